Context: an optimization exercise on an open-source flow, tuned for small area. The choices shown serve that exercise and are no tape-out recipe. Where RTL was checked, it was by simulation tests only, not by an equivalence proof against the original. The runs stand in the order in which they began. Some may have run side by side, so a run need not build on the results above it, and the first need not be the original design. Some runs may be left out. An edit can pass the tests and still lose a function that they never use. No functional check of the RTL was part of runs 2 and 3. Power figures rest on the tool's default switching activity, not on a simulated workload. The flow treats the clock pin as an ideal source, which a real chip does not have.

`design/flow/config.mk`:
```
export PLATFORM = sky130hd
export DESIGN_NAME = ws2812_apb_chain
export DESIGN_NICKNAME = ws2812_apb_chain
export VERILOG_FILES = /design/flow/design.v
export SDC_FILE = /design/flow/constraint.sdc
export NUM_CORES = 4
export LEC_CHECK = 0
export CAP_MARGIN = 20
export CELL_PAD_IN_SITES_DETAIL_PLACEMENT = 2
export CELL_PAD_IN_SITES_GLOBAL_PLACEMENT = 4
export CORE_MARGIN = 2
export CORE_UTILIZATION = 30
export PLACE_DENSITY = 0.45
export SLEW_MARGIN = 20
```
`design/flow/constraint.sdc`:
```
create_clock -name core_clock -period 10.0 [get_ports {PCLK}]
set_input_delay 2.0000 -clock core_clock [delete_from_list [all_inputs] [get_ports {PCLK}]]
set_output_delay 2.0000 -clock core_clock [all_outputs]
set_load 0.01 [all_outputs]
```
`design/flow/design.v`:
```
module ws2812_apb_chain #(
  parameter int NUM_LEDS     = 24,
  parameter int BIT_CYCLES   = 125,
  parameter int T0H_CYCLES   = 40,
  parameter int T1H_CYCLES   = 80,
  parameter int RESET_CYCLES = 6000
) (
  input  logic        PCLK,
  input  logic        PRESET,
  input  logic        PSEL,
  input  logic        PENABLE,
  input  logic        PWRITE,
  input  logic [31:0] PADDR,
  input  logic [31:0] PWDATA,
  output logic [31:0] PRDATA,
  output logic        PREADY,
  output logic        PSLVERR,
  output logic        LED,
  output logic        FRAME_DONE
);
  localparam int PW = (NUM_LEDS > 1) ? $clog2(NUM_LEDS) : 1;
  localparam int CW = $clog2(BIT_CYCLES);
  localparam int LW = (RESET_CYCLES > 1) ? $clog2(RESET_CYCLES) : 1;
  localparam logic [PW-1:0] PMAX = PW'(NUM_LEDS - 1);
  localparam logic [CW-1:0] CMAX = CW'(BIT_CYCLES - 1);
  localparam logic [CW-1:0] T0H  = CW'(T0H_CYCLES);
  localparam logic [CW-1:0] T1H  = CW'(T1H_CYCLES);
  localparam logic [LW-1:0] LMAX = LW'(RESET_CYCLES - 1);
  typedef enum logic [1:0] {IDLE, SEND, LATCH} state_e;
  state_e        state_q, state_d;
  logic [PW-1:0] pixel_q, pixel_d;
  logic [4:0]    bit_q, bit_d;
  logic [CW-1:0] cyc_q, cyc_d;
  logic [LW-1:0] lat_q, lat_d;
  logic [23:0]   shift_q, shift_d;
  logic          auto_q, auto_d;
  logic          done_q, done_d;
  logic          led_q, led_d;
  logic          fd_q, fd_d;
  logic [23:0]   pix_q [NUM_LEDS];
  logic [9:0]    w;
  logic [PW-1:0] pix_w;
  logic [PW-1:0] pix_nxt;
  logic [CW-1:0] thigh;
  logic          acc, wr, busy;
  logic          hit_pix, hit_ctrl, hit_stat;
  logic          start_wr;
  logic          unused_ok;
  assign w        = PADDR[11:2];
  assign pix_w    = w[PW-1:0];
  assign acc      = PSEL & PENABLE;
  assign wr       = acc & PWRITE;
  assign hit_pix  = w < 10'(NUM_LEDS);
  assign hit_ctrl = w == 10'h3FE;
  assign hit_stat = w == 10'h3FF;
  assign start_wr = wr & hit_ctrl & PWDATA[0];
  assign busy     = state_q != IDLE;
  assign pix_nxt  = pixel_q + PW'(1);
  assign thigh    = shift_q[23] ? T1H : T0H;
  assign PREADY     = 1'b1;
  assign PSLVERR    = acc & ~(hit_pix | hit_ctrl | hit_stat);
  assign LED        = led_q;
  assign FRAME_DONE = fd_q;
  assign unused_ok  = ^{PADDR[31:12], PADDR[1:0], PWDATA[31:24]};
  always_comb begin
    PRDATA = '0;
    if (acc) begin
      unique case (1'b1)
        hit_pix:  PRDATA = {8'h00, pix_q[pix_w]};
        hit_ctrl: PRDATA = {30'h0, auto_q, 1'b0};
        hit_stat: PRDATA = {30'h0, done_q, busy};
        default:  PRDATA = '0;
      endcase
    end
  end
  always_ff @(posedge PCLK or posedge PRESET) begin
    if (PRESET) begin
      for (int i = 0; i < NUM_LEDS; i++) pix_q[i] <= '0;
    end else if (wr && hit_pix) begin
      pix_q[pix_w] <= PWDATA[23:0];
    end
  end
  always_comb begin
    state_d = state_q;
    pixel_d = pixel_q;
    bit_d   = bit_q;
    cyc_d   = cyc_q;
    lat_d   = lat_q;
    shift_d = shift_q;
    led_d   = 1'b0;
    fd_d    = 1'b0;
    auto_d  = auto_q;
    done_d  = done_q;
    if (wr && hit_ctrl) auto_d = PWDATA[1];
    if (wr && hit_stat && PWDATA[1]) done_d = 1'b0;
    unique case (state_q)
      IDLE: begin
        if (start_wr) begin
          state_d = SEND;
          pixel_d = '0;
          bit_d   = 5'd23;
          cyc_d   = '0;
          shift_d = pix_q[0];
        end
      end
      SEND: begin
        led_d = cyc_q < thigh;
        if (cyc_q == CMAX) begin
          cyc_d = '0;
          if (bit_q == 5'd0) begin
            bit_d = 5'd23;
            if (pixel_q == PMAX) begin
              state_d = LATCH;
              lat_d   = '0;
            end else begin
              pixel_d = pix_nxt;
              shift_d = pix_q[pix_nxt];
            end
          end else begin
            bit_d   = bit_q - 5'd1;
            shift_d = {shift_q[22:0], 1'b0};
          end
        end else begin
          cyc_d = cyc_q + CW'(1);
        end
      end
      LATCH: begin
        if (lat_q == LMAX) begin
          fd_d   = 1'b1;
          done_d = 1'b1;
          if (auto_q) begin
            state_d = SEND;
            pixel_d = '0;
            bit_d   = 5'd23;
            cyc_d   = '0;
            shift_d = pix_q[0];
          end else begin
            state_d = IDLE;
          end
        end else begin
          lat_d = lat_q + LW'(1);
        end
      end
      default: state_d = IDLE;
    endcase
  end
  always_ff @(posedge PCLK or posedge PRESET) begin
    if (PRESET) begin
      state_q <= IDLE;
      pixel_q <= '0;
      bit_q   <= '0;
      cyc_q   <= '0;
      lat_q   <= '0;
      shift_q <= '0;
      auto_q  <= 1'b0;
      done_q  <= 1'b0;
      led_q   <= 1'b0;
      fd_q    <= 1'b0;
    end else begin
      state_q <= state_d;
      pixel_q <= pixel_d;
      bit_q   <= bit_d;
      cyc_q   <= cyc_d;
      lat_q   <= lat_d;
      shift_q <= shift_d;
      auto_q  <= auto_d;
      done_q  <= done_d;
      led_q   <= led_d;
      fd_q    <= fd_d;
    end
  end
endmodule
```
`design/flow/run.sh`:
```
#!/bin/bash
# synth_recipe.tcl (not shown) runs the flow's synth.tcl, then flattens the netlist and writes it again
# the make line also repeats each setting of config.mk as NAME=value (left out here)
make -C /OpenROAD-flow-scripts/flow DESIGN_CONFIG=/design/flow/config.mk WORK_HOME=/design/flow/orfs CLKGATE_MAP_FILE= SYNTH_SCRIPT=/design/flow/synth_recipe.tcl finish
```
==> implementation parameters, run 1 <==
Parameter                              Value

STA
  Hold violation total from the final report ... 0
  Period utilisation layout ... 85.7%
  Worst Slack Setup Final ... 1.43 ns
  Transition at the pin with the smallest max-transition slack ... 1.16 ns
  Worst hold slack ... 0.477 ns
  Total negative slack for setup checks ... 0 ns
  Time the worst path needs with I/O delays and setup ... 8.57 ns
  Final count of negative-setup-slack endpoints ... 0
  FMAX ... 117 MHz
  Normalized max-slew margin ... 22.3%
  RSZ-0062 raised after global routing ... no
  Final worst clock skew ... 0.0196 ns
  Slew Viols, Final ... 0

Die
  Chip height ... 338 µm
  Width of the die ... 338 µm
  Die Footprint ... 0.114 mm²
  Boundary pin count ... 105
  Starting Density ... 30.3%
  Placement Rows ... 122
  Core Footprint ... 0.111 mm²

Layout
  Post-route standard cell area excluding fillers ... 0.0394 mm²
  Final core area utilization ... 35.5%
  Post-route non-filler standard cell count ... 4,504
  Total number of nets in the final design ... 3,023
  Area added between synthesis and finish ... 17.5%
  Layout cell share with drive strength beyond 1 ... 32.1%
  Filler cells ... 11.5k
  Multi-input gate area ... 0.0168 mm²
  Area occupied by registers ... 0.0159 mm²

Global route
  Maximum number of pins on one net before global-route repair ... 138
  Global-route congestion overflow total ... 0
  Number of global-route vias before repair ... 31.1k
  Global-route wire length before repair ... 284,000 µm
  Total routing usage reported by global routing ... 36.2%
  Initial antenna violation count ... 10

Clock tree
  Clock buffers created by TritonCTS ... 82
  Clock latency (worst-skew pair) ... 0.68 ns
  Deepest clock path buffer count ... 3
  Clock transition time at the flip-flop clock pins of the worst setup and hold paths ... 0.05 ns
  Number of H-tree levels ... 3
  TritonCTS sink count ... 636
  Post-CTS Hold Fix Bufs ... 0
  Gates resized, CTS repair ... 0
  Root buffer cell ... sky130_fd_sc_hd__clkbuf_16
  Clock tree from TritonCTS ... done
  Setup bufs post-CTS ... 0

Setup path
  Launching element of the worst setup path ... PADDR[3]
  Maximum fanout encountered on the critical timing path ... 12
  Reg2Reg Launch Point ... pixel_q[0]
  Critical path endpoint ... PRDATA[1]
  Worst reg2reg path endpoint ... shift_q[7]
  FF-to-FF path depth ... 12
  Kind of start point of the critical path ... input port
  Critical Setup Path Class ... in -> out
  Crit path capture type ... output pin
  Crit path required time ... 8.00 ns
  Flop2flop setup slack ... 4.76 ns
  Worst path arrival time ... 6.57 ns

Place
  Half-perimeter wire length after detailed placement ... 130,000 µm
  Setup WS pre-CTS ... 1.47 ns
  Count of buffers from port buffering ... 65
  Final estimated routing congestion in global placement ... 0.892
  Number of cells after detailed placement ... 4,346
  Placed cell areas ... 0.0366 mm²

Min path
  Hold Path Cell Cnt ... 1
  Worst Hold Class ... reg -> reg

Drt
  DRC violation count after routing ... 0
  Antenna-violating nets left ... 0
  Post-detailed-route via-to-cell ratio ... 6.65
  Number of detailed-route iterations in the first pass ... 8
  Count of vias placed by the detailed router ... 29.9k
  Wirelength, routed ... 210,000 µm
  Routed WL per cell ... 46.7 µm
  Initial drt markers ... 3,433

Synthesis
  Share of async-settable or async-resettable flops after synthesis ... 100%
  Number of register bits inferred by synthesis ... 636
  Top area cells in the synthesized netlist ... sky130_fd_sc_hd__dfrtp_1 47%, sky130_fd_sc_hd__mux2_2 19%, sky130_fd_sc_hd__a22oi_1 5.7%, sky130_fd_sc_hd__a22o_1 2.1%, sky130_fd_sc_hd__clkbuf_1 1.9%
  Yosys warns ... 2
  Most frequently used cell type in the post-synthesis netlist ... sky130_fd_sc_hd__dfrtp_1
  Library cells used by synthesis ... 91
  Top cell type by total area after synthesis ... sky130_fd_sc_hd__dfrtp_1
  Number of enable-type register cells in the synthesized netlist ... 0
  Fraction of post-synthesis cell area in the top cell type by area ... 47.5%
  Most used flip-flop cell after synthesis ... sky130_fd_sc_hd__dfrtp_1
  Area of the mapped netlist ... 0.0335 mm²
  Syn_area_per_cell ... 11.5 µm²
  Most numerous cell types in the synthesized netlist ... 636 x sky130_fd_sc_hd__dfrtp_1, 579 x sky130_fd_sc_hd__mux2_2, 256 x sky130_fd_sc_hd__a22oi_1
  Number of cells produced by synthesis ... 2,925
  Sequential element share of the synthesized area ... 47.5%

Pwr
  Power density over cell area ... 152 mW/mm²
  Worst IR drop on VDD ... 0.122 mV
  Total chip power ... 5.98 mW
  Pleak ... 17.4 nW

Outcome
  Status ... finished clean

Run
  Max-cap violation count ... 0
## final cells by class
class	instances	area share (%)
Inverter	21	0.210
Tap cell	1488	4.73
Timing Repair Buffer	208	4.80
Clock inverter	33	1.06
Clock buffer	119	6.00
Sequential cell	636	40.4
Multi-Input combinational cell	1993	42.8
Antenna cell	6	0.0381
## kinds of logic (layout without fill, tap and decap cells)
| family | after synthesis | in the layout | share of synthesized area [%] |
|---|---|---|---|
| AO/OA/AOI/OAI | 811 | 811 | 18.6 |
| flip-flops | 636 | 636 | 47.5 |
| multiplexers | 621 | 621 | 20.8 |
| AND/OR/NAND/NOR | 530 | 530 | 8.44 |
| buffers and inverters | 303 | 381 | 3.90 |
| adder cells (fa/ha/maj) | 12 | 12 | 0.448 |
| XOR/XNOR | 10 | 10 | 0.373 |
| other | 2 | 15 | 0.0224 |
## state kept, by name (all words and copies together) (netlist names)
name and flops:
cyc_q 7, pixel_q 5, fd_q 1, state_q 2
auto_q 1, pix_q 576, shift_q 24, done_q 1
bit_q 5, lat_q 13, led_q 1
## cell usage in the layout, fill, tap and decap left out, types with 16 or more instances in the layout
master	n
sky130_fd_sc_hd__a21oi_1	60
sky130_fd_sc_hd__a221oi_1	71
sky130_fd_sc_hd__a222oi_1	34
sky130_fd_sc_hd__a22o_1	80
sky130_fd_sc_hd__a22oi_1	256
sky130_fd_sc_hd__a32oi_1	29
sky130_fd_sc_hd__buf_4	130
sky130_fd_sc_hd__clkbuf_1	21
sky130_fd_sc_hd__clkbuf_16	83
sky130_fd_sc_hd__clkdlybuf4s50_1	63
sky130_fd_sc_hd__dfrtp_1	635
sky130_fd_sc_hd__inv_1	18
sky130_fd_sc_hd__mux2_2	579
sky130_fd_sc_hd__mux2i_1	35
sky130_fd_sc_hd__nand2_1	105
sky130_fd_sc_hd__nand3_1	82
sky130_fd_sc_hd__nand4_1	55
sky130_fd_sc_hd__nor2_1	90
sky130_fd_sc_hd__nor3_1	18
sky130_fd_sc_hd__nor3_4	18
sky130_fd_sc_hd__nor4_1	16
sky130_fd_sc_hd__o21ai_0	76
sky130_fd_sc_hd__o22ai_1	18
## how the worst min path moves through the flow
| stage | startpoint | end | slack, ns |
|---|---|---|---|
| after floorplan | done_q | done_q | 0.45 |
| after global placement | done_q | done_q | 0.46 |
| after detailed placement | done_q | done_q | 0.47 |
| after CTS | done_q | done_q | 0.48 |
| after global routing | done_q | done_q | 0.52 |
| final | done_q | done_q | 0.48 |
## per-layer routing
layer,wire [µm],track usage [%],up-vias
met3,16300,7.89,489
met5,13,0,-
met4,12300,18.2,2
met1,90200,48.9,16400
met2,91600,54.4,1625
li1,-,-,11400
## critical path, cell delays in order
cell                              delay [ns]
sky130_fd_sc_hd__clkdlybuf4s50_1        1.04
sky130_fd_sc_hd__nand4b_1               1.07
sky130_fd_sc_hd__buf_4                  0.56
sky130_fd_sc_hd__nor2_1                 0.17
sky130_fd_sc_hd__buf_4                  0.21
sky130_fd_sc_hd__a22oi_1                0.15
sky130_fd_sc_hd__nand4_1                0.19
sky130_fd_sc_hd__o221ai_1               0.22
sky130_fd_sc_hd__a21oi_1                0.31
sky130_fd_sc_hd__clkdlybuf4s50_1        0.59
## power breakdown
part,leakage [nW],total [mW],internal (mW),switching [mW]
Clock,1.37,3.15,1.85,1.30
Sequential,8.83,2.59,2.58,0.00863
Combinational,7.16,0.237,0.0470,0.190
Total,17.4,5.98,4.48,1.50
==> run 2, diff against run 1 <==
==> design/flow/design.v (replaced) <==
module ws2812_apb_chain #(
  parameter int NUM_LEDS     = 24,
  parameter int BIT_CYCLES   = 125,
  parameter int T0H_CYCLES   = 40,
  parameter int T1H_CYCLES   = 80,
  parameter int RESET_CYCLES = 6000
) (
  input  logic        PCLK,
  input  logic        PRESET,
  input  logic        PSEL,
  input  logic        PENABLE,
  input  logic        PWRITE,
  input  logic [31:0] PADDR,
  input  logic [31:0] PWDATA,
  output logic [31:0] PRDATA,
  output logic        PREADY,
  output logic        PSLVERR,
  output logic        LED,
  output logic        FRAME_DONE
);
  localparam int N  = NUM_LEDS;
  localparam int CW = $clog2(BIT_CYCLES);
  localparam logic [CW-1:0] CMAX = CW'(BIT_CYCLES - 1);
  localparam logic [CW-1:0] CPRE = CW'(BIT_CYCLES - 2);
  localparam logic [CW-1:0] T0H  = CW'(T0H_CYCLES);
  localparam logic [CW-1:0] T1H  = CW'(T1H_CYCLES);
  logic [23:0]  d_q [N];
  logic [N-1:0] v_q;
  logic [4:0]   rot_q;
  logic          busy_q, lat_q, pend_q;
  logic [4:0]    np_q;       
  logic [4:0]    bit_q;      
  logic [CW-1:0] cyc_q;
  logic [23:0]   s_q;        
  logic          auto_q, done_q, led_q, fd_q;
  logic [9:0]  w;
  logic        acc, wr, rd, setw;
  logic        hit_pix, hit_ctrl, hit_stat;
  logic        start, cend, cpre, bnd, pb, need, ldb, fe, evt, early, cap;
  logic [4:0]  idx, midx;
  logic        men;
  logic [5:0]  rsum, wsum;
  logic [4:0]  rpos, wpos;
  logic [N-1:0] wp;
  logic [23:0] rdat;
  logic        unused_ok;
  assign w        = PADDR[11:2];
  assign acc      = PSEL & PENABLE;
  assign wr       = acc & PWRITE;
  assign rd       = acc & ~PWRITE;
  assign setw     = PSEL & ~PENABLE & PWRITE;
  assign hit_pix  = (w[9:5] == 5'd0) & (w[4:0] < 5'(N));
  assign hit_ctrl = w == 10'h3FE;
  assign hit_stat = w == 10'h3FF;
  assign unused_ok = ^{PADDR[31:12], PADDR[1:0], PWDATA[31:24]};
  always_ff @(posedge PCLK)
    rot_q <= (rot_q >= 5'(N - 1)) ? 5'd0 : rot_q + 5'd1;
  assign wsum = {1'b0, w[4:0]} + {1'b0, rot_q} + 6'd1;
  assign wpos = (wsum >= 6'(N)) ? 5'(wsum - 6'(N)) : wsum[4:0];
  always_comb
    for (int k = 0; k < N; k++)
      wp[k] = (k % 2 == 0) && PSEL && PWRITE && hit_pix && wpos == 5'(k);
  always_ff @(posedge PCLK)
    for (int k = 0; k < N; k++)
      d_q[k] <= wp[k] ? PWDATA[23:0] : d_q[(k + N - 1) % N];
  always_ff @(posedge PCLK or posedge PRESET) begin
    if (PRESET) v_q <= '0;
    else
      for (int k = 0; k < N; k++)
        v_q[k] <= wp[k] | v_q[(k + N - 1) % N];
  end
  assign idx  = (busy_q & ~(lat_q & np_q[1])) ? np_q : 5'd0;
  assign midx = rd ? w[4:0] : idx;
  assign men  = ~rd | hit_pix;
  assign rsum = {1'b0, midx} + {1'b0, rot_q};
  assign rpos = (rsum >= 6'(N)) ? 5'(rsum - 6'(N)) : rsum[4:0];
  always_comb begin
    rdat = '0;
    for (int k = 0; k < N; k++)
      if (men && v_q[k] && rpos == 5'(k)) rdat = rdat | d_q[k];
  end
  assign PREADY  = 1'b1;
  assign PSLVERR = acc & ~(hit_pix | hit_ctrl | hit_stat);
  assign PRDATA  = {8'h00, rdat[23:2],
                    rdat[1:0] | (hit_ctrl ? {auto_q, 1'b0} :
                                 hit_stat ? {done_q, busy_q} : 2'b00)};
  assign LED        = led_q;
  assign FRAME_DONE = fd_q;
  assign start = ~busy_q & wr & hit_ctrl & PWDATA[0];
  assign cend  = cyc_q == CMAX;
  assign cpre  = cyc_q == CPRE;
  assign bnd   = busy_q & cend & (bit_q == 5'd0);
  assign pb    = busy_q & cpre & (bit_q == 5'd0);
  assign need  = lat_q ? (np_q[1] & auto_q) : (np_q != 5'(N));
  assign ldb   = bnd & need;
  assign fe    = bnd & lat_q & np_q[1];               
  assign evt   = start | ldb | pend_q;
  assign early = pb & need & setw;
  assign cap   = early | (evt & ~rd & ~(ldb & wr));
  always_ff @(posedge PCLK) begin
    if (cap) s_q <= rdat;
    if (!busy_q || cend) cyc_q <= '0;
    else                 cyc_q <= cyc_q + CW'(1);
    if (!busy_q)         bit_q <= 5'd23;
    else if (cend)       bit_q <= (bit_q == 5'd0) ? 5'd23 : bit_q - 5'd1;
    if (evt && !rd)      np_q <= idx + 5'd1;
    else if (fe)         np_q <= 5'd0;
    else if (bnd && (lat_q || np_q == 5'(N))) np_q <= np_q + 5'd1;
    pend_q <= (ldb | pend_q) & rd;
    if (!busy_q || fe)   lat_q <= 1'b0;
    else if (bnd && np_q == 5'(N)) lat_q <= 1'b1;
  end
  always_ff @(posedge PCLK or posedge PRESET) begin
    if (PRESET) begin
      busy_q <= 1'b0;
      auto_q <= 1'b0;
      done_q <= 1'b0;
      led_q  <= 1'b0;
      fd_q   <= 1'b0;
    end else begin
      if (start)           busy_q <= 1'b1;
      else if (fe && !auto_q) busy_q <= 1'b0;
      if (wr && hit_ctrl)  auto_q <= PWDATA[1];
      if (fe)              done_q <= 1'b1;
      else if (wr && hit_stat && PWDATA[1]) done_q <= 1'b0;
      led_q <= busy_q & ~lat_q & (cyc_q < (s_q[bit_q] ? T1H : T0H));
      fd_q  <= fe;
    end
  end
endmodule
==> design/flow/config.mk (replaced) <==
export PLATFORM = sky130hd
export DESIGN_NAME = ws2812_apb_chain
export DESIGN_NICKNAME = ws2812_apb_chain
export VERILOG_FILES = /design/flow/design.v
export SDC_FILE = /design/flow/constraint.sdc
export NUM_CORES = 4
export LEC_CHECK = 0
export ABC_AREA = 1
export CAP_MARGIN = 0
export CORE_MARGIN = 2
export CORE_UTILIZATION = 55
export PLACE_DENSITY = 0.65
export SLEW_MARGIN = 0
==> run 2 against run 1 <==
Against the previous run:
- core utilization up 27 points
- power down 11%
- worst setup slack worse by 0.63 ns
- cell count down 19%
- largest cell class is now sequential cells
==> implementation parameters, run 2 <==
Parameter                              Value

Clock tree
  Number of H-tree levels ... 3 (unchanged)
  Deepest clock path buffer count ... 3 (unchanged)
  Clock tree from TritonCTS ... done
  Clock buffers created by TritonCTS ... 67 (-18%)
  Root buffer cell ... sky130_fd_sc_hd__clkbuf_16
  Post-CTS Hold Fix Bufs ... 0 (unchanged)
  Clock latency (worst-skew pair) ... 0.59 ns (-0.09 ns)
  TritonCTS sink count ... 653 (+2.7%)
  Clock transition time at the flip-flop clock pins of the worst setup and hold paths ... 0.06 ns (about the same)
  Setup bufs post-CTS ... 0 (unchanged)
  Gates resized, CTS repair ... 0 (unchanged)

Synthesis
  Sequential element share of the synthesized area ... 56.1% (+8.6 points)
  Yosys warns ... 2 (unchanged)
  Top area cells in the synthesized netlist ... sky130_fd_sc_hd__dfxtp_1 49%, sky130_fd_sc_hd__nand2_1 19%, sky130_fd_sc_hd__nand3_1 4.8%, sky130_fd_sc_hd__edfxtp_1 3.6%, sky130_fd_sc_hd__o21ai_0 3.5%
  Top cell type by total area after synthesis ... sky130_fd_sc_hd__dfxtp_1
  Number of register bits inferred by synthesis ... 653 (+2.7%)
  Number of enable-type register cells in the synthesized netlist ... 29 (+29)
  Area of the mapped netlist ... 0.0241 mm² (-28%)
  Most used flip-flop cell after synthesis ... sky130_fd_sc_hd__dfxtp_1
  Most frequently used cell type in the post-synthesis netlist ... sky130_fd_sc_hd__nand2_1
  Number of cells produced by synthesis ... 2,990 (+2.2%)
  Fraction of post-synthesis cell area in the top cell type by area ... 49.4% (+2.0 points)
  Syn_area_per_cell ... 8.06 µm² (-30%)
  Most numerous cell types in the synthesized netlist ... 1,214 x sky130_fd_sc_hd__nand2_1, 595 x sky130_fd_sc_hd__dfxtp_1, 232 x sky130_fd_sc_hd__nand3_1
  Share of async-settable or async-resettable flops after synthesis ... 4.44% (-96 points)
  Library cells used by synthesis ... 51 (-44%)

Layout
  Post-route non-filler standard cell count ... 3,661 (-19%)
  Layout cell share with drive strength beyond 1 ... 7.22% (-25 points)
  Total number of nets in the final design ... 3,116 (+3.1%)
  Post-route standard cell area excluding fillers ... 0.0272 mm² (-31%)
  Flip-flop count of the largest register after layout ... 576 (unchanged)
  Area added between synthesis and finish ... 12.7%
  Highest-count cells in the layout ignoring fill and taps ... 1,211 x sky130_fd_sc_hd__nand2_1, 595 x sky130_fd_sc_hd__dfxtp_1, 232 x sky130_fd_sc_hd__nand3_1
  Commonest non-fill, non-tap cell in the layout ... sky130_fd_sc_hd__nand2_1
  Reg with most FFs ... d_q
  Regs by FF count ... d_q x576, s_q x24, v_q x24

Pwr
  Pleak ... 12.3 nW (-29%)
  Worst IR drop on VDD ... 0.139 mV (+13%)
  Power density over cell area ... 195 mW/mm² (+29%)

Setup path
  CP top delay family ... simple AND/OR/NAND/NOR gates
  Cell occurring most often along the worst timing path ... sky130_fd_sc_hd__nand2_1
  Crit path buffers/inverters ... 4 (unchanged)
  Critical Setup Path Class ... in -> out
  Sequence of cells on the critical path ... clkdlybuf4s50_1 -> nand2_1 -> nor2_1 -> inv_1 -> nand2_1 -> o21ai_0 -> ha_1 -> fa_1 -> nand2_1 -> nand3_1 -> nand3_1 -> nand2_1 -> nand3_2 -> nand4_1 -> nor2_2 -> buf_4 -> nand2_1 -> nand2_1 -> nor2_1 -> nand2_1 -> nor2_1 -> nand2_1 -> clkdlybuf4s50_1
  Largest incremental delay on the critical path ... 0.86 ns (-0.21 ns)
  Maximum fanout encountered on the critical timing path ... 11 (-1)
  Crit path required time ... 8.00 ns (about the same)
  Kind of start point of the critical path ... input port
  Worst path arrival time ... 7.20 ns (+0.63 ns)
  Crit path capture type ... output pin
  Critical Path Slowest Stage Cell ... sky130_fd_sc_hd__nor2_2

STA
  Normalized max-slew margin ... 13.9% (-8.4 points)
  Time the worst path needs with I/O delays and setup ... 9.20 ns (+0.631 ns)
  Worst hold slack ... 0.343 ns (-0.134 ns)
  Worst Slack Setup Final ... 0.801 ns (-0.631 ns)
  Final worst clock skew ... 0.0230 ns (+0.00340 ns)
  FMAX ... 109 MHz (-6.9%)
  Final count of negative-setup-slack endpoints ... 0 (unchanged)
  Period utilisation layout ... 92.0% (+6.3 points)
  Transition at the pin with the smallest max-transition slack ... 1.29 ns (+0.126 ns)
  Total negative slack for setup checks ... 0 ns (unchanged)
  Hold violation total from the final report ... 0 (unchanged)
  RSZ-0062 raised after global routing ... no
  Slew Viols, Final ... 0 (unchanged)

Die
  Width of the die ... 213 µm (-37%)
  Starting Density ... 55.8% (+26 points)
  Core Footprint ... 0.0432 mm² (-61%)
  Placement Rows ... 76 (-38%)
  Die Footprint ... 0.0455 mm² (-60%)
  Boundary pin count ... 105 (unchanged)
  Chip height ... 213 µm (-37%)

Global route
  Global-route congestion overflow total ... 0 (unchanged)
  Maximum number of pins on one net before global-route repair ... 50 (-64%)
  Global-route wire length before repair ... 119,000 µm (-58%)
  Initial antenna violation count ... 3 (-7)
  Total routing usage reported by global routing ... 35.8% (-0.40 points)
  Number of global-route vias before repair ... 19.5k (-37%)

Place
  Final estimated routing congestion in global placement ... 0.889 (-0.34%)
  Count of buffers from port buffering ... 65 (unchanged)
  Number of cells after detailed placement ... 3,542 (-18%)
  Setup WS pre-CTS ... 0.908 ns (-0.560 ns)
  Placed cell areas ... 0.0249 mm² (-32%)
  Half-perimeter wire length after detailed placement ... 45,200 µm (-65%)

Min path
  Worst Hold Class ... reg -> reg

Drt
  Count of vias placed by the detailed router ... 20.6k (-31%)
  Post-detailed-route via-to-cell ratio ... 5.63 (-15%)
  Wirelength, routed ... 80,600 µm (-62%)
  Routed WL per cell ... 22.0 µm (-53%)
  DRC violation count after routing ... 0 (unchanged)
  Number of detailed-route iterations in the first pass ... 6 (-2)
  Initial drt markers ... 2,333 (-32%)
  Antenna-violating nets left ... 0 (unchanged)

Run
  Max-cap violation count ... 0 (unchanged)

Outcome
  Status ... finished clean
run 2: changes by cell type after synthesis, sizes merged, moves of 125 or more:
cell / previous run / this run
nand3: 85 / 237
clkbuf: 167 / 23
dfxtp: 0 / 595
nor2: 106 / 231
a22oi: 256 / 4
nand2: 107 / 1218
o21ai: 88 / 215
mux2: 585 / 1
dfrtp: 636 / 29
run 2: cell type report:
type                    count  area (µm²)
fillers                  3903       16000
flip-flops and latches    653       13500
multi-input cells        2064        9140
clock buffers             108        2150
repair buffers            117        1050
well taps                 585         732
inverters                 123         464
clock inverters             9         106
diodes                      2        5.00
run 2: logic make-up (layout without fill, tap and decap cells):
group                      Yosys count  after routing  synth area share (%)
buffers and inverters              280            357                  6.14
and+or+nand+nor                   1777           1777                  30.8
other                                2             11                0.0312
xor gates and xnor gates             9              9                 0.358
adders and majority gates           21             21                  1.12
DFF                                653            653                  56.1
AOI/OAI and AO/OA                  247            247                  5.39
muxes                                1              1                0.0467
run 2: path summary, 6_finish.rpt:
kind                       startpoint         end  slack [ns]  cells past startpoint
hold reg to reg            d_q[22][1]  d_q[23][1]        0.34                      0
min in group asynchronous      PRESET       led_q        1.82                      3
hold / removal             d_q[22][1]  d_q[23][1]        0.34                      0
max in group asynchronous      PRESET     v_q[15]        7.86                      3
setup reg to reg               busy_q      s_q[7]        5.02                     22
setup / recovery              PENABLE   PRDATA[9]        0.80                     23
run 2: power by group:
part,switching (mW),leakage (nW),internal (mW)
clock network,1.03,1.12,1.52
registers,0.00588,5.38,2.63
logic,0.0837,5.77,0.0294
run 2: per-layer routing:
layer,global-route usage (%),share of wire [%],vias to the layer above
met5,0,0.015,-
met4,18.2,5.3,2
met3,6.75,11,273
met2,56.4,44,1097
met1,47.0,40,9664
li1,-,-,9584
run 2: worst register-to-register path, stage by stage (launching register included):
cell                       delay [ns]
sky130_fd_sc_hd__dfrtp_1         0.46
sky130_fd_sc_hd__inv_1           0.17
sky130_fd_sc_hd__nor2_1          0.30
sky130_fd_sc_hd__inv_1           0.16
sky130_fd_sc_hd__nor2_1          0.22
sky130_fd_sc_hd__nand2_1         0.07
sky130_fd_sc_hd__o21ai_0         0.13
sky130_fd_sc_hd__ha_1            0.32
sky130_fd_sc_hd__fa_1            0.30
sky130_fd_sc_hd__nand2_1         0.07
sky130_fd_sc_hd__nand3_1         0.07
sky130_fd_sc_hd__nand3_1         0.11
sky130_fd_sc_hd__nand2_1         0.13
sky130_fd_sc_hd__nand3_2         0.19
sky130_fd_sc_hd__nand4_1         0.18
sky130_fd_sc_hd__clkinv_1        0.61
sky130_fd_sc_hd__buf_4           0.51
sky130_fd_sc_hd__nand3_1         0.11
sky130_fd_sc_hd__nand2_1         0.06
sky130_fd_sc_hd__nor2_1          0.12
sky130_fd_sc_hd__nand2_1         0.06
sky130_fd_sc_hd__nor2_1          0.10
sky130_fd_sc_hd__nand2_1         0.21
run 2: metrics by stage:
step           total power, mW  utilization (%)
6_report                  5.30             62.9
5_1_grt                   5.44             62.9
4_1_cts                   5.31             62.9
3_5_place_dp              2.80             57.7
3_3_place_gp              2.80             57.7
2_1_floorplan             2.75                -
==> run 3, diff against run 2 <==
--- a/design/flow/config.mk
+++ b/design/flow/config.mk
@@ -7,3 +7,2 @@
 export LEC_CHECK = 0
-export ABC_AREA = 1
 export CAP_MARGIN = 0
==> run 3 against run 2 <==
Against the previous run:
- still clean
- die area down 0.76%
- maximum frequency down 2.8%
- synthesized area down 0.78%
- highest routed layer unchanged
==> implementation parameters, run 3 <==
Parameter                              Value

STA
  Worst hold slack ... 0.338 ns (-0.00538 ns)
  Final worst clock skew ... 0.0350 ns (+0.0120 ns)
  Transition at the pin with the smallest max-transition slack ... 1.15 ns (-0.136 ns)
  RSZ-0062 raised after global routing ... no
  Hold violation total from the final report ... 0 (unchanged)
  Final count of negative-setup-slack endpoints ... 0 (unchanged)
  Normalized max-slew margin ... 23.2% (+9.3 points)
  FMAX ... 106 MHz (-2.8%)
  Slew Viols, Final ... 0 (unchanged)
  Time the worst path needs with I/O delays and setup ... 9.46 ns (+0.263 ns)
  Total negative slack for setup checks ... 0 ns (unchanged)
  Period utilisation layout ... 94.6% (+2.6 points)

Die
  Core Footprint ... 0.0430 mm² (-0.44%)
  Starting Density ... 55.6% (-0.19 points)
  Die Footprint ... 0.0451 mm² (-0.76%)
  Width of the die ... 212 µm (-0.38%)
  Placement Rows ... 76 (unchanged)
  Chip height ... 212 µm (-0.38%)
  Boundary pin count ... 105 (unchanged)

Global route
  Maximum number of pins on one net before global-route repair ... 66 (+32%)
  Number of global-route vias before repair ... 17.6k (-9.4%)
  Total routing usage reported by global routing ... 36.0% (+0.23 points)
  Global-route congestion overflow total ... 0 (unchanged)
  Initial antenna violation count ... 4 (+1)
  Global-route wire length before repair ... 117,000 µm (-0.94%)

Layout
  Total inserted antenna cells ... 0 (-2)
  Area added between synthesis and finish ... 15.3%
  Regs by FF count ... d_q x576, s_q x24, v_q x24
  Layout cell share with drive strength beyond 1 ... 22.6% (+15 points)
  Reg with most FFs ... d_q
  Filler cells ... 3,407 (-13%)
  Commonest non-fill, non-tap cell in the layout ... sky130_fd_sc_hd__dfxtp_1
  Flip-flop count of the largest register after layout ... 576 (unchanged)
  Total number of nets in the final design ... 2,209 (-29%)
  Highest-count cells in the layout ignoring fill and taps ... 595 x sky130_fd_sc_hd__dfxtp_1, 219 x sky130_fd_sc_hd__mux2_2, 103 x sky130_fd_sc_hd__buf_4

Synthesis
  Top cell type by total area after synthesis ... sky130_fd_sc_hd__dfxtp_1
  Yosys warns ... 2 (unchanged)
  Share of async-settable or async-resettable flops after synthesis ... 4.44% (unchanged)
  Sequential element share of the synthesized area ... 56.5% (+0.44 points)
  Most frequently used cell type in the post-synthesis netlist ... sky130_fd_sc_hd__dfxtp_1
  Fraction of post-synthesis cell area in the top cell type by area ... 49.8% (+0.39 points)
  Top area cells in the synthesized netlist ... sky130_fd_sc_hd__dfxtp_1 50%, sky130_fd_sc_hd__mux2_2 10%, sky130_fd_sc_hd__edfxtp_1 3.6%, sky130_fd_sc_hd__dfrtp_1 3.0%, sky130_fd_sc_hd__mux2_1 2.9%
  Most numerous cell types in the synthesized netlist ... 595 x sky130_fd_sc_hd__dfxtp_1, 219 x sky130_fd_sc_hd__mux2_2, 97 x sky130_fd_sc_hd__clkbuf_1
  Syn_area_per_cell ... 11.6 µm² (+45%)
  Number of cells produced by synthesis ... 2,052 (-31%)
  Number of register bits inferred by synthesis ... 653 (unchanged)
  Number of enable-type register cells in the synthesized netlist ... 29 (unchanged)
  Library cells used by synthesis ... 81 (+59%)
  Most used flip-flop cell after synthesis ... sky130_fd_sc_hd__dfxtp_1
  Area of the mapped netlist ... 0.0239 mm² (-0.78%)

Place
  Half-perimeter wire length after detailed placement ... 51,300 µm (+14%)
  Final estimated routing congestion in global placement ... 0.931 (+4.7%)
  Count of buffers from port buffering ... 65 (unchanged)

Drt
  Wirelength, routed ... 81,400 µm (+1.0%)
  Initial drt markers ... 2,083 (-11%)
  Post-detailed-route via-to-cell ratio ... 6.58 (+17%)
  DRC violation count after routing ... 0 (unchanged)
  Number of detailed-route iterations in the first pass ... 7 (+1)
  Count of vias placed by the detailed router ... 18.1k (-12%)
  Antenna-violating nets left ... 0 (unchanged)
  Routed WL per cell ... 29.6 µm (+34%)

Pwr
  Cell internal pwr ... 4.16 mW (-0.51%)
  Clock Power Share ... 47.0% (-1.1 points)
  Sequential fraction of design power ... 49.9% (+0.2 points)
  Power density over cell area ... 192 mW/mm² (-1.8%)
  Relative contribution of combinational cells to total power ... 3.0% (+0.9 points)
  Sw Pwr ... 1.13 mW (+0.48%)
  Total chip power ... 5.28 mW (-0.30%)
  Fraction of power spent switching nets ... 21.3% (+0.17 points)
  Pleak ... 11.3 nW (-7.7%)
  Worst IR drop on VDD ... 0.127 mV (-8.9%)

Clock tree
  Gates resized, CTS repair ... 0 (unchanged)
  Clock transition time at the flip-flop clock pins of the worst setup and hold paths ... 0.06 ns (about the same)
  TritonCTS sink count ... 653 (unchanged)
  Clock tree from TritonCTS ... done
  Clock buffers created by TritonCTS ... 66 (-1.5%)
  Root buffer cell ... sky130_fd_sc_hd__clkbuf_16
  Clock latency (worst-skew pair) ... 0.59 ns (about the same)
  Setup bufs post-CTS ... 0 (unchanged)
  Deepest clock path buffer count ... 3 (unchanged)
  Number of H-tree levels ... 3 (unchanged)
  Post-CTS Hold Fix Bufs ... 0 (unchanged)

Min path
  Worst Hold Class ... reg -> reg

Setup path
  Kind of start point of the critical path ... input port
  Maximum fanout encountered on the critical timing path ... 8 (-3)
  Crit path required time ... 8.00 ns (about the same)
  Crit path capture type ... output pin
  Critical Setup Path Class ... in -> out
  Worst path arrival time ... 7.46 ns (+0.26 ns)

Run
  Max-cap violation count ... 0 (unchanged)

Outcome
  Status ... finished clean
[run 3: changes by cell type in the layout (fill, tap and decap cells not counted), moves of 99 or more]
cell	before	now
sky130_fd_sc_hd__inv_1	113	14
sky130_fd_sc_hd__o21ai_0	170	35
sky130_fd_sc_hd__nand3_1	232	71
sky130_fd_sc_hd__mux2_2	1	219
sky130_fd_sc_hd__nor2_1	201	75
sky130_fd_sc_hd__nand2_1	1211	81
[run 3: area by class of cell]
class | count | area [µm²] | area share, %
clock inverter | 23 | 288 | 1.04
clock buffer | 91 | 1870 | 6.78
multi-input combinational | 1204 | 9460 | 34.3
timing repair buffer | 180 | 1660 | 6.04
inverter | 14 | 52.6 | 0.191
tap | 585 | 732 | 2.65
sequential | 653 | 13500 | 49.0
[run 3: final timing paths]
check	startpoint	to	slack, ns	cells past startpoint
setup / recovery	PWRITE	PRDATA[20]	0.54	14
hold / removal	d_q[6][12]	d_q[7][12]	0.34	0
setup reg to reg	lat_q	s_q[18]	4.69	17
hold reg to reg	d_q[6][12]	d_q[7][12]	0.34	0
max in group asynchronous	PRESET	v_q[0]	7.86	3
min in group asynchronous	PRESET	v_q[9]	1.82	3
[run 3: layer usage]
metal | wire length (µm) | vias to the layer above | global-route usage (%)
li1 | - | 7746 | -
met1 | 31800 | 8989 | 46.8
met2 | 36200 | 1074 | 55.7
met3 | 8960 | 268 | 9.31
met4 | 4360 | 8 | 18.0
met5 | 58 | - | 0
[run 3: worst max-delay path, stage by stage]
cell and delay (ns):
sky130_fd_sc_hd__clkdlybuf4s50_1 0.54, sky130_fd_sc_hd__nand3b_1 0.24, sky130_fd_sc_hd__mux2_2 0.38, sky130_fd_sc_hd__ha_1 0.23, sky130_fd_sc_hd__fa_1 0.50, sky130_fd_sc_hd__xnor2_1 0.70
sky130_fd_sc_hd__buf_4 0.31, sky130_fd_sc_hd__and3_1 0.49, sky130_fd_sc_hd__and3_1 0.68, sky130_fd_sc_hd__buf_4 0.32, sky130_fd_sc_hd__a22oi_1 0.09, sky130_fd_sc_hd__nand2_1 0.06
sky130_fd_sc_hd__or3_1 0.30, sky130_fd_sc_hd__clkdlybuf4s50_1 0.60
[run 3: metrics by stage]
step	utilization [%]	instances	area (µm²)	worst slack (ns)
floorplan	-	2059	23900	2.53
global route	64.1	2750	27600	0.468
CTS	64.1	2750	27600	0.672
detailed placement	59.1	2636	25400	0.692
global placement	59.1	2636	25400	0.610
finish	64.1	2750	27600	0.538
[run 3: kinds of logic (layout without fill, tap and decap cells)]
family | after synthesis | count (layout) | synth area share, %
muxes | 306 | 306 | 15.0
buffers and inverters | 202 | 308 | 4.32
and+or+nand+nor | 416 | 416 | 9.05
other | 2 | 9 | 0.0314
xor gates and xnor gates | 14 | 14 | 0.513
AOI/OAI and AO/OA | 438 | 438 | 13.5
DFF | 653 | 653 | 56.5
adders and majority gates | 21 | 21 | 1.13
[run 3: power by group through the flow]
stage,combinational (mW),clock (mW),sequential (mW)
final,0.160,2.49,2.64
after detailed placement,0.155,0,2.69
after global placement,0.154,0,2.69
after global routing,0.167,2.61,2.64
after floorplan,0.0804,0,2.69
after CTS,0.156,2.50,2.64
==> run 4, diff against run 3 <==
--- a/design/flow/design.v
+++ b/design/flow/design.v
@@ -26,5 +26,6 @@
   localparam logic [CW-1:0] T1H  = CW'(T1H_CYCLES);
+  localparam int NR = N / 4;
   logic [23:0]  d_q [N];
   logic [N-1:0] v_q;
-  logic [4:0]   rot_q;
+  logic [1:0]   rot_q;
   logic          busy_q, lat_q, pend_q;
@@ -41,5 +42,4 @@
   logic        men;
-  logic [5:0]  rsum, wsum;
-  logic [4:0]  rpos, wpos;
-  logic [N-1:0] wp;
+  logic [1:0]  rslot, wslot;
+  logic [N-1:0] wp, sel;
   logic [23:0] rdat;
@@ -56,11 +56,16 @@
   always_ff @(posedge PCLK)
-    rot_q <= (rot_q >= 5'(N - 1)) ? 5'd0 : rot_q + 5'd1;
-  assign wsum = {1'b0, w[4:0]} + {1'b0, rot_q} + 6'd1;
-  assign wpos = (wsum >= 6'(N)) ? 5'(wsum - 6'(N)) : wsum[4:0];
+    rot_q <= rot_q + 2'd1;
+  assign wslot = w[1:0] + rot_q + 2'd1;
   always_comb
     for (int k = 0; k < N; k++)
-      wp[k] = (k % 2 == 0) && PSEL && PWRITE && hit_pix && wpos == 5'(k);
+      wp[k] = (k % 2 == 0) && PSEL && PWRITE && hit_pix &&
+              w[4:2] == 3'(k / 4) && wslot == 2'(k % 4);
   always_ff @(posedge PCLK)
     for (int k = 0; k < N; k++)
-      d_q[k] <= wp[k] ? PWDATA[23:0] : d_q[(k + N - 1) % N];
+      if (k % 4 == 0)
+        d_q[k] <= ~(wp[k] ? ~PWDATA[23:0] : d_q[k + 3]);
+      else if (k % 4 == 2)
+        d_q[k] <= ~(wp[k] ? PWDATA[23:0] : d_q[k - 1]);
+      else
+        d_q[k] <= d_q[k - 1];
   always_ff @(posedge PCLK or posedge PRESET) begin
@@ -69,3 +74,3 @@
       for (int k = 0; k < N; k++)
-        v_q[k] <= wp[k] | v_q[(k + N - 1) % N];
+        v_q[k] <= wp[k] | v_q[(k % 4 == 0) ? k + 3 : k - 1];
   end
@@ -74,4 +79,6 @@
   assign men  = ~rd | hit_pix;
-  assign rsum = {1'b0, midx} + {1'b0, rot_q};
-  assign rpos = (rsum >= 6'(N)) ? 5'(rsum - 6'(N)) : rsum[4:0];
+  assign rslot = midx[1:0] + rot_q;
+  always_comb
+    for (int k = 0; k < N; k++)
+      sel[k] = men && v_q[k] && midx[4:2] == 3'(k / 4) && rslot == 2'(k % 4);
   always_comb begin
@@ -79,3 +86,3 @@
     for (int k = 0; k < N; k++)
-      if (men && v_q[k] && rpos == 5'(k)) rdat = rdat | d_q[k];
+      rdat = rdat | ({24{sel[k]}} & ((k % 4 >= 2) ? ~d_q[k] : d_q[k]));
   end
==> design/flow/flow/run.sh (new file) <==
#!/bin/bash
# Standard ORFS layout with an area-oriented ABC mapping script and small
# port buffers. Synthesis is the standard script (synth_recipe.tcl);
# only the ABC script it reads from SCRIPTS_DIR differs.
set -euo pipefail
here=$(pwd)
rm -rf "$here/scripts_mod"
cp -r "$FLOW_HOME/scripts" "$here/scripts_mod"
cp "$here/flow/abc_area.script" "$here/scripts_mod/abc_area.script"
cp "$here/flow/abc_area.script" "$here/scripts_mod/abc_speed.script"
bash standard.sh SCRIPTS_DIR="$here/scripts_mod" \
  BUFFER_PORTS_ARGS="-buffer_cell sky130_fd_sc_hd__buf_1" \
  finish > "$here/make_finish.log" 2>&1
==> design/flow/flow/abc_area.script (new file) <==
strash
&get -n
&st
&dch -f
&nf -R 1000
&put
topo
==> design/flow/standard.sh (new file) <==
#!/bin/bash
# synth_recipe.tcl (not shown) runs the flow's synth.tcl, then flattens the netlist and writes it again
# the make line also repeats each setting of config.mk as NAME=value (left out here)
make -C /OpenROAD-flow-scripts/flow DESIGN_CONFIG=/design/flow/config.mk WORK_HOME=/design/flow/orfs CLKGATE_MAP_FILE= SYNTH_SCRIPT=/design/flow/synth_recipe.tcl "${@:-finish}"
--- a/design/flow/config.mk
+++ b/design/flow/config.mk
@@ -7,2 +7,3 @@
 export LEC_CHECK = 0
+export ABC_AREA = 1
 export CAP_MARGIN = 0
@@ -10,2 +11,5 @@
 export CORE_UTILIZATION = 55
+export CTS_BUF_LIST = sky130_fd_sc_hd__clkbuf_8
+export CTS_CLUSTER_DIAMETER = 40
+export CTS_CLUSTER_SIZE = 16
 export PLACE_DENSITY = 0.65
removed: design/flow/run.sh
==> run 4 against run 3 <==
Against the previous run:
- final area shrank 17%
- die area shrank 14%
- sequential share of layout area grew 9.5 points
- register-to-register slack lost 0.60 ns
- clock skew shrank 0.014 ns
- non-clock buffer count shrank 82
- global-route usage shrank 11 points
- worst hold slack gained 0.0019 ns
- critical path type unchanged
- largest cell class unchanged
==> implementation parameters, run 4 <==
Parameter                              Value

Clock tree
  TritonCTS sink count ... 650 (-0.46%)
  Number of H-tree levels ... 3 (unchanged)
  Root buffer cell ... sky130_fd_sc_hd__clkbuf_8
  Clock tree from TritonCTS ... done
  Setup bufs post-CTS ... 0 (unchanged)
  Clock transition time at the flip-flop clock pins of the worst setup and hold paths ... 0.09 ns (+0.03 ns)
  Clock latency (worst-skew pair) ... 0.63 ns (+0.04 ns)
  Gates resized, CTS repair ... 0 (unchanged)
  Deepest clock path buffer count ... 3 (unchanged)
  Post-CTS Hold Fix Bufs ... 0 (unchanged)
  Clock buffers created by TritonCTS ... 72 (+9.1%)

Synthesis
  Syn_area_per_cell ... 12.4 µm² (+6.7%)
  Top cell type by total area after synthesis ... sky130_fd_sc_hd__dfxtp_1
  Most used flip-flop cell after synthesis ... sky130_fd_sc_hd__dfxtp_1
  Most numerous cell types in the synthesized netlist ... 592 x sky130_fd_sc_hd__dfxtp_1, 147 x sky130_fd_sc_hd__nand2_1, 145 x sky130_fd_sc_hd__mux2i_1
  Number of enable-type register cells in the synthesized netlist ... 29 (unchanged)
  Most frequently used cell type in the post-synthesis netlist ... sky130_fd_sc_hd__dfxtp_1
  Number of register bits inferred by synthesis ... 650 (-0.46%)
  Yosys warns ... 2 (unchanged)
  Top area cells in the synthesized netlist ... sky130_fd_sc_hd__dfxtp_1 58%, sky130_fd_sc_hd__mux2i_1 7.1%, sky130_fd_sc_hd__o221ai_1 6.1%, sky130_fd_sc_hd__a221oi_1 5.2%, sky130_fd_sc_hd__edfxtp_1 4.3%
  Area of the mapped netlist ... 0.0204 mm² (-15%)
  Fraction of post-synthesis cell area in the top cell type by area ... 58.1% (+8.3 points)
  Sequential element share of the synthesized area ... 65.9% (+9.4 points)
  Library cells used by synthesis ... 45 (-44%)
  Share of async-settable or async-resettable flops after synthesis ... 4.46% (+0.020 points)
  Number of cells produced by synthesis ... 1,642 (-20%)

STA
  Total negative slack for setup checks ... 0 ns (unchanged)
  Final worst clock skew ... 0.0212 ns (-0.0138 ns)
  Transition at the pin with the smallest max-transition slack ... 1.17 ns (+0.0132 ns)
  Final count of negative-setup-slack endpoints ... 0 (unchanged)
  Hold violation total from the final report ... 0 (unchanged)
  Worst Slack Setup Final ... 0.611 ns (+0.0730 ns)
  Worst hold slack ... 0.339 ns (+0.00186 ns)
  Normalized max-slew margin ... 22.3% (-0.88 points)
  Slew Viols, Final ... 0 (unchanged)
  RSZ-0062 raised after global routing ... no
  Period utilisation layout ... 93.9% (-0.73 points)
  Time the worst path needs with I/O delays and setup ... 9.39 ns (-0.0730 ns)
  FMAX ... 107 MHz (+0.78%)

Setup path
  Crit path required time ... 8.00 ns (about the same)
  Kind of start point of the critical path ... input port
  Worst path arrival time ... 7.39 ns (-0.07 ns)
  Flop2flop setup slack ... 4.09 ns (-0.60 ns)
  Critical Setup Path Class ... in -> out
  Reg2Reg Launch Point ... busy_q
  Launching element of the worst setup path ... PENABLE
  Maximum fanout encountered on the critical timing path ... 14 (+6)
  FF-to-FF path depth ... 23 (+6)
  Crit path capture type ... output pin

Layout
  Regs by FF count ... d_q x576, s_q x24, v_q x24
  Flip-flop count of the largest register after layout ... 576 (unchanged)
  Reg with most FFs ... d_q
  Total inserted antenna cells ... 0 (unchanged)
  Highest-count cells in the layout ignoring fill and taps ... 592 x sky130_fd_sc_hd__dfxtp_1, 147 x sky130_fd_sc_hd__nand2_1, 145 x sky130_fd_sc_hd__mux2i_1
  Post-route standard cell area excluding fillers ... 0.0230 mm² (-17%)
  Commonest non-fill, non-tap cell in the layout ... sky130_fd_sc_hd__dfxtp_1
  Layout cell share with drive strength beyond 1 ... 9.63% (-13 points)
  Final core area utilization ... 62.8% (-1.4 points)
  Total number of nets in the final design ... 1,869 (-15%)
  Post-route non-filler standard cell count ... 2,317 (-16%)
  Area added between synthesis and finish ... 12.6%

Drt
  Routed WL per cell ... 20.5 µm (-31%)
  Post-detailed-route via-to-cell ratio ... 5.93 (-9.9%)
  DRC violation count after routing ... 0 (unchanged)
  Count of vias placed by the detailed router ... 13.7k (-24%)
  Antenna-violating nets left ... 0 (unchanged)
  Wirelength, routed ... 47,600 µm (-42%)
  Initial drt markers ... 718 (-66%)
  Number of detailed-route iterations in the first pass ... 5 (-2)

Global route
  Number of global-route vias before repair ... 13.7k (-22%)
  Global-route congestion overflow total ... 0 (unchanged)
  Global-route wire length before repair ... 76,400 µm (-35%)
  Maximum number of pins on one net before global-route repair ... 50 (-24%)
  Initial antenna violation count ... 0 (-4)
  Total routing usage reported by global routing ... 25.0% (-11 points)

Run
  Max-cap violation count ... 0 (unchanged)

Place
  Count of buffers from port buffering ... 65 (unchanged)
  Final estimated routing congestion in global placement ... 0.848 (-8.9%)
  Half-perimeter wire length after detailed placement ... 30,600 µm (-40%)
  Setup WS pre-CTS ... 0.680 ns (-0.0111 ns)
  Placed cell areas ... 0.0213 mm² (-16%)
  Number of cells after detailed placement ... 2,184 (-17%)

Pwr
  Worst IR drop on VDD ... 0.126 mV (-0.42%)
  Total chip power ... 4.62 mW (-13%)
  Pleak ... 8.50 nW (-25%)
  Power density over cell area ... 201 mW/mm² (+4.9%)

Die
  Core Footprint ... 0.0366 mm² (-15%)
  Die Footprint ... 0.0386 mm² (-14%)
  Chip height ... 197 µm (-7.5%)
  Placement Rows ... 70 (-7.9%)
  Starting Density ... 55.7% (+0.11 points)
  Boundary pin count ... 105 (unchanged)
  Width of the die ... 197 µm (-7.5%)

Min path
  Hold Path Cell Cnt ... 0 (unchanged)
  Worst Hold Class ... reg -> reg
  Startpoint of the most critical hold path ... d_q[10][18]

Outcome
  Status ... finished clean
-- run 4: cell types whose count changed after synthesis, sizes merged, moves of 47 or more --
cell / change
a21oi: -53
a221oi: +53
a22oi: -47
buf: -60
clkbuf: -97
mux2: -293
mux2i: +141
nand2: +61
nand3: -50
o21ai: +94
o221ai: +142
-- run 4: area by class of cell --
cell class / count / area (µm²)
fillers: 2949 / 13600
flip-flops and latches: 650 / 13400
multi-input cells: 954 / 6760
clock buffers: 77 / 1060
well taps: 468 / 586
clock inverters: 56 / 578
repair buffers: 98 / 492
inverters: 14 / 52.6
-- run 4: critical path, stage by stage --
cell,delay (ns)
sky130_fd_sc_hd__buf_1,0.21
sky130_fd_sc_hd__nand3b_1,0.20
sky130_fd_sc_hd__nand2_1,0.11
sky130_fd_sc_hd__o21ai_0,0.12
sky130_fd_sc_hd__ha_1,0.21
sky130_fd_sc_hd__xor2_1,0.15
sky130_fd_sc_hd__xnor2_1,0.36
sky130_fd_sc_hd__clkinv_1,0.18
sky130_fd_sc_hd__nand2_1,0.19
sky130_fd_sc_hd__nor2_1,0.14
sky130_fd_sc_hd__and3_1,0.41
sky130_fd_sc_hd__buf_4,0.30
sky130_fd_sc_hd__a22oi_1,0.17
sky130_fd_sc_hd__o221ai_1,0.16
sky130_fd_sc_hd__a221oi_1,0.22
sky130_fd_sc_hd__o221ai_1,0.18
sky130_fd_sc_hd__a221oi_1,0.23
sky130_fd_sc_hd__o221ai_1,0.21
sky130_fd_sc_hd__a221oi_1,0.26
sky130_fd_sc_hd__o221ai_1,0.22
sky130_fd_sc_hd__a221oi_1,0.28
sky130_fd_sc_hd__o221ai_1,0.19
sky130_fd_sc_hd__a221oi_1,0.26
sky130_fd_sc_hd__o221ai_1,0.23
sky130_fd_sc_hd__buf_1,0.18
-- run 4: power breakdown --
| part | internal, mW | total [mW] | switching [mW] |
|---|---|---|---|
| Combinational | 0.0114 | 0.0546 | 0.0432 |
| Sequential | 2.62 | 2.62 | 0.00552 |
| Clock | 0.926 | 1.94 | 1.02 |
-- run 4: logic make-up (layout without fill, tap and decap cells) --
logic type / Yosys count / after routing / share of synthesized area, %
buffers and inverters: 45 / 245 / 1.40
other: 2 / 9 / 0.0368
AO/OA/AOI/OAI: 466 / 466 / 16.8
multiplexers: 154 / 154 / 8.00
adder cells (fa/ha/maj): 10 / 10 / 0.613
AND/OR/NAND/NOR: 300 / 300 / 6.54
flip-flops: 650 / 650 / 65.9
XOR/XNOR: 15 / 15 / 0.644
-- run 4: worst paths after layout --
kind / endpoint
min reg2reg: d_q[11][18]
min: d_q[11][18]
max: PRDATA[16]
min in group asynchronous: auto_q
max reg2reg: s_q[16]
max in group asynchronous: v_q[9]
-- run 4: per-layer routing --
metal	global-route usage [%]	up-vias	wire (µm)
met5	0	-	0
met4	6.71	0	812
met3	4.07	65	2080
met2	38.7	304	21300
met1	36.5	6754	23400
li1	-	6612	-
==> run 5, diff against run 4 <==
--- a/design/flow/config.mk
+++ b/design/flow/config.mk
@@ -11,5 +11,5 @@
 export CORE_UTILIZATION = 55
-export CTS_BUF_LIST = sky130_fd_sc_hd__clkbuf_8
-export CTS_CLUSTER_DIAMETER = 40
-export CTS_CLUSTER_SIZE = 16
+export CTS_BUF_LIST = sky130_fd_sc_hd__clkbuf_16
+export CTS_CLUSTER_DIAMETER = 60
+export CTS_CLUSTER_SIZE = 24
 export PLACE_DENSITY = 0.65
==> run 5 against run 4 <==
Against the previous run:
- still clean
- routed wire length shrank 1.3%
- synthesized area unchanged
- worst setup slack gained 0.049 ns
- largest power group unchanged
- highest routed layer unchanged
==> implementation parameters, run 5 <==
Parameter                              Value

Outcome
  Status ... finished clean

Synthesis
  Most numerous cell types in the synthesized netlist ... 592 x sky130_fd_sc_hd__dfxtp_1, 147 x sky130_fd_sc_hd__nand2_1, 145 x sky130_fd_sc_hd__mux2i_1
  Area of the mapped netlist ... 0.0204 mm² (unchanged)
  Top area cells in the synthesized netlist ... sky130_fd_sc_hd__dfxtp_1 58%, sky130_fd_sc_hd__mux2i_1 7.1%, sky130_fd_sc_hd__o221ai_1 6.1%, sky130_fd_sc_hd__a221oi_1 5.2%, sky130_fd_sc_hd__edfxtp_1 4.3%
  Number of enable-type register cells in the synthesized netlist ... 29 (unchanged)
  Syn_area_per_cell ... 12.4 µm² (unchanged)
  Fraction of post-synthesis cell area in the top cell type by area ... 58.1% (unchanged)
  Number of cells produced by synthesis ... 1,642 (unchanged)
  Most used flip-flop cell after synthesis ... sky130_fd_sc_hd__dfxtp_1
  Library cells used by synthesis ... 45 (unchanged)
  Sequential element share of the synthesized area ... 65.9% (unchanged)
  Yosys warns ... 2 (unchanged)
  Share of async-settable or async-resettable flops after synthesis ... 4.46% (unchanged)
  Most frequently used cell type in the post-synthesis netlist ... sky130_fd_sc_hd__dfxtp_1
  Number of register bits inferred by synthesis ... 650 (unchanged)
  Top cell type by total area after synthesis ... sky130_fd_sc_hd__dfxtp_1

Global route
  Global-route congestion overflow total ... 0 (unchanged)
  Total routing usage reported by global routing ... 24.4% (-0.64 points)
  Global-route wire length before repair ... 75,000 µm (-1.8%)
  Number of global-route vias before repair ... 13.3k (-3.2%)
  Initial antenna violation count ... 0 (unchanged)
  Maximum number of pins on one net before global-route repair ... 50 (unchanged)

Layout
  Highest-count cells in the layout ignoring fill and taps ... 592 x sky130_fd_sc_hd__dfxtp_1, 147 x sky130_fd_sc_hd__nand2_1, 145 x sky130_fd_sc_hd__mux2i_1
  Post-route non-filler standard cell count ... 2,244 (-3.2%)
  Flip-flop count of the largest register after layout ... 576 (unchanged)
  Reg with most FFs ... d_q
  Total inserted antenna cells ... 0 (unchanged)
  Layout cell share with drive strength beyond 1 ... 6.14% (-3.5 points)
  Area added between synthesis and finish ... 10.3%
  Post-route standard cell area excluding fillers ... 0.0225 mm² (-2.1%)
  Total number of nets in the final design ... 1,834 (-1.9%)
  Commonest non-fill, non-tap cell in the layout ... sky130_fd_sc_hd__dfxtp_1
  Regs by FF count ... d_q x576, s_q x24, v_q x24
  Filler cells ... 2,965 (+0.54%)
  Final core area utilization ... 61.5% (-1.3 points)

Min path
  Worst hold endpoint ... d_q[15][0]
  Hold Path Cell Cnt ... 0 (unchanged)
  Worst Hold Class ... reg -> reg
  Startpoint of the most critical hold path ... d_q[14][0]

STA
  Worst Slack Setup Final ... 0.660 ns (+0.0490 ns)
  Hold violation total from the final report ... 0 (unchanged)
  Period utilisation layout ... 93.4% (-0.49 points)
  Normalized max-slew margin ... 20.8% (-1.4 points)
  Transition at the pin with the smallest max-transition slack ... 1.19 ns (+0.0217 ns)
  Slew Viols, Final ... 0 (unchanged)
  RSZ-0062 raised after global routing ... no
  FMAX ... 107 MHz (+0.52%)
  Total negative slack for setup checks ... 0 ns (unchanged)
  Final count of negative-setup-slack endpoints ... 0 (unchanged)
  Final worst clock skew ... 0.0152 ns (-0.00601 ns)
  Time the worst path needs with I/O delays and setup ... 9.34 ns (-0.0490 ns)
  Worst hold slack ... 0.338 ns (-0.00141 ns)

Place
  Setup WS pre-CTS ... 0.680 ns (unchanged)
  Number of cells after detailed placement ... 2,184 (unchanged)
  Half-perimeter wire length after detailed placement ... 30,600 µm (unchanged)
  Final estimated routing congestion in global placement ... 0.848 (unchanged)
  Placed cell areas ... 0.0213 mm² (unchanged)
  Count of buffers from port buffering ... 65 (unchanged)

Setup path
  Flop2flop setup slack ... 4.16 ns (+0.07 ns)
  FF-to-FF path depth ... 23 (unchanged)
  Worst path arrival time ... 7.34 ns (-0.05 ns)
  Maximum fanout encountered on the critical timing path ... 14 (unchanged)
  Critical Setup Path Class ... in -> out
  Worst reg2reg path endpoint ... s_q[22]
  Crit path required time ... 8.00 ns (about the same)
  Reg2Reg Launch Point ... busy_q
  Kind of start point of the critical path ... input port
  Crit path capture type ... output pin

Pwr
  Worst IR drop on VDD ... 0.111 mV (-12%)
  Power density over cell area ... 191 mW/mm² (-5.0%)
  Pleak ... 8.25 nW (-2.9%)
  Total chip power ... 4.30 mW (-7.0%)

Die
  Boundary pin count ... 105 (unchanged)
  Placement Rows ... 70 (unchanged)
  Starting Density ... 55.7% (unchanged)
  Chip height ... 197 µm (unchanged)
  Core Footprint ... 0.0366 mm² (unchanged)
  Die Footprint ... 0.0386 mm² (unchanged)
  Width of the die ... 197 µm (unchanged)

Clock tree
  Clock latency (worst-skew pair) ... 0.55 ns (-0.08 ns)
  TritonCTS sink count ... 650 (unchanged)
  Post-CTS Hold Fix Bufs ... 0 (unchanged)
  Root buffer cell ... sky130_fd_sc_hd__clkbuf_16
  Gates resized, CTS repair ... 0 (unchanged)
  Clock tree from TritonCTS ... done
  Deepest clock path buffer count ... 3 (unchanged)
  Setup bufs post-CTS ... 0 (unchanged)
  Clock transition time at the flip-flop clock pins of the worst setup and hold paths ... 0.09 ns (about the same)
  Number of H-tree levels ... 2 (-1)
  Clock buffers created by TritonCTS ... 37 (-49%)

Drt
  Count of vias placed by the detailed router ... 13.6k (-1.3%)
  Wirelength, routed ... 47,000 µm (-1.3%)
  Post-detailed-route via-to-cell ratio ... 6.04 (+1.9%)
  Number of detailed-route iterations in the first pass ... 5 (unchanged)
  DRC violation count after routing ... 0 (unchanged)
  Routed WL per cell ... 20.9 µm (+1.9%)
  Initial drt markers ... 751 (+4.6%)
  Antenna-violating nets left ... 0 (unchanged)

Run
  Max-cap violation count ... 0 (unchanged)
==> run 5: cell counts after synthesis <==
No cell type changed its count.
==> run 5: worst max path at each step <==
stage / from / endpoint / depth (start not counted)
2_1_floorplan: PWRITE / PRDATA[1] / 23
3_3_place_gp: PENABLE / PRDATA[1] / 25
3_5_place_dp: PENABLE / PRDATA[16] / 25
4_1_cts: PENABLE / PRDATA[16] / 25
5_1_grt: PENABLE / PRDATA[2] / 25
6_report: PENABLE / PRDATA[22] / 25
==> run 5: cell families (layout without fill, tap and decap cells) <==
family,count (synthesis),count (layout),share of synthesized area (%)
and+or+nand+nor,300,300,6.54
AOI/OAI and AO/OA,466,466,16.8
DFF,650,650,65.9
xor gates and xnor gates,15,15,0.644
adders and majority gates,10,10,0.613
other,2,9,0.0368
buffers and inverters,45,172,1.40
muxes,154,154,8.00
==> run 5: where the power goes <==
part,internal [mW],total [mW],leakage (nW),switching (mW)
Combinational,0.0114,0.0547,2.14,0.0433
Sequential,2.62,2.62,5.53,0.00551
Clock,0.751,1.62,0.585,0.871
Total,3.38,4.30,8.25,0.920
==> run 5: cell type report <==
class	count	area, µm²	area share (%)
Multi-Input combinational cell	954	6760	30.1
Clock buffer	40	1000	4.45
Sequential cell	650	13400	59.8
Inverter	14	52.6	0.234
Timing Repair Buffer	98	492	2.19
Tap cell	468	586	2.60
Clock inverter	20	163	0.723
==> run 5: layer usage <==
metal,share of wire [%],GRT usage [%],wire length (µm)
met1,50,36.4,23300
met5,0,0,0
met2,45,38.5,21100
met4,1.5,4.71,682
met3,4.1,2.86,1910
==> run 5: worst max-delay path, cell delays in order <==
cell and delay [ns]:
sky130_fd_sc_hd__buf_1 0.21, sky130_fd_sc_hd__nand3b_1 0.20, sky130_fd_sc_hd__nand2_1 0.11, sky130_fd_sc_hd__o21ai_0 0.12, sky130_fd_sc_hd__ha_1 0.21, sky130_fd_sc_hd__xor2_1 0.15
sky130_fd_sc_hd__xnor2_1 0.36, sky130_fd_sc_hd__clkinv_1 0.18, sky130_fd_sc_hd__nand2_1 0.19, sky130_fd_sc_hd__nor2_1 0.14, sky130_fd_sc_hd__and3_1 0.40, sky130_fd_sc_hd__buf_4 0.29
sky130_fd_sc_hd__a22oi_1 0.18, sky130_fd_sc_hd__o221ai_1 0.15, sky130_fd_sc_hd__a221oi_1 0.22, sky130_fd_sc_hd__o221ai_1 0.18, sky130_fd_sc_hd__a221oi_1 0.23, sky130_fd_sc_hd__o221ai_1 0.21
sky130_fd_sc_hd__a221oi_1 0.27, sky130_fd_sc_hd__o221ai_1 0.21, sky130_fd_sc_hd__a221oi_1 0.29, sky130_fd_sc_hd__o221ai_1 0.21, sky130_fd_sc_hd__a221oi_1 0.25, sky130_fd_sc_hd__o221ai_1 0.19
sky130_fd_sc_hd__buf_1 0.17
==> run 6, diff against run 5 <==
--- a/design/flow/config.mk
+++ b/design/flow/config.mk
@@ -10,7 +10,7 @@
 export CORE_MARGIN = 2
-export CORE_UTILIZATION = 55
+export CORE_UTILIZATION = 65
 export CTS_BUF_LIST = sky130_fd_sc_hd__clkbuf_16
-export CTS_CLUSTER_DIAMETER = 60
-export CTS_CLUSTER_SIZE = 24
-export PLACE_DENSITY = 0.65
+export CTS_CLUSTER_DIAMETER = 80
+export CTS_CLUSTER_SIZE = 32
+export PLACE_DENSITY = 0.75
 export SLEW_MARGIN = 0
==> run 6 against run 5 <==
Against the previous run:
- still clean
- core utilization grew 9.9 points
- clock skew up 0.00095 ns
- sequential share of layout area up 1.5 points
- register-to-register slack got worse by 0.08 ns
- routed wire length rose by 0.13%
- clock power decreased by 23%
- die area fell by 15%
- critical path depth shrank 1
- first-iteration DRC count rose by 49%
- via count increased by 1.5%
- sequential cell count is the same
- synthesized cell count stayed put
==> implementation parameters, run 6 <==
Parameter                              Value

Outcome
  Status ... finished clean

Synthesis
  Share of async-settable or async-resettable flops after synthesis ... 4.46% (unchanged)
  Number of enable-type register cells in the synthesized netlist ... 29 (unchanged)
  Number of cells produced by synthesis ... 1,642 (unchanged)
  Most numerous cell types in the synthesized netlist ... 592 x sky130_fd_sc_hd__dfxtp_1, 147 x sky130_fd_sc_hd__nand2_1, 145 x sky130_fd_sc_hd__mux2i_1
  Top cell type by total area after synthesis ... sky130_fd_sc_hd__dfxtp_1
  Number of register bits inferred by synthesis ... 650 (unchanged)
  Syn_area_per_cell ... 12.4 µm² (unchanged)
  Sequential element share of the synthesized area ... 65.9% (unchanged)
  Library cells used by synthesis ... 45 (unchanged)
  Top area cells in the synthesized netlist ... sky130_fd_sc_hd__dfxtp_1 58%, sky130_fd_sc_hd__mux2i_1 7.1%, sky130_fd_sc_hd__o221ai_1 6.1%, sky130_fd_sc_hd__a221oi_1 5.2%, sky130_fd_sc_hd__edfxtp_1 4.3%
  Most frequently used cell type in the post-synthesis netlist ... sky130_fd_sc_hd__dfxtp_1
  Yosys warns ... 2 (unchanged)
  Most used flip-flop cell after synthesis ... sky130_fd_sc_hd__dfxtp_1
  Fraction of post-synthesis cell area in the top cell type by area ... 58.1% (unchanged)
  Area of the mapped netlist ... 0.0204 mm² (unchanged)

Die
  Die Footprint ... 0.0328 mm² (-15%)
  Core Footprint ... 0.0307 mm² (-16%)
  Chip height ... 181 µm (-7.8%)
  Starting Density ... 66.3% (+11 points)
  Placement Rows ... 64 (-8.6%)
  Boundary pin count ... 105 (unchanged)
  Width of the die ... 181 µm (-7.8%)

Pwr
  Worst IR drop on VDD ... 0.157 mV (+41%)
  Power density over cell area ... 179 mW/mm² (-6.5%)
  Pleak ... 8.03 nW (-2.7%)

STA
  Transition at the pin with the smallest max-transition slack ... 1.21 ns (+0.0222 ns)
  Final count of negative-setup-slack endpoints ... 0 (unchanged)
  RSZ-0062 raised after global routing ... no
  Final worst clock skew ... 0.0161 ns (+0.000949 ns)
  Hold violation total from the final report ... 0 (unchanged)
  Total negative slack for setup checks ... 0 ns (unchanged)
  Period utilisation layout ... 92.9% (-0.49 points)
  Normalized max-slew margin ... 19.4% (-1.5 points)
  Time the worst path needs with I/O delays and setup ... 9.29 ns (-0.0490 ns)
  FMAX ... 108 MHz (+0.53%)
  Slew Viols, Final ... 0 (unchanged)

Place
  Placed cell areas ... 0.0212 mm² (-0.48%)
  Number of cells after detailed placement ... 2,112 (-3.3%)
  Final estimated routing congestion in global placement ... 0.824 (-2.8%)
  Count of buffers from port buffering ... 65 (unchanged)
  Half-perimeter wire length after detailed placement ... 30,600 µm (about the same)

Global route
  Total routing usage reported by global routing ... 28.4% (+4.1 points)
  Met3 track utilization from global routing ... 3.12% (+0.27 points)
  Top Usage Layer GRT ... met2
  Number of global-route vias before repair ... 13.5k (+1.8%)
  Maximum number of pins on one net before global-route repair ... 50 (unchanged)
  Met1 track demand over resource ... 41.6% (+5.1 points)
  Global routing usage on met2 ... 46.2% (+7.7 points)
  Global-route congestion overflow total ... 0 (unchanged)
  Global-route wire length before repair ... 75,100 µm (+0.11%)
  Initial antenna violation count ... 0 (unchanged)

Drt
  Post-detailed-route via-to-cell ratio ... 6.41 (+6.0%)
  Routed WL per cell ... 21.9 µm (+4.7%)
  Wirelength, routed ... 47,000 µm (+0.13%)
  Initial drt markers ... 1,121 (+49%)
  Count of vias placed by the detailed router ... 13.8k (+1.5%)
  DRC violation count after routing ... 0 (unchanged)
  Number of detailed-route iterations in the first pass ... 5 (unchanged)
  Antenna-violating nets left ... 0 (unchanged)

Layout
  Layout cell share with drive strength beyond 1 ... 4.68% (-1.5 points)
  Regs by FF count ... d_q x576, s_q x24, v_q x24
  Filler cells ... 2,223 (-25%)
  Total number of nets in the final design ... 1,821 (-0.71%)
  Reg with most FFs ... d_q
  Final core area utilization ... 71.4% (+9.9 points)
  Post-route non-filler standard cell count ... 2,147 (-4.3%)
  Total inserted antenna cells ... 0 (unchanged)
  Highest-count cells in the layout ignoring fill and taps ... 592 x sky130_fd_sc_hd__dfxtp_1, 147 x sky130_fd_sc_hd__nand2_1, 145 x sky130_fd_sc_hd__mux2i_1
  Multi-input gate area ... 0.00675 mm² (-0.19%)
  Area added between synthesis and finish ... 7.56%
  Area occupied by registers ... 0.0134 mm² (unchanged)
  Flip-flop count of the largest register after layout ... 576 (unchanged)
  Post-route standard cell area excluding fillers ... 0.0219 mm² (-2.5%)
  Commonest non-fill, non-tap cell in the layout ... sky130_fd_sc_hd__dfxtp_1

Clock tree
  Root buffer cell ... sky130_fd_sc_hd__clkbuf_16
  Clock buffers created by TritonCTS ... 24 (-35%)
  Deepest clock path buffer count ... 3 (unchanged)
  Post-CTS Hold Fix Bufs ... 0 (unchanged)
  Clock latency (worst-skew pair) ... 0.57 ns (+0.02 ns)
  Clock transition time at the flip-flop clock pins of the worst setup and hold paths ... 0.11 ns (+0.02 ns)
  Number of H-tree levels ... 1 (-1)
  Clock tree from TritonCTS ... done
  Setup bufs post-CTS ... 0 (unchanged)
  TritonCTS sink count ... 650 (unchanged)
  Gates resized, CTS repair ... 0 (unchanged)

Min path
  Worst Hold Class ... reg -> reg

Setup path
  Maximum fanout encountered on the critical timing path ... 23 (+9)
  Critical Setup Path Class ... in -> out
  Crit path capture type ... output pin
  Worst path arrival time ... 7.29 ns (-0.05 ns)
  Kind of start point of the critical path ... input port
  Crit path required time ... 8.00 ns (about the same)

Run
  Max-cap violation count ... 0 (unchanged)
run 6: area by class of cell:
cell class / count / area share (%)
clock inverter: 10 / 0.348
tap: 396 / 2.26
inverter: 14 / 0.240
multi-input combinational: 954 / 30.8
timing repair buffer: 98 / 2.24
clock buffer: 25 / 2.85
sequential: 650 / 61.3
run 6: per-stage QoR:
step | worst slack (ns) | power, mW | hold WS (ns)
after floorplan | 1.67 | 2.70 | 0.331
after global placement | 0.872 | 2.73 | 0.333
after detailed placement | 0.830 | 2.73 | 0.338
after CTS | 0.753 | 3.93 | 0.350
after global routing | 0.143 | 4.03 | 0.354
final | 0.709 | 3.92 | 0.350
run 6: logic make-up (layout without fill, tap and decap cells):
logic type / after synthesis / count (layout) / share of synthesized area (%)
XOR/XNOR: 15 / 15 / 0.644
buffers and inverters: 45 / 147 / 1.40
multiplexers: 154 / 154 / 8.00
AO/OA/AOI/OAI: 466 / 466 / 16.8
adder cells (fa/ha/maj): 10 / 10 / 0.613
flip-flops: 650 / 650 / 65.9
AND/OR/NAND/NOR: 300 / 300 / 6.54
other: 2 / 9 / 0.0368
run 6: worst max-delay path, stage by stage:
cell and delay, ns:
sky130_fd_sc_hd__buf_1 0.19, sky130_fd_sc_hd__nand3b_1 0.18, sky130_fd_sc_hd__o21ai_0 0.28, sky130_fd_sc_hd__ha_1 0.21
sky130_fd_sc_hd__xor2_1 0.07, sky130_fd_sc_hd__xnor2_1 0.37, sky130_fd_sc_hd__clkinv_1 0.19, sky130_fd_sc_hd__nand2_1 0.17
sky130_fd_sc_hd__nor2_1 0.12, sky130_fd_sc_hd__and3_1 0.24, sky130_fd_sc_hd__buf_4 0.25, sky130_fd_sc_hd__a22oi_1 0.17
sky130_fd_sc_hd__o221ai_1 0.14, sky130_fd_sc_hd__a221oi_1 0.25, sky130_fd_sc_hd__o221ai_1 0.19, sky130_fd_sc_hd__a221oi_1 0.28
sky130_fd_sc_hd__o221ai_1 0.26, sky130_fd_sc_hd__a221oi_1 0.35, sky130_fd_sc_hd__o221ai_1 0.20, sky130_fd_sc_hd__a221oi_1 0.28
sky130_fd_sc_hd__o221ai_1 0.19, sky130_fd_sc_hd__a221oi_1 0.24, sky130_fd_sc_hd__o221ai_1 0.26, sky130_fd_sc_hd__buf_1 0.19
run 6: worst paths after layout:
path                             startpoint          end  slack, ns  cells after the start
worst max-delay path                PENABLE    PRDATA[6]       0.71                     24
worst min register to register  d_q[22][20]  d_q[23][20]       0.35                      0
min in group asynchronous            PRESET        led_q       1.53                      2
worst min-delay path            d_q[22][20]  d_q[23][20]       0.35                      0
max in group asynchronous            PRESET      v_q[21]       7.98                      2
worst max register to register      np_q[1]       s_q[6]       4.08                     24
run 6: layer usage:
metal | up-vias | part of all wire, %
met1 | 6868 | 48
met2 | 356 | 46
met5 | - | 0
met4 | 0 | 1.8
li1 | 6473 | -
met3 | 57 | 4.7
run 6: where the power goes:
| group | internal, mW | switching (mW) |
|---|---|---|
| sequential | 2.62 | 0.00566 |
| combinational | 0.0114 | 0.0425 |
| clock | 0.487 | 0.754 |
| total | 3.12 | 0.802 |
==> run 7, diff against run 6 <==
--- a/design/flow/design.v
+++ b/design/flow/design.v
@@ -28,3 +28,3 @@
   logic [23:0]  d_q [N];
-  logic [N-1:0] v_q;
+  logic         v_q;
   logic [1:0]   rot_q;
@@ -43,3 +43,4 @@
   logic [1:0]  rslot, wslot;
-  logic [N-1:0] wp, sel;
+  logic [N-1:0] we, wd, sel;
+  logic         clr;
   logic [23:0] rdat;
@@ -58,6 +59,9 @@
   assign wslot = w[1:0] + rot_q + 2'd1;
+  assign clr   = ~v_q & PSEL & PWRITE & hit_pix;
   always_comb
-    for (int k = 0; k < N; k++)
-      wp[k] = (k % 2 == 0) && PSEL && PWRITE && hit_pix &&
+    for (int k = 0; k < N; k++) begin
+      wd[k] = (k % 2 == 0) && PSEL && PWRITE && hit_pix &&
               w[4:2] == 3'(k / 4) && wslot == 2'(k % 4);
+      we[k] = (k % 2 == 0) && (clr || wd[k]);
+    end
   always_ff @(posedge PCLK)
@@ -65,5 +69,5 @@
       if (k % 4 == 0)
-        d_q[k] <= ~(wp[k] ? ~PWDATA[23:0] : d_q[k + 3]);
+        d_q[k] <= we[k] ? (wd[k] ? PWDATA[23:0] : 24'h000000) : ~d_q[k + 3];
       else if (k % 4 == 2)
-        d_q[k] <= ~(wp[k] ? PWDATA[23:0] : d_q[k - 1]);
+        d_q[k] <= we[k] ? (wd[k] ? ~PWDATA[23:0] : 24'hFFFFFF) : ~d_q[k - 1];
       else
@@ -71,6 +75,4 @@
   always_ff @(posedge PCLK or posedge PRESET) begin
-    if (PRESET) v_q <= '0;
-    else
-      for (int k = 0; k < N; k++)
-        v_q[k] <= wp[k] | v_q[(k % 4 == 0) ? k + 3 : k - 1];
+    if (PRESET) v_q <= 1'b0;
+    else if (wr && hit_pix) v_q <= 1'b1;
   end
@@ -78,3 +80,3 @@
   assign midx = rd ? w[4:0] : idx;
-  assign men  = ~rd | hit_pix;
+  assign men  = v_q & (~rd | hit_pix);
   assign rslot = midx[1:0] + rot_q;
@@ -82,3 +84,3 @@
     for (int k = 0; k < N; k++)
-      sel[k] = men && v_q[k] && midx[4:2] == 3'(k / 4) && rslot == 2'(k % 4);
+      sel[k] = men && midx[4:2] == 3'(k / 4) && rslot == 2'(k % 4);
   always_comb begin
==> run 7 against run 6 <==
Against the previous run:
- still clean
- synthesized area is 3.7% lower
- register-to-register slack worse by 0.08 ns
- clock power is 7% lower
- combinational power grew to 2.5 times the previous value
- cell count is 2.3% higher
- power is 2.4% higher
==> implementation parameters, run 7 <==
Parameter                              Value

Global route
  Total routing usage reported by global routing ... 30.8% (+2.4 points)
  Initial antenna violation count ... 0 (unchanged)
  Number of global-route vias before repair ... 14.1k (+4.7%)
  Global-route congestion overflow total ... 0 (unchanged)
  Maximum number of pins on one net before global-route repair ... 34 (-32%)
  Global-route wire length before repair ... 77,800 µm (+3.6%)

Pwr
  Worst IR drop on VDD ... 0.140 mV (-11%)
  Power density over cell area ... 189 mW/mm² (+6.1%)
  Total chip power ... 4.01 mW (+2.4%)
  Pleak ... 8.24 nW (+2.6%)

Drt
  DRC violation count after routing ... 0 (unchanged)
  Initial drt markers ... 1,329 (+19%)
  Antenna-violating nets left ... 0 (unchanged)
  Number of detailed-route iterations in the first pass ... 7 (+2)
  Routed WL per cell ... 22.3 µm (+1.9%)
  Wirelength, routed ... 49,100 µm (+4.3%)
  Count of vias placed by the detailed router ... 14.7k (+7.0%)
  Post-detailed-route via-to-cell ratio ... 6.70 (+4.6%)

Layout
  Reg with most FFs ... d_q
  Area added between synthesis and finish ... 7.85%
  Total number of nets in the final design ... 1,879 (+3.2%)
  Regs by FF count ... d_q x576, s_q x24, cyc_q x7
  Highest-count cells in the layout ignoring fill and taps ... 592 x sky130_fd_sc_hd__dfxtp_1, 220 x sky130_fd_sc_hd__nand2_1, 177 x sky130_fd_sc_hd__o21ai_0
  Total inserted antenna cells ... 0 (unchanged)
  Final core area utilization ... 71.3% (about the same)
  Commonest non-fill, non-tap cell in the layout ... sky130_fd_sc_hd__dfxtp_1
  Layout cell share with drive strength beyond 1 ... 4.98% (+0.30 points)
  Filler cells ... 2,172 (-2.3%)
  Flip-flop count of the largest register after layout ... 576 (unchanged)

Min path
  Worst Hold Class ... reg -> reg

STA
  Final worst clock skew ... 0.0323 ns (+0.0162 ns)
  Normalized max-slew margin ... 20.2% (+0.82 points)
  Hold violation total from the final report ... 0 (unchanged)
  Transition at the pin with the smallest max-transition slack ... 1.20 ns (-0.0124 ns)
  Time the worst path needs with I/O delays and setup ... 9.05 ns (-0.237 ns)
  Final count of negative-setup-slack endpoints ... 0 (unchanged)
  FMAX ... 110 MHz (+2.6%)
  RSZ-0062 raised after global routing ... no
  Total negative slack for setup checks ... 0 ns (unchanged)
  Slew Viols, Final ... 0 (unchanged)
  Period utilisation layout ... 90.5% (-2.4 points)

Setup path
  Worst path arrival time ... 7.05 ns (-0.24 ns)
  Kind of start point of the critical path ... input port
  Cell occurring most often along the worst timing path ... sky130_fd_sc_hd__o221ai_1
  Critical Path Slowest Stage Cell ... sky130_fd_sc_hd__or2_0
  Maximum fanout encountered on the critical timing path ... 22 (-4.3%)
  Crit path capture type ... output pin
  Sequence of cells on the critical path ... buf_1 -> nand2_1 -> or2_0 -> nor2_1 -> a21oi_1 -> ha_1 -> xnor2_1 -> xnor2_1 -> nand2b_1 -> nor2_2 -> buf_4 -> a22oi_1 -> o221ai_1 -> a221oi_1 -> o221ai_1 -> a221oi_1 -> o221ai_1 -> a221oi_1 -> o221ai_1 -> a221oi_1 -> o221ai_1 -> a221oi_1 -> o221ai_1 -> buf_1
  Largest incremental delay on the critical path ... 0.31 ns (-0.06 ns)
  Crit path required time ... 8.00 ns (about the same)
  Critical Setup Path Class ... in -> out

Place
  Count of buffers from port buffering ... 65 (unchanged)
  Half-perimeter wire length after detailed placement ... 32,500 µm (+6.2%)
  Final estimated routing congestion in global placement ... 0.886 (+7.6%)

Die
  Boundary pin count ... 105 (unchanged)
  Chip height ... 178 µm (-1.8%)
  Width of the die ... 178 µm (-1.8%)
  Die Footprint ... 0.0316 mm² (-3.6%)
  Starting Density ... 66.1% (-0.23 points)
  Core Footprint ... 0.0297 mm² (-3.4%)
  Placement Rows ... 63 (-1.6%)

Clock tree
  Root buffer cell ... sky130_fd_sc_hd__clkbuf_16
  Clock tree from TritonCTS ... done
  Gates resized, CTS repair ... 0 (unchanged)
  Deepest clock path buffer count ... 3 (unchanged)
  TritonCTS sink count ... 627 (-3.5%)
  Clock latency (worst-skew pair) ... 0.58 ns (about the same)
  Setup bufs post-CTS ... 0 (unchanged)
  Post-CTS Hold Fix Bufs ... 0 (unchanged)
  Clock transition time at the flip-flop clock pins of the worst setup and hold paths ... 0.12 ns (about the same)
  Number of H-tree levels ... 1 (unchanged)
  Clock buffers created by TritonCTS ... 23 (-4.2%)

Synthesis
  Sequential element share of the synthesized area ... 65.5% (-0.40 points)
  Number of enable-type register cells in the synthesized netlist ... 29 (unchanged)
  Fraction of post-synthesis cell area in the top cell type by area ... 60.3% (+2.2 points)
  Top cell type by total area after synthesis ... sky130_fd_sc_hd__dfxtp_1
  Most frequently used cell type in the post-synthesis netlist ... sky130_fd_sc_hd__dfxtp_1
  Library cells used by synthesis ... 47 (+4.4%)
  Most used flip-flop cell after synthesis ... sky130_fd_sc_hd__dfxtp_1
  Number of register bits inferred by synthesis ... 627 (-3.5%)
  Number of cells produced by synthesis ... 1,687 (+2.7%)
  Share of async-settable or async-resettable flops after synthesis ... 0.957% (-3.5 points)
  Area of the mapped netlist ... 0.0196 mm² (-3.7%)
  Top area cells in the synthesized netlist ... sky130_fd_sc_hd__dfxtp_1 60%, sky130_fd_sc_hd__o221ai_1 6.0%, sky130_fd_sc_hd__a221oi_1 5.4%, sky130_fd_sc_hd__a22oi_1 5.2%, sky130_fd_sc_hd__o21ai_0 4.5%
  Most numerous cell types in the synthesized netlist ... 592 x sky130_fd_sc_hd__dfxtp_1, 220 x sky130_fd_sc_hd__nand2_1, 178 x sky130_fd_sc_hd__o21ai_0
  Yosys warns ... 2 (unchanged)
  Syn_area_per_cell ... 11.6 µm² (-6.3%)

Run
  Max-cap violation count ... 0 (unchanged)

Outcome
  Status ... finished clean
[run 7: changes by cell type after synthesis, moves of 11 or more]
cell,previous run,this run
sky130_fd_sc_hd__a22oi_1,24,135
sky130_fd_sc_hd__a21oi_1,27,13
sky130_fd_sc_hd__dfrtp_1,29,6
sky130_fd_sc_hd__nand2_1,147,220
sky130_fd_sc_hd__o21ai_0,130,178
sky130_fd_sc_hd__mux2i_1,145,3
sky130_fd_sc_hd__nand4_1,7,28
sky130_fd_sc_hd__nand3_1,24,13
[run 7: worst max-delay path, delay by kind of cell]
family	cells	cell delay (ns)
AOI/OAI and AO/OA	13	2.91
and+or+nand+nor	5	0.95
buffers and inverters	3	0.65
xor gates and xnor gates	2	0.31
adders and majority gates	1	0.21
[run 7: area by class of cell]
cell class              count  area, µm²  area share (%)
clock buffers              23        576            2.72
clock inverters             9       51.3           0.242
inverters                  11       41.3           0.195
multi-input cells        1025       6560            31.0
flip-flops and latches    627      12900            60.8
well taps                 390        488            2.30
repair buffers            112        597            2.82
[run 7: power by group]
group	total [mW]	internal, mW	switching [mW]
combinational	0.136	0.0537	0.0825
sequential	2.73	2.66	0.0723
clock	1.15	0.427	0.718
[run 7: per-stage QoR]
step / instances / instance area, µm² / hold WS [ns] / worst slack [ns]
detailed placement: 2165 / 20600 / 0.337 / 0.991
floorplan: 1694 / 19700 / 0.331 / 1.89
finish: 2197 / 21200 / 0.334 / 0.946
global route: 2197 / 21200 / 0.345 / 0.435
global placement: 2165 / 20600 / 0.332 / 1.16
CTS: 2197 / 21200 / 0.335 / 0.981
[run 7: final timing paths]
check	cells past startpoint	end	startpoint	slack [ns]
min in group asynchronous	2	auto_q	PRESET	1.27
worst min-delay path	0	d_q[7][1]	d_q[6][1]	0.33
worst min register to register	0	d_q[7][1]	d_q[6][1]	0.33
worst max-delay path	24	PRDATA[14]	PSEL	0.95
max in group asynchronous	2	fd_q	PRESET	8.58
worst max register to register	21	s_q[14]	busy_q	4.00
[run 7: metal layers]
metal,GRT usage [%],wire (µm)
met1,44.9,21700
met2,49.7,22900
met3,3.71,3770
met4,6.08,716
met5,0,0
[run 7: kinds of logic after synthesis]
family | Yosys count | synth area share [%]
AOI/OAI and AO/OA | 612 | 22.6
xor gates and xnor gates | 18 | 0.803
adders and majority gates | 10 | 0.637
buffers and inverters | 42 | 1.39
DFF | 627 | 65.5
muxes | 11 | 1.01
other | 2 | 0.0382
and+or+nand+nor | 365 | 8.00
==> run 8, diff against run 7 <==
==> design/flow/flow/run.sh (replaced) <==
#!/bin/bash
# Standard ORFS layout (standard.sh) with:
#  - an area-oriented ABC mapping script (synthesis script itself unchanged),
#  - buf_1 port buffers,
#  - clock tree: clkbuf_16 leaves over clusters of up to 32 sinks, no dummy loads.
set -euo pipefail
here=$(pwd)
rm -rf "$here/scripts_mod"
cp -r "$FLOW_HOME/scripts" "$here/scripts_mod"
cp "$here/flow/abc_area.script" "$here/scripts_mod/abc_area.script"
cp "$here/flow/abc_area.script" "$here/scripts_mod/abc_speed.script"
bash standard.sh SCRIPTS_DIR="$here/scripts_mod" \
  BUFFER_PORTS_ARGS="-buffer_cell sky130_fd_sc_hd__buf_1" \
  CTS_ARGS="-sink_clustering_enable -repair_clock_nets -dont_use_dummy_load -sink_clustering_size 32 -sink_clustering_max_diameter 80 -buf_list sky130_fd_sc_hd__clkbuf_16" \
  finish > "$here/make_finish.log" 2>&1
--- a/design/flow/config.mk
+++ b/design/flow/config.mk
@@ -11,5 +11,2 @@
 export CORE_UTILIZATION = 65
-export CTS_BUF_LIST = sky130_fd_sc_hd__clkbuf_16
-export CTS_CLUSTER_DIAMETER = 80
-export CTS_CLUSTER_SIZE = 32
 export PLACE_DENSITY = 0.75
==> run 8 against run 7 <==
Against the previous run:
- still clean
- first-iteration DRC count grew 3.3%
- register-to-register slack gained 0.02 ns
- maximum frequency shrank 0.21%
- synthesized area is the same
- die area is the same
- non-clock buffer count is the same
- clock power shrank 3%
- combinational power is essentially flat
- worst setup slack lost 0.019 ns
- synthesized cell count is the same
- final area shrank 0.24%
- sequential cell count is the same
- largest cell class unchanged
- largest power group unchanged
==> implementation parameters, run 8 <==
Parameter                              Value

Synthesis
  Library cells used by synthesis ... 47 (unchanged)
  Fraction of post-synthesis cell area in the top cell type by area ... 60.3% (unchanged)
  Most numerous cell types in the synthesized netlist ... 592 x sky130_fd_sc_hd__dfxtp_1, 220 x sky130_fd_sc_hd__nand2_1, 178 x sky130_fd_sc_hd__o21ai_0
  Share of async-settable or async-resettable flops after synthesis ... 0.957% (unchanged)
  Top cell type by total area after synthesis ... sky130_fd_sc_hd__dfxtp_1
  Syn_area_per_cell ... 11.6 µm² (unchanged)
  Sequential element share of the synthesized area ... 65.5% (unchanged)
  Number of enable-type register cells in the synthesized netlist ... 29 (unchanged)
  Most used flip-flop cell after synthesis ... sky130_fd_sc_hd__dfxtp_1
  Area of the mapped netlist ... 0.0196 mm² (unchanged)
  Top area cells in the synthesized netlist ... sky130_fd_sc_hd__dfxtp_1 60%, sky130_fd_sc_hd__o221ai_1 6.0%, sky130_fd_sc_hd__a221oi_1 5.4%, sky130_fd_sc_hd__a22oi_1 5.2%, sky130_fd_sc_hd__o21ai_0 4.5%
  Number of register bits inferred by synthesis ... 627 (unchanged)
  Yosys warns ... 2 (unchanged)
  Most frequently used cell type in the post-synthesis netlist ... sky130_fd_sc_hd__dfxtp_1
  Number of cells produced by synthesis ... 1,687 (unchanged)

Outcome
  Status ... finished clean

STA
  Final count of negative-setup-slack endpoints ... 0 (unchanged)
  Slew Viols, Final ... 0 (unchanged)
  Normalized max-slew margin ... 20.3% (+0.12 points)
  Time the worst path needs with I/O delays and setup ... 9.07 ns (+0.0195 ns)
  Total negative slack for setup checks ... 0 ns (unchanged)
  Hold violation total from the final report ... 0 (unchanged)
  Final worst clock skew ... 0.0444 ns (+0.0121 ns)
  Transition at the pin with the smallest max-transition slack ... 1.20 ns (-0.00184 ns)
  RSZ-0062 raised after global routing ... no
  FMAX ... 110 MHz (-0.21%)
  Worst hold slack ... 0.315 ns (-0.0188 ns)
  Period utilisation layout ... 90.7% (+0.19 points)

Die
  Width of the die ... 178 µm (unchanged)
  Placement Rows ... 63 (unchanged)
  Starting Density ... 66.1% (unchanged)
  Boundary pin count ... 105 (unchanged)
  Core Footprint ... 0.0297 mm² (unchanged)
  Die Footprint ... 0.0316 mm² (unchanged)
  Chip height ... 178 µm (unchanged)

Setup path
  Critical Setup Path Class ... in -> out
  Worst path arrival time ... 7.07 ns (+0.02 ns)
  FF-to-FF path depth ... 21 (unchanged)
  Worst reg2reg path endpoint ... s_q[14]
  Reg2Reg Launch Point ... busy_q
  Maximum fanout encountered on the critical timing path ... 14 (-36%)
  Flop2flop setup slack ... 4.02 ns (+0.02 ns)
  Crit path capture type ... output pin
  Crit path required time ... 8.00 ns (about the same)
  Kind of start point of the critical path ... input port

Layout
  Area added between synthesis and finish ... 7.59%
  Highest-count cells in the layout ignoring fill and taps ... 592 x sky130_fd_sc_hd__dfxtp_1, 220 x sky130_fd_sc_hd__nand2_1, 177 x sky130_fd_sc_hd__o21ai_0
  Reg with most FFs ... d_q
  Regs by FF count ... d_q x576, s_q x24, cyc_q x7
  Total number of nets in the final design ... 1,879 (unchanged)
  Total inserted antenna cells ... 0 (unchanged)
  Flip-flop count of the largest register after layout ... 576 (unchanged)
  Commonest non-fill, non-tap cell in the layout ... sky130_fd_sc_hd__dfxtp_1
  Layout cell share with drive strength beyond 1 ... 4.89% (-0.086 points)
  Filler cells ... 2,185 (+0.60%)

Global route
  Global-route wire length before repair ... 77,700 µm (-0.11%)
  Total routing usage reported by global routing ... 30.7% (about the same)
  Global-route congestion overflow total ... 0 (unchanged)
  Number of global-route vias before repair ... 14.1k (-0.35%)
  Maximum number of pins on one net before global-route repair ... 33 (-2.9%)
  Initial antenna violation count ... 0 (unchanged)

Min path
  Startpoint of the most critical hold path ... d_q[6][1]
  Hold Path Cell Cnt ... 0 (unchanged)
  Worst hold endpoint ... d_q[7][1]
  Worst Hold Class ... reg -> reg

Pwr
  Pleak ... 8.19 nW (-0.59%)
  Power density over cell area ... 188 mW/mm² (-0.52%)
  Total chip power ... 3.98 mW (-0.76%)
  Worst IR drop on VDD ... 0.140 mV (+0.39%)

Clock tree
  Clock transition time at the flip-flop clock pins of the worst setup and hold paths ... 0.12 ns (about the same)
  Clock latency (worst-skew pair) ... 0.57 ns (about the same)
  Clock buffers created by TritonCTS ... 23 (unchanged)
  Gates resized, CTS repair ... 0 (unchanged)
  Deepest clock path buffer count ... 3 (unchanged)
  Post-CTS Hold Fix Bufs ... 0 (unchanged)
  Root buffer cell ... sky130_fd_sc_hd__clkbuf_16
  Number of H-tree levels ... 1 (unchanged)
  Clock tree from TritonCTS ... done
  Setup bufs post-CTS ... 0 (unchanged)
  TritonCTS sink count ... 627 (unchanged)

Drt
  Count of vias placed by the detailed router ... 14.7k (-0.41%)
  DRC violation count after routing ... 0 (unchanged)
  Wirelength, routed ... 48,900 µm (-0.24%)
  Routed WL per cell ... 22.4 µm (+0.17%)
  Antenna-violating nets left ... 0 (unchanged)
  Post-detailed-route via-to-cell ratio ... 6.70 (about the same)
  Initial drt markers ... 1,373 (+3.3%)
  Number of detailed-route iterations in the first pass ... 5 (-2)

Place
  Count of buffers from port buffering ... 65 (unchanged)
  Final estimated routing congestion in global placement ... 0.886 (unchanged)
  Half-perimeter wire length after detailed placement ... 32,500 µm (unchanged)

Run
  Max-cap violation count ... 0 (unchanged)
==> run 8: cell counts after synthesis <==
Identical to the previous run, type by type.
==> run 8: worst max-delay path, stage by stage <==
cell and delay (ns):
sky130_fd_sc_hd__buf_1 0.19, sky130_fd_sc_hd__nand2_1 0.10, sky130_fd_sc_hd__or2_0 0.31, sky130_fd_sc_hd__nor2_1 0.12, sky130_fd_sc_hd__a21oi_1 0.05, sky130_fd_sc_hd__ha_1 0.21
sky130_fd_sc_hd__xnor2_1 0.13, sky130_fd_sc_hd__xnor2_1 0.28, sky130_fd_sc_hd__nor2b_1 0.20, sky130_fd_sc_hd__nand2_1 0.17, sky130_fd_sc_hd__buf_4 0.25, sky130_fd_sc_hd__o221ai_1 0.16
sky130_fd_sc_hd__a221oi_1 0.25, sky130_fd_sc_hd__o221ai_1 0.22, sky130_fd_sc_hd__a221oi_1 0.29, sky130_fd_sc_hd__o221ai_1 0.20, sky130_fd_sc_hd__a221oi_1 0.26, sky130_fd_sc_hd__o221ai_1 0.21
sky130_fd_sc_hd__a221oi_1 0.30, sky130_fd_sc_hd__o221ai_1 0.17, sky130_fd_sc_hd__a221oi_1 0.26, sky130_fd_sc_hd__o221ai_1 0.24, sky130_fd_sc_hd__a221o_1 0.34, sky130_fd_sc_hd__buf_1 0.13
==> run 8: cell type report <==
cell class	instances	area (µm²)	share of cell area [%]
Inverter	11	41.3	0.195
Tap cell	390	488	2.31
Clock buffer	23	576	2.72
Sequential cell	627	12900	60.9
Timing Repair Buffer	112	597	2.82
Multi-Input combinational cell	1025	6560	31.0
==> run 8: worst max path at each step <==
| stage | startpoint | end | slack [ns] | cells past startpoint |
|---|---|---|---|---|
| after floorplan | PSEL | PRDATA[1] | 1.89 | 21 |
| after global placement | PSEL | PRDATA[1] | 1.16 | 24 |
| after detailed placement | PSEL | PRDATA[1] | 0.99 | 24 |
| after CTS | PSEL | PRDATA[1] | 0.98 | 24 |
| after global routing | PSEL | PRDATA[1] | 0.44 | 24 |
| final | PSEL | PRDATA[1] | 0.93 | 24 |
==> run 8: cell families after synthesis <==
family	share of synthesized area, %
buffers and inverters	1.39
and+or+nand+nor	8.00
adders and majority gates	0.637
other	0.0382
AOI/OAI and AO/OA	22.6
muxes	1.01
DFF	65.5
xor gates and xnor gates	0.803
==> run 8: routing by layer <==
metal	wire length, µm	vias up	GRT usage (%)	share of wire, %
li1	-	6740	-	-
met1	21600	7203	44.9	44
met2	22800	657	49.7	47
met3	3800	58	3.77	7.8
met4	756	0	5.67	1.5
met5	0	-	0	0
==> run 8: per-stage QoR <==
| step | utilization, % | setup WS, ns | instance area [µm²] | instances |
|---|---|---|---|---|
| floorplan | - | 1.89 | 19700 | 1694 |
| global placement | 69.2 | 1.16 | 20600 | 2165 |
| detailed placement | 69.2 | 0.991 | 20600 | 2165 |
| CTS | 71.1 | 0.981 | 21100 | 2188 |
| global route | 71.1 | 0.435 | 21100 | 2188 |
| finish | 71.1 | 0.927 | 21100 | 2188 |
==> run 8: where the power goes <==
part | internal, mW | total, mW | switching [mW]
sequential | 2.66 | 2.73 | 0.0719
combinational | 0.0537 | 0.137 | 0.0831
clock | 0.418 | 1.11 | 0.697
==> run 9, diff against run 8 <==
==> design/flow/flow/abc_area.script (replaced) <==
strash
&get -n
&st
&dch -f
&nf -R 1000
&put
strash
&get -n
&st
&dch -f
&nf -R 1000
&put
strash
&get -n
&st
&dch -f
&nf -R 1000
&put
topo
==> run 9 against run 8 <==
Against the previous run:
- still clean on timing, DRC and antenna
- sequential share of layout area grew 0.64 points
- clock power is essentially flat
- synthesized cell count shrank 3.4%
- register-to-register slack gained 0.48 ns
- critical path depth grew 1
- core utilization shrank 0.18 points
- via count shrank 3.2%
- routed wire length shrank 2.1%
- die area shrank 1.2%
- worst hold slack lost 0.014 ns
- final area shrank 1.0%
- critical path type unchanged
- critical endpoint is now PRDATA[14]
- highest routed layer unchanged
==> implementation parameters, run 9 <==
Parameter                              Value

Synthesis
  Most frequently used cell type in the post-synthesis netlist ... sky130_fd_sc_hd__dfxtp_1
  Most used flip-flop cell after synthesis ... sky130_fd_sc_hd__dfxtp_1
  Sequential element share of the synthesized area ... 66.4% (+0.84 points)
  Fraction of post-synthesis cell area in the top cell type by area ... 61.1% (+0.77 points)
  Top area cells in the synthesized netlist ... sky130_fd_sc_hd__dfxtp_1 61%, sky130_fd_sc_hd__a22oi_1 6.2%, sky130_fd_sc_hd__a221oi_1 5.7%, sky130_fd_sc_hd__o221ai_1 5.7%, sky130_fd_sc_hd__edfxtp_1 4.5%
  Yosys warns ... 2 (unchanged)
  Top cell type by total area after synthesis ... sky130_fd_sc_hd__dfxtp_1
  Area of the mapped netlist ... 0.0194 mm² (-1.3%)
  Number of enable-type register cells in the synthesized netlist ... 29 (unchanged)
  Share of async-settable or async-resettable flops after synthesis ... 0.957% (unchanged)
  Most numerous cell types in the synthesized netlist ... 592 x sky130_fd_sc_hd__dfxtp_1, 186 x sky130_fd_sc_hd__nand2_1, 159 x sky130_fd_sc_hd__a22oi_1
  Number of register bits inferred by synthesis ... 627 (unchanged)
  Number of cells produced by synthesis ... 1,630 (-3.4%)
  Library cells used by synthesis ... 43 (-8.5%)
  Syn_area_per_cell ... 11.9 µm² (+2.2%)

STA
  Time the worst path needs with I/O delays and setup ... 9.03 ns (-0.0476 ns)
  Worst hold slack ... 0.301 ns (-0.0140 ns)
  Final worst clock skew ... 0.0506 ns (+0.00620 ns)
  Slew Viols, Final ... 0 (unchanged)
  RSZ-0062 raised after global routing ... no
  Transition at the pin with the smallest max-transition slack ... 1.24 ns (+0.0428 ns)
  Normalized max-slew margin ... 17.4% (-2.9 points)
  FMAX ... 111 MHz (+0.53%)
  Hold violation total from the final report ... 0 (unchanged)
  Total negative slack for setup checks ... 0 ns (unchanged)
  Final count of negative-setup-slack endpoints ... 0 (unchanged)
  Period utilisation layout ... 90.3% (-0.48 points)
  Worst Slack Setup Final ... 0.974 ns (+0.0476 ns)

Place
  Setup WS pre-CTS ... 1.02 ns (+0.0280 ns)
  Number of cells after detailed placement ... 2,109 (-2.6%)
  Count of buffers from port buffering ... 65 (unchanged)
  Final estimated routing congestion in global placement ... 0.845 (-4.7%)
  Half-perimeter wire length after detailed placement ... 31,700 µm (-2.6%)

Setup path
  Crit path capture type ... output pin
  Crit path required time ... 8.00 ns (about the same)
  Maximum fanout encountered on the critical timing path ... 14 (unchanged)
  Kind of start point of the critical path ... input port
  Worst path arrival time ... 7.03 ns (-0.04 ns)
  Critical Setup Path Class ... in -> out

Die
  Core Footprint ... 0.0295 mm² (-0.80%)
  Boundary pin count ... 105 (unchanged)
  Placement Rows ... 63 (unchanged)
  Die Footprint ... 0.0312 mm² (-1.2%)
  Starting Density ... 65.8% (-0.31 points)
  Width of the die ... 177 µm (-0.62%)
  Chip height ... 177 µm (-0.62%)

Layout
  Area added between synthesis and finish ... 7.84%
  Commonest non-fill, non-tap cell in the layout ... sky130_fd_sc_hd__dfxtp_1
  Layout cell share with drive strength beyond 1 ... 4.99% (+0.097 points)
  Reg with most FFs ... d_q
  Highest-count cells in the layout ignoring fill and taps ... 592 x sky130_fd_sc_hd__dfxtp_1, 186 x sky130_fd_sc_hd__nand2_1, 159 x sky130_fd_sc_hd__a22oi_1
  Flip-flop count of the largest register after layout ... 576 (unchanged)
  Post-route non-filler standard cell count ... 2,133 (-2.5%)
  Total number of nets in the final design ... 1,824 (-2.9%)
  Filler cells ... 2,180 (-0.23%)
  Regs by FF count ... d_q x576, s_q x24, cyc_q x7
  Total inserted antenna cells ... 0 (unchanged)

Global route
  Global routing usage on met2 ... 48.3% (-1.4 points)
  Global-route wire length before repair ... 76,300 µm (-1.8%)
  Global-route congestion overflow total ... 0 (unchanged)
  Number of global-route vias before repair ... 13.7k (-2.8%)
  Met3 track utilization from global routing ... 3.97% (+0.20 points)
  Maximum number of pins on one net before global-route repair ... 33 (unchanged)
  Top Usage Layer GRT ... met2
  Met1 track demand over resource ... 45.0% (+0.14 points)
  Total routing usage reported by global routing ... 30.4% (-0.30 points)
  Initial antenna violation count ... 0 (unchanged)

Drt
  Antenna-violating nets left ... 0 (unchanged)
  Routed WL per cell ... 22.5 µm (+0.47%)
  Wirelength, routed ... 47,900 µm (-2.1%)
  Number of detailed-route iterations in the first pass ... 6 (+1)
  Post-detailed-route via-to-cell ratio ... 6.65 (-0.70%)
  DRC violation count after routing ... 0 (unchanged)
  Count of vias placed by the detailed router ... 14.2k (-3.2%)
  Initial drt markers ... 1,613 (+17%)

Clock tree
  Gates resized, CTS repair ... 0 (unchanged)
  Deepest clock path buffer count ... 3 (unchanged)
  Setup bufs post-CTS ... 0 (unchanged)
  TritonCTS sink count ... 627 (unchanged)
  Clock latency (worst-skew pair) ... 0.55 ns (-0.02 ns)
  Clock tree from TritonCTS ... done
  Clock buffers created by TritonCTS ... 24 (+4.3%)
  Clock transition time at the flip-flop clock pins of the worst setup and hold paths ... 0.12 ns (about the same)
  Number of H-tree levels ... 1 (unchanged)
  Root buffer cell ... sky130_fd_sc_hd__clkbuf_16
  Post-CTS Hold Fix Bufs ... 0 (unchanged)

Outcome
  Status ... finished clean

Run
  Max-cap violation count ... 0 (unchanged)

Pwr
  Worst IR drop on VDD ... 0.171 mV (+22%)
  Pleak ... 8.22 nW (+0.47%)
  Power density over cell area ... 190 mW/mm² (+1.0%)

Min path
  Worst Hold Class ... reg -> reg
## run 9: cells by family (layout without fill, tap and decap cells)
| group | after synthesis | in the layout | synth area share [%] |
|---|---|---|---|
| compound gates | 617 | 617 | 23.3 |
| xor+xnor | 13 | 13 | 0.587 |
| fa+ha+maj | 10 | 10 | 0.645 |
| buf+inv | 46 | 152 | 1.49 |
| flops | 627 | 627 | 66.4 |
| mux | 10 | 10 | 0.974 |
| other cells | 2 | 9 | 0.0387 |
| simple gates | 305 | 305 | 6.58 |
## run 9: worst paths after layout
| kind | slack (ns) | startpoint | cells after the start | endpoint |
|---|---|---|---|---|
| min | 0.30 | d_q[2][3] | 0 | d_q[3][3] |
| min in group asynchronous | 1.30 | PRESET | 2 | led_q |
| max in group asynchronous | 8.54 | PRESET | 2 | done_q |
| min reg2reg | 0.30 | d_q[2][3] | 0 | d_q[3][3] |
| max | 0.97 | PSEL | 25 | PRDATA[14] |
| max reg2reg | 4.50 | busy_q | 21 | s_q[14] |
## run 9: layout make-up
cell class	count	area [µm²]	share of cell area [%]
flip-flops and latches	627	12900	61.5
multi-input cells	964	6290	30.1
clock buffers	24	601	2.87
inverters	15	56.3	0.269
repair buffers	113	604	2.89
well taps	390	488	2.33
## run 9: worst max-delay path: stages
cell	delay, ns
sky130_fd_sc_hd__buf_1	0.22
sky130_fd_sc_hd__nand2_1	0.10
sky130_fd_sc_hd__or2_0	0.20
sky130_fd_sc_hd__buf_4	0.18
sky130_fd_sc_hd__nor2_1	0.09
sky130_fd_sc_hd__a21oi_1	0.05
sky130_fd_sc_hd__ha_1	0.20
sky130_fd_sc_hd__xnor2_1	0.13
sky130_fd_sc_hd__xnor2_1	0.29
sky130_fd_sc_hd__nor2_1	0.19
sky130_fd_sc_hd__nand2_1	0.15
sky130_fd_sc_hd__buf_4	0.22
sky130_fd_sc_hd__buf_4	0.27
sky130_fd_sc_hd__o221ai_1	0.14
sky130_fd_sc_hd__a221oi_1	0.22
sky130_fd_sc_hd__o221ai_1	0.18
sky130_fd_sc_hd__a221oi_1	0.32
sky130_fd_sc_hd__o221ai_1	0.23
sky130_fd_sc_hd__a221oi_1	0.25
sky130_fd_sc_hd__o221ai_1	0.21
sky130_fd_sc_hd__a221oi_1	0.24
sky130_fd_sc_hd__o221ai_1	0.21
sky130_fd_sc_hd__a221oi_1	0.29
sky130_fd_sc_hd__o221ai_1	0.22
sky130_fd_sc_hd__buf_1	0.21
## run 9: report_power, final
part | switching (mW) | leakage [nW] | internal (mW)
Clock | 0.703 | 0.296 | 0.435
Sequential | 0.0665 | 5.23 | 2.65
Combinational | 0.0760 | 2.70 | 0.0527
Total | 0.846 | 8.22 | 3.14
## run 9: metal layers
| layer | routed length [µm] | vias to the layer above |
|---|---|---|
| met4 | 588 | 0 |
| li1 | - | 6551 |
| met1 | 21300 | 6975 |
| met2 | 22100 | 626 |
| met5 | 0 | - |
| met3 | 3960 | 38 |
## run 9: through the flow
step	utilization [%]	cell area, µm²	total power, mW
after floorplan	-	19400	2.83
after global placement	68.9	20300	2.88
after detailed placement	68.9	20300	2.90
after CTS	70.9	20900	3.99
after global routing	70.9	20900	4.11
final	70.9	20900	3.98
==> run 10, diff against run 9 <==
--- a/design/flow/flow/run.sh
+++ b/design/flow/flow/run.sh
@@ -12,2 +12,3 @@
 bash standard.sh SCRIPTS_DIR="$here/scripts_mod" \
+  REMOVE_ABC_BUFFERS=1 \
   BUFFER_PORTS_ARGS="-buffer_cell sky130_fd_sc_hd__buf_1" \
--- a/design/flow/config.mk
+++ b/design/flow/config.mk
@@ -11,2 +11,3 @@
 export CORE_UTILIZATION = 65
+export GPL_TIMING_DRIVEN = 0
 export PLACE_DENSITY = 0.75
==> run 10 against run 9 <==
Against the previous run:
- global-route usage down 0.57 points
- sequential share of layout area down 0.81 points
- via count about the same
- maximum frequency down 5.9%
- die area unchanged
- combinational power about the same
- synthesized area unchanged
- critical path depth down 2
- non-clock buffer count down 10
- final area up 1.3%
- sequential power about the same
- worst setup slack worse by 0.56 ns
- largest cell class unchanged
==> implementation parameters, run 10 <==
Parameter                              Value

Outcome
  Status ... finished clean

Layout
  Post-route standard cell area excluding fillers ... 0.0212 mm² (+1.3%)
  Total number of nets in the final design ... 1,813 (-0.60%)
  Flip-flop count of the largest register after layout ... 576 (unchanged)
  Highest-count cells in the layout ignoring fill and taps ... 592 x sky130_fd_sc_hd__dfxtp_1, 182 x sky130_fd_sc_hd__nand2_1, 159 x sky130_fd_sc_hd__a22oi_1
  Reg with most FFs ... d_q
  Area added between synthesis and finish ... 9.28%
  Total inserted antenna cells ... 0 (unchanged)
  Post-route non-filler standard cell count ... 2,122 (-0.52%)
  Commonest non-fill, non-tap cell in the layout ... sky130_fd_sc_hd__dfxtp_1
  Regs by FF count ... d_q x576, s_q x24, cyc_q x7
  Layout cell share with drive strength beyond 1 ... 6.18% (+1.2 points)
  Final core area utilization ... 71.9% (+0.95 points)

Die
  Core Footprint ... 0.0295 mm² (unchanged)
  Die Footprint ... 0.0312 mm² (unchanged)
  Placement Rows ... 63 (unchanged)
  Width of the die ... 177 µm (unchanged)
  Chip height ... 177 µm (unchanged)
  Boundary pin count ... 105 (unchanged)
  Starting Density ... 65.8% (unchanged)

Setup path
  Maximum fanout encountered on the critical timing path ... 24 (+10)
  Reg2Reg Launch Point ... busy_q
  Launching element of the worst setup path ... PSEL
  Worst path arrival time ... 7.59 ns (+0.56 ns)
  Flop2flop setup slack ... 4.32 ns (-0.18 ns)
  Worst reg2reg path endpoint ... s_q[3]
  FF-to-FF path depth ... 19 (-9.5%)
  Crit path required time ... 8.00 ns (about the same)
  Kind of start point of the critical path ... input port
  Critical Setup Path Class ... in -> out
  Crit path capture type ... output pin

Drt
  Initial drt markers ... 1,549 (-4.0%)
  Wirelength, routed ... 47,100 µm (-1.7%)
  Antenna-violating nets left ... 0 (unchanged)
  Routed WL per cell ... 22.2 µm (-1.2%)
  Count of vias placed by the detailed router ... 14.2k (-0.085%)
  DRC violation count after routing ... 0 (unchanged)
  Number of detailed-route iterations in the first pass ... 7 (+1)
  Post-detailed-route via-to-cell ratio ... 6.68 (+0.43%)

Synthesis
  Number of register bits inferred by synthesis ... 627 (unchanged)
  Library cells used by synthesis ... 43 (unchanged)
  Sequential element share of the synthesized area ... 66.4% (unchanged)
  Top cell type by total area after synthesis ... sky130_fd_sc_hd__dfxtp_1
  Yosys warns ... 2 (unchanged)
  Most numerous cell types in the synthesized netlist ... 592 x sky130_fd_sc_hd__dfxtp_1, 186 x sky130_fd_sc_hd__nand2_1, 159 x sky130_fd_sc_hd__a22oi_1
  Syn_area_per_cell ... 11.9 µm² (unchanged)
  Share of async-settable or async-resettable flops after synthesis ... 0.957% (unchanged)
  Most used flip-flop cell after synthesis ... sky130_fd_sc_hd__dfxtp_1
  Number of cells produced by synthesis ... 1,630 (unchanged)
  Most frequently used cell type in the post-synthesis netlist ... sky130_fd_sc_hd__dfxtp_1
  Number of enable-type register cells in the synthesized netlist ... 29 (unchanged)
  Area of the mapped netlist ... 0.0194 mm² (unchanged)
  Fraction of post-synthesis cell area in the top cell type by area ... 61.1% (unchanged)
  Top area cells in the synthesized netlist ... sky130_fd_sc_hd__dfxtp_1 61%, sky130_fd_sc_hd__a22oi_1 6.2%, sky130_fd_sc_hd__a221oi_1 5.7%, sky130_fd_sc_hd__o221ai_1 5.7%, sky130_fd_sc_hd__edfxtp_1 4.5%

Min path
  Worst Hold Class ... reg -> reg
  Hold Path Cell Cnt ... 0 (unchanged)
  Worst hold endpoint ... d_q[5][9]
  Startpoint of the most critical hold path ... d_q[4][9]

Clock tree
  Clock transition time at the flip-flop clock pins of the worst setup and hold paths ... 0.11 ns (about the same)
  Clock latency (worst-skew pair) ... 0.57 ns (+0.02 ns)
  Clock tree from TritonCTS ... done
  Root buffer cell ... sky130_fd_sc_hd__clkbuf_16
  Number of H-tree levels ... 1 (unchanged)
  TritonCTS sink count ... 627 (unchanged)
  Clock buffers created by TritonCTS ... 23 (-4.2%)
  Deepest clock path buffer count ... 3 (unchanged)

STA
  FMAX ... 104 MHz (-5.9%)
  Worst hold slack ... 0.337 ns (+0.0356 ns)
  Slew Viols, Final ... 0 (unchanged)
  Final count of negative-setup-slack endpoints ... 0 (unchanged)
  Final worst clock skew ... 0.0307 ns (-0.0199 ns)
  Total negative slack for setup checks ... 0 ns (unchanged)
  Time the worst path needs with I/O delays and setup ... 9.59 ns (+0.563 ns)
  Transition at the pin with the smallest max-transition slack ... 1.06 ns (-0.177 ns)
  Normalized max-slew margin ... 29.1% (+12 points)
  Period utilisation layout ... 95.9% (+5.6 points)
  Hold violation total from the final report ... 0 (unchanged)
  RSZ-0062 raised after global routing ... no

Pwr
  Sw Pwr ... 839 µW (-0.85%)
  Clock Power Share ... 28.1% (-0.5 points)
  Relative contribution of combinational cells to total power ... 3.3% (about the same)
  Pleak ... 8.28 nW (+0.69%)
  Fraction of power spent switching nets ... 21.2% (-0.053 points)
  Sequential fraction of design power ... 68.6% (+0.4 points)
  Power density over cell area ... 187 mW/mm² (-1.9%)
  Worst IR drop on VDD ... 0.143 mV (-16%)
  Cell internal pwr ... 3.12 mW (-0.54%)

Global route
  Global-route wire length before repair ... 75,400 µm (-1.1%)
  Maximum number of pins on one net before global-route repair ... 33 (unchanged)
  Number of global-route vias before repair ... 13.9k (+1.4%)
  Total routing usage reported by global routing ... 29.9% (-0.57 points)
  Global-route congestion overflow total ... 0 (unchanged)
  Initial antenna violation count ... 0 (unchanged)

Place
  Number of cells after detailed placement ... 2,099 (-0.47%)
  Final estimated routing congestion in global placement ... 0.835 (-1.1%)
  Placed cell areas ... 0.0206 mm² (+1.4%)
  Half-perimeter wire length after detailed placement ... 32,900 µm (+4.0%)
  Count of buffers from port buffering ... 65 (unchanged)

Run
  Max-cap violation count ... 0 (unchanged)
==> run 10: timing repair <==
item | in CTS | in global routing
setup endpoints to repair | 0 | 23
setup buffers | 0 | 0
hold buffers | 0 | 0
resized for setup | 0 | 5
==> run 10: layer usage <==
layer | share of wire, % | routed length [µm] | up-vias | track usage [%]
li1 | - | - | 6542 | -
met1 | 45 | 21300 | 7011 | 43.1
met2 | 47 | 22100 | 557 | 48.8
met3 | 6.2 | 2940 | 68 | 3.99
met4 | 1.6 | 734 | 0 | 5.68
met5 | 0 | 0 | - | 0
==> run 10: logic make-up after synthesis <==
kind of cell	after synthesis	share of synthesized area [%]
multiplexers	10	0.974
buffers and inverters	46	1.49
adder cells (fa/ha/maj)	10	0.645
other	2	0.0387
AO/OA/AOI/OAI	617	23.3
AND/OR/NAND/NOR	305	6.58
flip-flops	627	66.4
XOR/XNOR	13	0.587
==> run 10: worst max-delay path, stage by stage <==
cell,delay [ns]
sky130_fd_sc_hd__buf_1,0.21
sky130_fd_sc_hd__nand2_1,0.10
sky130_fd_sc_hd__or2_0,0.48
sky130_fd_sc_hd__nor2_1,0.19
sky130_fd_sc_hd__a21oi_1,0.07
sky130_fd_sc_hd__ha_1,0.24
sky130_fd_sc_hd__xnor2_1,0.13
sky130_fd_sc_hd__xnor2_1,0.32
sky130_fd_sc_hd__nor2_1,0.25
sky130_fd_sc_hd__nand2_2,0.52
sky130_fd_sc_hd__o221ai_1,0.21
sky130_fd_sc_hd__a221oi_1,0.23
sky130_fd_sc_hd__o221ai_1,0.21
sky130_fd_sc_hd__a221oi_1,0.27
sky130_fd_sc_hd__o221ai_1,0.20
sky130_fd_sc_hd__a221oi_1,0.29
sky130_fd_sc_hd__o221ai_1,0.21
sky130_fd_sc_hd__a221oi_1,0.30
sky130_fd_sc_hd__o221ai_1,0.18
sky130_fd_sc_hd__a221oi_1,0.26
sky130_fd_sc_hd__o221ai_1,0.24
sky130_fd_sc_hd__a221o_1,0.34
sky130_fd_sc_hd__buf_1,0.13
==> run 10: final cells by class <==
class                           count  area, µm²
Sequential cell                   627      12900
Fill cell                        2118       8290
Multi-Input combinational cell    964       6390
Timing Repair Buffer              103        812
Clock buffer                       23        576
Tap cell                          390        488
Inverter                           15       56.3
==> run 10: worst max path at each step <==
stage	depth (start not counted)	to	slack [ns]
floorplan	21	PRDATA[1]	1.89
global placement	7	d_q[2][9]	-1.04
detailed placement	23	PRDATA[1]	0.08
CTS	23	PRDATA[1]	0.06
global route	23	PRDATA[1]	0.01
finish	23	PRDATA[1]	0.41
==> run 10: power by group through the flow <==
stage	Combinational (mW)	Clock [mW]	Sequential (mW)
global placement	0.119	0	2.76
finish	0.130	1.11	2.71
detailed placement	0.127	0	2.77
floorplan	0.0737	0	2.75
global route	0.143	1.22	2.73
CTS	0.127	1.13	2.71
==> run 10: metrics by stage <==
stage	worst slack [ns]	power, mW
floorplan	1.89	2.82
global placement	-1.04	2.88
detailed placement	0.0786	2.90
CTS	0.0606	3.97
global route	0.0127	4.09
finish	0.412	3.96
==> run 11, diff against run 10 <==
--- a/design/flow/flow/run.sh
+++ b/design/flow/flow/run.sh
@@ -12,3 +12,2 @@
 bash standard.sh SCRIPTS_DIR="$here/scripts_mod" \
-  REMOVE_ABC_BUFFERS=1 \
   BUFFER_PORTS_ARGS="-buffer_cell sky130_fd_sc_hd__buf_1" \
--- a/design/flow/flow/abc_area.script
+++ b/design/flow/flow/abc_area.script
@@ -19 +19,4 @@
 topo
+stime -c
+upsize -c
+dnsize -c
--- a/design/flow/config.mk
+++ b/design/flow/config.mk
@@ -11,3 +11,2 @@
 export CORE_UTILIZATION = 65
-export GPL_TIMING_DRIVEN = 0
 export PLACE_DENSITY = 0.75
==> run 11 against run 10 <==
Against the previous run:
- first-iteration DRC count fell by 7.4%
- count of clock-buffer cells in the layout is the same
- sequential share of layout area grew 0.57 points
==> implementation parameters, run 11 <==
Parameter                              Value

Clock tree
  Clock tree from TritonCTS ... done
  Post-CTS Hold Fix Bufs ... 0 (unchanged)
  Number of H-tree levels ... 1 (unchanged)
  Clock latency (worst-skew pair) ... 0.56 ns (about the same)
  Deepest clock path buffer count ... 3 (unchanged)
  Root buffer cell ... sky130_fd_sc_hd__clkbuf_16
  Gates resized, CTS repair ... 0 (unchanged)
  Clock buffers created by TritonCTS ... 23 (unchanged)
  TritonCTS sink count ... 627 (unchanged)
  Clock transition time at the flip-flop clock pins of the worst setup and hold paths ... 0.12 ns (about the same)
  Setup bufs post-CTS ... 0 (unchanged)

Global route
  Number of global-route vias before repair ... 14.0k (+0.97%)
  Total routing usage reported by global routing ... 30.3% (+0.43 points)
  Global-route wire length before repair ... 76,600 µm (+1.6%)
  Global-route congestion overflow total ... 0 (unchanged)
  Maximum number of pins on one net before global-route repair ... 33 (unchanged)
  Initial antenna violation count ... 0 (unchanged)

Layout
  Regs by FF count ... d_q x576, s_q x24, cyc_q x7
  Commonest non-fill, non-tap cell in the layout ... sky130_fd_sc_hd__dfxtp_1
  Highest-count cells in the layout ignoring fill and taps ... 592 x sky130_fd_sc_hd__dfxtp_1, 180 x sky130_fd_sc_hd__nand2_1, 157 x sky130_fd_sc_hd__a22oi_1
  Total inserted antenna cells ... 0 (unchanged)
  Post-route non-filler standard cell count ... 2,125 (+0.14%)
  Total number of nets in the final design ... 1,816 (+0.17%)
  Reg with most FFs ... d_q
  Flip-flop count of the largest register after layout ... 576 (unchanged)
  Area added between synthesis and finish ... 7.27%
  Layout cell share with drive strength beyond 1 ... 6.05% (-0.13 points)

STA
  Final worst clock skew ... 0.0242 ns (-0.00655 ns)
  Worst hold slack ... 0.335 ns (-0.00218 ns)
  RSZ-0062 raised after global routing ... no
  Transition at the pin with the smallest max-transition slack ... 1.09 ns (+0.0252 ns)
  Total negative slack for setup checks ... 0 ns (unchanged)
  Time the worst path needs with I/O delays and setup ... 9.01 ns (-0.582 ns)
  Normalized max-slew margin ... 27.6% (-1.5 points)
  Final count of negative-setup-slack endpoints ... 0 (unchanged)
  Period utilisation layout ... 90.1% (-5.8 points)
  Slew Viols, Final ... 0 (unchanged)
  Hold violation total from the final report ... 0 (unchanged)
  FMAX ... 111 MHz (+6.5%)

Die
  Width of the die ... 178 µm (+0.45%)
  Chip height ... 178 µm (+0.45%)
  Die Footprint ... 0.0315 mm² (+0.91%)
  Starting Density ... 66.0% (+0.26 points)
  Core Footprint ... 0.0296 mm² (+0.53%)
  Boundary pin count ... 105 (unchanged)
  Placement Rows ... 63 (unchanged)

Place
  Count of buffers from port buffering ... 65 (unchanged)
  Final estimated routing congestion in global placement ... 0.825 (-1.3%)
  Half-perimeter wire length after detailed placement ... 31,500 µm (-4.4%)
  Number of cells after detailed placement ... 2,102 (+0.14%)

Run
  Max-cap violation count ... 0 (unchanged)

Pwr
  Fraction of power spent switching nets ... 21.2% (+0.048 points)
  Sw Pwr ... 841 µW (+0.32%)
  Worst IR drop on VDD ... 0.158 mV (+10%)
  Sequential fraction of design power ... 68.6% (about the same)
  Clock Power Share ... 28.1% (about the same)
  Pleak ... 8.25 nW (-0.39%)
  Relative contribution of combinational cells to total power ... 3.3% (about the same)
  Power density over cell area ... 189 mW/mm² (+1.0%)
  Cell internal pwr ... 3.12 mW (about the same)

Drt
  Routed WL per cell ... 22.3 µm (+0.60%)
  Post-detailed-route via-to-cell ratio ... 6.67 (about the same)
  Antenna-violating nets left ... 0 (unchanged)
  Number of detailed-route iterations in the first pass ... 5 (-2)
  Initial drt markers ... 1,434 (-7.4%)
  DRC violation count after routing ... 0 (unchanged)
  Count of vias placed by the detailed router ... 14.2k (+0.042%)
  Wirelength, routed ... 47,500 µm (+0.74%)

Synthesis
  Number of enable-type register cells in the synthesized netlist ... 29 (unchanged)
  Number of cells produced by synthesis ... 1,630 (unchanged)
  Share of async-settable or async-resettable flops after synthesis ... 0.957% (unchanged)
  Number of register bits inferred by synthesis ... 627 (unchanged)
  Top area cells in the synthesized netlist ... sky130_fd_sc_hd__dfxtp_1 61%, sky130_fd_sc_hd__a22oi_1 6.0%, sky130_fd_sc_hd__o221ai_1 5.6%, sky130_fd_sc_hd__a221oi_1 5.5%, sky130_fd_sc_hd__edfxtp_1 4.4%
  Sequential element share of the synthesized area ... 65.8% (-0.61 points)
  Syn_area_per_cell ... 12.0 µm² (+0.93%)
  Top cell type by total area after synthesis ... sky130_fd_sc_hd__dfxtp_1
  Library cells used by synthesis ... 61 (+42%)
  Area of the mapped netlist ... 0.0196 mm² (+0.93%)
  Most used flip-flop cell after synthesis ... sky130_fd_sc_hd__dfxtp_1
  Yosys warns ... 2 (unchanged)
  Most numerous cell types in the synthesized netlist ... 592 x sky130_fd_sc_hd__dfxtp_1, 180 x sky130_fd_sc_hd__nand2_1, 157 x sky130_fd_sc_hd__a22oi_1
  Most frequently used cell type in the post-synthesis netlist ... sky130_fd_sc_hd__dfxtp_1
  Fraction of post-synthesis cell area in the top cell type by area ... 60.5% (-0.56 points)

Setup path
  Crit path required time ... 8.00 ns (about the same)
  Maximum fanout encountered on the critical timing path ... 24 (unchanged)
  Worst path arrival time ... 7.01 ns (-0.58 ns)
  Critical Setup Path Class ... in -> out
  Crit path capture type ... output pin
  Kind of start point of the critical path ... input port

Min path
  Worst Hold Class ... reg -> reg

Outcome
  Status ... finished clean
## run 11: cell type report
type | count | area, µm²
sequential | 627 | 12900
multi-input combinational | 964 | 6450
tap | 390 | 488
fill | 2230 | 8640
inverter | 15 | 56.3
clock buffer | 23 | 576
timing repair buffer | 106 | 552
## run 11: path summary, 6_finish.rpt
kind,from,to,slack (ns),cells after the start
max in group asynchronous,PRESET,v_q,8.56,2
worst max register to register,busy_q,s_q[18],4.61,19
worst min-delay path,d_q[18][22],d_q[19][22],0.33,0
worst min register to register,d_q[18][22],d_q[19][22],0.33,0
min in group asynchronous,PRESET,busy_q,1.27,2
worst max-delay path,PSEL,PRDATA[0],0.99,23
## run 11: metal layers
metal	wire length [µm]	up-vias	global-route usage (%)
met4	730	0	6.22
li1	-	6549	-
met2	21900	616	48.7
met5	0	-	0
met3	3890	58	3.30
met1	20900	6961	44.6
## run 11: kinds of logic after synthesis
group	synth area share, %
other	0.0384
XOR/XNOR	0.620
buffers and inverters	1.48
AND/OR/NAND/NOR	7.08
flip-flops	65.8
multiplexers	1.03
AO/OA/AOI/OAI	23.4
adder cells (fa/ha/maj)	0.639
## run 11: stage by stage
stage	total power, mW	instance area, µm²	utilization [%]	setup slack (ns)
after CTS	3.98	21000	70.8	1.04
after global routing	4.09	21000	70.8	0.583
final	3.96	21000	70.8	0.994
after floorplan	2.84	19600	-	2.24
after global placement	2.88	20400	68.9	1.24
after detailed placement	2.90	20400	68.9	1.04
## run 11: critical path, stage by stage
cell and delay (ns):
sky130_fd_sc_hd__buf_1 0.20, sky130_fd_sc_hd__nand2_1 0.11, sky130_fd_sc_hd__or2_4 0.32, sky130_fd_sc_hd__nor2_1 0.11, sky130_fd_sc_hd__a21oi_1 0.05, sky130_fd_sc_hd__ha_1 0.20, sky130_fd_sc_hd__xnor2_1 0.15, sky130_fd_sc_hd__xnor2_2 0.35
sky130_fd_sc_hd__nor2_1 0.24, sky130_fd_sc_hd__nand2_4 0.36, sky130_fd_sc_hd__o221ai_1 0.19, sky130_fd_sc_hd__a221oi_2 0.23, sky130_fd_sc_hd__o221ai_1 0.18, sky130_fd_sc_hd__a221oi_1 0.26, sky130_fd_sc_hd__o221ai_1 0.19, sky130_fd_sc_hd__a221oi_1 0.25
sky130_fd_sc_hd__o221ai_1 0.21, sky130_fd_sc_hd__a221oi_1 0.27, sky130_fd_sc_hd__o221ai_1 0.22, sky130_fd_sc_hd__a221oi_1 0.32, sky130_fd_sc_hd__o221ai_1 0.24, sky130_fd_sc_hd__a21o_1 0.22, sky130_fd_sc_hd__buf_1 0.12
## run 11: power groups by stage
stage / registers (mW) / logic, mW / clock network [mW]
finish: 2.72 / 0.131 / 1.11
global route: 2.73 / 0.145 / 1.21
CTS: 2.71 / 0.129 / 1.13
detailed placement: 2.77 / 0.129 / 0
global placement: 2.76 / 0.123 / 0
floorplan: 2.75 / 0.0849 / 0
==> run 12, diff against run 11 <==
--- a/design/flow/flow/run.sh
+++ b/design/flow/flow/run.sh
@@ -13,3 +13,3 @@
   BUFFER_PORTS_ARGS="-buffer_cell sky130_fd_sc_hd__buf_1" \
-  CTS_ARGS="-sink_clustering_enable -repair_clock_nets -dont_use_dummy_load -sink_clustering_size 32 -sink_clustering_max_diameter 80 -buf_list sky130_fd_sc_hd__clkbuf_16" \
+  CTS_ARGS="-sink_clustering_enable -repair_clock_nets -dont_use_dummy_load -sink_clustering_size 40 -sink_clustering_max_diameter 60 -buf_list sky130_fd_sc_hd__clkbuf_16" \
   finish > "$here/make_finish.log" 2>&1
--- a/design/flow/flow/abc_area.script
+++ b/design/flow/flow/abc_area.script
@@ -19,4 +19 @@
 topo
-stime -c
-upsize -c
-dnsize -c
--- a/design/flow/config.mk
+++ b/design/flow/config.mk
@@ -10,4 +10,4 @@
 export CORE_MARGIN = 2
-export CORE_UTILIZATION = 65
-export PLACE_DENSITY = 0.75
+export CORE_UTILIZATION = 70
+export PLACE_DENSITY = 0.8
 export SLEW_MARGIN = 0
==> run 12 against run 11 <==
Against the previous run:
- still clean
- sequential power barely moved
- core utilization rose by 7.1 points
- global-route usage rose by 3.0 points
- clock skew rose by 0.035 ns
- first-iteration DRC count rose by 14%
- non-clock buffer count rose by 4
- critical path depth fell by 1
- final area rose by 0.64%
- die area fell by 7.8%
- maximum frequency fell by 0.75%
- critical endpoint is now PRDATA[10]
- largest power group unchanged
==> implementation parameters, run 12 <==
Parameter                              Value

Setup path
  Worst reg2reg path endpoint ... s_q[10]
  Kind of start point of the critical path ... input port
  Worst path arrival time ... 7.07 ns (+0.06 ns)
  Largest incremental delay on the critical path ... 0.33 ns (-0.03 ns)
  Critical path endpoint ... PRDATA[10]
  Flop2flop setup slack ... 4.35 ns (-0.26 ns)
  Crit path required time ... 8.00 ns (about the same)
  Reg2Reg Launch Point ... busy_q
  FF-to-FF path depth ... 21 (+2)
  Crit path capture type ... output pin
  Sequence of cells on the critical path ... buf_1 -> nand2_1 -> or2_0 -> buf_4 -> o21ai_0 -> nand2b_1 -> or2_0 -> nor2_2 -> buf_4 -> a22oi_1 -> o221ai_1 -> a221oi_1 -> o221ai_1 -> a221oi_1 -> o221ai_1 -> a221oi_1 -> o221ai_1 -> a221oi_1 -> o221ai_1 -> a221oi_1 -> o221ai_1 -> buf_1
  Maximum fanout encountered on the critical timing path ... 17 (-29%)
  Critical Setup Path Class ... in -> out
  Critical Path Slowest Stage Cell ... sky130_fd_sc_hd__or2_0
  Cell occurring most often along the worst timing path ... sky130_fd_sc_hd__o221ai_1
  Launching element of the worst setup path ... PSEL

Global route
  Total routing usage reported by global routing ... 33.3% (+3.0 points)
  Number of global-route vias before repair ... 14.1k (+0.96%)
  Global-route wire length before repair ... 77,000 µm (+0.48%)
  Initial antenna violation count ... 0 (unchanged)
  Maximum number of pins on one net before global-route repair ... 39 (+18%)
  Global-route congestion overflow total ... 0 (unchanged)

Synthesis
  Most frequently used cell type in the post-synthesis netlist ... sky130_fd_sc_hd__dfxtp_1
  Most numerous cell types in the synthesized netlist ... 592 x sky130_fd_sc_hd__dfxtp_1, 186 x sky130_fd_sc_hd__nand2_1, 159 x sky130_fd_sc_hd__a22oi_1
  Share of async-settable or async-resettable flops after synthesis ... 0.957% (unchanged)
  Top area cells in the synthesized netlist ... sky130_fd_sc_hd__dfxtp_1 61%, sky130_fd_sc_hd__a22oi_1 6.2%, sky130_fd_sc_hd__a221oi_1 5.7%, sky130_fd_sc_hd__o221ai_1 5.7%, sky130_fd_sc_hd__edfxtp_1 4.5%
  Syn_area_per_cell ... 11.9 µm² (-0.92%)
  Area of the mapped netlist ... 0.0194 mm² (-0.92%)
  Number of register bits inferred by synthesis ... 627 (unchanged)
  Fraction of post-synthesis cell area in the top cell type by area ... 61.1% (+0.56 points)
  Library cells used by synthesis ... 43 (-30%)
  Number of cells produced by synthesis ... 1,630 (unchanged)
  Number of enable-type register cells in the synthesized netlist ... 29 (unchanged)
  Sequential element share of the synthesized area ... 66.4% (+0.61 points)
  Most used flip-flop cell after synthesis ... sky130_fd_sc_hd__dfxtp_1
  Yosys warns ... 2 (unchanged)
  Top cell type by total area after synthesis ... sky130_fd_sc_hd__dfxtp_1

STA
  Time the worst path needs with I/O delays and setup ... 9.07 ns (+0.0678 ns)
  Total negative slack for setup checks ... 0 ns (unchanged)
  Transition at the pin with the smallest max-transition slack ... 1.17 ns (+0.0832 ns)
  Hold violation total from the final report ... 0 (unchanged)
  Period utilisation layout ... 90.7% (+0.68 points)
  Final count of negative-setup-slack endpoints ... 0 (unchanged)
  RSZ-0062 raised after global routing ... no
  Final worst clock skew ... 0.0594 ns (+0.0352 ns)
  Slew Viols, Final ... 0 (unchanged)
  FMAX ... 110 MHz (-0.75%)
  Normalized max-slew margin ... 22.0% (-5.5 points)

Drt
  Highest layer used for signal routing ... met4
  Number of detailed-route iterations in the first pass ... 6 (+1)
  Post-detailed-route via-to-cell ratio ... 6.75 (+1.1%)
  DRC violation count after routing ... 0 (unchanged)
  Met3 wire length ... 3820 µm (-1.8%)
  Count of vias placed by the detailed router ... 14.3k (+0.96%)
  Wl on met1 ... 20,800 µm (-0.89%)
  Wirelength, routed ... 48,000 µm (+1.1%)
  Sum of met2 wire segment lengths after detailed routing ... 22,500 µm (+2.6%)
  Antenna-violating nets left ... 0 (unchanged)
  Routed WL per cell ... 22.6 µm (+1.2%)
  Initial drt markers ... 1,628 (+14%)

Layout
  Total number of nets in the final design ... 1,831 (+0.83%)
  Layout cell share with drive strength beyond 1 ... 5.37% (-0.68 points)
  Commonest non-fill, non-tap cell in the layout ... sky130_fd_sc_hd__dfxtp_1
  Final core area utilization ... 78.0% (+7.1 points)
  Area added between synthesis and finish ... 8.96%
  Total inserted antenna cells ... 0 (unchanged)
  Reg with most FFs ... d_q
  Filler cells ... 1,771 (-21%)
  Highest-count cells in the layout ignoring fill and taps ... 592 x sky130_fd_sc_hd__dfxtp_1, 186 x sky130_fd_sc_hd__nand2_1, 159 x sky130_fd_sc_hd__a22oi_1
  Regs by FF count ... d_q x576, s_q x24, cyc_q x7
  Flip-flop count of the largest register after layout ... 576 (unchanged)

Outcome
  Status ... finished clean

Pwr
  Pleak ... 8.34 nW (+1.1%)
  Power density over cell area ... 198 mW/mm² (+5.2%)
  Worst IR drop on VDD ... 0.186 mV (+18%)

Clock tree
  Gates resized, CTS repair ... 0 (unchanged)
  Root buffer cell ... sky130_fd_sc_hd__clkbuf_16
  Post-CTS Hold Fix Bufs ... 0 (unchanged)
  Clock transition time at the flip-flop clock pins of the worst setup and hold paths ... 0.12 ns (about the same)
  Clock latency (worst-skew pair) ... 0.55 ns (about the same)
  Clock buffers created by TritonCTS ... 34 (+48%)
  Number of H-tree levels ... 2 (+1)
  Deepest clock path buffer count ... 3 (unchanged)
  Clock tree from TritonCTS ... done
  Setup bufs post-CTS ... 0 (unchanged)
  TritonCTS sink count ... 627 (unchanged)

Die
  Boundary pin count ... 105 (unchanged)
  Core Footprint ... 0.0271 mm² (-8.6%)
  Starting Density ... 71.6% (+5.5 points)
  Chip height ... 170 µm (-4.0%)
  Width of the die ... 170 µm (-4.0%)
  Die Footprint ... 0.0291 mm² (-7.8%)
  Placement Rows ... 60 (-4.8%)

Place
  Half-perimeter wire length after detailed placement ... 31,300 µm (-0.64%)
  Count of buffers from port buffering ... 65 (unchanged)
  Final estimated routing congestion in global placement ... 0.859 (+4.2%)

Min path
  Worst Hold Class ... reg -> reg

Run
  Max-cap violation count ... 0 (unchanged)
[run 12: changes by cell type after synthesis, moves of 5 or more]
cell                       previous run  this run
sky130_fd_sc_hd__a221oi_1           122       127
sky130_fd_sc_hd__a221oi_2             5         0
sky130_fd_sc_hd__nand2_1            180       186
sky130_fd_sc_hd__nor2_1              56        61
[run 12: worst min path at each step]
| stage | start | end | slack, ns | cells after the start |
|---|---|---|---|---|
| 3_3_place_gp | d_q[2][11] | d_q[3][11] | 0.33 | 0 |
| 4_1_cts | d_q[8][0] | d_q[9][0] | 0.31 | 0 |
| 5_1_grt | d_q[8][0] | d_q[9][0] | 0.32 | 0 |
| 2_1_floorplan | d_q[0][11] | d_q[1][11] | 0.33 | 0 |
| 6_report | d_q[8][0] | d_q[9][0] | 0.31 | 0 |
| 3_5_place_dp | d_q[2][23] | d_q[3][23] | 0.34 | 0 |
[run 12: final cells by class]
type | instances | area, µm² | share of cell area (%)
sequential | 627 | 12900 | 60.9
multi-input combinational | 964 | 6290 | 29.8
clock buffer | 34 | 851 | 4.03
timing repair buffer | 110 | 594 | 2.81
tap | 372 | 465 | 2.20
inverter | 15 | 56.3 | 0.266
[run 12: cells by family (layout without fill, tap and decap cells)]
family / Yosys count / after routing / synth area share [%]
multiplexers: 10 / 10 / 0.974
flip-flops: 627 / 627 / 66.4
adder cells (fa/ha/maj): 10 / 10 / 0.645
AND/OR/NAND/NOR: 305 / 305 / 6.58
XOR/XNOR: 13 / 13 / 0.587
buffers and inverters: 46 / 159 / 1.49
AO/OA/AOI/OAI: 617 / 617 / 23.3
other: 2 / 9 / 0.0387
[run 12: critical path: cells and delay by family]
family	cells	cell delay, ns
buf+inv	4	0.88
compound gates	13	3.02
simple gates	5	1.16
[run 12: metal layers]
layer,GRT usage [%],vias up
li1,-,6576
met1,48.0,7008
met2,54.1,660
met3,4.40,76
met4,7.54,0
met5,0,-
[run 12: metrics by stage]
stage | area, µm² | hold slack (ns) | setup slack, ns | total power, mW | instances
after floorplan | 19400 | 0.331 | 1.89 | 2.83 | 1637
after global placement | 20300 | 0.332 | 1.15 | 2.88 | 2088
after detailed placement | 20300 | 0.337 | 1.05 | 2.90 | 2088
after CTS | 21100 | 0.312 | 0.989 | 4.19 | 2122
after global routing | 21100 | 0.316 | 0.347 | 4.31 | 2122
final | 21100 | 0.313 | 0.926 | 4.19 | 2122
[run 12: power by group]
group          leakage (nW)  internal (mW)  total (mW)  switching [mW]
clock                 0.419          0.609        1.35           0.739
combinational          2.69         0.0526       0.129          0.0763
sequential             5.23           2.65        2.72          0.0688
==> run 13, diff against run 12 <==
--- a/design/flow/flow/run.sh
+++ b/design/flow/flow/run.sh
@@ -13,3 +13,3 @@
   BUFFER_PORTS_ARGS="-buffer_cell sky130_fd_sc_hd__buf_1" \
-  CTS_ARGS="-sink_clustering_enable -repair_clock_nets -dont_use_dummy_load -sink_clustering_size 40 -sink_clustering_max_diameter 60 -buf_list sky130_fd_sc_hd__clkbuf_16" \
+  CTS_ARGS="-sink_clustering_enable -repair_clock_nets -dont_use_dummy_load -sink_clustering_size 36 -sink_clustering_max_diameter 70 -buf_list sky130_fd_sc_hd__clkbuf_16 -root_buf sky130_fd_sc_hd__clkbuf_8" \
   finish > "$here/make_finish.log" 2>&1
--- a/design/flow/config.mk
+++ b/design/flow/config.mk
@@ -10,4 +10,4 @@
 export CORE_MARGIN = 2
-export CORE_UTILIZATION = 70
-export PLACE_DENSITY = 0.8
+export CORE_UTILIZATION = 65
+export PLACE_DENSITY = 0.75
 export SLEW_MARGIN = 0
==> run 13 against run 12 <==
Against the previous run:
- critical path depth increased by 3
- synthesized area unchanged
- clock power decreased by 14%
- final area decreased by 0.84%
- via count decreased by 0.96%
- clock skew increased by 0.028 ns
- routed wire length increased by 0.12%
- power decreased by 4.4%
- worst hold slack got worse by 0.0061 ns
- still clean
- sequential cell count unchanged
- register-to-register slack improved by 0.16 ns
==> implementation parameters, run 13 <==
Parameter                              Value

Run
  Max-cap violation count ... 0 (unchanged)

Setup path
  Critical Setup Path Class ... in -> out
  CP top delay family ... compound AO/OA/AOI/OAI gates
  Cell occurring most often along the worst timing path ... sky130_fd_sc_hd__o221ai_1
  Maximum fanout encountered on the critical timing path ... 14 (-3)
  Critical Path Slowest Stage Cell ... sky130_fd_sc_hd__xnor2_1
  Kind of start point of the critical path ... input port
  Crit path capture type ... output pin
  Largest incremental delay on the critical path ... 0.29 ns (-0.04 ns)
  Crit path required time ... 8.00 ns (about the same)
  Flop2flop setup slack ... 4.51 ns (+0.16 ns)
  Crit path buffers/inverters ... 5 (+1)
  Worst path arrival time ... 7.00 ns (-0.07 ns)

Synthesis
  Yosys warns ... 2 (unchanged)
  Number of enable-type register cells in the synthesized netlist ... 29 (unchanged)
  Top cell type by total area after synthesis ... sky130_fd_sc_hd__dfxtp_1
  Syn_area_per_cell ... 11.9 µm² (unchanged)
  Top area cells in the synthesized netlist ... sky130_fd_sc_hd__dfxtp_1 61%, sky130_fd_sc_hd__a22oi_1 6.2%, sky130_fd_sc_hd__a221oi_1 5.7%, sky130_fd_sc_hd__o221ai_1 5.7%, sky130_fd_sc_hd__edfxtp_1 4.5%
  Fraction of post-synthesis cell area in the top cell type by area ... 61.1% (unchanged)
  Sequential element share of the synthesized area ... 66.4% (unchanged)
  Share of async-settable or async-resettable flops after synthesis ... 0.957% (unchanged)
  Library cells used by synthesis ... 43 (unchanged)
  Most numerous cell types in the synthesized netlist ... 592 x sky130_fd_sc_hd__dfxtp_1, 186 x sky130_fd_sc_hd__nand2_1, 159 x sky130_fd_sc_hd__a22oi_1
  Most frequently used cell type in the post-synthesis netlist ... sky130_fd_sc_hd__dfxtp_1
  Area of the mapped netlist ... 0.0194 mm² (unchanged)
  Number of register bits inferred by synthesis ... 627 (unchanged)
  Number of cells produced by synthesis ... 1,630 (unchanged)
  Most used flip-flop cell after synthesis ... sky130_fd_sc_hd__dfxtp_1

Global route
  Maximum number of pins on one net before global-route repair ... 37 (-5.1%)
  Global-route wire length before repair ... 76,300 µm (-0.92%)
  Global-route congestion overflow total ... 0 (unchanged)
  Initial antenna violation count ... 0 (unchanged)
  Top Usage Layer GRT ... met2
  Number of global-route vias before repair ... 13.7k (-3.5%)
  Met3 track utilization from global routing ... 4.02% (-0.38 points)
  Met1 track demand over resource ... 45.1% (-3.0 points)
  Total routing usage reported by global routing ... 30.5% (-2.9 points)
  Global routing usage on met2 ... 48.3% (-5.8 points)

Pwr
  Sequential fraction of design power ... 67.7% (+2.9 points)
  Sw Pwr ... 855 µW (-3.4%)
  Fraction of power spent switching nets ... 21.3% (+0.24 points)
  Cell internal pwr ... 3.15 mW (-4.7%)
  Pleak ... 8.25 nW (-1.1%)
  Relative contribution of combinational cells to total power ... 3.2% (about the same)
  Worst IR drop on VDD ... 0.167 mV (-9.9%)
  Clock Power Share ... 29.1% (-3.1 points)
  Power density over cell area ... 191 mW/mm² (-3.6%)

Outcome
  Status ... finished clean

Die
  Width of the die ... 177 µm (+3.7%)
  Placement Rows ... 63 (+5.0%)
  Starting Density ... 65.8% (-5.8 points)
  Die Footprint ... 0.0312 mm² (+7.5%)
  Boundary pin count ... 105 (unchanged)
  Core Footprint ... 0.0295 mm² (+8.8%)
  Chip height ... 177 µm (+3.7%)

Clock tree
  Gates resized, CTS repair ... 0 (unchanged)
  Clock tree from TritonCTS ... done
  Root buffer cell ... sky130_fd_sc_hd__clkbuf_8
  Post-CTS Hold Fix Bufs ... 0 (unchanged)
  Number of H-tree levels ... 1 (-1)
  Clock buffers created by TritonCTS ... 27 (-21%)
  Clock transition time at the flip-flop clock pins of the worst setup and hold paths ... 0.10 ns (-0.02 ns)
  Setup bufs post-CTS ... 0 (unchanged)
  TritonCTS sink count ... 627 (unchanged)
  Clock latency (worst-skew pair) ... 0.70 ns (+0.15 ns)
  Deepest clock path buffer count ... 3 (unchanged)

Drt
  Antenna-violating nets left ... 0 (unchanged)
  Number of detailed-route iterations in the first pass ... 5 (-1)
  Wirelength, routed ... 48,000 µm (+0.12%)
  Count of vias placed by the detailed router ... 14.2k (-0.96%)
  Routed WL per cell ... 22.5 µm (-0.54%)
  DRC violation count after routing ... 0 (unchanged)
  Post-detailed-route via-to-cell ratio ... 6.64 (-1.6%)
  Initial drt markers ... 1,498 (-8.0%)

Layout
  Flip-flop count of the largest register after layout ... 576 (unchanged)
  Filler cells ... 2,179 (+23%)
  Reg with most FFs ... d_q
  Total number of nets in the final design ... 1,827 (-0.22%)
  Layout cell share with drive strength beyond 1 ... 5.15% (-0.22 points)
  Highest-count cells in the layout ignoring fill and taps ... 592 x sky130_fd_sc_hd__dfxtp_1, 186 x sky130_fd_sc_hd__nand2_1, 159 x sky130_fd_sc_hd__a22oi_1
  Regs by FF count ... d_q x576, s_q x24, cyc_q x7
  Commonest non-fill, non-tap cell in the layout ... sky130_fd_sc_hd__dfxtp_1
  Area added between synthesis and finish ... 8.05%
  Total inserted antenna cells ... 0 (unchanged)

STA
  FMAX ... 111 MHz (+0.78%)
  Final count of negative-setup-slack endpoints ... 0 (unchanged)
  Hold violation total from the final report ... 0 (unchanged)
  Final worst clock skew ... 0.0872 ns (+0.0279 ns)
  Time the worst path needs with I/O delays and setup ... 9.00 ns (-0.0704 ns)
  Transition at the pin with the smallest max-transition slack ... 1.23 ns (+0.0580 ns)
  Total negative slack for setup checks ... 0 ns (unchanged)
  Period utilisation layout ... 90.0% (-0.70 points)
  Worst Slack Setup Final ... 0.997 ns (+0.0704 ns)
  Slew Viols, Final ... 0 (unchanged)
  RSZ-0062 raised after global routing ... no
  Normalized max-slew margin ... 18.2% (-3.9 points)

Place
  Final estimated routing congestion in global placement ... 0.845 (-1.6%)
  Half-perimeter wire length after detailed placement ... 31,700 µm (+1.1%)
  Setup WS pre-CTS ... 1.02 ns (-0.0314 ns)
  Count of buffers from port buffering ... 65 (unchanged)

Min path
  Worst Hold Class ... reg -> reg
## run 13: logic make-up after synthesis
logic type | count (synthesis) | share of synthesized area [%]
other | 2 | 0.0387
AO/OA/AOI/OAI | 617 | 23.3
multiplexers | 10 | 0.974
XOR/XNOR | 13 | 0.587
buffers and inverters | 46 | 1.49
adder cells (fa/ha/maj) | 10 | 0.645
flip-flops | 627 | 66.4
AND/OR/NAND/NOR | 305 | 6.58
## run 13: worst paths after layout
kind                              from     endpoint  cells after the start
hold / removal             d_q[12][13]  d_q[13][13]                      0
min in group asynchronous       PRESET        led_q                      2
setup reg to reg                busy_q       s_q[6]                     21
max in group asynchronous       PRESET         fd_q                      2
hold reg to reg            d_q[12][13]  d_q[13][13]                      0
setup / recovery                  PSEL   PRDATA[14]                     25
## run 13: power by group through the flow
| stage | clock (mW) | combinational (mW) | sequential [mW] |
|---|---|---|---|
| 3_5_place_dp | 0 | 0.126 | 2.77 |
| 4_1_cts | 1.18 | 0.126 | 2.71 |
| 2_1_floorplan | 0 | 0.0820 | 2.75 |
| 3_3_place_gp | 0 | 0.120 | 2.76 |
| 5_1_grt | 1.26 | 0.142 | 2.73 |
| 6_report | 1.16 | 0.129 | 2.71 |
## run 13: worst reg2reg max path: cells and delay by family, from the launching register on
family | cells | cell delay [ns]
AO/OA/AOI/OAI | 13 | 2.87
AND/OR/NAND/NOR | 4 | 0.97
flip-flops | 1 | 0.60
buffers and inverters | 1 | 0.26
adder cells (fa/ha/maj) | 1 | 0.18
XOR/XNOR | 2 | 0.27
## run 13: final cells by class
| type | instances | area (µm²) | share of cell area, % |
|---|---|---|---|
| Sequential cell | 627 | 12900 | 61.4 |
| Timing Repair Buffer | 113 | 604 | 2.88 |
| Inverter | 15 | 56.3 | 0.269 |
| Clock buffer | 27 | 642 | 3.06 |
| Tap cell | 390 | 488 | 2.33 |
| Multi-Input combinational cell | 964 | 6290 | 30.0 |
## run 13: per-layer routing
metal	share of wire, %	vias to the layer above
li1	-	6562
met1	45	6997
met2	46	572
met3	7.3	51
met4	1.5	0
met5	0	-
## run 13: metrics by stage
stage	area (µm²)	utilization (%)	cells	total power, mW	hold WS [ns]
after detailed placement	20300	68.9	2109	2.90	0.336
final	21000	71.1	2136	4.01	0.307
after floorplan	19400	-	1637	2.83	0.331
after global placement	20300	68.9	2109	2.88	0.332
after CTS	21000	71.1	2136	4.02	0.305
after global routing	21000	71.1	2136	4.13	0.313
==> run 14, diff against run 13 <==
--- a/design/flow/flow/run.sh
+++ b/design/flow/flow/run.sh
@@ -13,3 +13,3 @@
   BUFFER_PORTS_ARGS="-buffer_cell sky130_fd_sc_hd__buf_1" \
-  CTS_ARGS="-sink_clustering_enable -repair_clock_nets -dont_use_dummy_load -sink_clustering_size 36 -sink_clustering_max_diameter 70 -buf_list sky130_fd_sc_hd__clkbuf_16 -root_buf sky130_fd_sc_hd__clkbuf_8" \
+  CTS_ARGS="-sink_clustering_enable -repair_clock_nets -dont_use_dummy_load -sink_clustering_size 32 -sink_clustering_max_diameter 80 -buf_list sky130_fd_sc_hd__clkbuf_16" \
   finish > "$here/make_finish.log" 2>&1
--- a/design/flow/config.mk
+++ b/design/flow/config.mk
@@ -9,2 +9,4 @@
 export CAP_MARGIN = 0
+export CELL_PAD_IN_SITES_DETAIL_PLACEMENT = 0
+export CELL_PAD_IN_SITES_GLOBAL_PLACEMENT = 1
 export CORE_MARGIN = 2
==> run 14 against run 13 <==
Against the previous run:
- die area unchanged
- largest power group unchanged
- maximum frequency down 4.2%
- synthesized area unchanged
- register-to-register slack worse by 0.14 ns
- power down 1.2%
- critical endpoint is now PRDATA[18]
- worst setup slack worse by 0.39 ns
- critical path type unchanged
- global-route usage up 0.18 points
- first-iteration DRC count down 0.13%
- synthesized cell count unchanged
- via count down 0.30%
- core utilization down 0.28 points
- largest cell class unchanged
==> implementation parameters, run 14 <==
Parameter                              Value

Outcome
  Status ... finished clean

Clock tree
  Clock latency (worst-skew pair) ... 0.56 ns (-0.14 ns)
  Root buffer cell ... sky130_fd_sc_hd__clkbuf_16
  Clock buffers created by TritonCTS ... 23 (-15%)
  Post-CTS Hold Fix Bufs ... 0 (unchanged)
  Deepest clock path buffer count ... 3 (unchanged)
  Setup bufs post-CTS ... 0 (unchanged)
  Clock transition time at the flip-flop clock pins of the worst setup and hold paths ... 0.11 ns (about the same)
  Clock tree from TritonCTS ... done
  TritonCTS sink count ... 627 (unchanged)
  Gates resized, CTS repair ... 0 (unchanged)
  Number of H-tree levels ... 1 (unchanged)

Layout
  Total inserted antenna cells ... 0 (unchanged)
  Highest-count cells in the layout ignoring fill and taps ... 592 x sky130_fd_sc_hd__dfxtp_1, 186 x sky130_fd_sc_hd__nand2_1, 159 x sky130_fd_sc_hd__a22oi_1
  Filler cells ... 2,225 (+2.1%)
  Commonest non-fill, non-tap cell in the layout ... sky130_fd_sc_hd__dfxtp_1
  Flip-flop count of the largest register after layout ... 576 (unchanged)
  Post-route non-filler standard cell count ... 2,128 (-0.37%)
  Final core area utilization ... 70.8% (-0.28 points)
  Layout cell share with drive strength beyond 1 ... 4.78% (-0.38 points)
  Regs by FF count ... d_q x576, s_q x24, cyc_q x7
  Total number of nets in the final design ... 1,819 (-0.44%)
  Reg with most FFs ... d_q
  Area added between synthesis and finish ... 7.63%

Run
  Max-cap violation count ... 0 (unchanged)

Min path
  Worst Hold Class ... reg -> reg
  Hold Path Cell Cnt ... 0 (unchanged)

Pwr
  Sw Pwr ... 842 µW (-1.4%)
  Cell internal pwr ... 3.12 mW (-1.1%)
  Fraction of power spent switching nets ... 21.3% (-0.062 points)
  Relative contribution of combinational cells to total power ... 3.3% (about the same)
  Sequential fraction of design power ... 68.5% (+0.8 points)
  Power density over cell area ... 190 mW/mm² (-0.77%)
  Worst IR drop on VDD ... 0.179 mV (+6.9%)
  Pleak ... 8.20 nW (-0.54%)
  Total chip power ... 3.96 mW (-1.2%)
  Clock Power Share ... 28.2% (-0.9 points)

Synthesis
  Number of cells produced by synthesis ... 1,630 (unchanged)
  Top area cells in the synthesized netlist ... sky130_fd_sc_hd__dfxtp_1 61%, sky130_fd_sc_hd__a22oi_1 6.2%, sky130_fd_sc_hd__a221oi_1 5.7%, sky130_fd_sc_hd__o221ai_1 5.7%, sky130_fd_sc_hd__edfxtp_1 4.5%
  Yosys warns ... 2 (unchanged)
  Top cell type by total area after synthesis ... sky130_fd_sc_hd__dfxtp_1
  Share of async-settable or async-resettable flops after synthesis ... 0.957% (unchanged)
  Sequential element share of the synthesized area ... 66.4% (unchanged)
  Number of enable-type register cells in the synthesized netlist ... 29 (unchanged)
  Fraction of post-synthesis cell area in the top cell type by area ... 61.1% (unchanged)
  Most used flip-flop cell after synthesis ... sky130_fd_sc_hd__dfxtp_1
  Most numerous cell types in the synthesized netlist ... 592 x sky130_fd_sc_hd__dfxtp_1, 186 x sky130_fd_sc_hd__nand2_1, 159 x sky130_fd_sc_hd__a22oi_1
  Syn_area_per_cell ... 11.9 µm² (unchanged)
  Library cells used by synthesis ... 43 (unchanged)
  Area of the mapped netlist ... 0.0194 mm² (unchanged)
  Number of register bits inferred by synthesis ... 627 (unchanged)
  Most frequently used cell type in the post-synthesis netlist ... sky130_fd_sc_hd__dfxtp_1

Global route
  Top Usage Layer GRT ... met2
  Number of global-route vias before repair ... 13.7k (+0.12%)
  Maximum number of pins on one net before global-route repair ... 33 (-11%)
  Total routing usage reported by global routing ... 30.6% (+0.18 points)
  Met3 track utilization from global routing ... 3.52% (-0.49 points)
  Initial antenna violation count ... 0 (unchanged)
  Global-route congestion overflow total ... 0 (unchanged)
  Global-route wire length before repair ... 76,400 µm (+0.13%)
  Global routing usage on met2 ... 49.1% (+0.81 points)
  Met1 track demand over resource ... 45.0% (-0.077 points)

Die
  Placement Rows ... 63 (unchanged)
  Die Footprint ... 0.0312 mm² (unchanged)
  Boundary pin count ... 105 (unchanged)
  Starting Density ... 65.8% (unchanged)
  Width of the die ... 177 µm (unchanged)
  Chip height ... 177 µm (unchanged)
  Core Footprint ... 0.0295 mm² (unchanged)

STA
  Worst Slack Setup Final ... 0.607 ns (-0.390 ns)
  Final worst clock skew ... 0.0222 ns (-0.0650 ns)
  FMAX ... 106 MHz (-4.2%)
  Period utilisation layout ... 93.9% (+3.9 points)
  Final count of negative-setup-slack endpoints ... 0 (unchanged)
  Total negative slack for setup checks ... 0 ns (unchanged)
  Normalized max-slew margin ... 18.5% (+0.36 points)
  Slew Viols, Final ... 0 (unchanged)
  Time the worst path needs with I/O delays and setup ... 9.39 ns (+0.390 ns)
  Hold violation total from the final report ... 0 (unchanged)
  Transition at the pin with the smallest max-transition slack ... 1.22 ns (-0.00539 ns)
  RSZ-0062 raised after global routing ... no

Place
  Number of cells after detailed placement ... 2,105 (-0.19%)
  Final estimated routing congestion in global placement ... 0.867 (+2.6%)
  Setup WS pre-CTS ... 0.746 ns (-0.272 ns)
  Half-perimeter wire length after detailed placement ... 31,500 µm (-0.54%)
  Count of buffers from port buffering ... 65 (unchanged)

Drt
  Initial drt markers ... 1,496 (-0.13%)
  Number of detailed-route iterations in the first pass ... 5 (unchanged)
  Routed WL per cell ... 22.6 µm (+0.67%)
  Count of vias placed by the detailed router ... 14.1k (-0.30%)
  Post-detailed-route via-to-cell ratio ... 6.64 (about the same)
  Antenna-violating nets left ... 0 (unchanged)
  Wirelength, routed ... 48,200 µm (+0.29%)
  DRC violation count after routing ... 0 (unchanged)

Setup path
  Kind of start point of the critical path ... input port
  Maximum fanout encountered on the critical timing path ... 14 (unchanged)
  FF-to-FF path depth ... 21 (unchanged)
  Worst path arrival time ... 7.39 ns (+0.39 ns)
  Critical Setup Path Class ... in -> out
  Crit path required time ... 8.00 ns (about the same)
  Crit path capture type ... output pin
[run 14: final cells by class]
cell class / instances / area (µm²) / area share, %
Timing Repair Buffer: 109 / 587 / 2.81
Clock buffer: 23 / 576 / 2.76
Sequential cell: 627 / 12900 / 61.7
Tap cell: 390 / 488 / 2.34
Multi-Input combinational cell: 964 / 6300 / 30.2
Inverter: 15 / 56.3 / 0.270
[run 14: kinds of logic (layout without fill, tap and decap cells)]
kind of cell | count (synthesis) | count (layout) | synth area share [%]
AOI/OAI and AO/OA | 617 | 617 | 23.3
other | 2 | 9 | 0.0387
xor gates and xnor gates | 13 | 13 | 0.587
adders and majority gates | 10 | 10 | 0.645
and+or+nand+nor | 305 | 305 | 6.58
buffers and inverters | 46 | 147 | 1.49
muxes | 10 | 10 | 0.974
DFF | 627 | 627 | 66.4
[run 14: routing by layer]
| layer | vias up | wire (µm) |
|---|---|---|
| met5 | - | 0 |
| met4 | 0 | 908 |
| met3 | 67 | 3290 |
| met2 | 568 | 22100 |
| met1 | 6951 | 21800 |
| li1 | 6554 | - |
[run 14: metrics by stage]
stage	instance area [µm²]	hold WS, ns
floorplan	19400	0.331
global placement	20300	0.332
detailed placement	20300	0.335
CTS	20900	0.345
global route	20900	0.348
finish	20900	0.339
[run 14: final timing paths]
kind                                    to  slack (ns)  startpoint
worst max-delay path            PRDATA[18]        0.61        PSEL
worst min-delay path            d_q[7][16]        0.34  d_q[6][16]
worst max register to register     s_q[18]        4.37      busy_q
worst min register to register  d_q[7][16]        0.34  d_q[6][16]
max in group asynchronous            led_q        8.57      PRESET
min in group asynchronous              v_q        1.27      PRESET
[run 14: worst max-delay path, cell delays in order]
cell and delay [ns]:
sky130_fd_sc_hd__buf_1 0.24, sky130_fd_sc_hd__nand2_1 0.11, sky130_fd_sc_hd__or2_0 0.49, sky130_fd_sc_hd__nor2_1 0.19
sky130_fd_sc_hd__a21oi_1 0.07, sky130_fd_sc_hd__ha_1 0.24, sky130_fd_sc_hd__xnor2_1 0.18, sky130_fd_sc_hd__xnor2_1 0.15
sky130_fd_sc_hd__nand2_1 0.26, sky130_fd_sc_hd__nor2_2 0.22, sky130_fd_sc_hd__buf_4 0.25, sky130_fd_sc_hd__a22oi_1 0.22
sky130_fd_sc_hd__o221ai_1 0.16, sky130_fd_sc_hd__a221oi_1 0.27, sky130_fd_sc_hd__o221ai_1 0.18, sky130_fd_sc_hd__a221oi_1 0.25
sky130_fd_sc_hd__o221ai_1 0.19, sky130_fd_sc_hd__a221oi_1 0.25, sky130_fd_sc_hd__o221ai_1 0.20, sky130_fd_sc_hd__a221oi_1 0.28
sky130_fd_sc_hd__o221ai_1 0.20, sky130_fd_sc_hd__a221oi_1 0.35, sky130_fd_sc_hd__o221ai_1 0.23, sky130_fd_sc_hd__buf_1 0.20
[run 14: power by group through the flow]
stage	sequential (mW)	combinational [mW]	clock, mW
2_1_floorplan	2.75	0.0820	0
3_3_place_gp	2.76	0.122	0
3_5_place_dp	2.77	0.126	0
4_1_cts	2.71	0.126	1.13
5_1_grt	2.73	0.142	1.21
6_report	2.71	0.129	1.12
==> run 15, diff against run 14 <==
--- a/design/flow/config.mk
+++ b/design/flow/config.mk
@@ -9,7 +9,5 @@
 export CAP_MARGIN = 0
-export CELL_PAD_IN_SITES_DETAIL_PLACEMENT = 0
-export CELL_PAD_IN_SITES_GLOBAL_PLACEMENT = 1
 export CORE_MARGIN = 2
-export CORE_UTILIZATION = 65
-export PLACE_DENSITY = 0.75
+export CORE_UTILIZATION = 85
+export PLACE_DENSITY = 0.92
 export SLEW_MARGIN = 0
==> run 15 against run 14 <==
Against the previous run:
- power rose by 0.74%
- critical path depth fell by 1
- largest power group unchanged
- final area down 0.74%
- register-to-register slack worse by 0.41 ns
- die area is 23% lower
- via count grew 9.1%
- worst setup slack worse by 0.18 ns
- highest routed layer unchanged
- first-iteration DRC count up 39%
- clock power about the same
- synthesized cell count is the same
- still clean
- global-route usage up 13 points
- sequential power about the same
==> implementation parameters, run 15 <==
Parameter                              Value

Pwr
  Total chip power ... 3.99 mW (+0.74%)
  Worst IR drop on VDD ... 0.179 mV (-0.23%)
  Pleak ... 8.19 nW (-0.16%)
  Power density over cell area ... 193 mW/mm² (+1.5%)

Synthesis
  Yosys warns ... 2 (unchanged)
  Sequential element share of the synthesized area ... 66.4% (unchanged)
  Number of cells produced by synthesis ... 1,630 (unchanged)
  Syn_area_per_cell ... 11.9 µm² (unchanged)
  Area of the mapped netlist ... 0.0194 mm² (unchanged)
  Library cells used by synthesis ... 43 (unchanged)
  Most used flip-flop cell after synthesis ... sky130_fd_sc_hd__dfxtp_1
  Number of register bits inferred by synthesis ... 627 (unchanged)
  Number of enable-type register cells in the synthesized netlist ... 29 (unchanged)
  Top area cells in the synthesized netlist ... sky130_fd_sc_hd__dfxtp_1 61%, sky130_fd_sc_hd__a22oi_1 6.2%, sky130_fd_sc_hd__a221oi_1 5.7%, sky130_fd_sc_hd__o221ai_1 5.7%, sky130_fd_sc_hd__edfxtp_1 4.5%
  Top cell type by total area after synthesis ... sky130_fd_sc_hd__dfxtp_1
  Most frequently used cell type in the post-synthesis netlist ... sky130_fd_sc_hd__dfxtp_1
  Most numerous cell types in the synthesized netlist ... 592 x sky130_fd_sc_hd__dfxtp_1, 186 x sky130_fd_sc_hd__nand2_1, 159 x sky130_fd_sc_hd__a22oi_1
  Fraction of post-synthesis cell area in the top cell type by area ... 61.1% (unchanged)
  Share of async-settable or async-resettable flops after synthesis ... 0.957% (unchanged)

STA
  Total negative slack for setup checks ... 0 ns (unchanged)
  Transition at the pin with the smallest max-transition slack ... 1.22 ns (-0.00498 ns)
  Final count of negative-setup-slack endpoints ... 0 (unchanged)
  Hold violation total from the final report ... 0 (unchanged)
  Final worst clock skew ... 0.0383 ns (+0.0162 ns)
  FMAX ... 104 MHz (-1.9%)
  Slew Viols, Final ... 0 (unchanged)
  Time the worst path needs with I/O delays and setup ... 9.57 ns (+0.180 ns)
  RSZ-0062 raised after global routing ... no
  Normalized max-slew margin ... 18.6% (+0.032 points)
  Period utilisation layout ... 95.7% (+1.8 points)

Setup path
  Kind of start point of the critical path ... input port
  Sequence of cells on the critical path ... buf_1 -> nand2_1 -> or2_1 -> nor2_1 -> a21oi_1 -> ha_1 -> xnor2_1 -> xnor2_1 -> nor2_1 -> nand2_1 -> buf_4 -> o221ai_1 -> a221oi_1 -> o221ai_1 -> a221oi_1 -> o221ai_1 -> a221oi_1 -> o221ai_1 -> a221oi_1 -> o221ai_1 -> a221oi_1 -> o221ai_1 -> buf_1
  Critical Path Slowest Stage Cell ... sky130_fd_sc_hd__or2_1
  Crit path required time ... 8.00 ns (about the same)
  Critical Setup Path Class ... in -> out
  Maximum fanout encountered on the critical timing path ... 19 (+5)
  Worst path arrival time ... 7.57 ns (+0.18 ns)
  Crit path capture type ... output pin
  Cell occurring most often along the worst timing path ... sky130_fd_sc_hd__o221ai_1
  Largest incremental delay on the critical path ... 0.39 ns (-0.10 ns)

Clock tree
  Deepest clock path buffer count ... 3 (unchanged)
  Clock tree from TritonCTS ... done
  Clock buffers created by TritonCTS ... 23 (unchanged)
  Post-CTS Hold Fix Bufs ... 0 (unchanged)
  Clock latency (worst-skew pair) ... 0.56 ns (about the same)
  Root buffer cell ... sky130_fd_sc_hd__clkbuf_16
  Number of H-tree levels ... 1 (unchanged)
  Setup bufs post-CTS ... 0 (unchanged)
  TritonCTS sink count ... 627 (unchanged)
  Gates resized, CTS repair ... 0 (unchanged)
  Clock transition time at the flip-flop clock pins of the worst setup and hold paths ... 0.12 ns (about the same)

Drt
  Routed WL per cell ... 26.5 µm (+17%)
  Post-detailed-route via-to-cell ratio ... 7.63 (+15%)
  Antenna-violating nets left ... 0 (unchanged)
  Number of detailed-route iterations in the first pass ... 8 (+3)
  Count of vias placed by the detailed router ... 15.4k (+9.1%)
  DRC violation count after routing ... 0 (unchanged)
  Wirelength, routed ... 53,700 µm (+11%)
  Initial drt markers ... 2,086 (+39%)

Layout
  Layout cell share with drive strength beyond 1 ... 4.66% (-0.11 points)
  Highest-count cells in the layout ignoring fill and taps ... 592 x sky130_fd_sc_hd__dfxtp_1, 186 x sky130_fd_sc_hd__nand2_1, 159 x sky130_fd_sc_hd__a22oi_1
  Post-route standard cell area excluding fillers ... 0.0207 mm² (-0.74%)
  Regs by FF count ... d_q x576, s_q x24, cyc_q x7
  Total number of nets in the final design ... 1,818 (-0.055%)
  Reg with most FFs ... d_q
  Flip-flop count of the largest register after layout ... 576 (unchanged)
  Area added between synthesis and finish ... 6.84%
  Commonest non-fill, non-tap cell in the layout ... sky130_fd_sc_hd__dfxtp_1
  Total inserted antenna cells ... 0 (unchanged)

Global route
  Initial antenna violation count ... 0 (unchanged)
  Number of global-route vias before repair ... 15.4k (+13%)
  Global-route congestion overflow total ... 0 (unchanged)
  Global-route wire length before repair ... 83,900 µm (+9.8%)
  Total routing usage reported by global routing ... 44.1% (+13 points)
  Maximum number of pins on one net before global-route repair ... 33 (unchanged)

Place
  Half-perimeter wire length after detailed placement ... 34,800 µm (+11%)
  Placed cell areas ... 0.0201 mm² (-0.78%)
  Final estimated routing congestion in global placement ... 0.883 (+1.9%)
  Count of buffers from port buffering ... 65 (unchanged)

Die
  Width of the die ... 155 µm (-12%)
  Chip height ... 155 µm (-12%)
  Placement Rows ... 55 (-13%)
  Core Footprint ... 0.0225 mm² (-24%)
  Die Footprint ... 0.0240 mm² (-23%)
  Starting Density ... 86.2% (+20 points)
  Boundary pin count ... 105 (unchanged)

Run
  Max-cap violation count ... 0 (unchanged)

Min path
  Worst Hold Class ... reg -> reg

Outcome
  Status ... finished clean
-- run 15: cell counts after synthesis --
No cell type changed its count.
-- run 15: power by group --
group	total [mW]	switching (mW)	internal [mW]	leakage, nW
sequential	2.73	0.0785	2.65	5.23
combinational	0.137	0.0845	0.0524	2.67
clock	1.13	0.708	0.418	0.283
total	3.99	0.871	3.12	8.19
-- run 15: final cells by class --
type | count | area, µm²
clock buffer | 23 | 576
fill | 815 | 1780
inverter | 15 | 56.3
multi-input combinational | 964 | 6290
sequential | 627 | 12900
tap | 285 | 357
timing repair buffer | 108 | 567
-- run 15: routing by layer --
layer | part of all wire, % | GRT usage [%] | up-vias
li1 | - | - | 6546
met1 | 36 | 57.7 | 7332
met2 | 48 | 73.1 | 1281
met3 | 12 | 8.30 | 273
met4 | 4.5 | 18.3 | 0
met5 | 0 | 0 | -
-- run 15: critical path: cells and delay by family --
family,cells,cell delay [ns]
AO/OA/AOI/OAI,12,2.96
AND/OR/NAND/NOR,5,1.16
buffers and inverters,3,0.78
XOR/XNOR,2,0.44
adder cells (fa/ha/maj),1,0.22
-- run 15: cell families (layout without fill, tap and decap cells) --
family	after synthesis	in the layout	share of synthesized area [%]
buffers and inverters	46	146	1.49
AO/OA/AOI/OAI	617	617	23.3
AND/OR/NAND/NOR	305	305	6.58
adder cells (fa/ha/maj)	10	10	0.645
XOR/XNOR	13	13	0.587
flip-flops	627	627	66.4
other	2	9	0.0387
multiplexers	10	10	0.974
-- run 15: final timing paths --
check                               start         end  slack (ns)  cells past startpoint
worst max-delay path                 PSEL  PRDATA[13]        0.43                     23
worst min-delay path            d_q[6][1]   d_q[7][1]        0.31                      0
worst max register to register    np_q[1]     s_q[13]        3.96                     21
worst min register to register  d_q[6][1]   d_q[7][1]        0.31                      0
max in group asynchronous          PRESET       led_q        8.55                      2
min in group asynchronous          PRESET      auto_q        1.28                      2
-- run 15: through the flow --
| stage | std cells | utilization [%] | hold slack (ns) | worst slack (ns) |
|---|---|---|---|---|
| after global routing | 2022 | 92.1 | 0.327 | 0.00290 |
| after detailed placement | 1999 | 89.5 | 0.336 | 0.539 |
| final | 2022 | 92.1 | 0.312 | 0.427 |
| after CTS | 2022 | 92.1 | 0.312 | 0.431 |
| after global placement | 1999 | 89.5 | 0.332 | 0.895 |
| after floorplan | 1637 | - | 0.331 | 1.89 |
==> run 16, diff against run 15 <==
--- a/design/flow/config.mk
+++ b/design/flow/config.mk
@@ -10,4 +10,4 @@
 export CORE_MARGIN = 2
-export CORE_UTILIZATION = 85
-export PLACE_DENSITY = 0.92
+export CORE_UTILIZATION = 80
+export PLACE_DENSITY = 0.88
 export SLEW_MARGIN = 0
==> run 16 against run 15 <==
Against the previous run:
- global-route usage down 4.9 points
- register-to-register slack better by 0.07 ns
- routed wire length down 4.8%
- non-clock buffer count up 2
- via count down 2.2%
- critical path type unchanged
==> implementation parameters, run 16 <==
Parameter                              Value

Setup path
  FF-to-FF path depth ... 21 (unchanged)
  Kind of start point of the critical path ... input port
  Critical Setup Path Class ... in -> out
  Critical path endpoint ... PRDATA[22]
  Flop2flop setup slack ... 4.03 ns (+0.07 ns)
  Crit path capture type ... output pin
  Launching element of the worst setup path ... PSEL
  Crit path required time ... 8.00 ns (about the same)
  Worst path arrival time ... 7.41 ns (-0.16 ns)
  Reg2Reg Launch Point ... busy_q
  Worst reg2reg path endpoint ... s_q[22]
  Maximum fanout encountered on the critical timing path ... 14 (-5)

Synthesis
  Sequential element share of the synthesized area ... 66.4% (unchanged)
  Syn_area_per_cell ... 11.9 µm² (unchanged)
  Library cells used by synthesis ... 43 (unchanged)
  Fraction of post-synthesis cell area in the top cell type by area ... 61.1% (unchanged)
  Share of async-settable or async-resettable flops after synthesis ... 0.957% (unchanged)
  Top area cells in the synthesized netlist ... sky130_fd_sc_hd__dfxtp_1 61%, sky130_fd_sc_hd__a22oi_1 6.2%, sky130_fd_sc_hd__a221oi_1 5.7%, sky130_fd_sc_hd__o221ai_1 5.7%, sky130_fd_sc_hd__edfxtp_1 4.5%
  Number of cells produced by synthesis ... 1,630 (unchanged)
  Most frequently used cell type in the post-synthesis netlist ... sky130_fd_sc_hd__dfxtp_1
  Yosys warns ... 2 (unchanged)
  Top cell type by total area after synthesis ... sky130_fd_sc_hd__dfxtp_1
  Most numerous cell types in the synthesized netlist ... 592 x sky130_fd_sc_hd__dfxtp_1, 186 x sky130_fd_sc_hd__nand2_1, 159 x sky130_fd_sc_hd__a22oi_1
  Most used flip-flop cell after synthesis ... sky130_fd_sc_hd__dfxtp_1
  Number of enable-type register cells in the synthesized netlist ... 29 (unchanged)
  Area of the mapped netlist ... 0.0194 mm² (unchanged)
  Number of register bits inferred by synthesis ... 627 (unchanged)

Place
  Final estimated routing congestion in global placement ... 0.913 (+3.4%)
  Count of buffers from port buffering ... 65 (unchanged)
  Placed cell areas ... 0.0202 mm² (+0.29%)
  Half-perimeter wire length after detailed placement ... 32,900 µm (-5.5%)

Drt
  DRC violation count after routing ... 0 (unchanged)
  Count of vias placed by the detailed router ... 15.1k (-2.2%)
  Number of detailed-route iterations in the first pass ... 8 (unchanged)
  Wirelength, routed ... 51,100 µm (-4.8%)
  Initial drt markers ... 1,644 (-21%)
  Post-detailed-route via-to-cell ratio ... 7.33 (-3.9%)
  Routed WL per cell ... 24.8 µm (-6.4%)
  Antenna-violating nets left ... 0 (unchanged)

Die
  Placement Rows ... 56 (+1.8%)
  Chip height ... 160 µm (+3.0%)
  Boundary pin count ... 105 (unchanged)
  Starting Density ... 82.1% (-4.1 points)
  Width of the die ... 160 µm (+3.0%)
  Core Footprint ... 0.0236 mm² (+4.9%)
  Die Footprint ... 0.0255 mm² (+6.1%)

Layout
  Flip-flop count of the largest register after layout ... 576 (unchanged)
  Layout cell share with drive strength beyond 1 ... 4.83% (+0.17 points)
  Post-route standard cell area excluding fillers ... 0.0208 mm² (+0.29%)
  Highest-count cells in the layout ignoring fill and taps ... 592 x sky130_fd_sc_hd__dfxtp_1, 185 x sky130_fd_sc_hd__nand2_1, 159 x sky130_fd_sc_hd__a22oi_1
  Commonest non-fill, non-tap cell in the layout ... sky130_fd_sc_hd__dfxtp_1
  Reg with most FFs ... d_q
  Total inserted antenna cells ... 0 (unchanged)
  Regs by FF count ... d_q x576, s_q x24, cyc_q x7
  Total number of nets in the final design ... 1,820 (+0.11%)
  Area added between synthesis and finish ... 7.15%

Clock tree
  Clock tree from TritonCTS ... done
  Post-CTS Hold Fix Bufs ... 0 (unchanged)
  Number of H-tree levels ... 1 (unchanged)
  Clock transition time at the flip-flop clock pins of the worst setup and hold paths ... 0.11 ns (about the same)
  TritonCTS sink count ... 627 (unchanged)
  Clock latency (worst-skew pair) ... 0.57 ns (about the same)
  Deepest clock path buffer count ... 3 (unchanged)
  Clock buffers created by TritonCTS ... 23 (unchanged)
  Gates resized, CTS repair ... 0 (unchanged)
  Setup bufs post-CTS ... 0 (unchanged)
  Root buffer cell ... sky130_fd_sc_hd__clkbuf_16

STA
  Total negative slack for setup checks ... 0 ns (unchanged)
  Time the worst path needs with I/O delays and setup ... 9.41 ns (-0.163 ns)
  Period utilisation layout ... 94.1% (-1.6 points)
  Hold violation total from the final report ... 0 (unchanged)
  FMAX ... 106 MHz (+1.7%)
  Final count of negative-setup-slack endpoints ... 0 (unchanged)
  Transition at the pin with the smallest max-transition slack ... 1.20 ns (-0.0147 ns)
  Slew Viols, Final ... 0 (unchanged)
  RSZ-0062 raised after global routing ... no
  Final worst clock skew ... 0.0340 ns (-0.00439 ns)
  Normalized max-slew margin ... 19.6% (+0.99 points)
  Worst hold slack ... 0.329 ns (+0.0169 ns)

Global route
  Maximum number of pins on one net before global-route repair ... 33 (unchanged)
  Global-route wire length before repair ... 81,300 µm (-3.1%)
  Number of global-route vias before repair ... 15.2k (-1.9%)
  Initial antenna violation count ... 0 (unchanged)
  Total routing usage reported by global routing ... 39.2% (-4.9 points)
  Global-route congestion overflow total ... 0 (unchanged)

Pwr
  Worst IR drop on VDD ... 0.203 mV (+14%)
  Power density over cell area ... 191 mW/mm² (-0.72%)
  Pleak ... 8.20 nW (+0.11%)

Min path
  Worst Hold Class ... reg -> reg

Run
  Max-cap violation count ... 0 (unchanged)

Outcome
  Status ... finished clean
## run 16: final cells by class
type | instances | area [µm²]
fillers | 1138 | 2830
flip-flops and latches | 627 | 12900
inverters | 15 | 56.3
well taps | 319 | 399
clock buffers | 23 | 576
repair buffers | 110 | 582
multi-input cells | 964 | 6300
## run 16: layer usage
layer  part of all wire [%]  vias to the layer above  global-route usage (%)
li1                       -                     6545                       -
met3                     10                      165                    5.53
met5                      0                        -                       0
met1                     38                     7299                    52.6
met4                    3.0                        0                    12.8
met2                     48                     1085                    66.5
## run 16: report_power, final
| part | total [mW] | leakage, nW | internal [mW] | switching, mW |
|---|---|---|---|---|
| combinational | 0.134 | 2.68 | 0.0526 | 0.0815 |
| clock | 1.12 | 0.283 | 0.418 | 0.698 |
| sequential | 2.72 | 5.23 | 2.65 | 0.0746 |
| total | 3.97 | 8.20 | 3.12 | 0.854 |
## run 16: cells by family after synthesis
| family | Yosys count | synth area share (%) |
|---|---|---|
| multiplexers | 10 | 0.974 |
| AO/OA/AOI/OAI | 617 | 23.3 |
| XOR/XNOR | 13 | 0.587 |
| AND/OR/NAND/NOR | 305 | 6.58 |
| other | 2 | 0.0387 |
| flip-flops | 627 | 66.4 |
| adder cells (fa/ha/maj) | 10 | 0.645 |
| buffers and inverters | 46 | 1.49 |
## run 16: worst min path at each step
stage | from | slack, ns | endpoint | cells past startpoint
after floorplan | d_q[0][11] | 0.33 | d_q[1][11] | 0
after global placement | d_q[22][12] | 0.33 | d_q[23][12] | 0
after detailed placement | d_q[2][21] | 0.34 | d_q[3][21] | 0
after CTS | d_q[6][3] | 0.33 | d_q[7][3] | 0
after global routing | d_q[6][3] | 0.33 | d_q[7][3] | 0
final | d_q[6][3] | 0.33 | d_q[7][3] | 0
## run 16: worst max-delay path, cell delays in order
cell,delay (ns)
sky130_fd_sc_hd__buf_1,0.20
sky130_fd_sc_hd__nand2_1,0.10
sky130_fd_sc_hd__or2_0,0.20
sky130_fd_sc_hd__buf_4,0.18
sky130_fd_sc_hd__nor2_1,0.10
sky130_fd_sc_hd__a21oi_1,0.06
sky130_fd_sc_hd__ha_1,0.19
sky130_fd_sc_hd__xnor2_1,0.13
sky130_fd_sc_hd__xnor2_1,0.30
sky130_fd_sc_hd__nor2_1,0.23
sky130_fd_sc_hd__nand2_2,0.34
sky130_fd_sc_hd__buf_4,0.24
sky130_fd_sc_hd__o221ai_1,0.15
sky130_fd_sc_hd__a221oi_1,0.24
sky130_fd_sc_hd__o221ai_1,0.25
sky130_fd_sc_hd__a221oi_1,0.32
sky130_fd_sc_hd__o221ai_1,0.24
sky130_fd_sc_hd__a221oi_1,0.32
sky130_fd_sc_hd__o221ai_1,0.19
sky130_fd_sc_hd__a221oi_1,0.37
sky130_fd_sc_hd__o221ai_1,0.27
sky130_fd_sc_hd__a221oi_1,0.34
sky130_fd_sc_hd__o221ai_1,0.22
sky130_fd_sc_hd__buf_1,0.19
## run 16: stage by stage
step	total power, mW	cells	utilization [%]	setup WS, ns
detailed placement	2.90	2035	85.5	0.603
floorplan	2.83	1637	-	1.89
global route	4.07	2058	88.0	0.0432
global placement	2.88	2035	85.5	1.09
finish	3.97	2058	88.0	0.590
CTS	3.95	2058	88.0	0.480
==> run 17, diff against run 16 <==
--- a/design/flow/config.mk
+++ b/design/flow/config.mk
@@ -9,5 +9,7 @@
 export CAP_MARGIN = 0
+export CELL_PAD_IN_SITES_DETAIL_PLACEMENT = 0
+export CELL_PAD_IN_SITES_GLOBAL_PLACEMENT = 0
 export CORE_MARGIN = 2
-export CORE_UTILIZATION = 80
-export PLACE_DENSITY = 0.88
+export CORE_UTILIZATION = 75
+export PLACE_DENSITY = 0.85
 export SLEW_MARGIN = 0
==> run 17 against run 16 <==
Against the previous run:
- clock power is essentially flat
- combinational power shrank 3%
- sequential share of layout area is essentially flat
- routed wire length shrank 5.7%
- worst setup slack gained 0.15 ns
- synthesized area is the same
- power shrank 0.16%
- sequential power is essentially flat
- via count shrank 4.4%
- sequential cell count is the same
- die area grew 6.5%
- register-to-register slack gained 0.18 ns
- largest cell class unchanged
- largest power group unchanged
==> implementation parameters, run 17 <==
Parameter                              Value

STA
  RSZ-0062 raised after global routing ... no
  Final count of negative-setup-slack endpoints ... 0 (unchanged)
  Worst hold slack ... 0.321 ns (-0.00888 ns)
  Total negative slack for setup checks ... 0 ns (unchanged)
  Slew Viols, Final ... 0 (unchanged)
  FMAX ... 108 MHz (+1.6%)
  Final worst clock skew ... 0.0317 ns (-0.00224 ns)
  Time the worst path needs with I/O delays and setup ... 9.26 ns (-0.146 ns)
  Transition at the pin with the smallest max-transition slack ... 1.19 ns (-0.0165 ns)
  Hold violation total from the final report ... 0 (unchanged)
  Normalized max-slew margin ... 21.0% (+1.4 points)
  Period utilisation layout ... 92.6% (-1.5 points)

Setup path
  FF-to-FF path depth ... 20 (-4.8%)
  Critical Setup Path Class ... in -> out
  Crit path capture type ... output pin
  Maximum fanout encountered on the critical timing path ... 15 (+1)
  Crit path required time ... 8.00 ns (about the same)
  Reg2Reg Launch Point ... busy_q
  Worst reg2reg path endpoint ... s_q[6]
  Flop2flop setup slack ... 4.21 ns (+0.18 ns)
  Worst path arrival time ... 7.26 ns (-0.15 ns)
  Kind of start point of the critical path ... input port

Synthesis
  Top cell type by total area after synthesis ... sky130_fd_sc_hd__dfxtp_1
  Adder and majority cell fraction of the synthesized area ... 0.645% (unchanged)
  Fraction of post-synthesis cell area in the top cell type by area ... 61.1% (unchanged)
  Yosys warns ... 2 (unchanged)
  Most frequently used cell type in the post-synthesis netlist ... sky130_fd_sc_hd__dfxtp_1
  Sequential element share of the synthesized area ... 66.4% (unchanged)
  Share of the synthesized netlist area taken by xor and xnor gates ... 0.587% (unchanged)
  Number of cells produced by synthesis ... 1,630 (unchanged)
  Number of enable-type register cells in the synthesized netlist ... 29 (unchanged)
  Share of async-settable or async-resettable flops after synthesis ... 0.957% (unchanged)
  Syn_area_per_cell ... 11.9 µm² (unchanged)
  Most numerous cell types in the synthesized netlist ... 592 x sky130_fd_sc_hd__dfxtp_1, 186 x sky130_fd_sc_hd__nand2_1, 159 x sky130_fd_sc_hd__a22oi_1
  Most used flip-flop cell after synthesis ... sky130_fd_sc_hd__dfxtp_1
  Dominant combinational cell family by area after synthesis ... compound AO/OA/AOI/OAI gates
  Share of cell area taken by muxes after synthesis ... 0.974% (unchanged)
  Area of the mapped netlist ... 0.0194 mm² (unchanged)
  Top area cells in the synthesized netlist ... sky130_fd_sc_hd__dfxtp_1 61%, sky130_fd_sc_hd__a22oi_1 6.2%, sky130_fd_sc_hd__a221oi_1 5.7%, sky130_fd_sc_hd__o221ai_1 5.7%, sky130_fd_sc_hd__edfxtp_1 4.5%
  Number of register bits inferred by synthesis ... 627 (unchanged)
  Complex-gate fraction of the synthesized area ... 23.3% (unchanged)
  Post-synthesis simple-gate area fraction ... 6.58% (unchanged)
  Library cells used by synthesis ... 43 (unchanged)

Global route
  Initial antenna violation count ... 0 (unchanged)
  Global-route wire length before repair ... 76,200 µm (-6.3%)
  Number of global-route vias before repair ... 14.3k (-5.9%)
  Global-route congestion overflow total ... 0 (unchanged)
  Total routing usage reported by global routing ... 35.3% (-3.9 points)
  Maximum number of pins on one net before global-route repair ... 33 (unchanged)

Die
  Boundary pin count ... 105 (unchanged)
  Die Footprint ... 0.0272 mm² (+6.5%)
  Core Footprint ... 0.0253 mm² (+7.0%)
  Starting Density ... 76.8% (-5.3 points)
  Placement Rows ... 58 (+3.6%)
  Width of the die ... 165 µm (+3.2%)
  Chip height ... 165 µm (+3.2%)

Layout
  Reg with most FFs ... d_q
  Total inserted antenna cells ... 0 (unchanged)
  Filler cells ... 1,462 (+28%)
  Post-route standard cell area excluding fillers ... 0.0208 mm² (about the same)
  Total number of nets in the final design ... 1,817 (-0.16%)
  Highest-count cells in the layout ignoring fill and taps ... 592 x sky130_fd_sc_hd__dfxtp_1, 186 x sky130_fd_sc_hd__nand2_1, 159 x sky130_fd_sc_hd__a22oi_1
  Multi-input gate area ... 0.00630 mm² (about the same)
  Regs by FF count ... d_q x576, s_q x24, cyc_q x7
  Area added between synthesis and finish ... 7.12% (about the same)
  Flip-flop count of the largest register after layout ... 576 (unchanged)
  Area occupied by registers ... 0.0129 mm² (unchanged)
  Layout cell share with drive strength beyond 1 ... 4.67% (-0.16 points)
  Commonest non-fill, non-tap cell in the layout ... sky130_fd_sc_hd__dfxtp_1

Min path
  Hold Path Cell Cnt ... 0 (unchanged)
  Startpoint of the most critical hold path ... d_q[6][1]
  Worst hold endpoint ... d_q[7][1]
  Worst Hold Class ... reg -> reg

Clock tree
  Post-CTS Hold Fix Bufs ... 0 (unchanged)
  Clock transition time at the flip-flop clock pins of the worst setup and hold paths ... 0.12 ns (about the same)
  Setup bufs post-CTS ... 0 (unchanged)
  Gates resized, CTS repair ... 0 (unchanged)
  TritonCTS sink count ... 627 (unchanged)
  Clock buffers created by TritonCTS ... 23 (unchanged)
  Clock tree from TritonCTS ... done
  Clock latency (worst-skew pair) ... 0.56 ns (about the same)
  Deepest clock path buffer count ... 3 (unchanged)
  Number of H-tree levels ... 1 (unchanged)
  Root buffer cell ... sky130_fd_sc_hd__clkbuf_16

Pwr
  Fraction of power spent switching nets ... 21.4% (-0.12 points)
  Worst IR drop on VDD ... 0.156 mV (-23%)
  Sw Pwr ... 848 µW (-0.72%)
  Pleak ... 8.19 nW (-0.13%)
  Clock Power Share ... 28.2% (about the same)
  Power density over cell area ... 191 mW/mm² (-0.14%)
  Cell internal pwr ... 3.12 mW (about the same)
  Sequential fraction of design power ... 68.5% (about the same)
  Relative contribution of combinational cells to total power ... 3.3% (about the same)

Drt
  Number of detailed-route iterations in the first pass ... 8 (unchanged)
  DRC violation count after routing ... 0 (unchanged)
  Initial drt markers ... 1,594 (-3.0%)
  Post-detailed-route via-to-cell ratio ... 6.98 (-4.8%)
  Wirelength, routed ... 48,200 µm (-5.7%)
  Count of vias placed by the detailed router ... 14.4k (-4.4%)
  Antenna-violating nets left ... 0 (unchanged)
  Routed WL per cell ... 23.3 µm (-6.1%)

Place
  Half-perimeter wire length after detailed placement ... 31,500 µm (-4.3%)
  Placed cell areas ... 0.0202 mm² (about the same)
  Count of buffers from port buffering ... 65 (unchanged)
  Final estimated routing congestion in global placement ... 0.874 (-4.2%)

Outcome
  Status ... finished clean

Run
  Max-cap violation count ... 0 (unchanged)
-- run 17: cell count changes in the layout (fill, tap and decap cells not counted) --
| cell | delta |
|---|---|
| sky130_fd_sc_hd__nand2_1 | +1 |
| sky130_fd_sc_hd__or2_0 | -1 |
| sky130_fd_sc_hd__or2_1 | +1 |
| sky130_fd_sc_hd__o22ai_1 | -1 |
| sky130_fd_sc_hd__nand2_2 | -1 |
| sky130_fd_sc_hd__o22ai_2 | +1 |
| sky130_fd_sc_hd__buf_4 | -3 |
-- run 17: layout make-up --
type | count | area share, %
flip-flops and latches | 627 | 62.0
well taps | 330 | 1.99
inverters | 15 | 0.271
repair buffers | 107 | 2.69
clock buffers | 23 | 2.77
multi-input cells | 964 | 30.3
-- run 17: power groups by stage --
stage | Combinational, mW | Clock [mW] | Sequential (mW)
2_1_floorplan | 0.0820 | 0 | 2.75
3_3_place_gp | 0.119 | 0 | 2.76
3_5_place_dp | 0.126 | 0 | 2.77
4_1_cts | 0.127 | 1.11 | 2.72
5_1_grt | 0.143 | 1.19 | 2.73
6_report | 0.130 | 1.12 | 2.72
-- run 17: worst max-delay path, stage by stage --
cell and delay [ns]:
sky130_fd_sc_hd__buf_1 0.20, sky130_fd_sc_hd__nand2_1 0.10, sky130_fd_sc_hd__or2_0 0.33, sky130_fd_sc_hd__nor2_1 0.13
sky130_fd_sc_hd__a21oi_1 0.07, sky130_fd_sc_hd__ha_1 0.22, sky130_fd_sc_hd__xnor2_1 0.13, sky130_fd_sc_hd__xnor2_1 0.29
sky130_fd_sc_hd__nor2_1 0.21, sky130_fd_sc_hd__nand2_1 0.38, sky130_fd_sc_hd__buf_4 0.34, sky130_fd_sc_hd__o221ai_1 0.18
sky130_fd_sc_hd__a221oi_1 0.32, sky130_fd_sc_hd__o221ai_1 0.20, sky130_fd_sc_hd__a221oi_1 0.28, sky130_fd_sc_hd__o221ai_1 0.21
sky130_fd_sc_hd__a221oi_1 0.30, sky130_fd_sc_hd__o221ai_1 0.22, sky130_fd_sc_hd__a221oi_1 0.26, sky130_fd_sc_hd__o221ai_1 0.18
sky130_fd_sc_hd__a221oi_1 0.30, sky130_fd_sc_hd__o221ai_1 0.20, sky130_fd_sc_hd__buf_1 0.19
-- run 17: through the flow --
step / utilization (%) / power [mW] / std cells / worst slack [ns]
6_report: 82.3 / 3.97 / 2066 / 0.736
4_1_cts: 82.3 / 3.96 / 2066 / 0.840
3_3_place_gp: 80.0 / 2.88 / 2043 / 1.10
2_1_floorplan: - / 2.83 / 1637 / 1.89
3_5_place_dp: 80.0 / 2.90 / 2043 / 0.875
5_1_grt: 82.3 / 4.07 / 2066 / 0.145
-- run 17: cell families after synthesis --
| group | after synthesis |
|---|---|
| DFF | 627 |
| AOI/OAI and AO/OA | 617 |
| and+or+nand+nor | 305 |
| buffers and inverters | 46 |
| xor gates and xnor gates | 13 |
| adders and majority gates | 10 |
| muxes | 10 |
| other | 2 |
-- run 17: how the worst max path moves through the flow --
stage                     from    endpoint  slack, ns
after floorplan           PSEL   PRDATA[1]       1.89
after global placement    PSEL  PRDATA[14]       1.10
after detailed placement  PSEL  PRDATA[17]       0.87
after CTS                 PSEL  PRDATA[17]       0.84
after global routing      PSEL  PRDATA[14]       0.14
final                     PSEL   PRDATA[6]       0.74
-- run 17: metal layers --
layer  part of all wire, %  global-route usage [%]
met4                   1.4                    8.93
met5                     0                       0
met3                   8.6                    4.57
met1                    42                    48.9
met2                    48                    59.4

## static timing again, ports no longer ideal
In the flow no input, the clock included, has a driving cell. The finished layouts below were timed again as built, in two steps. Step 1: set_driving_cell puts a clkbuf_16 on PCLK and a buf_2 on each other input, an assumption about the parent block. Step 2, shift: input delay + t, output delay - t, t = (earliest + latest rising clock arrival at the registers) / 2. This alone moves slack from input paths to output paths. a / b / c = ideal ports / drivers / drivers and shift; a / b = the first two.
| run | shift t [ns] | slack for setup (ns) | clock arrival spread, ns | worst register clock-pin slew, ns |
|---|---|---|---|---|
| run 1 | 0.756 | 1.432 / 1.370 / 1.370 | 0.025 / 0.025 | 0.07 / 0.07 |
| run 2 | 0.636 | 0.801 / 0.772 / 0.772 | 0.024 / 0.024 | 0.07 / 0.07 |
| run 3 | 0.628 | 0.538 / 0.506 / 0.506 | 0.038 / 0.038 | 0.07 / 0.07 |
| run 4 | 0.675 | 0.611 / 0.589 / 0.589 | 0.033 / 0.033 | 0.10 / 0.10 |
| run 5 | 0.597 | 0.660 / 0.637 / 0.637 | 0.015 / 0.015 | 0.09 / 0.09 |
| run 6 | 0.615 | 0.709 / 0.685 / 0.685 | 0.021 / 0.021 | 0.12 / 0.12 |
| run 7 | 0.615 | 0.946 / 0.925 / 0.925 | 0.033 / 0.033 | 0.12 / 0.12 |
| run 8 | 0.605 | 0.927 / 0.905 / 0.905 | 0.044 / 0.044 | 0.12 / 0.12 |
| run 9 | 0.589 | 0.974 / 0.950 / 0.950 | 0.071 / 0.071 | 0.12 / 0.12 |
| run 10 | 0.601 | 0.412 / 0.390 / 0.390 | 0.035 / 0.035 | 0.12 / 0.12 |
| run 11 | 0.599 | 0.994 / 0.968 / 0.968 | 0.027 / 0.027 | 0.12 / 0.12 |
| run 12 | 0.571 | 0.926 / 0.900 / 0.900 | 0.062 / 0.062 | 0.12 / 0.12 |
| run 13 | 0.710 | 0.997 / 0.972 / 0.972 | 0.096 / 0.095 | 0.12 / 0.12 |
| run 14 | 0.604 | 0.607 / 0.585 / 0.585 | 0.023 / 0.022 | 0.12 / 0.12 |
| run 15 | 0.600 | 0.427 / 0.404 / 0.404 | 0.053 / 0.054 | 0.12 / 0.12 |
| run 16 | 0.608 | 0.590 / 0.569 / 0.569 | 0.035 / 0.034 | 0.12 / 0.12 |
| run 17 | 0.598 | 0.736 / 0.711 / 0.711 | 0.034 / 0.034 | 0.12 / 0.12 |
After both steps every run listed still meets setup and hold. The setup slack of run 1, which loses most, moves by -0.062 ns with the drivers and by -0.062 ns with both steps.
